Context: an optimization exercise on an open-source flow, tuned for small area and a short achievable clock period. The choices shown serve that exercise and are no tape-out recipe. At most, simulation tests tie the RTL to the original design; equivalence was not proved. Order is by start time. A run may have started before the one above it ended, and the first run may already hold edits. Not every run is shown, and edits may drop behaviour that the tests do not exercise. No functional check of the RTL was part of runs 2, 8 and 9.

==> flow/run.sh <==
#!/bin/bash
# synth_recipe.tcl (not shown) runs the flow's synth.tcl, then flattens the netlist and writes it again
# the make line also repeats each setting of config.mk as NAME=value (left out here)
make -C /OpenROAD-flow-scripts/flow DESIGN_CONFIG=/design/flow/config.mk WORK_HOME=/design/flow/orfs CLKGATE_MAP_FILE= SYNTH_SCRIPT=/design/flow/synth_recipe.tcl finish
==> flow/config.mk <==
export PLATFORM = sky130hd
export DESIGN_NAME = fft_butterfly_pipe
export DESIGN_NICKNAME = fft_butterfly_pipe
export VERILOG_FILES = /design/flow/design.v
export SDC_FILE = /design/flow/constraint.sdc
export NUM_CORES = 4
export LEC_CHECK = 0
export CAP_MARGIN = 20
export CORE_MARGIN = 2
export CORE_UTILIZATION = 40
export SLEW_MARGIN = 20
==> flow/constraint.sdc <==
create_clock -name core_clock -period 10.0 [get_ports {clk}]
set_input_delay 2.0000 -clock core_clock [delete_from_list [all_inputs] [get_ports {clk}]]
set_output_delay 2.0000 -clock core_clock [all_outputs]
set_load 0.01 [all_outputs]
==> flow/design.v <==
package fft_consts;
  localparam int unsigned N_LOG2   = 4;
  localparam int unsigned DATA_W   = 16;
  localparam int unsigned TW_W     = 16;
  localparam int unsigned BFLY_LAT = 4;
  typedef struct packed {
    logic signed [DATA_W-1:0] re;
    logic signed [DATA_W-1:0] im;
  } cplx_t;
  typedef struct packed {
    logic [N_LOG2-1:0] addr_a;
    logic [N_LOG2-1:0] addr_b;
    logic [N_LOG2-1:0] stage;
    logic              wr_bank;
  } bfly_meta_t;
endpackage
module fft_cmul #(
  parameter int unsigned B_W = 16,
  parameter int unsigned W_W = 16
) (
  input  logic                  clk,
  input  logic                  rst,
  input  logic signed [B_W-1:0] b_re,
  input  logic signed [B_W-1:0] b_im,
  input  logic signed [W_W-1:0] w_re,
  input  logic signed [W_W-1:0] w_im,
  output logic signed [B_W:0]   p_re,
  output logic signed [B_W:0]   p_im
);
  localparam int unsigned PROD_W = B_W + W_W;
  localparam int unsigned SUM_W  = PROD_W + 1;
  localparam logic signed [SUM_W-1:0] RND = SUM_W'(1) << (W_W - 2);
  logic signed [PROD_W-1:0] rr, ii, ri, ir;
  logic signed [SUM_W-1:0]  sum_re, sum_im;
  logic signed [B_W:0]      p_re_c, p_im_c;
  always_comb begin
    rr     = PROD_W'(b_re) * PROD_W'(w_re);
    ii     = PROD_W'(b_im) * PROD_W'(w_im);
    ri     = PROD_W'(b_re) * PROD_W'(w_im);
    ir     = PROD_W'(b_im) * PROD_W'(w_re);
    sum_re = SUM_W'(rr) - SUM_W'(ii);
    sum_im = SUM_W'(ri) + SUM_W'(ir);
    p_re_c = (B_W+1)'((sum_re + RND) >>> (W_W - 1));
    p_im_c = (B_W+1)'((sum_im + RND) >>> (W_W - 1));
  end
  always_ff @(posedge clk or posedge rst) begin
    if (rst) begin
      p_re <= '0;
      p_im <= '0;
    end else begin
      p_re <= p_re_c;
      p_im <= p_im_c;
    end
  end
endmodule
module fft_butterfly_pipe #(
  parameter int unsigned N_LOG2 = fft_consts::N_LOG2,
  parameter int unsigned DATA_W = fft_consts::DATA_W,
  parameter int unsigned TW_W   = fft_consts::TW_W
) (
  input  logic                  clk,
  input  logic                  rst,
  input  logic                  in_valid,
  input  logic [N_LOG2-1:0]     rd_addrA,
  input  logic [N_LOG2-1:0]     rd_addrB,
  input  logic [N_LOG2-2:0]     twiddle_idx,
  input  logic [N_LOG2-1:0]     stage,
  input  logic                  bank_sel,
  input  logic                  agu_done,
  input  logic [2*DATA_W-1:0]   rd_dataA,
  input  logic [2*DATA_W-1:0]   rd_dataB,
  output logic [N_LOG2-2:0]     tw_addr,
  input  logic [2*TW_W-1:0]     tw_data,
  output logic                  wr_en,
  output logic                  wr_bank,
  output logic [N_LOG2-1:0]     wr_addrA,
  output logic [N_LOG2-1:0]     wr_addrB,
  output logic [2*DATA_W-1:0]   wr_dataA,
  output logic [2*DATA_W-1:0]   wr_dataB,
  output logic                  drained,
  output logic                  done_out,
  output logic                  hazard_err
);
  localparam int unsigned LAT = fft_consts::BFLY_LAT;
  localparam int unsigned CW  = 2 * DATA_W;
  localparam int unsigned PW  = DATA_W + 1;
  localparam int unsigned SW  = DATA_W + 2;
  localparam logic [N_LOG2-1:0]     STAGE_MAX = N_LOG2'(N_LOG2 - 1);
  localparam logic signed [SW-1:0]  SAT_MAX   = SW'((1 << (DATA_W - 1)) - 1);
  localparam logic signed [SW-1:0]  SAT_MIN   = ~SAT_MAX;
  logic [LAT-2:0]         v_q;
  logic [LAT-1:0][N_LOG2-1:0] maddr_a_q, maddr_b_q, mstage_q;
  logic [LAT-1:0]             mbank_q;
  logic signed [DATA_W-1:0] a2_re, a2_im, b2_re, b2_im, a3_re, a3_im;
  logic signed [TW_W-1:0]   w2_re, w2_im;
  logic signed [PW-1:0]     p_re, p_im;
  logic signed [SW-1:0]     sum_a_re, sum_a_im, sum_b_re, sum_b_im;
  logic                     agu_q, pending_done;
  logic                     agu_rise_c, drained_next_c, hazard_c;
  function automatic [DATA_W-1:0] reduce(input signed [SW-1:0] x);
    if (x > SAT_MAX)      reduce = DATA_W'(SAT_MAX);
    else if (x < SAT_MIN) reduce = DATA_W'(SAT_MIN);
    else                  reduce = DATA_W'(x);
  endfunction
  always_comb begin
    tw_addr = '0;
    if (stage <= STAGE_MAX) tw_addr = twiddle_idx << (STAGE_MAX - stage);
  end
  always_comb begin
    sum_a_re = SW'(a3_re) + SW'(p_re);
    sum_a_im = SW'(a3_im) + SW'(p_im);
    sum_b_re = SW'(a3_re) - SW'(p_re);
    sum_b_im = SW'(a3_im) - SW'(p_im);
  end
  always_comb begin
    hazard_c = 1'b0;
    for (int i = 0; i < LAT - 1; i++) begin
      if (v_q[i] && (mstage_q[i] != stage)) hazard_c = 1'b1;
    end
    if (wr_en && (mstage_q[LAT-1] != stage)) hazard_c = 1'b1;
    hazard_c = hazard_c & in_valid;
  end
  always_comb begin
    agu_rise_c     = agu_done & ~agu_q;
    drained_next_c = ~(in_valid | (|v_q));
    drained        = ~((|v_q) | wr_en);
  end
  fft_cmul #(
    .B_W (DATA_W),
    .W_W (TW_W)
  ) u_cmul (
    .clk  (clk),
    .rst  (rst),
    .b_re (b2_re),
    .b_im (b2_im),
    .w_re (w2_re),
    .w_im (w2_im),
    .p_re (p_re),
    .p_im (p_im)
  );
  always_ff @(posedge clk or posedge rst) begin
    if (rst) begin
      v_q          <= '0;
      maddr_a_q    <= '0;
      maddr_b_q    <= '0;
      mstage_q     <= '0;
      mbank_q      <= '0;
      a2_re        <= '0;
      a2_im        <= '0;
      b2_re        <= '0;
      b2_im        <= '0;
      w2_re        <= '0;
      w2_im        <= '0;
      a3_re        <= '0;
      a3_im        <= '0;
      wr_en        <= 1'b0;
      wr_dataA     <= '0;
      wr_dataB     <= '0;
      hazard_err   <= 1'b0;
      agu_q        <= 1'b0;
      pending_done <= 1'b0;
      done_out     <= 1'b0;
    end else begin
      v_q       <= {v_q[LAT-3:0], in_valid};
      maddr_a_q[0] <= rd_addrA;
      maddr_b_q[0] <= rd_addrB;
      mstage_q[0]  <= stage;
      mbank_q[0]   <= ~bank_sel;
      maddr_a_q[1] <= maddr_a_q[0];
      maddr_b_q[1] <= maddr_b_q[0];
      mstage_q[1]  <= mstage_q[0];
      mbank_q[1]   <= mbank_q[0];
      a2_re     <= rd_dataA[CW-1:DATA_W];
      a2_im     <= rd_dataA[DATA_W-1:0];
      b2_re     <= rd_dataB[CW-1:DATA_W];
      b2_im     <= rd_dataB[DATA_W-1:0];
      w2_re     <= tw_data[2*TW_W-1:TW_W];
      w2_im     <= tw_data[TW_W-1:0];
      maddr_a_q[2] <= maddr_a_q[1];
      maddr_b_q[2] <= maddr_b_q[1];
      mstage_q[2]  <= mstage_q[1];
      mbank_q[2]   <= mbank_q[1];
      a3_re     <= a2_re;
      a3_im     <= a2_im;
      wr_en     <= v_q[LAT-2];
      if (v_q[LAT-2]) begin
        maddr_a_q[LAT-1] <= maddr_a_q[2];
        maddr_b_q[LAT-1] <= maddr_b_q[2];
        mstage_q[LAT-1]  <= mstage_q[2];
        mbank_q[LAT-1]   <= mbank_q[2];
        wr_dataA      <= {reduce(sum_a_re), reduce(sum_a_im)};
        wr_dataB      <= {reduce(sum_b_re), reduce(sum_b_im)};
      end
      if (hazard_c) hazard_err <= 1'b1;
      agu_q <= agu_done;
      if ((pending_done | agu_rise_c) & drained_next_c) begin
        done_out     <= 1'b1;
        pending_done <= 1'b0;
      end else begin
        done_out <= 1'b0;
        if (agu_rise_c) pending_done <= 1'b1;
      end
    end
  end
  assign wr_bank  = mbank_q[LAT-1];
  assign wr_addrA = maddr_a_q[LAT-1];
  assign wr_addrB = maddr_b_q[LAT-1];
endmodule
==> results of run 1 <==
==> placed cells by master (no fill, tap or decap), drive strengths merged, types with 5 or more instances in the layout <==
master,netlist,final
nand4,8,8
o2bb2ai,8,8
nand3,14,14
o41ai,6,6
and3,5,5
dfrtp,286,286
or2,5,5
xnor2,98,98
nor4,11,11
nor3,27,27
o221ai,14,14
a21oi,74,74
o21bai,13,13
bufinv,0,6
a211oi,13,13
a21o,21,21
o211ai,8,8
buf,21,93
or3,7,7
a31oi,12,12
o22ai,14,14
a221oi,6,6
nand2,549,549
clkbuf,228,48
mux2,17,17
inv,1341,1345
a211o,18,18
clkinv,0,12
nor2,119,119
fa,1153,1153
nor2b,52,52
xor2,41,41
nand2b,40,40
o21ai,42,42
clkdlybuf4s50,0,195
ha,365,365
a311oi,6,6
o21a,20,20
and2,457,457
==> through the flow <==
| stage | instance area [µm²] | utilization | std cells | setup WS, ns | hold WS [ns] |
|---|---|---|---|---|---|
| finish | 56230 | 0.4426 | 6950 | 1.236 | 0.3458 |
| global route | 56220 | 0.4426 | 6949 | 0.5844 | 0.3515 |
| CTS | 56220 | 0.4426 | 6949 | 1.302 | 0.3473 |
| detailed placement | 54790 | 0.4314 | 6876 | 1.263 | 0.3358 |
| global placement | 54790 | 0.4313 | 6876 | 0.5916 | 0.3331 |
| floorplan | 51030 | - | 5175 | 0.1077 | 0.3312 |
==> sequential cells by signal, summed over array words and instances, names as in the netlist, 17 cells and up <==
register and flops:
wr_dataB 32, wr_dataA 32, u_cmul.p_im 17, u_cmul.p_re 17
==> critical path, stage by stage, from the launching register on <==
cell and delay (ns):
dfrtp_1 1.03, buf_4 0.38, nand2_1 0.11, fa_1 0.54, inv_1 0.05, fa_1 0.48, inv_1 0.05, fa_1 0.47
fa_1 0.61, fa_1 0.44, fa_1 0.46, fa_1 0.50, inv_1 0.05, fa_1 0.47, inv_1 0.04, ha_1 0.34
a211oi_1 0.36, nand2_1 0.13, a2111oi_0 0.31, a21oi_1 0.16, a221oi_1 0.63, a21oi_1 0.31, a2111oi_0 0.45, nor3_1 0.13
xnor2_1 0.14
==> area by class of cell <==
class / instances / area (µm²)
sequential: 286 / 7163
clock buffer: 48 / 1071
inverter: 1341 / 5041
timing repair buffer: 288 / 2663
clock inverter: 25 / 356.6
multi-input combinational: 3299 / 37850
antenna: 1 / 2.502
tap: 1662 / 2079
fill: 12280 / 70800
==> worst max path at each step <==
stage	endpoint	startpoint	cells past startpoint
after floorplan	a2_im[0]	rst	1
after global placement	u_cmul.p_im[15]	b2_re[10]	24
after detailed placement	u_cmul.p_re[16]	b2_im[15]	26
after CTS	u_cmul.p_re[16]	b2_im[15]	26
after global routing	u_cmul.p_re[16]	b2_im[15]	26
final	u_cmul.p_re[16]	b2_im[10]	24
==> Yosys cell counts, drive strengths merged, types with 7 or more instances <==
cell and count:
inv 1341, fa 1153, nand2 549, and2 457, ha 365, dfrtp 286, clkbuf 228, nor2 119
xnor2 98, a21oi 74, nor2b 52, o21ai 42, xor2 41, nand2b 40, nor3 27, a21o 21
buf 21, o21a 20, a211o 18, mux2 17, nand3 14, o221ai 14, o22ai 14, a211oi 13
o21bai 13, a31oi 12, nor4 11, nand4 8, o211ai 8, o2bb2ai 8, or3 7
==> layer usage <==
layer  part of all wire  vias to the layer above  global-route usage
met2               0.46                      866              0.3314
met3              0.060                      155             0.03191
met1               0.45                    17641              0.3013
met5            0.00010                        -                   0
met4              0.028                        2             0.05357
li1                   -                    15195                   -
==> cell families (layout without fill, tap and decap cells) <==
kind of cell	after synthesis	in the layout
buffers and inverters	1590	1702
adders and majority gates	1518	1518
and+or+nand+nor	1305	1305
AOI/OAI and AO/OA	317	317
DFF	286	286
xor gates and xnor gates	139	139
muxes	20	20
other	0	1
==> run summary, run 1 <==
first-pass GRT wire length=211200 µm; CTS clk-pin slew, worst paths=0.07 ns; Worst EP required=10.51 ns; wire per inst=18.72 µm; fraction of the yosys area taken by sequential cells=0.1402; top-area cell type share of the netlist area=0.4523; CTS Hold Bufs=0; Fmax=114.1 MHz; vias in the first global route=36832; die outline width=361.2 µm; DRT iter0 DRCs=2010; post-synthesis adder-cell area fraction=0.5418; skew final=~0.047 ns; reg-to-reg slack, setup=1.24 ns; critical path peak fanout=19; Final Critical Period=a little under 9 ns; area of the core=0.1270 mm²; Routed WL=130100 µm; via count=33859; Crit. End Element=flip-flop; Post-synth ARST share=1.000; Max Slew Vio Count=0; H-tree levels=2; mapped cell area=0.05103 mm²; post-CTS setup buffers=0; nets=~7000; yosys warns=2; setup_tns=0 ns; CP Launch Type=flip-flop; drt first pass iters=6; hpwl dp=107200 µm; compound-cell area share of the yosys netlist=0.04482; Longest Clk Path Bufs=3; pin count of the biggest net entering global routing=150; largest family of logic cells by synthesized area=adder cells; distinct cell type count after synthesis=71; GP Congestion=0.8828; Vias/cell=4.872; ys flop type=dfrtp_1; Num CTS Buffers=40; Critical R2R Launch=b2_im[10]; Initial Utilization=0.4017; post_cts resized=0; hold_sp=maddr_b_q[6]; Avg Cell Area, Syn=roughly 9.9 µm²; largest area contributor in the netlist=fa_1; drt drc=0; Post-synth EDFFs=0; Final Cycle Share=0.8764; Num Clock Sinks=about 290; Synth Register Bits=approximately 290; Worst Hold Class=flip-flop to flip-flop; count of final hold-check violations=0; Ports=a little under 200; Final setup viols=0; Reg-to-Reg End=u_cmul.p_re[16]; row count=131; TritonCTS clock tree=built; grt ovf=0; initial antenna violation count=3; Worst EP arrival=9.28 ns; Slew headroom=0.2502; Reg2Reg Depth=24; chip height=361.2 µm; slew at the pin closest to its max-slew limit=1.123 ns; layout cell share with drive strength beyond 1=0.03915; worst skew pair latency=0.64 ns; area share of and/or/nand/nor cells after synthesis=0.1268; P&R area growth vs syn=10.18%; DIE AREA=~0.13 mm²; status=finished clean; Hold Path Stages=0; RSZ-0062 raised after global routing=false; Hold Path Sink=maddr_b_q[10]; Port Buffers=195; critical path type=flip-flop to flip-flop; Max Cap Viol=0; Total GRT Usage=0.2095; clock root cell=clkbuf_16; Final ANT Viol Nets=0; post-synthesis xor/xnor area fraction=0.02386; ranking of synthesized cells by area=fa_1, dfrtp_1, inv_1; mux contribution to synthesized area=0.004340; Syn Inst Count=5175
Power of run 1 is left out: the tool's default activity adds up to more than one toggle a clock period on the data nets, which glitch-free logic cannot reach.
==> run 2: too many edits to list; what changed since run 1 <==
flow/design.v: 208 -> 1265 lines; modules unchanged: 0
  fft_cmul: edited, 39 -> 1061 lines, shown in part
  fft_fa: new, 10 lines
  fft_ha: new, 9 lines
  fft_bsel: new, 12 lines
  fft_aoi22: new, 9 lines
  fft_xnor2: new, 7 lines
  fft_butterfly_pipe: edited, 153 -> 128 lines
  fft_add3: new, 13 lines
==> module fft_cmul, changes in run 2, first 51 of 1095 lines <==
@@ -1,39 +1,1061 @@
-module fft_cmul #(
-  parameter int unsigned B_W = 16,
-  parameter int unsigned W_W = 16
-) (
-  input  logic                  clk,
-  input  logic                  rst,
-  input  logic signed [B_W-1:0] b_re,
-  input  logic signed [B_W-1:0] b_im,
-  input  logic signed [W_W-1:0] w_re,
-  input  logic signed [W_W-1:0] w_im,
-  output logic signed [B_W:0]   p_re,
-  output logic signed [B_W:0]   p_im
+module fft_cmul (
+  input  logic [15:0] b_re,
+  input  logic [15:0] b_im,
+  input  logic [15:0] w_re,
+  input  logic [15:0] w_im,
+  output logic [17:0] x_re,
+  output logic [17:0] y_re,
+  output logic        c_re,
+  output logic [17:0] x_im,
+  output logic [17:0] y_im,
+  output logic        c_im
 );
-  localparam int unsigned PROD_W = B_W + W_W;
-  localparam int unsigned SUM_W  = PROD_W + 1;
-  localparam logic signed [SUM_W-1:0] RND = SUM_W'(1) << (W_W - 2);
-  logic signed [PROD_W-1:0] rr, ii, ri, ir;
-  logic signed [SUM_W-1:0]  sum_re, sum_im;
-  logic signed [B_W:0]      p_re_c, p_im_c;
+  logic [7:0] w_re_one, w_re_two, w_re_neg;
   always_comb begin
-    rr     = PROD_W'(b_re) * PROD_W'(w_re);
-    ii     = PROD_W'(b_im) * PROD_W'(w_im);
-    ri     = PROD_W'(b_re) * PROD_W'(w_im);
-    ir     = PROD_W'(b_im) * PROD_W'(w_re);
-    sum_re = SUM_W'(rr) - SUM_W'(ii);
-    sum_im = SUM_W'(ri) + SUM_W'(ir);
-    p_re_c = (B_W+1)'((sum_re + RND) >>> (W_W - 1));
-    p_im_c = (B_W+1)'((sum_im + RND) >>> (W_W - 1));
+    for (int k = 0; k < 8; k++) begin
+      logic y2, y1, y0;
+      y2 = w_re[2*k+1];
+      y1 = w_re[2*k];
+      y0 = (k == 0) ? 1'b0 : w_re[2*k-1];
+      w_re_one[k] = y1 ^ y0;
+      w_re_two[k] = (y2 & ~y1 & ~y0) | (~y2 & y1 & y0);
+      w_re_neg[k] = y2;
+    end
   end
==> module fft_fa as of run 2 <==
module fft_fa (
  input  logic a,
  input  logic b,
  input  logic c,
  output logic s,
  output logic co
);
  assign s  = a ^ b ^ c;
  assign co = (a & b) | (a & c) | (b & c);
endmodule
==> module fft_ha as of run 2 <==
module fft_ha (
  input  logic a,
  input  logic b,
  output logic s,
  output logic co
);
  assign s  = a ^ b;
  assign co = a & b;
endmodule
==> module fft_bsel as of run 2 <==
module fft_bsel (
  input  logic one,
  input  logic two,
  input  logic neg,
  input  logic b1,
  input  logic b0,
  output logic e
);
  logic m_n;
  fft_aoi22 u_sel (.a1(one), .a2(b1), .b1(two), .b2(b0), .y(m_n));
  fft_xnor2 u_neg (.a(m_n), .b(neg), .y(e));
endmodule
==> module fft_aoi22 as of run 2 <==
module fft_aoi22 (
  input  logic a1,
  input  logic a2,
  input  logic b1,
  input  logic b2,
  output logic y
);
  assign y = ~((a1 & a2) | (b1 & b2));
endmodule
==> module fft_xnor2 as of run 2 <==
module fft_xnor2 (
  input  logic a,
  input  logic b,
  output logic y
);
  assign y = ~(a ^ b);
endmodule
==> module fft_butterfly_pipe as of run 2 <==
module fft_butterfly_pipe (
  input  logic        clk,
  input  logic        rst,
  input  logic        in_valid,
  input  logic [3:0]  rd_addrA,
  input  logic [3:0]  rd_addrB,
  input  logic [2:0]  twiddle_idx,
  input  logic [3:0]  stage,
  input  logic        bank_sel,
  input  logic        agu_done,
  input  logic [31:0] rd_dataA,
  input  logic [31:0] rd_dataB,
  output logic [2:0]  tw_addr,
  input  logic [31:0] tw_data,
  output logic        wr_en,
  output logic        wr_bank,
  output logic [3:0]  wr_addrA,
  output logic [3:0]  wr_addrB,
  output logic [31:0] wr_dataA,
  output logic [31:0] wr_dataB,
  output logic        drained,
  output logic        done_out,
  output logic        hazard_err
);
  logic        v1_q, v2_q, v3_q;
  logic [3:0]  stage_q;                           
  logic [8:0]  meta1_q, meta2_q, meta3_q, meta4_q;   
  logic [31:0] a2_q, b2_q, w2_q, a3_q;
  logic [17:0] x_re, y_re, x_im, y_im, x3_re, y3_re, x3_im, y3_im;
  logic        c_re, c_im, c3_re, c3_im;
  logic        wrap2, wrap3_q;
  logic        agu_q, pending_done;
  logic        busy, agu_rise, drained_next, hazard_c;
  logic [17:0] a3_re, a3_im;
  logic [17:0] za_re, za_im, zb_re, zb_im;
  logic [15:0] ra_re, ra_im, rb_re, rb_im;
  always_comb begin
    case (stage)
      4'd1:    tw_addr = {twiddle_idx[0], 2'b00};
      4'd2:    tw_addr = {twiddle_idx[1:0], 1'b0};
      4'd3:    tw_addr = twiddle_idx;
      default: tw_addr = 3'd0;
    endcase
  end
  always_comb begin
    busy         = v1_q | v2_q | v3_q | wr_en;
    hazard_c     = in_valid & busy & (stage != stage_q);
    agu_rise     = agu_done & ~agu_q;
    drained_next = ~(in_valid | v1_q | v2_q | v3_q);
    drained      = ~busy;
  end
  fft_cmul u_cmul (
    .b_re (b2_q[31:16]),
    .b_im (b2_q[15:0]),
    .w_re (w2_q[31:16]),
    .w_im (w2_q[15:0]),
    .x_re (x_re),
    .y_re (y_re),
    .c_re (c_re),
    .x_im (x_im),
    .y_im (y_im),
    .c_im (c_im)
  );
  assign wrap2 = (b2_q == 32'h8000_8000) && (w2_q == 32'h8000_8000);
  assign a3_re = {{2{a3_q[31]}}, a3_q[31:16]};
  assign a3_im = {{2{a3_q[15]}}, a3_q[15:0]};
  fft_add3 u_aa_re (.v(a3_re),  .x(x3_re), .y(y3_re), .c(c3_re), .z(za_re));
  fft_add3 u_aa_im (.v(a3_im),  .x(x3_im), .y(y3_im), .c(c3_im), .z(za_im));
  fft_add3 u_ab_re (.v(~a3_re), .x(x3_re), .y(y3_re), .c(c3_re), .z(zb_re));
  fft_add3 u_ab_im (.v(~a3_im), .x(x3_im), .y(y3_im), .c(c3_im), .z(zb_im));
  always_comb begin
    ra_re = (za_re[17:15] == 3'b000 || za_re[17:15] == 3'b111) ? za_re[15:0] : {za_re[17], {15{~za_re[17]}}};
    ra_im = (za_im[17:15] == 3'b000 || za_im[17:15] == 3'b111) ? za_im[15:0] : {za_im[17], {15{~za_im[17]}}};
    rb_re = (zb_re[17:15] == 3'b000 || zb_re[17:15] == 3'b111) ? ~zb_re[15:0] : {~zb_re[17], {15{zb_re[17]}}};
    rb_im = (zb_im[17:15] == 3'b000 || zb_im[17:15] == 3'b111) ? ~zb_im[15:0] : {~zb_im[17], {15{zb_im[17]}}};
    if (wrap3_q) begin
      ra_im = 16'h8000;
      rb_im = 16'h7fff;
    end
  end
  always_ff @(posedge clk or posedge rst) begin
    if (rst) begin
      v1_q         <= 1'b0;
      v2_q         <= 1'b0;
      v3_q         <= 1'b0;
      wr_en        <= 1'b0;
      hazard_err   <= 1'b0;
      agu_q        <= 1'b0;
      pending_done <= 1'b0;
      done_out     <= 1'b0;
    end else begin
      v1_q  <= in_valid;
      v2_q  <= v1_q;
      v3_q  <= v2_q;
      wr_en <= v3_q;
      if (hazard_c) hazard_err <= 1'b1;
      agu_q <= agu_done;
      if ((pending_done | agu_rise) & drained_next) begin
        done_out     <= 1'b1;
        pending_done <= 1'b0;
      end else begin
        done_out <= 1'b0;
        if (agu_rise) pending_done <= 1'b1;
      end
    end
  end
  always_ff @(posedge clk) begin
    if (in_valid) stage_q <= stage;
    meta1_q  <= {~bank_sel, rd_addrA, rd_addrB};
    meta2_q  <= meta1_q;
    meta3_q  <= meta2_q;
    meta4_q  <= meta3_q;
    a2_q     <= rd_dataA;
    b2_q     <= rd_dataB;
    w2_q     <= tw_data;
    a3_q     <= a2_q;
    x3_re    <= x_re;
    y3_re    <= y_re;
    c3_re    <= c_re;
    x3_im    <= x_im;
    y3_im    <= y_im;
    c3_im    <= c_im;
    wrap3_q  <= wrap2;
    wr_dataA <= {ra_re, ra_im};
    wr_dataB <= {rb_re, rb_im};
  end
  assign {wr_bank, wr_addrA, wr_addrB} = meta4_q;
endmodule
==> module fft_add3 as of run 2 <==
module fft_add3 (
  input  logic [17:0] v,
  input  logic [17:0] x,
  input  logic [17:0] y,
  input  logic        c,
  output logic [17:0] z
);
  logic [17:0] s, t;
  for (genvar i = 0; i < 18; i++) begin : g_csa
    fft_fa u_fa (.a(v[i]), .b(x[i]), .c(y[i]), .s(s[i]), .co(t[i]));
  end
  assign z = s + {t[16:0], c};
endmodule
--- a/flow/config.mk
+++ b/flow/config.mk
@@ -9,3 +9,4 @@
 export CORE_MARGIN = 2
 export CORE_UTILIZATION = 40
 export SLEW_MARGIN = 20
+export SYNTH_HIERARCHICAL = 1
==> run 2 against run 1 <==
Critical path depth fell by 9. Cell area decreased by 27%. Maximum frequency rose by 35%. Die area down 29%. Hold slack got worse by 0.046 ns. Synthesized cell count shrank 40%. Flip-flop and latch count rose by 29. Largest cell class unchanged.
==> run summary, run 2 <==
first-pass GRT wire length=about 170000 µm; worst skew pair latency=0.63 ns; skew final=0.04257 ns; Slew headroom=0.3214; via count=26250; count of final hold-check violations=0; Max Cap Viol=0; row count=109; post_cts resized=0; area of the core=around 0.089 mm²; setup ws final=3.531 ns; GP Congestion=0.9026; gr busiest metal=met2; slew at the pin closest to its max-slew limit=1.016 ns; Final ANT Viol Nets=0; ranking of synthesized cells by area=fa_1, dfxtp_1, a22oi_2; count leader, synth=xnor2_1; drt drc=0; Final setup viols=0; clock root cell=clkbuf_16; DP Worst Slack=3.659 ns; post-CTS setup buffers=0; chip height=303.5 µm; vias in the first global route=27239; synth cell count leaders=xnor2_1, fa_1, a22oi_2, dfxtp_1, nor2_1; most common cell after layout, fill and taps aside=xnor2_1; M1 GR Usage=0.3536; Avg Cell Area, Syn=11.49 µm²; Num Clock Sinks=around 320; distinct cell type count after synthesis=73; Crit. End Element=flip-flop; top-area cell type share of the netlist area=0.2924; grt ovf=0; hpwl dp=81870 µm; nets=4137; CP Launch Type=flip-flop; fin cells=4532; largest area contributor in the netlist=fa_1; TritonCTS clock tree=built; Final Cycle Share=0.6469; Worst EP arrival=a little under 7 ns; wire per inst=around 25 µm; Synth Register Bits=315; Syn Inst Count=3123; setup_tns=0 ns; die outline width=around 300 µm; placed insts=approximately 4500; mapped cell area=approximately 0.036 mm²; Final Critical Period=6.469 ns; Worst EP required=10.50 ns; Worst Hold Class=flip-flop to flip-flop; fraction of the yosys area taken by sequential cells=0.1780; critical path peak fanout=17; CTS clk-pin slew, worst paths=around 0.060 ns; Ports=between 150 and 200; RSZ-0062 raised after global routing=false; met3 Resource Use GR=0.04369; Longest Clk Path Bufs=3; Routed WL=111900 µm; ys flop type=dfxtp_1; pin count of the biggest net entering global routing=54; layout cell share with drive strength beyond 1=0.2269; DIE AREA=just over 0.09 mm²; DRT iter0 DRCs=2460; yosys warns=8; status=finished clean; Max Slew Vio Count=0; Post-synth ARST share=0.02540; Vias/cell=5.792; Post-synth EDFFs=4; antenna cells=0; H-tree levels=2; Num CTS Buffers=39; Fmax=154.6 MHz; P&R area growth vs syn=14.71%; Port Buffers=195; initial antenna violation count=0; CTS Hold Bufs=0; drt first pass iters=6; Total GRT Usage=0.2458; met2 Use GR=0.3768; most frequent cells in the layout=xnor2_1, fa_1, a22oi_2, dfxtp_1, clkdlybuf4s50_1; Initial Utilization=0.4047; critical path type=flip-flop to flip-flop
run 2: cell types whose count changed in the layout (fill, tap and decap cells not counted), sizes merged, moves of 207 or more:
cell | previous run | this run
fa | 1153 | 524
xnor2 | 98 | 542
inv | 1345 | 136
a22oi | 1 | 480
ha | 365 | 158
dfxtp | 0 | 303
nand2 | 549 | 146
dfrtp | 286 | 8
and2 | 457 | 0
run 2: final timing paths:
| kind | from | endpoint | slack, ns | depth (start not counted) |
|---|---|---|---|---|
| hold reg to reg | meta2_q[3] | meta3_q[3] | 0.30 | 0 |
| hold / removal | meta2_q[3] | meta3_q[3] | 0.30 | 0 |
| setup / recovery | w2_q[17] | c3_im | 3.53 | 15 |
| setup reg to reg | w2_q[17] | c3_im | 3.53 | 15 |
| max in group asynchronous | rst | v2_q | 8.15 | 2 |
| min in group asynchronous | rst | hazard_err | 1.62 | 2 |
run 2: metrics by stage:
step	hold slack, ns	util	instance area [µm²]
finish	0.3003	0.4642	41150
detailed placement	0.3121	0.4473	39650
floorplan	0.3096	-	35880
global placement	0.3096	0.4473	39650
global route	0.3220	0.4642	41150
CTS	0.2906	0.4637	41110
run 2: routing by layer:
metal / share of wire / wire length, µm / up-vias
li1: - / - / 11394
met1: 0.44 / 49710 / 13497
met2: 0.44 / 49650 / 1179
met3: 0.083 / 9261 / 180
met4: 0.029 / 3240 / 0
met5: 0 / 0 / -
run 2: kinds of logic (layout without fill, tap and decap cells):
| logic type | Yosys count | in the layout | share of synthesized area |
|---|---|---|---|
| fa+ha+maj | 684 | 684 | 0.3481 |
| flops | 315 | 315 | 0.1780 |
| mux | 25 | 25 | 0.007429 |
| other cells | 2 | 4 | 0.0002093 |
| xor+xnor | 584 | 584 | 0.1426 |
| simple gates | 416 | 416 | 0.05273 |
| compound gates | 837 | 837 | 0.2340 |
| buf+inv | 260 | 502 | 0.03693 |
run 2: worst max-delay path: stages (launching register included):
cell,delay (ns)
dfxtp_2,0.57
buf_4,0.36
xor2_4,0.84
buf_4,0.46
a22oi_2,0.14
xnor2_1,0.26
fa_1,0.48
fa_1,0.41
fa_1,0.54
fa_1,0.43
fa_1,0.40
fa_1,0.47
ha_1,0.32
and4_1,0.23
a221oi_1,0.31
o211ai_2,0.11
run 2: final cells by class:
type                       count  area, µm²
timing repair buffer         301       2755
tap                         1165       1458
fill                        8214      47500
clock inverter                20      374.1
sequential                   315       6440
multi-input combinational   2550      28540
clock buffer                  49       1085
inverter                     132      495.5
run 2: modules after synthesis (local to each module, per instance), a selection:
| module | cells | times used | flops+latches | area, µm² |
|---|---|---|---|---|
| fft_cmul | 493 | 1 | 0 | 3231 |
| fft_ha | 1 | 44 | 0 | 12.51 |
| fft_xnor2 | 1 | 480 | 0 | 8.758 |
| fft_add3 | 129 | 4 | 0 | 918.4 |
| fft_aoi22 | 1 | 480 | 0 | 12.51 |
| fft_butterfly_pipe | 590 | 1 | 315 | 7801 |
| fft_fa | 1 | 520 | 0 | 20.02 |
Power of run 2 is not shown: the default activity estimate is doubtful for this run.
==> run 3: too many edits to list; what changed since run 2 <==
flow/design.v: 1265 -> 1276 lines; modules unchanged: 2
  fft_cmul: edited, 1061 -> 1041 lines, shown in part
  fft_bsel: edited, 12 -> 12 lines
  fft_o22ai: new, 9 lines
  fft_xor2: new, 7 lines
  fft_butterfly_pipe: edited, 128 -> 157 lines
  fft_add3: edited, 13 -> 15 lines
  removed: fft_aoi22, fft_xnor2
==> module fft_cmul, changes in run 3, first 54 of 1392 lines <==
@@ -1,293 +1,273 @@
 module fft_cmul (
-  input  logic [15:0] b_re,
-  input  logic [15:0] b_im,
-  input  logic [15:0] w_re,
-  input  logic [15:0] w_im,
-  output logic [17:0] x_re,
-  output logic [17:0] y_re,
+  input  logic [15:0] nb_re,       
+  input  logic [15:0] nb_im,       
+  input  logic [7:0]  w_re_one_n,  
+  input  logic [7:0]  w_re_two_n,  
+  input  logic [7:0]  w_re_neg,    
+  input  logic [7:0]  w_im_one_n,
+  input  logic [7:0]  w_im_two_n,
+  input  logic [7:0]  w_im_neg,
+  output logic [22:0] x_re,
+  output logic [22:0] y_re,
   output logic        c_re,
-  output logic [17:0] x_im,
-  output logic [17:0] y_im,
+  output logic [22:0] x_im,
+  output logic [22:0] y_im,
   output logic        c_im
 );
-  logic [7:0] w_re_one, w_re_two, w_re_neg;
-  always_comb begin
-    for (int k = 0; k < 8; k++) begin
-      logic y2, y1, y0;
-      y2 = w_re[2*k+1];
-      y1 = w_re[2*k];
-      y0 = (k == 0) ? 1'b0 : w_re[2*k-1];
-      w_re_one[k] = y1 ^ y0;
-      w_re_two[k] = (y2 & ~y1 & ~y0) | (~y2 & y1 & y0);
-      w_re_neg[k] = y2;
-    end
-  end
-  logic [7:0] w_im_one, w_im_two, w_im_neg;
-  always_comb begin
-    for (int k = 0; k < 8; k++) begin
-      logic y2, y1, y0;
-      y2 = w_im[2*k+1];
-      y1 = w_im[2*k];
-      y0 = (k == 0) ? 1'b0 : w_im[2*k-1];
-      w_im_one[k] = y1 ^ y0;
-      w_im_two[k] = (y2 & ~y1 & ~y0) | (~y2 & y1 & y0);
-      w_im_neg[k] = y2;
-    end
-  end
   logic [232:0] re_s, re_c;
   logic [21:0] re_hs, re_hc;
   logic [239:0] re_pp;
-  fft_bsel u_re_pp0 (.one(w_re_one[0]), .two(w_re_two[0]), .neg(w_re_neg[0]), .b1(b_re[1]), .b0(b_re[0]), .e(re_pp[0]));
-  fft_bsel u_re_pp1 (.one(w_re_one[0]), .two(w_re_two[0]), .neg(w_re_neg[0]), .b1(b_re[2]), .b0(b_re[1]), .e(re_pp[1]));
==> module fft_bsel as of run 3 <==
module fft_bsel (
  input  logic one_n,
  input  logic two_n,
  input  logic neg,
  input  logic b1_n,
  input  logic b0_n,
  output logic e
);
  logic m;
  fft_o22ai u_sel (.a1(one_n), .a2(b1_n), .b1(two_n), .b2(b0_n), .y(m));
  fft_xor2  u_neg (.a(m), .b(neg), .y(e));
endmodule
==> module fft_o22ai as of run 3 <==
module fft_o22ai (
  input  logic a1,
  input  logic a2,
  input  logic b1,
  input  logic b2,
  output logic y
);
  assign y = ~((a1 | a2) & (b1 | b2));
endmodule
==> module fft_xor2 as of run 3 <==
module fft_xor2 (
  input  logic a,
  input  logic b,
  output logic y
);
  assign y = a ^ b;
endmodule
==> module fft_butterfly_pipe, changes in run 3 <==
@@ -25,10 +25,12 @@
   logic        v1_q, v2_q, v3_q;
   logic [3:0]  stage_q;                           
   logic [8:0]  meta1_q, meta2_q, meta3_q, meta4_q;   
-  logic [31:0] a2_q, b2_q, w2_q, a3_q;
-  logic [17:0] x_re, y_re, x_im, y_im, x3_re, y3_re, x3_im, y3_im;
+  logic [31:0] a2_q, nb2_q, a3_q;
+  logic [7:0]  one_n_re, two_n_re, neg_re, one_n_im, two_n_im, neg_im;
+  logic [7:0]  one_n2_re, two_n2_re, neg2_re, one_n2_im, two_n2_im, neg2_im;
+  logic [22:0] x_re, y_re, x_im, y_im, x3_re, y3_re, x3_im, y3_im;
   logic        c_re, c_im, c3_re, c3_im;
-  logic        wrap2, wrap3_q;
+  logic        wrap1, wrap2_q, wrap3_q;
   logic        agu_q, pending_done;
   logic        busy, agu_rise, drained_next, hazard_c;
   logic [17:0] a3_re, a3_im;
@@ -49,19 +51,40 @@
     drained_next = ~(in_valid | v1_q | v2_q | v3_q);
     drained      = ~busy;
   end
+  always_comb begin
+    for (int k = 0; k < 8; k++) begin
+      logic y2, y1, y0, z2, z1, z0;
+      y2 = tw_data[16+2*k+1];
+      y1 = tw_data[16+2*k];
+      y0 = (k == 0) ? 1'b0 : tw_data[16+2*k-1];
+      z2 = tw_data[2*k+1];
+      z1 = tw_data[2*k];
+      z0 = (k == 0) ? 1'b0 : tw_data[2*k-1];
+      one_n_re[k] = ~(y1 ^ y0);
+      two_n_re[k] = ~((y2 & ~y1 & ~y0) | (~y2 & y1 & y0));
+      neg_re[k]   = y2;
+      one_n_im[k] = ~(z1 ^ z0);
+      two_n_im[k] = ~((z2 & ~z1 & ~z0) | (~z2 & z1 & z0));
+      neg_im[k]   = z2;
+    end
+  end
+  assign wrap1 = (rd_dataB == 32'h8000_8000) && (tw_data == 32'h8000_8000);
   fft_cmul u_cmul (
-    .b_re (b2_q[31:16]),
-    .b_im (b2_q[15:0]),
-    .w_re (w2_q[31:16]),
-    .w_im (w2_q[15:0]),
-    .x_re (x_re),
-    .y_re (y_re),
-    .c_re (c_re),
-    .x_im (x_im),
-    .y_im (y_im),
-    .c_im (c_im)
+    .nb_re      (nb2_q[31:16]),
+    .nb_im      (nb2_q[15:0]),
+    .w_re_one_n (one_n2_re),
+    .w_re_two_n (two_n2_re),
+    .w_re_neg   (neg2_re),
+    .w_im_one_n (one_n2_im),
+    .w_im_two_n (two_n2_im),
+    .w_im_neg   (neg2_im),
+    .x_re       (x_re),
+    .y_re       (y_re),
+    .c_re       (c_re),
+    .x_im       (x_im),
+    .y_im       (y_im),
+    .c_im       (c_im)
   );
-  assign wrap2 = (b2_q == 32'h8000_8000) && (w2_q == 32'h8000_8000);
   assign a3_re = {{2{a3_q[31]}}, a3_q[31:16]};
   assign a3_im = {{2{a3_q[15]}}, a3_q[15:0]};
   fft_add3 u_aa_re (.v(a3_re),  .x(x3_re), .y(y3_re), .c(c3_re), .z(za_re));
@@ -110,17 +133,23 @@
     meta2_q  <= meta1_q;
     meta3_q  <= meta2_q;
     meta4_q  <= meta3_q;
-    a2_q     <= rd_dataA;
-    b2_q     <= rd_dataB;
-    w2_q     <= tw_data;
-    a3_q     <= a2_q;
+    a2_q      <= rd_dataA;
+    nb2_q     <= ~rd_dataB;
+    one_n2_re <= one_n_re;
+    two_n2_re <= two_n_re;
+    neg2_re   <= neg_re;
+    one_n2_im <= one_n_im;
+    two_n2_im <= two_n_im;
+    neg2_im   <= neg_im;
+    wrap2_q   <= wrap1;
+    a3_q      <= a2_q;
     x3_re    <= x_re;
     y3_re    <= y_re;
     c3_re    <= c_re;
     x3_im    <= x_im;
     y3_im    <= y_im;
     c3_im    <= c_im;
-    wrap3_q  <= wrap2;
+    wrap3_q  <= wrap2_q;
     wr_dataA <= {ra_re, ra_im};
     wr_dataB <= {rb_re, rb_im};
   end
==> module fft_add3 as of run 3 <==
module fft_add3 (
  input  logic [17:0] v,
  input  logic [22:0] x,
  input  logic [22:0] y,
  input  logic        c,
  output logic [17:0] z
);
  logic [17:0] s, t;
  logic [23:0] sum;
  for (genvar i = 0; i < 18; i++) begin : g_csa
    fft_fa u_fa (.a(v[i]), .b(x[i+5]), .c(y[i+5]), .s(s[i]), .co(t[i]));
  end
  assign sum = {s, x[4:0], 1'b1} + {t[16:0], 1'b0, y[4:0], c};
  assign z = sum[23:6];
endmodule
==> run 3 against run 2 <==
Count of clock-buffer cells in the layout increased by 5. Sequential share of layout area grew 3.2 points. Largest cell class unchanged. Non-clock buffer count shrank 48. Wire length shrank 8.3%. Synthesized area fell by 6.2%. Maximum frequency grew 16%. Highest routed layer unchanged. Core utilization shrank 0.70 points. Register-to-register slack improved by 1.6 ns. Still clean on timing, DRC and antenna.
==> run summary, run 3 <==
P&R area growth vs syn=13.47%; setup_tns=0 ns; most frequent cells in the layout=fa_1, xor2_1, o22ai_1, dfxtp_1, clkdlybuf4s50_1; post_cts resized=0; placed inst area=0.03668 mm²; Worst EP required=8.00 ns; DIE AREA=roughly 0.087 mm²; CTS Hold Bufs=0; top-area cell type share of the netlist area=0.3092; M1 GR Usage=0.3097; hpwl dp=66980 µm; Hold Path Stages=0; critical path peak fanout=6; H-tree levels=2; ranking of synthesized cells by area=fa_1, dfxtp_1, xor2_1; CP Launch Type=input pin; Fmax=between 150 and 200 MHz; skew final=0.03713 ns; grt ovf=0; Longest Clk Path Bufs=3; first-pass GRT wire length=157800 µm; wire per inst=23.21 µm; Max Slew Vio Count=0; DRT iter0 DRCs=2963; Slew headroom=0.2809; Ports=196; Num Clock Sinks=352; met2 Use GR=0.3718; status=finished clean; area of the core=0.08356 mm²; Avg Cell Area, Syn=10.74 µm²; pin count of the biggest net entering global routing=38; Final Cycle Share=0.5591; post-synthesis adder-cell area fraction=0.3702; Num CTS Buffers=42; RSZ-0062 raised after global routing=false; compound-cell area share of the yosys netlist=0.1554; antenna cells=0; post-layout instance area=approximately 0.038 mm²; Filler Cell Count=about 8000; drt first pass iters=6; Initial Utilization=0.4029; Final Critical Period=5.591 ns; largest family of logic cells by synthesized area=adder cells; Post-synth ARST share=0.02273; Reg2Reg Depth=10; Crit. End Element=output port; synth cell count leaders=fa_1, xor2_1, o22ai_1, dfxtp_1, ha_1; Post-synth EDFFs=4; distinct cell type count after synthesis=69; met3 Resource Use GR=0.05453; post-CTS setup buffers=0; ys flop type=dfxtp_1; mux contribution to synthesized area=0.0006318; die outline width=294.1 µm; drt drc=0; fraction of the yosys area taken by sequential cells=0.2117; Worst EP arrival=3.59 ns; Synth Register Bits=352; slew at the pin closest to its max-slew limit=~1.1 ns; mapped cell area=between 0.03 and 0.04 mm²; post-synthesis xor/xnor area fraction=0.1636; clock root cell=clkbuf_16; initial antenna violation count=0; Vias/cell=5.923; largest area contributor in the netlist=fa_1; vias in the first global route=27754; count of final hold-check violations=0; via count=26181; Max Cap Viol=0; Final ANT Viol Nets=0; Routed WL=102600 µm; CTS clk-pin slew, worst paths=0.06 ns; Total GRT Usage=0.2343; TritonCTS clock tree=built; Port Buffers=195; Final setup viols=0; gr busiest metal=met2; area share of and/or/nand/nor cells after synthesis=0.05534; Syn Inst Count=approximately 3100; Worst Hold Class=flip-flop to flip-flop; worst skew pair latency=0.61 ns; nets=4106; row count=106; yosys warns=7; layout cell share with drive strength beyond 1=0.07545; count leader, synth=fa_1; most common cell after layout, fill and taps aside=fa_1; GP Congestion=0.8699; critical path type=input pin to output port; chip height=294.1 µm; Hold WS=~0.32 ns
run 3: changes by cell type in the layout (fill, tap and decap cells not counted), moves of 26 or more:
cell	before	now
a22oi_2	480	0
buf_4	104	58
inv_1	131	161
nand2_1	146	113
nand4_1	9	35
nor2_1	160	120
o22ai_1	0	480
xnor2_1	542	114
xor2_1	26	511
run 3: final timing paths:
check | start | endpoint | slack, ns
max | stage[1] | tw_addr[2] | 4.41
min | a2_q[26] | a3_q[26] | 0.32
max reg2reg | neg2_re[7] | y3_re[9] | 5.10
min reg2reg | a2_q[26] | a3_q[26] | 0.32
max in group asynchronous | rst | v3_q | 8.11
min in group asynchronous | rst | wr_en | 1.66
run 3: final cells by class:
class / instances / area, µm² / area share
repair buffers: 253 / 2387 / 0.06249
flip-flops and latches: 352 / 7196 / 0.1884
inverters: 162 / 608.1 / 0.01592
clock inverters: 24 / 334.1 / 0.008745
well taps: 1080 / 1351 / 0.03537
clock buffers: 54 / 1166 / 0.03053
multi-input cells: 2495 / 25160 / 0.6586
run 3: critical path, cell delays in order:
cell and delay [ns]:
clkdlybuf4s50_1 0.51, mux2_2 0.27, nand2_1 0.04, a21boi_0 0.20, clkdlybuf4s50_1 0.57
run 3: stage by stage:
step	std cells	setup WS [ns]	utilization
after floorplan	3137	4.890	-
after global placement	4342	4.392	0.4390
after detailed placement	4342	4.377	0.4390
after CTS	4420	4.377	0.4569
after global routing	4420	4.337	0.4572
final	4420	4.409	0.4572
run 3: cell families (layout without fill, tap and decap cells):
group	after synthesis	after routing
compound gates	799	799
fa+ha+maj	684	684
simple gates	377	377
buf+inv	290	493
mux	2	2
xor+xnor	629	629
flops	352	352
other cells	2	4
run 3: per-module statistics from Yosys, one instance, submodules excluded, excerpt:
module	flip-flops and latches	cell area, µm²	cells	copies in the design
fft_add3	0	1011	135	4
fft_fa	0	20.02	1	520
fft_cmul	0	2397	351	1
fft_ha	0	12.51	1	44
fft_butterfly_pipe	352	9057	720	1
fft_o22ai	0	6.256	1	480
fft_xor2	0	8.758	1	480
run 3: per-layer routing:
layer | vias to the layer above | part of all wire
li1 | 11290 | -
met1 | 13014 | 0.40
met2 | 1566 | 0.46
met3 | 311 | 0.099
met4 | 0 | 0.040
met5 | - | 0
Power of run 3 is not shown: the default activity estimate is doubtful for this run.
==> inputs of run 4 (changes only) <==
--- a/flow/config.mk
+++ b/flow/config.mk
@@ -8,5 +8,6 @@
 export CAP_MARGIN = 20
 export CORE_MARGIN = 2
 export CORE_UTILIZATION = 40
+export SETUP_SLACK_MARGIN = 5.0
 export SLEW_MARGIN = 20
 export SYNTH_HIERARCHICAL = 1
==> run 4 against run 3 <==
Still clean on timing, DRC and antenna. Global-route usage is 0.17 points higher. Register-to-register slack better by 0.08 ns. Flip-flop and latch count stayed put. First-iteration DRC count is 2.4% higher. Clock skew is 0.012 ns higher. Wire length is 0.78% higher. Critical path type unchanged. Largest cell class unchanged. Highest routed layer unchanged.
==> run summary, run 4 <==
die outline width=~290 µm; initial antenna violation count=0; hpwl dp=67000 µm; GP Congestion=0.8493; area of the core=0.08356 mm²; cell chain of the critical path=dlygate4sd2_1 -> nor2_2 -> buf_4 -> and4_1 -> clkdlybuf4s15_2; worst skew pair latency=0.60 ns; TritonCTS clock tree=built; clock root cell=clkbuf_16; most frequent cells in the layout=fa_1, xor2_1, o22ai_1, dfxtp_1, clkdlybuf4s50_1; distinct cell type count after synthesis=between 60 and 70; critical path type=input pin to output port; first-pass GRT wire length=158500 µm; CTS Hold Bufs=0; DRT iter0 DRCs=just over 3000; post-layout instance area=0.03810 mm²; Final ANT Viol Nets=0; ys flop type=dfxtp_1; Worst EP arrival=around 3 ns; row count=106; Num Clock Sinks=352; critical path peak fanout=3; Max Slew Vio Count=0; Worst EP required=8.00 ns; CP Launch Type=input pin; Total GRT Usage=0.2360; Max stage delay on crit path=0.27 ns; Num CTS Buffers=42; H-tree levels=2; Post-synth ARST share=0.02273; Worst Path Buf+Inv=3; Synth Register Bits=~350; drt first pass iters=6; ranking of synthesized cells by area=fa_1, dfxtp_1, xor2_1; mapped cell area=0.03367 mm²; top-area cell type share of the netlist area=0.3092; skew final=0.04913 ns; fraction of the yosys area taken by sequential cells=0.2117; Final Critical Period=4.958 ns; Vias/cell=5.970; vias in the first global route=27728; Slowest cell on crit path=dlygate4sd2_1; Ports=196; Final setup viols=0; placed insts=4338; Worst Hold Class=flip-flop to flip-flop; Crit. End Element=output port; grt ovf=0; drt drc=0; slew at the pin closest to its max-slew limit=1.074 ns; RSZ-0062 raised after global routing=false; layout cell share with drive strength beyond 1=0.07554; Final Cycle Share=0.4958; wire per inst=23.41 µm; placed inst area=0.03665 mm²; most common cell after layout, fill and taps aside=fa_1; via count=roughly 26000; count of final hold-check violations=0; yosys warns=7; setup ws final=just over 5 ns; Fmax=201.7 MHz; CTS clk-pin slew, worst paths=about 0.060 ns; nets=slightly above 4000; DP Worst Slack=between 4 and 5 ns; Initial Utilization=0.4029; largest area contributor in the netlist=fa_1; Max Cap Viol=0; Longest Clk Path Bufs=3; chip height=294.1 µm; P&R area growth vs syn=13.16%; fin cells=4417; count leader, synth=fa_1; DIE AREA=0.08650 mm²; Syn Inst Count=3135; CP top delay family=buffers and inverters; Post-synth EDFFs=4; status=finished clean; synth cell count leaders=fa_1, xor2_1, o22ai_1, dfxtp_1, ha_1; Routed WL=just over 100000 µm; Avg Cell Area, Syn=10.74 µm²; setup_tns=0 ns; pin count of the biggest net entering global routing=38; Port Buffers=~200; Slew headroom=0.2839
-- run 4: Yosys stat by module (local to each module, per instance), a selection --
module / area (µm²) / flops+latches
fft_add3: 1011 / 0
fft_cmul: 2397 / 0
fft_xor2: 8.758 / 0
fft_fa: 20.02 / 0
fft_ha: 12.51 / 0
fft_o22ai: 6.256 / 0
fft_butterfly_pipe: 9057 / 352
-- run 4: worst reg2reg max path, delay by kind of cell, from the launching register on --
family | cells | cell delay (ns)
xor gates and xnor gates | 1 | 0.29
DFF | 1 | 0.31
adders and majority gates | 7 | 3.04
buffers and inverters | 2 | 1.03
-- run 4: cells by family after synthesis --
logic type,after synthesis,synth area share
AOI/OAI and AO/OA,799,0.1554
muxes,2,0.0006318
buffers and inverters,290,0.04293
DFF,352,0.2117
and+or+nand+nor,377,0.05534
other,2,0.0002231
adders and majority gates,684,0.3702
xor gates and xnor gates,629,0.1636
-- run 4: what timing repair did --
action	in CTS	in global routing
resized for setup	13	3
pin swaps	1	0
endpoints found under the setup margin	3	4
setup buffers	1	0
cloned	0	0
-- run 4: cell type report --
class,count,area (µm²)
flip-flops and latches,352,7193
diodes,1,2.502
well taps,1080,1351
fillers,7869,45460
multi-input cells,2495,25160
repair buffers,250,2357
clock buffers,57,1240
inverters,162,611.8
clock inverters,20,177.7
-- run 4: final timing paths --
kind                                 start          to  slack [ns]  cells after the start
worst max-delay path              stage[3]  tw_addr[0]        5.04                      5
max in group asynchronous              rst        v1_q        8.10                      2
worst min-delay path              a2_q[10]    a3_q[10]        0.32                      0
worst min register to register    a2_q[10]    a3_q[10]        0.32                      0
worst max register to register  neg2_re[7]    y3_re[9]        5.18                     10
min in group asynchronous              rst  hazard_err        1.68                      2
-- run 4: stage by stage --
step / hold slack (ns) / util
after floorplan: 0.3096 / -
after global placement: 0.3104 / 0.4386
after detailed placement: 0.3121 / 0.4386
after CTS: 0.3229 / 0.4556
after global routing: 0.3283 / 0.4559
final: 0.3204 / 0.4560
-- run 4: metal layers --
metal / routed length, µm / global-route usage / up-vias
met5: 0 / 0 / -
met3: 11030 / 0.05869 / 340
met2: 47010 / 0.3718 / 1686
met4: 4496 / 0.09594 / 0
li1: - / - / 11271
met1: 40870 / 0.3099 / 13073
Power of run 4 is not shown: the default activity estimate is doubtful for this run.
==> inputs of run 5 (changes only) <==
--- a/flow/design.v
+++ b/flow/design.v
@@ -23,6 +23,7 @@
   input  logic [7:0]  w_im_one_n,
   input  logic [7:0]  w_im_two_n,
   input  logic [7:0]  w_im_neg,
+  input  logic [7:0]  w_im_neg_n,  
   output logic [22:0] x_re,
   output logic [22:0] y_re,
   output logic        c_re,
@@ -153,137 +154,137 @@
   fft_bsel u_re_pp117 (.one_n(w_re_one_n[7]), .two_n(w_re_two_n[7]), .neg(w_re_neg[7]), .b1_n(nb_re[13]), .b0_n(nb_re[12]), .e(re_pp[117]));
   fft_bsel u_re_pp118 (.one_n(w_re_one_n[7]), .two_n(w_re_two_n[7]), .neg(w_re_neg[7]), .b1_n(nb_re[14]), .b0_n(nb_re[13]), .e(re_pp[118]));
   fft_bsel u_re_pp119 (.one_n(w_re_one_n[7]), .two_n(w_re_two_n[7]), .neg(w_re_neg[7]), .b1_n(nb_re[15]), .b0_n(nb_re[14]), .e(re_pp[119]));
-  fft_bsel u_re_pp120 (.one_n(w_im_one_n[0]), .two_n(w_im_two_n[0]), .neg(~w_im_neg[0]), .b1_n(nb_im[1]), .b0_n(nb_im[0]), .e(re_pp[120]));
-  fft_bsel u_re_pp121 (.one_n(w_im_one_n[0]), .two_n(w_im_two_n[0]), .neg(~w_im_neg[0]), .b1_n(nb_im[2]), .b0_n(nb_im[1]), .e(re_pp[121]));
-  fft_bsel u_re_pp122 (.one_n(w_im_one_n[0]), .two_n(w_im_two_n[0]), .neg(~w_im_neg[0]), .b1_n(nb_im[3]), .b0_n(nb_im[2]), .e(re_pp[122]));
-  fft_bsel u_re_pp123 (.one_n(w_im_one_n[0]), .two_n(w_im_two_n[0]), .neg(~w_im_neg[0]), .b1_n(nb_im[4]), .b0_n(nb_im[3]), .e(re_pp[123]));
-  fft_bsel u_re_pp124 (.one_n(w_im_one_n[0]), .two_n(w_im_two_n[0]), .neg(~w_im_neg[0]), .b1_n(nb_im[5]), .b0_n(nb_im[4]), .e(re_pp[124]));
-  fft_bsel u_re_pp125 (.one_n(w_im_one_n[0]), .two_n(w_im_two_n[0]), .neg(~w_im_neg[0]), .b1_n(nb_im[6]), .b0_n(nb_im[5]), .e(re_pp[125]));
-  fft_bsel u_re_pp126 (.one_n(w_im_one_n[0]), .two_n(w_im_two_n[0]), .neg(~w_im_neg[0]), .b1_n(nb_im[7]), .b0_n(nb_im[6]), .e(re_pp[126]));
-  fft_bsel u_re_pp127 (.one_n(w_im_one_n[0]), .two_n(w_im_two_n[0]), .neg(~w_im_neg[0]), .b1_n(nb_im[8]), .b0_n(nb_im[7]), .e(re_pp[127]));
-  fft_bsel u_re_pp128 (.one_n(w_im_one_n[0]), .two_n(w_im_two_n[0]), .neg(~w_im_neg[0]), .b1_n(nb_im[9]), .b0_n(nb_im[8]), .e(re_pp[128]));
-  fft_bsel u_re_pp129 (.one_n(w_im_one_n[0]), .two_n(w_im_two_n[0]), .neg(~w_im_neg[0]), .b1_n(nb_im[10]), .b0_n(nb_im[9]), .e(re_pp[129]));
-  fft_bsel u_re_pp130 (.one_n(w_im_one_n[0]), .two_n(w_im_two_n[0]), .neg(~w_im_neg[0]), .b1_n(nb_im[11]), .b0_n(nb_im[10]), .e(re_pp[130]));
-  fft_bsel u_re_pp131 (.one_n(w_im_one_n[0]), .two_n(w_im_two_n[0]), .neg(~w_im_neg[0]), .b1_n(nb_im[12]), .b0_n(nb_im[11]), .e(re_pp[131]));
-  fft_bsel u_re_pp132 (.one_n(w_im_one_n[0]), .two_n(w_im_two_n[0]), .neg(~w_im_neg[0]), .b1_n(nb_im[13]), .b0_n(nb_im[12]), .e(re_pp[132]));
-  fft_bsel u_re_pp133 (.one_n(w_im_one_n[0]), .two_n(w_im_two_n[0]), .neg(~w_im_neg[0]), .b1_n(nb_im[14]), .b0_n(nb_im[13]), .e(re_pp[133]));
-  fft_bsel u_re_pp134 (.one_n(w_im_one_n[0]), .two_n(w_im_two_n[0]), .neg(~w_im_neg[0]), .b1_n(nb_im[15]), .b0_n(nb_im[14]), .e(re_pp[134]));
-  fft_bsel u_re_pp135 (.one_n(w_im_one_n[1]), .two_n(w_im_two_n[1]), .neg(~w_im_neg[1]), .b1_n(nb_im[1]), .b0_n(nb_im[0]), .e(re_pp[135]));
-  fft_bsel u_re_pp136 (.one_n(w_im_one_n[1]), .two_n(w_im_two_n[1]), .neg(~w_im_neg[1]), .b1_n(nb_im[2]), .b0_n(nb_im[1]), .e(re_pp[136]));
-  fft_bsel u_re_pp137 (.one_n(w_im_one_n[1]), .two_n(w_im_two_n[1]), .neg(~w_im_neg[1]), .b1_n(nb_im[3]), .b0_n(nb_im[2]), .e(re_pp[137]));
-  fft_bsel u_re_pp138 (.one_n(w_im_one_n[1]), .two_n(w_im_two_n[1]), .neg(~w_im_neg[1]), .b1_n(nb_im[4]), .b0_n(nb_im[3]), .e(re_pp[138]));
-  fft_bsel u_re_pp139 (.one_n(w_im_one_n[1]), .two_n(w_im_two_n[1]), .neg(~w_im_neg[1]), .b1_n(nb_im[5]), .b0_n(nb_im[4]), .e(re_pp[139]));
-  fft_bsel u_re_pp140 (.one_n(w_im_one_n[1]), .two_n(w_im_two_n[1]), .neg(~w_im_neg[1]), .b1_n(nb_im[6]), .b0_n(nb_im[5]), .e(re_pp[140]));
-  fft_bsel u_re_pp141 (.one_n(w_im_one_n[1]), .two_n(w_im_two_n[1]), .neg(~w_im_neg[1]), .b1_n(nb_im[7]), .b0_n(nb_im[6]), .e(re_pp[141]));
-  fft_bsel u_re_pp142 (.one_n(w_im_one_n[1]), .two_n(w_im_two_n[1]), .neg(~w_im_neg[1]), .b1_n(nb_im[8]), .b0_n(nb_im[7]), .e(re_pp[142]));
-  fft_bsel u_re_pp143 (.one_n(w_im_one_n[1]), .two_n(w_im_two_n[1]), .neg(~w_im_neg[1]), .b1_n(nb_im[9]), .b0_n(nb_im[8]), .e(re_pp[143]));
-  fft_bsel u_re_pp144 (.one_n(w_im_one_n[1]), .two_n(w_im_two_n[1]), .neg(~w_im_neg[1]), .b1_n(nb_im[10]), .b0_n(nb_im[9]), .e(re_pp[144]));
-  fft_bsel u_re_pp145 (.one_n(w_im_one_n[1]), .two_n(w_im_two_n[1]), .neg(~w_im_neg[1]), .b1_n(nb_im[11]), .b0_n(nb_im[10]), .e(re_pp[145]));
-  fft_bsel u_re_pp146 (.one_n(w_im_one_n[1]), .two_n(w_im_two_n[1]), .neg(~w_im_neg[1]), .b1_n(nb_im[12]), .b0_n(nb_im[11]), .e(re_pp[146]));
-  fft_bsel u_re_pp147 (.one_n(w_im_one_n[1]), .two_n(w_im_two_n[1]), .neg(~w_im_neg[1]), .b1_n(nb_im[13]), .b0_n(nb_im[12]), .e(re_pp[147]));
-  fft_bsel u_re_pp148 (.one_n(w_im_one_n[1]), .two_n(w_im_two_n[1]), .neg(~w_im_neg[1]), .b1_n(nb_im[14]), .b0_n(nb_im[13]), .e(re_pp[148]));
-  fft_bsel u_re_pp149 (.one_n(w_im_one_n[1]), .two_n(w_im_two_n[1]), .neg(~w_im_neg[1]), .b1_n(nb_im[15]), .b0_n(nb_im[14]), .e(re_pp[149]));
-  fft_bsel u_re_pp150 (.one_n(w_im_one_n[2]), .two_n(w_im_two_n[2]), .neg(~w_im_neg[2]), .b1_n(nb_im[1]), .b0_n(nb_im[0]), .e(re_pp[150]));
-  fft_bsel u_re_pp151 (.one_n(w_im_one_n[2]), .two_n(w_im_two_n[2]), .neg(~w_im_neg[2]), .b1_n(nb_im[2]), .b0_n(nb_im[1]), .e(re_pp[151]));
-  fft_bsel u_re_pp152 (.one_n(w_im_one_n[2]), .two_n(w_im_two_n[2]), .neg(~w_im_neg[2]), .b1_n(nb_im[3]), .b0_n(nb_im[2]), .e(re_pp[152]));
-  fft_bsel u_re_pp153 (.one_n(w_im_one_n[2]), .two_n(w_im_two_n[2]), .neg(~w_im_neg[2]), .b1_n(nb_im[4]), .b0_n(nb_im[3]), .e(re_pp[153]));
-  fft_bsel u_re_pp154 (.one_n(w_im_one_n[2]), .two_n(w_im_two_n[2]), .neg(~w_im_neg[2]), .b1_n(nb_im[5]), .b0_n(nb_im[4]), .e(re_pp[154]));
-  fft_bsel u_re_pp155 (.one_n(w_im_one_n[2]), .two_n(w_im_two_n[2]), .neg(~w_im_neg[2]), .b1_n(nb_im[6]), .b0_n(nb_im[5]), .e(re_pp[155]));
-  fft_bsel u_re_pp156 (.one_n(w_im_one_n[2]), .two_n(w_im_two_n[2]), .neg(~w_im_neg[2]), .b1_n(nb_im[7]), .b0_n(nb_im[6]), .e(re_pp[156]));
-  fft_bsel u_re_pp157 (.one_n(w_im_one_n[2]), .two_n(w_im_two_n[2]), .neg(~w_im_neg[2]), .b1_n(nb_im[8]), .b0_n(nb_im[7]), .e(re_pp[157]));
-  fft_bsel u_re_pp158 (.one_n(w_im_one_n[2]), .two_n(w_im_two_n[2]), .neg(~w_im_neg[2]), .b1_n(nb_im[9]), .b0_n(nb_im[8]), .e(re_pp[158]));
-  fft_bsel u_re_pp159 (.one_n(w_im_one_n[2]), .two_n(w_im_two_n[2]), .neg(~w_im_neg[2]), .b1_n(nb_im[10]), .b0_n(nb_im[9]), .e(re_pp[159]));
-  fft_bsel u_re_pp160 (.one_n(w_im_one_n[2]), .two_n(w_im_two_n[2]), .neg(~w_im_neg[2]), .b1_n(nb_im[11]), .b0_n(nb_im[10]), .e(re_pp[160]));
-  fft_bsel u_re_pp161 (.one_n(w_im_one_n[2]), .two_n(w_im_two_n[2]), .neg(~w_im_neg[2]), .b1_n(nb_im[12]), .b0_n(nb_im[11]), .e(re_pp[161]));
-  fft_bsel u_re_pp162 (.one_n(w_im_one_n[2]), .two_n(w_im_two_n[2]), .neg(~w_im_neg[2]), .b1_n(nb_im[13]), .b0_n(nb_im[12]), .e(re_pp[162]));
-  fft_bsel u_re_pp163 (.one_n(w_im_one_n[2]), .two_n(w_im_two_n[2]), .neg(~w_im_neg[2]), .b1_n(nb_im[14]), .b0_n(nb_im[13]), .e(re_pp[163]));
-  fft_bsel u_re_pp164 (.one_n(w_im_one_n[2]), .two_n(w_im_two_n[2]), .neg(~w_im_neg[2]), .b1_n(nb_im[15]), .b0_n(nb_im[14]), .e(re_pp[164]));
-  fft_bsel u_re_pp165 (.one_n(w_im_one_n[3]), .two_n(w_im_two_n[3]), .neg(~w_im_neg[3]), .b1_n(nb_im[1]), .b0_n(nb_im[0]), .e(re_pp[165]));
-  fft_bsel u_re_pp166 (.one_n(w_im_one_n[3]), .two_n(w_im_two_n[3]), .neg(~w_im_neg[3]), .b1_n(nb_im[2]), .b0_n(nb_im[1]), .e(re_pp[166]));
-  fft_bsel u_re_pp167 (.one_n(w_im_one_n[3]), .two_n(w_im_two_n[3]), .neg(~w_im_neg[3]), .b1_n(nb_im[3]), .b0_n(nb_im[2]), .e(re_pp[167]));
-  fft_bsel u_re_pp168 (.one_n(w_im_one_n[3]), .two_n(w_im_two_n[3]), .neg(~w_im_neg[3]), .b1_n(nb_im[4]), .b0_n(nb_im[3]), .e(re_pp[168]));
-  fft_bsel u_re_pp169 (.one_n(w_im_one_n[3]), .two_n(w_im_two_n[3]), .neg(~w_im_neg[3]), .b1_n(nb_im[5]), .b0_n(nb_im[4]), .e(re_pp[169]));
-  fft_bsel u_re_pp170 (.one_n(w_im_one_n[3]), .two_n(w_im_two_n[3]), .neg(~w_im_neg[3]), .b1_n(nb_im[6]), .b0_n(nb_im[5]), .e(re_pp[170]));
-  fft_bsel u_re_pp171 (.one_n(w_im_one_n[3]), .two_n(w_im_two_n[3]), .neg(~w_im_neg[3]), .b1_n(nb_im[7]), .b0_n(nb_im[6]), .e(re_pp[171]));
-  fft_bsel u_re_pp172 (.one_n(w_im_one_n[3]), .two_n(w_im_two_n[3]), .neg(~w_im_neg[3]), .b1_n(nb_im[8]), .b0_n(nb_im[7]), .e(re_pp[172]));
-  fft_bsel u_re_pp173 (.one_n(w_im_one_n[3]), .two_n(w_im_two_n[3]), .neg(~w_im_neg[3]), .b1_n(nb_im[9]), .b0_n(nb_im[8]), .e(re_pp[173]));
-  fft_bsel u_re_pp174 (.one_n(w_im_one_n[3]), .two_n(w_im_two_n[3]), .neg(~w_im_neg[3]), .b1_n(nb_im[10]), .b0_n(nb_im[9]), .e(re_pp[174]));
-  fft_bsel u_re_pp175 (.one_n(w_im_one_n[3]), .two_n(w_im_two_n[3]), .neg(~w_im_neg[3]), .b1_n(nb_im[11]), .b0_n(nb_im[10]), .e(re_pp[175]));
-  fft_bsel u_re_pp176 (.one_n(w_im_one_n[3]), .two_n(w_im_two_n[3]), .neg(~w_im_neg[3]), .b1_n(nb_im[12]), .b0_n(nb_im[11]), .e(re_pp[176]));
-  fft_bsel u_re_pp177 (.one_n(w_im_one_n[3]), .two_n(w_im_two_n[3]), .neg(~w_im_neg[3]), .b1_n(nb_im[13]), .b0_n(nb_im[12]), .e(re_pp[177]));
-  fft_bsel u_re_pp178 (.one_n(w_im_one_n[3]), .two_n(w_im_two_n[3]), .neg(~w_im_neg[3]), .b1_n(nb_im[14]), .b0_n(nb_im[13]), .e(re_pp[178]));
-  fft_bsel u_re_pp179 (.one_n(w_im_one_n[3]), .two_n(w_im_two_n[3]), .neg(~w_im_neg[3]), .b1_n(nb_im[15]), .b0_n(nb_im[14]), .e(re_pp[179]));
-  fft_bsel u_re_pp180 (.one_n(w_im_one_n[4]), .two_n(w_im_two_n[4]), .neg(~w_im_neg[4]), .b1_n(nb_im[1]), .b0_n(nb_im[0]), .e(re_pp[180]));
-  fft_bsel u_re_pp181 (.one_n(w_im_one_n[4]), .two_n(w_im_two_n[4]), .neg(~w_im_neg[4]), .b1_n(nb_im[2]), .b0_n(nb_im[1]), .e(re_pp[181]));
-  fft_bsel u_re_pp182 (.one_n(w_im_one_n[4]), .two_n(w_im_two_n[4]), .neg(~w_im_neg[4]), .b1_n(nb_im[3]), .b0_n(nb_im[2]), .e(re_pp[182]));
-  fft_bsel u_re_pp183 (.one_n(w_im_one_n[4]), .two_n(w_im_two_n[4]), .neg(~w_im_neg[4]), .b1_n(nb_im[4]), .b0_n(nb_im[3]), .e(re_pp[183]));
-  fft_bsel u_re_pp184 (.one_n(w_im_one_n[4]), .two_n(w_im_two_n[4]), .neg(~w_im_neg[4]), .b1_n(nb_im[5]), .b0_n(nb_im[4]), .e(re_pp[184]));
-  fft_bsel u_re_pp185 (.one_n(w_im_one_n[4]), .two_n(w_im_two_n[4]), .neg(~w_im_neg[4]), .b1_n(nb_im[6]), .b0_n(nb_im[5]), .e(re_pp[185]));
-  fft_bsel u_re_pp186 (.one_n(w_im_one_n[4]), .two_n(w_im_two_n[4]), .neg(~w_im_neg[4]), .b1_n(nb_im[7]), .b0_n(nb_im[6]), .e(re_pp[186]));
-  fft_bsel u_re_pp187 (.one_n(w_im_one_n[4]), .two_n(w_im_two_n[4]), .neg(~w_im_neg[4]), .b1_n(nb_im[8]), .b0_n(nb_im[7]), .e(re_pp[187]));
-  fft_bsel u_re_pp188 (.one_n(w_im_one_n[4]), .two_n(w_im_two_n[4]), .neg(~w_im_neg[4]), .b1_n(nb_im[9]), .b0_n(nb_im[8]), .e(re_pp[188]));
-  fft_bsel u_re_pp189 (.one_n(w_im_one_n[4]), .two_n(w_im_two_n[4]), .neg(~w_im_neg[4]), .b1_n(nb_im[10]), .b0_n(nb_im[9]), .e(re_pp[189]));
-  fft_bsel u_re_pp190 (.one_n(w_im_one_n[4]), .two_n(w_im_two_n[4]), .neg(~w_im_neg[4]), .b1_n(nb_im[11]), .b0_n(nb_im[10]), .e(re_pp[190]));
-  fft_bsel u_re_pp191 (.one_n(w_im_one_n[4]), .two_n(w_im_two_n[4]), .neg(~w_im_neg[4]), .b1_n(nb_im[12]), .b0_n(nb_im[11]), .e(re_pp[191]));
-  fft_bsel u_re_pp192 (.one_n(w_im_one_n[4]), .two_n(w_im_two_n[4]), .neg(~w_im_neg[4]), .b1_n(nb_im[13]), .b0_n(nb_im[12]), .e(re_pp[192]));
-  fft_bsel u_re_pp193 (.one_n(w_im_one_n[4]), .two_n(w_im_two_n[4]), .neg(~w_im_neg[4]), .b1_n(nb_im[14]), .b0_n(nb_im[13]), .e(re_pp[193]));
-  fft_bsel u_re_pp194 (.one_n(w_im_one_n[4]), .two_n(w_im_two_n[4]), .neg(~w_im_neg[4]), .b1_n(nb_im[15]), .b0_n(nb_im[14]), .e(re_pp[194]));
-  fft_bsel u_re_pp195 (.one_n(w_im_one_n[5]), .two_n(w_im_two_n[5]), .neg(~w_im_neg[5]), .b1_n(nb_im[1]), .b0_n(nb_im[0]), .e(re_pp[195]));
-  fft_bsel u_re_pp196 (.one_n(w_im_one_n[5]), .two_n(w_im_two_n[5]), .neg(~w_im_neg[5]), .b1_n(nb_im[2]), .b0_n(nb_im[1]), .e(re_pp[196]));
-  fft_bsel u_re_pp197 (.one_n(w_im_one_n[5]), .two_n(w_im_two_n[5]), .neg(~w_im_neg[5]), .b1_n(nb_im[3]), .b0_n(nb_im[2]), .e(re_pp[197]));
-  fft_bsel u_re_pp198 (.one_n(w_im_one_n[5]), .two_n(w_im_two_n[5]), .neg(~w_im_neg[5]), .b1_n(nb_im[4]), .b0_n(nb_im[3]), .e(re_pp[198]));
-  fft_bsel u_re_pp199 (.one_n(w_im_one_n[5]), .two_n(w_im_two_n[5]), .neg(~w_im_neg[5]), .b1_n(nb_im[5]), .b0_n(nb_im[4]), .e(re_pp[199]));
-  fft_bsel u_re_pp200 (.one_n(w_im_one_n[5]), .two_n(w_im_two_n[5]), .neg(~w_im_neg[5]), .b1_n(nb_im[6]), .b0_n(nb_im[5]), .e(re_pp[200]));
-  fft_bsel u_re_pp201 (.one_n(w_im_one_n[5]), .two_n(w_im_two_n[5]), .neg(~w_im_neg[5]), .b1_n(nb_im[7]), .b0_n(nb_im[6]), .e(re_pp[201]));
-  fft_bsel u_re_pp202 (.one_n(w_im_one_n[5]), .two_n(w_im_two_n[5]), .neg(~w_im_neg[5]), .b1_n(nb_im[8]), .b0_n(nb_im[7]), .e(re_pp[202]));
-  fft_bsel u_re_pp203 (.one_n(w_im_one_n[5]), .two_n(w_im_two_n[5]), .neg(~w_im_neg[5]), .b1_n(nb_im[9]), .b0_n(nb_im[8]), .e(re_pp[203]));
-  fft_bsel u_re_pp204 (.one_n(w_im_one_n[5]), .two_n(w_im_two_n[5]), .neg(~w_im_neg[5]), .b1_n(nb_im[10]), .b0_n(nb_im[9]), .e(re_pp[204]));
-  fft_bsel u_re_pp205 (.one_n(w_im_one_n[5]), .two_n(w_im_two_n[5]), .neg(~w_im_neg[5]), .b1_n(nb_im[11]), .b0_n(nb_im[10]), .e(re_pp[205]));
-  fft_bsel u_re_pp206 (.one_n(w_im_one_n[5]), .two_n(w_im_two_n[5]), .neg(~w_im_neg[5]), .b1_n(nb_im[12]), .b0_n(nb_im[11]), .e(re_pp[206]));
-  fft_bsel u_re_pp207 (.one_n(w_im_one_n[5]), .two_n(w_im_two_n[5]), .neg(~w_im_neg[5]), .b1_n(nb_im[13]), .b0_n(nb_im[12]), .e(re_pp[207]));
-  fft_bsel u_re_pp208 (.one_n(w_im_one_n[5]), .two_n(w_im_two_n[5]), .neg(~w_im_neg[5]), .b1_n(nb_im[14]), .b0_n(nb_im[13]), .e(re_pp[208]));
-  fft_bsel u_re_pp209 (.one_n(w_im_one_n[5]), .two_n(w_im_two_n[5]), .neg(~w_im_neg[5]), .b1_n(nb_im[15]), .b0_n(nb_im[14]), .e(re_pp[209]));
-  fft_bsel u_re_pp210 (.one_n(w_im_one_n[6]), .two_n(w_im_two_n[6]), .neg(~w_im_neg[6]), .b1_n(nb_im[1]), .b0_n(nb_im[0]), .e(re_pp[210]));
-  fft_bsel u_re_pp211 (.one_n(w_im_one_n[6]), .two_n(w_im_two_n[6]), .neg(~w_im_neg[6]), .b1_n(nb_im[2]), .b0_n(nb_im[1]), .e(re_pp[211]));
-  fft_bsel u_re_pp212 (.one_n(w_im_one_n[6]), .two_n(w_im_two_n[6]), .neg(~w_im_neg[6]), .b1_n(nb_im[3]), .b0_n(nb_im[2]), .e(re_pp[212]));
-  fft_bsel u_re_pp213 (.one_n(w_im_one_n[6]), .two_n(w_im_two_n[6]), .neg(~w_im_neg[6]), .b1_n(nb_im[4]), .b0_n(nb_im[3]), .e(re_pp[213]));
-  fft_bsel u_re_pp214 (.one_n(w_im_one_n[6]), .two_n(w_im_two_n[6]), .neg(~w_im_neg[6]), .b1_n(nb_im[5]), .b0_n(nb_im[4]), .e(re_pp[214]));
-  fft_bsel u_re_pp215 (.one_n(w_im_one_n[6]), .two_n(w_im_two_n[6]), .neg(~w_im_neg[6]), .b1_n(nb_im[6]), .b0_n(nb_im[5]), .e(re_pp[215]));
-  fft_bsel u_re_pp216 (.one_n(w_im_one_n[6]), .two_n(w_im_two_n[6]), .neg(~w_im_neg[6]), .b1_n(nb_im[7]), .b0_n(nb_im[6]), .e(re_pp[216]));
-  fft_bsel u_re_pp217 (.one_n(w_im_one_n[6]), .two_n(w_im_two_n[6]), .neg(~w_im_neg[6]), .b1_n(nb_im[8]), .b0_n(nb_im[7]), .e(re_pp[217]));
-  fft_bsel u_re_pp218 (.one_n(w_im_one_n[6]), .two_n(w_im_two_n[6]), .neg(~w_im_neg[6]), .b1_n(nb_im[9]), .b0_n(nb_im[8]), .e(re_pp[218]));
-  fft_bsel u_re_pp219 (.one_n(w_im_one_n[6]), .two_n(w_im_two_n[6]), .neg(~w_im_neg[6]), .b1_n(nb_im[10]), .b0_n(nb_im[9]), .e(re_pp[219]));
-  fft_bsel u_re_pp220 (.one_n(w_im_one_n[6]), .two_n(w_im_two_n[6]), .neg(~w_im_neg[6]), .b1_n(nb_im[11]), .b0_n(nb_im[10]), .e(re_pp[220]));
-  fft_bsel u_re_pp221 (.one_n(w_im_one_n[6]), .two_n(w_im_two_n[6]), .neg(~w_im_neg[6]), .b1_n(nb_im[12]), .b0_n(nb_im[11]), .e(re_pp[221]));
-  fft_bsel u_re_pp222 (.one_n(w_im_one_n[6]), .two_n(w_im_two_n[6]), .neg(~w_im_neg[6]), .b1_n(nb_im[13]), .b0_n(nb_im[12]), .e(re_pp[222]));
-  fft_bsel u_re_pp223 (.one_n(w_im_one_n[6]), .two_n(w_im_two_n[6]), .neg(~w_im_neg[6]), .b1_n(nb_im[14]), .b0_n(nb_im[13]), .e(re_pp[223]));
-  fft_bsel u_re_pp224 (.one_n(w_im_one_n[6]), .two_n(w_im_two_n[6]), .neg(~w_im_neg[6]), .b1_n(nb_im[15]), .b0_n(nb_im[14]), .e(re_pp[224]));
-  fft_bsel u_re_pp225 (.one_n(w_im_one_n[7]), .two_n(w_im_two_n[7]), .neg(~w_im_neg[7]), .b1_n(nb_im[1]), .b0_n(nb_im[0]), .e(re_pp[225]));
-  fft_bsel u_re_pp226 (.one_n(w_im_one_n[7]), .two_n(w_im_two_n[7]), .neg(~w_im_neg[7]), .b1_n(nb_im[2]), .b0_n(nb_im[1]), .e(re_pp[226]));
-  fft_bsel u_re_pp227 (.one_n(w_im_one_n[7]), .two_n(w_im_two_n[7]), .neg(~w_im_neg[7]), .b1_n(nb_im[3]), .b0_n(nb_im[2]), .e(re_pp[227]));
-  fft_bsel u_re_pp228 (.one_n(w_im_one_n[7]), .two_n(w_im_two_n[7]), .neg(~w_im_neg[7]), .b1_n(nb_im[4]), .b0_n(nb_im[3]), .e(re_pp[228]));
-  fft_bsel u_re_pp229 (.one_n(w_im_one_n[7]), .two_n(w_im_two_n[7]), .neg(~w_im_neg[7]), .b1_n(nb_im[5]), .b0_n(nb_im[4]), .e(re_pp[229]));
-  fft_bsel u_re_pp230 (.one_n(w_im_one_n[7]), .two_n(w_im_two_n[7]), .neg(~w_im_neg[7]), .b1_n(nb_im[6]), .b0_n(nb_im[5]), .e(re_pp[230]));
-  fft_bsel u_re_pp231 (.one_n(w_im_one_n[7]), .two_n(w_im_two_n[7]), .neg(~w_im_neg[7]), .b1_n(nb_im[7]), .b0_n(nb_im[6]), .e(re_pp[231]));
-  fft_bsel u_re_pp232 (.one_n(w_im_one_n[7]), .two_n(w_im_two_n[7]), .neg(~w_im_neg[7]), .b1_n(nb_im[8]), .b0_n(nb_im[7]), .e(re_pp[232]));
-  fft_bsel u_re_pp233 (.one_n(w_im_one_n[7]), .two_n(w_im_two_n[7]), .neg(~w_im_neg[7]), .b1_n(nb_im[9]), .b0_n(nb_im[8]), .e(re_pp[233]));
-  fft_bsel u_re_pp234 (.one_n(w_im_one_n[7]), .two_n(w_im_two_n[7]), .neg(~w_im_neg[7]), .b1_n(nb_im[10]), .b0_n(nb_im[9]), .e(re_pp[234]));
-  fft_bsel u_re_pp235 (.one_n(w_im_one_n[7]), .two_n(w_im_two_n[7]), .neg(~w_im_neg[7]), .b1_n(nb_im[11]), .b0_n(nb_im[10]), .e(re_pp[235]));
-  fft_bsel u_re_pp236 (.one_n(w_im_one_n[7]), .two_n(w_im_two_n[7]), .neg(~w_im_neg[7]), .b1_n(nb_im[12]), .b0_n(nb_im[11]), .e(re_pp[236]));
-  fft_bsel u_re_pp237 (.one_n(w_im_one_n[7]), .two_n(w_im_two_n[7]), .neg(~w_im_neg[7]), .b1_n(nb_im[13]), .b0_n(nb_im[12]), .e(re_pp[237]));
-  fft_bsel u_re_pp238 (.one_n(w_im_one_n[7]), .two_n(w_im_two_n[7]), .neg(~w_im_neg[7]), .b1_n(nb_im[14]), .b0_n(nb_im[13]), .e(re_pp[238]));
-  fft_bsel u_re_pp239 (.one_n(w_im_one_n[7]), .two_n(w_im_two_n[7]), .neg(~w_im_neg[7]), .b1_n(nb_im[15]), .b0_n(nb_im[14]), .e(re_pp[239]));
-  fft_fa u_re_fa0 (.a(w_re_neg[0]), .b(~w_im_neg[0]), .c((~(w_re_one_n[0] | nb_re[0]) ^ w_re_neg[0])), .s(re_s[0]), .co(re_c[0]));
+  fft_bsel u_re_pp120 (.one_n(w_im_one_n[0]), .two_n(w_im_two_n[0]), .neg(w_im_neg_n[0]), .b1_n(nb_im[1]), .b0_n(nb_im[0]), .e(re_pp[120]));
+  fft_bsel u_re_pp121 (.one_n(w_im_one_n[0]), .two_n(w_im_two_n[0]), .neg(w_im_neg_n[0]), .b1_n(nb_im[2]), .b0_n(nb_im[1]), .e(re_pp[121]));
+  fft_bsel u_re_pp122 (.one_n(w_im_one_n[0]), .two_n(w_im_two_n[0]), .neg(w_im_neg_n[0]), .b1_n(nb_im[3]), .b0_n(nb_im[2]), .e(re_pp[122]));
+  fft_bsel u_re_pp123 (.one_n(w_im_one_n[0]), .two_n(w_im_two_n[0]), .neg(w_im_neg_n[0]), .b1_n(nb_im[4]), .b0_n(nb_im[3]), .e(re_pp[123]));
+  fft_bsel u_re_pp124 (.one_n(w_im_one_n[0]), .two_n(w_im_two_n[0]), .neg(w_im_neg_n[0]), .b1_n(nb_im[5]), .b0_n(nb_im[4]), .e(re_pp[124]));
+  fft_bsel u_re_pp125 (.one_n(w_im_one_n[0]), .two_n(w_im_two_n[0]), .neg(w_im_neg_n[0]), .b1_n(nb_im[6]), .b0_n(nb_im[5]), .e(re_pp[125]));
+  fft_bsel u_re_pp126 (.one_n(w_im_one_n[0]), .two_n(w_im_two_n[0]), .neg(w_im_neg_n[0]), .b1_n(nb_im[7]), .b0_n(nb_im[6]), .e(re_pp[126]));
+  fft_bsel u_re_pp127 (.one_n(w_im_one_n[0]), .two_n(w_im_two_n[0]), .neg(w_im_neg_n[0]), .b1_n(nb_im[8]), .b0_n(nb_im[7]), .e(re_pp[127]));
+  fft_bsel u_re_pp128 (.one_n(w_im_one_n[0]), .two_n(w_im_two_n[0]), .neg(w_im_neg_n[0]), .b1_n(nb_im[9]), .b0_n(nb_im[8]), .e(re_pp[128]));
+  fft_bsel u_re_pp129 (.one_n(w_im_one_n[0]), .two_n(w_im_two_n[0]), .neg(w_im_neg_n[0]), .b1_n(nb_im[10]), .b0_n(nb_im[9]), .e(re_pp[129]));
+  fft_bsel u_re_pp130 (.one_n(w_im_one_n[0]), .two_n(w_im_two_n[0]), .neg(w_im_neg_n[0]), .b1_n(nb_im[11]), .b0_n(nb_im[10]), .e(re_pp[130]));
+  fft_bsel u_re_pp131 (.one_n(w_im_one_n[0]), .two_n(w_im_two_n[0]), .neg(w_im_neg_n[0]), .b1_n(nb_im[12]), .b0_n(nb_im[11]), .e(re_pp[131]));
+  fft_bsel u_re_pp132 (.one_n(w_im_one_n[0]), .two_n(w_im_two_n[0]), .neg(w_im_neg_n[0]), .b1_n(nb_im[13]), .b0_n(nb_im[12]), .e(re_pp[132]));
+  fft_bsel u_re_pp133 (.one_n(w_im_one_n[0]), .two_n(w_im_two_n[0]), .neg(w_im_neg_n[0]), .b1_n(nb_im[14]), .b0_n(nb_im[13]), .e(re_pp[133]));
+  fft_bsel u_re_pp134 (.one_n(w_im_one_n[0]), .two_n(w_im_two_n[0]), .neg(w_im_neg_n[0]), .b1_n(nb_im[15]), .b0_n(nb_im[14]), .e(re_pp[134]));
+  fft_bsel u_re_pp135 (.one_n(w_im_one_n[1]), .two_n(w_im_two_n[1]), .neg(w_im_neg_n[1]), .b1_n(nb_im[1]), .b0_n(nb_im[0]), .e(re_pp[135]));
+  fft_bsel u_re_pp136 (.one_n(w_im_one_n[1]), .two_n(w_im_two_n[1]), .neg(w_im_neg_n[1]), .b1_n(nb_im[2]), .b0_n(nb_im[1]), .e(re_pp[136]));
+  fft_bsel u_re_pp137 (.one_n(w_im_one_n[1]), .two_n(w_im_two_n[1]), .neg(w_im_neg_n[1]), .b1_n(nb_im[3]), .b0_n(nb_im[2]), .e(re_pp[137]));
+  fft_bsel u_re_pp138 (.one_n(w_im_one_n[1]), .two_n(w_im_two_n[1]), .neg(w_im_neg_n[1]), .b1_n(nb_im[4]), .b0_n(nb_im[3]), .e(re_pp[138]));
+  fft_bsel u_re_pp139 (.one_n(w_im_one_n[1]), .two_n(w_im_two_n[1]), .neg(w_im_neg_n[1]), .b1_n(nb_im[5]), .b0_n(nb_im[4]), .e(re_pp[139]));
+  fft_bsel u_re_pp140 (.one_n(w_im_one_n[1]), .two_n(w_im_two_n[1]), .neg(w_im_neg_n[1]), .b1_n(nb_im[6]), .b0_n(nb_im[5]), .e(re_pp[140]));
+  fft_bsel u_re_pp141 (.one_n(w_im_one_n[1]), .two_n(w_im_two_n[1]), .neg(w_im_neg_n[1]), .b1_n(nb_im[7]), .b0_n(nb_im[6]), .e(re_pp[141]));
+  fft_bsel u_re_pp142 (.one_n(w_im_one_n[1]), .two_n(w_im_two_n[1]), .neg(w_im_neg_n[1]), .b1_n(nb_im[8]), .b0_n(nb_im[7]), .e(re_pp[142]));
+  fft_bsel u_re_pp143 (.one_n(w_im_one_n[1]), .two_n(w_im_two_n[1]), .neg(w_im_neg_n[1]), .b1_n(nb_im[9]), .b0_n(nb_im[8]), .e(re_pp[143]));
+  fft_bsel u_re_pp144 (.one_n(w_im_one_n[1]), .two_n(w_im_two_n[1]), .neg(w_im_neg_n[1]), .b1_n(nb_im[10]), .b0_n(nb_im[9]), .e(re_pp[144]));
+  fft_bsel u_re_pp145 (.one_n(w_im_one_n[1]), .two_n(w_im_two_n[1]), .neg(w_im_neg_n[1]), .b1_n(nb_im[11]), .b0_n(nb_im[10]), .e(re_pp[145]));
+  fft_bsel u_re_pp146 (.one_n(w_im_one_n[1]), .two_n(w_im_two_n[1]), .neg(w_im_neg_n[1]), .b1_n(nb_im[12]), .b0_n(nb_im[11]), .e(re_pp[146]));
+  fft_bsel u_re_pp147 (.one_n(w_im_one_n[1]), .two_n(w_im_two_n[1]), .neg(w_im_neg_n[1]), .b1_n(nb_im[13]), .b0_n(nb_im[12]), .e(re_pp[147]));
+  fft_bsel u_re_pp148 (.one_n(w_im_one_n[1]), .two_n(w_im_two_n[1]), .neg(w_im_neg_n[1]), .b1_n(nb_im[14]), .b0_n(nb_im[13]), .e(re_pp[148]));
+  fft_bsel u_re_pp149 (.one_n(w_im_one_n[1]), .two_n(w_im_two_n[1]), .neg(w_im_neg_n[1]), .b1_n(nb_im[15]), .b0_n(nb_im[14]), .e(re_pp[149]));
+  fft_bsel u_re_pp150 (.one_n(w_im_one_n[2]), .two_n(w_im_two_n[2]), .neg(w_im_neg_n[2]), .b1_n(nb_im[1]), .b0_n(nb_im[0]), .e(re_pp[150]));
+  fft_bsel u_re_pp151 (.one_n(w_im_one_n[2]), .two_n(w_im_two_n[2]), .neg(w_im_neg_n[2]), .b1_n(nb_im[2]), .b0_n(nb_im[1]), .e(re_pp[151]));
+  fft_bsel u_re_pp152 (.one_n(w_im_one_n[2]), .two_n(w_im_two_n[2]), .neg(w_im_neg_n[2]), .b1_n(nb_im[3]), .b0_n(nb_im[2]), .e(re_pp[152]));
+  fft_bsel u_re_pp153 (.one_n(w_im_one_n[2]), .two_n(w_im_two_n[2]), .neg(w_im_neg_n[2]), .b1_n(nb_im[4]), .b0_n(nb_im[3]), .e(re_pp[153]));
+  fft_bsel u_re_pp154 (.one_n(w_im_one_n[2]), .two_n(w_im_two_n[2]), .neg(w_im_neg_n[2]), .b1_n(nb_im[5]), .b0_n(nb_im[4]), .e(re_pp[154]));
+  fft_bsel u_re_pp155 (.one_n(w_im_one_n[2]), .two_n(w_im_two_n[2]), .neg(w_im_neg_n[2]), .b1_n(nb_im[6]), .b0_n(nb_im[5]), .e(re_pp[155]));
+  fft_bsel u_re_pp156 (.one_n(w_im_one_n[2]), .two_n(w_im_two_n[2]), .neg(w_im_neg_n[2]), .b1_n(nb_im[7]), .b0_n(nb_im[6]), .e(re_pp[156]));
+  fft_bsel u_re_pp157 (.one_n(w_im_one_n[2]), .two_n(w_im_two_n[2]), .neg(w_im_neg_n[2]), .b1_n(nb_im[8]), .b0_n(nb_im[7]), .e(re_pp[157]));
+  fft_bsel u_re_pp158 (.one_n(w_im_one_n[2]), .two_n(w_im_two_n[2]), .neg(w_im_neg_n[2]), .b1_n(nb_im[9]), .b0_n(nb_im[8]), .e(re_pp[158]));
+  fft_bsel u_re_pp159 (.one_n(w_im_one_n[2]), .two_n(w_im_two_n[2]), .neg(w_im_neg_n[2]), .b1_n(nb_im[10]), .b0_n(nb_im[9]), .e(re_pp[159]));
+  fft_bsel u_re_pp160 (.one_n(w_im_one_n[2]), .two_n(w_im_two_n[2]), .neg(w_im_neg_n[2]), .b1_n(nb_im[11]), .b0_n(nb_im[10]), .e(re_pp[160]));
+  fft_bsel u_re_pp161 (.one_n(w_im_one_n[2]), .two_n(w_im_two_n[2]), .neg(w_im_neg_n[2]), .b1_n(nb_im[12]), .b0_n(nb_im[11]), .e(re_pp[161]));
+  fft_bsel u_re_pp162 (.one_n(w_im_one_n[2]), .two_n(w_im_two_n[2]), .neg(w_im_neg_n[2]), .b1_n(nb_im[13]), .b0_n(nb_im[12]), .e(re_pp[162]));
+  fft_bsel u_re_pp163 (.one_n(w_im_one_n[2]), .two_n(w_im_two_n[2]), .neg(w_im_neg_n[2]), .b1_n(nb_im[14]), .b0_n(nb_im[13]), .e(re_pp[163]));
+  fft_bsel u_re_pp164 (.one_n(w_im_one_n[2]), .two_n(w_im_two_n[2]), .neg(w_im_neg_n[2]), .b1_n(nb_im[15]), .b0_n(nb_im[14]), .e(re_pp[164]));
+  fft_bsel u_re_pp165 (.one_n(w_im_one_n[3]), .two_n(w_im_two_n[3]), .neg(w_im_neg_n[3]), .b1_n(nb_im[1]), .b0_n(nb_im[0]), .e(re_pp[165]));
+  fft_bsel u_re_pp166 (.one_n(w_im_one_n[3]), .two_n(w_im_two_n[3]), .neg(w_im_neg_n[3]), .b1_n(nb_im[2]), .b0_n(nb_im[1]), .e(re_pp[166]));
+  fft_bsel u_re_pp167 (.one_n(w_im_one_n[3]), .two_n(w_im_two_n[3]), .neg(w_im_neg_n[3]), .b1_n(nb_im[3]), .b0_n(nb_im[2]), .e(re_pp[167]));
+  fft_bsel u_re_pp168 (.one_n(w_im_one_n[3]), .two_n(w_im_two_n[3]), .neg(w_im_neg_n[3]), .b1_n(nb_im[4]), .b0_n(nb_im[3]), .e(re_pp[168]));
+  fft_bsel u_re_pp169 (.one_n(w_im_one_n[3]), .two_n(w_im_two_n[3]), .neg(w_im_neg_n[3]), .b1_n(nb_im[5]), .b0_n(nb_im[4]), .e(re_pp[169]));
+  fft_bsel u_re_pp170 (.one_n(w_im_one_n[3]), .two_n(w_im_two_n[3]), .neg(w_im_neg_n[3]), .b1_n(nb_im[6]), .b0_n(nb_im[5]), .e(re_pp[170]));
+  fft_bsel u_re_pp171 (.one_n(w_im_one_n[3]), .two_n(w_im_two_n[3]), .neg(w_im_neg_n[3]), .b1_n(nb_im[7]), .b0_n(nb_im[6]), .e(re_pp[171]));
+  fft_bsel u_re_pp172 (.one_n(w_im_one_n[3]), .two_n(w_im_two_n[3]), .neg(w_im_neg_n[3]), .b1_n(nb_im[8]), .b0_n(nb_im[7]), .e(re_pp[172]));
+  fft_bsel u_re_pp173 (.one_n(w_im_one_n[3]), .two_n(w_im_two_n[3]), .neg(w_im_neg_n[3]), .b1_n(nb_im[9]), .b0_n(nb_im[8]), .e(re_pp[173]));
+  fft_bsel u_re_pp174 (.one_n(w_im_one_n[3]), .two_n(w_im_two_n[3]), .neg(w_im_neg_n[3]), .b1_n(nb_im[10]), .b0_n(nb_im[9]), .e(re_pp[174]));
+  fft_bsel u_re_pp175 (.one_n(w_im_one_n[3]), .two_n(w_im_two_n[3]), .neg(w_im_neg_n[3]), .b1_n(nb_im[11]), .b0_n(nb_im[10]), .e(re_pp[175]));
+  fft_bsel u_re_pp176 (.one_n(w_im_one_n[3]), .two_n(w_im_two_n[3]), .neg(w_im_neg_n[3]), .b1_n(nb_im[12]), .b0_n(nb_im[11]), .e(re_pp[176]));
+  fft_bsel u_re_pp177 (.one_n(w_im_one_n[3]), .two_n(w_im_two_n[3]), .neg(w_im_neg_n[3]), .b1_n(nb_im[13]), .b0_n(nb_im[12]), .e(re_pp[177]));
+  fft_bsel u_re_pp178 (.one_n(w_im_one_n[3]), .two_n(w_im_two_n[3]), .neg(w_im_neg_n[3]), .b1_n(nb_im[14]), .b0_n(nb_im[13]), .e(re_pp[178]));
+  fft_bsel u_re_pp179 (.one_n(w_im_one_n[3]), .two_n(w_im_two_n[3]), .neg(w_im_neg_n[3]), .b1_n(nb_im[15]), .b0_n(nb_im[14]), .e(re_pp[179]));
+  fft_bsel u_re_pp180 (.one_n(w_im_one_n[4]), .two_n(w_im_two_n[4]), .neg(w_im_neg_n[4]), .b1_n(nb_im[1]), .b0_n(nb_im[0]), .e(re_pp[180]));
+  fft_bsel u_re_pp181 (.one_n(w_im_one_n[4]), .two_n(w_im_two_n[4]), .neg(w_im_neg_n[4]), .b1_n(nb_im[2]), .b0_n(nb_im[1]), .e(re_pp[181]));
+  fft_bsel u_re_pp182 (.one_n(w_im_one_n[4]), .two_n(w_im_two_n[4]), .neg(w_im_neg_n[4]), .b1_n(nb_im[3]), .b0_n(nb_im[2]), .e(re_pp[182]));
+  fft_bsel u_re_pp183 (.one_n(w_im_one_n[4]), .two_n(w_im_two_n[4]), .neg(w_im_neg_n[4]), .b1_n(nb_im[4]), .b0_n(nb_im[3]), .e(re_pp[183]));
+  fft_bsel u_re_pp184 (.one_n(w_im_one_n[4]), .two_n(w_im_two_n[4]), .neg(w_im_neg_n[4]), .b1_n(nb_im[5]), .b0_n(nb_im[4]), .e(re_pp[184]));
+  fft_bsel u_re_pp185 (.one_n(w_im_one_n[4]), .two_n(w_im_two_n[4]), .neg(w_im_neg_n[4]), .b1_n(nb_im[6]), .b0_n(nb_im[5]), .e(re_pp[185]));
+  fft_bsel u_re_pp186 (.one_n(w_im_one_n[4]), .two_n(w_im_two_n[4]), .neg(w_im_neg_n[4]), .b1_n(nb_im[7]), .b0_n(nb_im[6]), .e(re_pp[186]));
+  fft_bsel u_re_pp187 (.one_n(w_im_one_n[4]), .two_n(w_im_two_n[4]), .neg(w_im_neg_n[4]), .b1_n(nb_im[8]), .b0_n(nb_im[7]), .e(re_pp[187]));
+  fft_bsel u_re_pp188 (.one_n(w_im_one_n[4]), .two_n(w_im_two_n[4]), .neg(w_im_neg_n[4]), .b1_n(nb_im[9]), .b0_n(nb_im[8]), .e(re_pp[188]));
+  fft_bsel u_re_pp189 (.one_n(w_im_one_n[4]), .two_n(w_im_two_n[4]), .neg(w_im_neg_n[4]), .b1_n(nb_im[10]), .b0_n(nb_im[9]), .e(re_pp[189]));
+  fft_bsel u_re_pp190 (.one_n(w_im_one_n[4]), .two_n(w_im_two_n[4]), .neg(w_im_neg_n[4]), .b1_n(nb_im[11]), .b0_n(nb_im[10]), .e(re_pp[190]));
+  fft_bsel u_re_pp191 (.one_n(w_im_one_n[4]), .two_n(w_im_two_n[4]), .neg(w_im_neg_n[4]), .b1_n(nb_im[12]), .b0_n(nb_im[11]), .e(re_pp[191]));
+  fft_bsel u_re_pp192 (.one_n(w_im_one_n[4]), .two_n(w_im_two_n[4]), .neg(w_im_neg_n[4]), .b1_n(nb_im[13]), .b0_n(nb_im[12]), .e(re_pp[192]));
+  fft_bsel u_re_pp193 (.one_n(w_im_one_n[4]), .two_n(w_im_two_n[4]), .neg(w_im_neg_n[4]), .b1_n(nb_im[14]), .b0_n(nb_im[13]), .e(re_pp[193]));
+  fft_bsel u_re_pp194 (.one_n(w_im_one_n[4]), .two_n(w_im_two_n[4]), .neg(w_im_neg_n[4]), .b1_n(nb_im[15]), .b0_n(nb_im[14]), .e(re_pp[194]));
+  fft_bsel u_re_pp195 (.one_n(w_im_one_n[5]), .two_n(w_im_two_n[5]), .neg(w_im_neg_n[5]), .b1_n(nb_im[1]), .b0_n(nb_im[0]), .e(re_pp[195]));
+  fft_bsel u_re_pp196 (.one_n(w_im_one_n[5]), .two_n(w_im_two_n[5]), .neg(w_im_neg_n[5]), .b1_n(nb_im[2]), .b0_n(nb_im[1]), .e(re_pp[196]));
+  fft_bsel u_re_pp197 (.one_n(w_im_one_n[5]), .two_n(w_im_two_n[5]), .neg(w_im_neg_n[5]), .b1_n(nb_im[3]), .b0_n(nb_im[2]), .e(re_pp[197]));
+  fft_bsel u_re_pp198 (.one_n(w_im_one_n[5]), .two_n(w_im_two_n[5]), .neg(w_im_neg_n[5]), .b1_n(nb_im[4]), .b0_n(nb_im[3]), .e(re_pp[198]));
+  fft_bsel u_re_pp199 (.one_n(w_im_one_n[5]), .two_n(w_im_two_n[5]), .neg(w_im_neg_n[5]), .b1_n(nb_im[5]), .b0_n(nb_im[4]), .e(re_pp[199]));
+  fft_bsel u_re_pp200 (.one_n(w_im_one_n[5]), .two_n(w_im_two_n[5]), .neg(w_im_neg_n[5]), .b1_n(nb_im[6]), .b0_n(nb_im[5]), .e(re_pp[200]));
+  fft_bsel u_re_pp201 (.one_n(w_im_one_n[5]), .two_n(w_im_two_n[5]), .neg(w_im_neg_n[5]), .b1_n(nb_im[7]), .b0_n(nb_im[6]), .e(re_pp[201]));
+  fft_bsel u_re_pp202 (.one_n(w_im_one_n[5]), .two_n(w_im_two_n[5]), .neg(w_im_neg_n[5]), .b1_n(nb_im[8]), .b0_n(nb_im[7]), .e(re_pp[202]));
+  fft_bsel u_re_pp203 (.one_n(w_im_one_n[5]), .two_n(w_im_two_n[5]), .neg(w_im_neg_n[5]), .b1_n(nb_im[9]), .b0_n(nb_im[8]), .e(re_pp[203]));
+  fft_bsel u_re_pp204 (.one_n(w_im_one_n[5]), .two_n(w_im_two_n[5]), .neg(w_im_neg_n[5]), .b1_n(nb_im[10]), .b0_n(nb_im[9]), .e(re_pp[204]));
+  fft_bsel u_re_pp205 (.one_n(w_im_one_n[5]), .two_n(w_im_two_n[5]), .neg(w_im_neg_n[5]), .b1_n(nb_im[11]), .b0_n(nb_im[10]), .e(re_pp[205]));
+  fft_bsel u_re_pp206 (.one_n(w_im_one_n[5]), .two_n(w_im_two_n[5]), .neg(w_im_neg_n[5]), .b1_n(nb_im[12]), .b0_n(nb_im[11]), .e(re_pp[206]));
+  fft_bsel u_re_pp207 (.one_n(w_im_one_n[5]), .two_n(w_im_two_n[5]), .neg(w_im_neg_n[5]), .b1_n(nb_im[13]), .b0_n(nb_im[12]), .e(re_pp[207]));
+  fft_bsel u_re_pp208 (.one_n(w_im_one_n[5]), .two_n(w_im_two_n[5]), .neg(w_im_neg_n[5]), .b1_n(nb_im[14]), .b0_n(nb_im[13]), .e(re_pp[208]));
+  fft_bsel u_re_pp209 (.one_n(w_im_one_n[5]), .two_n(w_im_two_n[5]), .neg(w_im_neg_n[5]), .b1_n(nb_im[15]), .b0_n(nb_im[14]), .e(re_pp[209]));
+  fft_bsel u_re_pp210 (.one_n(w_im_one_n[6]), .two_n(w_im_two_n[6]), .neg(w_im_neg_n[6]), .b1_n(nb_im[1]), .b0_n(nb_im[0]), .e(re_pp[210]));
+  fft_bsel u_re_pp211 (.one_n(w_im_one_n[6]), .two_n(w_im_two_n[6]), .neg(w_im_neg_n[6]), .b1_n(nb_im[2]), .b0_n(nb_im[1]), .e(re_pp[211]));
+  fft_bsel u_re_pp212 (.one_n(w_im_one_n[6]), .two_n(w_im_two_n[6]), .neg(w_im_neg_n[6]), .b1_n(nb_im[3]), .b0_n(nb_im[2]), .e(re_pp[212]));
+  fft_bsel u_re_pp213 (.one_n(w_im_one_n[6]), .two_n(w_im_two_n[6]), .neg(w_im_neg_n[6]), .b1_n(nb_im[4]), .b0_n(nb_im[3]), .e(re_pp[213]));
+  fft_bsel u_re_pp214 (.one_n(w_im_one_n[6]), .two_n(w_im_two_n[6]), .neg(w_im_neg_n[6]), .b1_n(nb_im[5]), .b0_n(nb_im[4]), .e(re_pp[214]));
+  fft_bsel u_re_pp215 (.one_n(w_im_one_n[6]), .two_n(w_im_two_n[6]), .neg(w_im_neg_n[6]), .b1_n(nb_im[6]), .b0_n(nb_im[5]), .e(re_pp[215]));
+  fft_bsel u_re_pp216 (.one_n(w_im_one_n[6]), .two_n(w_im_two_n[6]), .neg(w_im_neg_n[6]), .b1_n(nb_im[7]), .b0_n(nb_im[6]), .e(re_pp[216]));
+  fft_bsel u_re_pp217 (.one_n(w_im_one_n[6]), .two_n(w_im_two_n[6]), .neg(w_im_neg_n[6]), .b1_n(nb_im[8]), .b0_n(nb_im[7]), .e(re_pp[217]));
+  fft_bsel u_re_pp218 (.one_n(w_im_one_n[6]), .two_n(w_im_two_n[6]), .neg(w_im_neg_n[6]), .b1_n(nb_im[9]), .b0_n(nb_im[8]), .e(re_pp[218]));
+  fft_bsel u_re_pp219 (.one_n(w_im_one_n[6]), .two_n(w_im_two_n[6]), .neg(w_im_neg_n[6]), .b1_n(nb_im[10]), .b0_n(nb_im[9]), .e(re_pp[219]));
+  fft_bsel u_re_pp220 (.one_n(w_im_one_n[6]), .two_n(w_im_two_n[6]), .neg(w_im_neg_n[6]), .b1_n(nb_im[11]), .b0_n(nb_im[10]), .e(re_pp[220]));
+  fft_bsel u_re_pp221 (.one_n(w_im_one_n[6]), .two_n(w_im_two_n[6]), .neg(w_im_neg_n[6]), .b1_n(nb_im[12]), .b0_n(nb_im[11]), .e(re_pp[221]));
+  fft_bsel u_re_pp222 (.one_n(w_im_one_n[6]), .two_n(w_im_two_n[6]), .neg(w_im_neg_n[6]), .b1_n(nb_im[13]), .b0_n(nb_im[12]), .e(re_pp[222]));
+  fft_bsel u_re_pp223 (.one_n(w_im_one_n[6]), .two_n(w_im_two_n[6]), .neg(w_im_neg_n[6]), .b1_n(nb_im[14]), .b0_n(nb_im[13]), .e(re_pp[223]));
+  fft_bsel u_re_pp224 (.one_n(w_im_one_n[6]), .two_n(w_im_two_n[6]), .neg(w_im_neg_n[6]), .b1_n(nb_im[15]), .b0_n(nb_im[14]), .e(re_pp[224]));
+  fft_bsel u_re_pp225 (.one_n(w_im_one_n[7]), .two_n(w_im_two_n[7]), .neg(w_im_neg_n[7]), .b1_n(nb_im[1]), .b0_n(nb_im[0]), .e(re_pp[225]));
+  fft_bsel u_re_pp226 (.one_n(w_im_one_n[7]), .two_n(w_im_two_n[7]), .neg(w_im_neg_n[7]), .b1_n(nb_im[2]), .b0_n(nb_im[1]), .e(re_pp[226]));
+  fft_bsel u_re_pp227 (.one_n(w_im_one_n[7]), .two_n(w_im_two_n[7]), .neg(w_im_neg_n[7]), .b1_n(nb_im[3]), .b0_n(nb_im[2]), .e(re_pp[227]));
+  fft_bsel u_re_pp228 (.one_n(w_im_one_n[7]), .two_n(w_im_two_n[7]), .neg(w_im_neg_n[7]), .b1_n(nb_im[4]), .b0_n(nb_im[3]), .e(re_pp[228]));
+  fft_bsel u_re_pp229 (.one_n(w_im_one_n[7]), .two_n(w_im_two_n[7]), .neg(w_im_neg_n[7]), .b1_n(nb_im[5]), .b0_n(nb_im[4]), .e(re_pp[229]));
+  fft_bsel u_re_pp230 (.one_n(w_im_one_n[7]), .two_n(w_im_two_n[7]), .neg(w_im_neg_n[7]), .b1_n(nb_im[6]), .b0_n(nb_im[5]), .e(re_pp[230]));
+  fft_bsel u_re_pp231 (.one_n(w_im_one_n[7]), .two_n(w_im_two_n[7]), .neg(w_im_neg_n[7]), .b1_n(nb_im[7]), .b0_n(nb_im[6]), .e(re_pp[231]));
+  fft_bsel u_re_pp232 (.one_n(w_im_one_n[7]), .two_n(w_im_two_n[7]), .neg(w_im_neg_n[7]), .b1_n(nb_im[8]), .b0_n(nb_im[7]), .e(re_pp[232]));
+  fft_bsel u_re_pp233 (.one_n(w_im_one_n[7]), .two_n(w_im_two_n[7]), .neg(w_im_neg_n[7]), .b1_n(nb_im[9]), .b0_n(nb_im[8]), .e(re_pp[233]));
+  fft_bsel u_re_pp234 (.one_n(w_im_one_n[7]), .two_n(w_im_two_n[7]), .neg(w_im_neg_n[7]), .b1_n(nb_im[10]), .b0_n(nb_im[9]), .e(re_pp[234]));
+  fft_bsel u_re_pp235 (.one_n(w_im_one_n[7]), .two_n(w_im_two_n[7]), .neg(w_im_neg_n[7]), .b1_n(nb_im[11]), .b0_n(nb_im[10]), .e(re_pp[235]));
+  fft_bsel u_re_pp236 (.one_n(w_im_one_n[7]), .two_n(w_im_two_n[7]), .neg(w_im_neg_n[7]), .b1_n(nb_im[12]), .b0_n(nb_im[11]), .e(re_pp[236]));
+  fft_bsel u_re_pp237 (.one_n(w_im_one_n[7]), .two_n(w_im_two_n[7]), .neg(w_im_neg_n[7]), .b1_n(nb_im[13]), .b0_n(nb_im[12]), .e(re_pp[237]));
+  fft_bsel u_re_pp238 (.one_n(w_im_one_n[7]), .two_n(w_im_two_n[7]), .neg(w_im_neg_n[7]), .b1_n(nb_im[14]), .b0_n(nb_im[13]), .e(re_pp[238]));
+  fft_bsel u_re_pp239 (.one_n(w_im_one_n[7]), .two_n(w_im_two_n[7]), .neg(w_im_neg_n[7]), .b1_n(nb_im[15]), .b0_n(nb_im[14]), .e(re_pp[239]));
+  fft_fa u_re_fa0 (.a(w_re_neg[0]), .b(w_im_neg_n[0]), .c((~(w_re_one_n[0] | nb_re[0]) ^ w_re_neg[0])), .s(re_s[0]), .co(re_c[0]));
   fft_ha u_re_ha0 (.a(re_pp[0]), .b(re_pp[120]), .s(re_hs[0]), .co(re_hc[0]));
-  fft_fa u_re_fa1 (.a(w_re_neg[1]), .b(~w_im_neg[1]), .c(re_pp[1]), .s(re_s[1]), .co(re_c[1]));
-  fft_fa u_re_fa2 (.a((~(w_re_one_n[1] | nb_re[0]) ^ w_re_neg[1])), .b(re_pp[121]), .c((~(w_im_one_n[1] | nb_im[0]) ^ ~w_im_neg[1])), .s(re_s[2]), .co(re_c[2]));
+  fft_fa u_re_fa1 (.a(w_re_neg[1]), .b(w_im_neg_n[1]), .c(re_pp[1]), .s(re_s[1]), .co(re_c[1]));
+  fft_fa u_re_fa2 (.a((~(w_re_one_n[1] | nb_re[0]) ^ w_re_neg[1])), .b(re_pp[121]), .c((~(w_im_one_n[1] | nb_im[0]) ^ w_im_neg_n[1])), .s(re_s[2]), .co(re_c[2]));
   fft_ha u_re_ha1 (.a(re_hc[0]), .b(re_s[1]), .s(re_hs[1]), .co(re_hc[1]));
   fft_fa u_re_fa3 (.a(re_pp[2]), .b(re_pp[15]), .c(re_pp[122]), .s(re_s[3]), .co(re_c[3]));
   fft_fa u_re_fa4 (.a(re_pp[135]), .b(re_c[1]), .c(re_c[2]), .s(re_s[4]), .co(re_c[4]));
   fft_ha u_re_ha2 (.a(re_s[3]), .b(re_hc[1]), .s(re_hs[2]), .co(re_hc[2]));
-  fft_fa u_re_fa5 (.a(w_re_neg[2]), .b(~w_im_neg[2]), .c(re_pp[3]), .s(re_s[5]), .co(re_c[5]));
+  fft_fa u_re_fa5 (.a(w_re_neg[2]), .b(w_im_neg_n[2]), .c(re_pp[3]), .s(re_s[5]), .co(re_c[5]));
   fft_fa u_re_fa6 (.a(re_pp[16]), .b((~(w_re_one_n[2] | nb_re[0]) ^ w_re_neg[2])), .c(re_pp[123]), .s(re_s[6]), .co(re_c[6]));
-  fft_fa u_re_fa7 (.a(re_pp[136]), .b((~(w_im_one_n[2] | nb_im[0]) ^ ~w_im_neg[2])), .c(re_c[3]), .s(re_s[7]), .co(re_c[7]));
+  fft_fa u_re_fa7 (.a(re_pp[136]), .b((~(w_im_one_n[2] | nb_im[0]) ^ w_im_neg_n[2])), .c(re_c[3]), .s(re_s[7]), .co(re_c[7]));
   fft_fa u_re_fa8 (.a(re_s[5]), .b(re_s[6]), .c(re_c[4]), .s(re_s[8]), .co(re_c[8]));
   fft_ha u_re_ha3 (.a(re_s[7]), .b(re_hc[2]), .s(re_hs[3]), .co(re_hc[3]));
   fft_fa u_re_fa9 (.a(re_pp[4]), .b(re_pp[17]), .c(re_pp[30]), .s(re_s[9]), .co(re_c[9]));
@@ -291,10 +292,10 @@
   fft_fa u_re_fa11 (.a(re_c[5]), .b(re_c[6]), .c(re_s[9]), .s(re_s[11]), .co(re_c[11]));
   fft_fa u_re_fa12 (.a(re_s[10]), .b(re_c[7]), .c(re_s[11]), .s(re_s[12]), .co(re_c[12]));
   fft_ha u_re_ha4 (.a(re_hc[3]), .b(re_c[8]), .s(re_hs[4]), .co(re_hc[4]));
-  fft_fa u_re_fa13 (.a(w_re_neg[3]), .b(~w_im_neg[3]), .c(re_pp[5]), .s(re_s[13]), .co(re_c[13]));
+  fft_fa u_re_fa13 (.a(w_re_neg[3]), .b(w_im_neg_n[3]), .c(re_pp[5]), .s(re_s[13]), .co(re_c[13]));
   fft_fa u_re_fa14 (.a(re_pp[18]), .b(re_pp[31]), .c((~(w_re_one_n[3] | nb_re[0]) ^ w_re_neg[3])), .s(re_s[14]), .co(re_c[14]));
   fft_fa u_re_fa15 (.a(re_pp[125]), .b(re_pp[138]), .c(re_pp[151]), .s(re_s[15]), .co(re_c[15]));
-  fft_fa u_re_fa16 (.a((~(w_im_one_n[3] | nb_im[0]) ^ ~w_im_neg[3])), .b(re_c[9]), .c(re_c[10]), .s(re_s[16]), .co(re_c[16]));
+  fft_fa u_re_fa16 (.a((~(w_im_one_n[3] | nb_im[0]) ^ w_im_neg_n[3])), .b(re_c[9]), .c(re_c[10]), .s(re_s[16]), .co(re_c[16]));
   fft_fa u_re_fa17 (.a(re_s[13]), .b(re_s[14]), .c(re_s[15]), .s(re_s[17]), .co(re_c[17]));
   fft_fa u_re_fa18 (.a(re_c[11]), .b(re_s[16]), .c(re_s[17]), .s(re_s[18]), .co(re_c[18]));
   fft_ha u_re_ha5 (.a(re_c[12]), .b(re_s[18]), .s(re_hs[5]), .co(re_hc[5]));
@@ -305,10 +306,10 @@
   fft_fa u_re_fa23 (.a(re_s[20]), .b(re_c[16]), .c(re_c[17]), .s(re_s[23]), .co(re_c[23]));
   fft_fa u_re_fa24 (.a(re_s[21]), .b(re_s[22]), .c(re_s[23]), .s(re_s[24]), .co(re_c[24]));
   fft_ha u_re_ha6 (.a(re_c[18]), .b(re_hc[5]), .s(re_hs[6]), .co(re_hc[6]));
-  fft_fa u_re_fa25 (.a(w_re_neg[4]), .b(~w_im_neg[4]), .c(re_pp[7]), .s(re_s[25]), .co(re_c[25]));
+  fft_fa u_re_fa25 (.a(w_re_neg[4]), .b(w_im_neg_n[4]), .c(re_pp[7]), .s(re_s[25]), .co(re_c[25]));
   fft_fa u_re_fa26 (.a(re_pp[20]), .b(re_pp[33]), .c(re_pp[46]), .s(re_s[26]), .co(re_c[26]));
   fft_fa u_re_fa27 (.a((~(w_re_one_n[4] | nb_re[0]) ^ w_re_neg[4])), .b(re_pp[127]), .c(re_pp[140]), .s(re_s[27]), .co(re_c[27]));
-  fft_fa u_re_fa28 (.a(re_pp[153]), .b(re_pp[166]), .c((~(w_im_one_n[4] | nb_im[0]) ^ ~w_im_neg[4])), .s(re_s[28]), .co(re_c[28]));
+  fft_fa u_re_fa28 (.a(re_pp[153]), .b(re_pp[166]), .c((~(w_im_one_n[4] | nb_im[0]) ^ w_im_neg_n[4])), .s(re_s[28]), .co(re_c[28]));
   fft_fa u_re_fa29 (.a(re_c[19]), .b(re_c[20]), .c(re_s[25]), .s(re_s[29]), .co(re_c[29]));
   fft_fa u_re_fa30 (.a(re_s[26]), .b(re_s[27]), .c(re_s[28]), .s(re_s[30]), .co(re_c[30]));
   fft_fa u_re_fa31 (.a(re_c[21]), .b(re_c[22]), .c(re_s[29]), .s(re_s[31]), .co(re_c[31]));
@@ -323,11 +324,11 @@
   fft_fa u_re_fa39 (.a(re_c[30]), .b(re_s[36]), .c(re_s[37]), .s(re_s[39]), .co(re_c[39]));
   fft_fa u_re_fa40 (.a(re_s[38]), .b(re_c[31]), .c(re_s[39]), .s(re_s[40]), .co(re_c[40]));
   fft_ha u_re_ha8 (.a(re_c[32]), .b(re_s[40]), .s(re_hs[8]), .co(re_hc[8]));
-  fft_fa u_re_fa41 (.a(w_re_neg[5]), .b(~w_im_neg[5]), .c(re_pp[9]), .s(re_s[41]), .co(re_c[41]));
+  fft_fa u_re_fa41 (.a(w_re_neg[5]), .b(w_im_neg_n[5]), .c(re_pp[9]), .s(re_s[41]), .co(re_c[41]));
   fft_fa u_re_fa42 (.a(re_pp[22]), .b(re_pp[35]), .c(re_pp[48]), .s(re_s[42]), .co(re_c[42]));
   fft_fa u_re_fa43 (.a(re_pp[61]), .b((~(w_re_one_n[5] | nb_re[0]) ^ w_re_neg[5])), .c(re_pp[129]), .s(re_s[43]), .co(re_c[43]));
   fft_fa u_re_fa44 (.a(re_pp[142]), .b(re_pp[155]), .c(re_pp[168]), .s(re_s[44]), .co(re_c[44]));
-  fft_fa u_re_fa45 (.a(re_pp[181]), .b((~(w_im_one_n[5] | nb_im[0]) ^ ~w_im_neg[5])), .c(re_c[33]), .s(re_s[45]), .co(re_c[45]));
+  fft_fa u_re_fa45 (.a(re_pp[181]), .b((~(w_im_one_n[5] | nb_im[0]) ^ w_im_neg_n[5])), .c(re_c[33]), .s(re_s[45]), .co(re_c[45]));
   fft_fa u_re_fa46 (.a(re_c[34]), .b(re_c[35]), .c(re_s[41]), .s(re_s[46]), .co(re_c[46]));
   fft_fa u_re_fa47 (.a(re_s[42]), .b(re_s[43]), .c(re_s[44]), .s(re_s[47]), .co(re_c[47]));
   fft_fa u_re_fa48 (.a(re_c[36]), .b(re_c[37]), .c(re_s[45]), .s(re_s[48]), .co(re_c[48]));
@@ -345,12 +346,12 @@
   fft_fa u_re_fa59 (.a(re_s[56]), .b(re_s[57]), .c(re_c[48]), .s(re_s[59]), .co(re_c[59]));
   fft_fa u_re_fa60 (.a(re_s[58]), .b(re_c[49]), .c(re_s[59]), .s(re_s[60]), .co(re_c[60]));
   fft_ha u_re_ha10 (.a(re_c[50]), .b(re_s[60]), .s(re_hs[10]), .co(re_hc[10]));
-  fft_fa u_re_fa61 (.a(w_re_neg[6]), .b(~w_im_neg[6]), .c(re_pp[11]), .s(re_s[61]), .co(re_c[61]));
+  fft_fa u_re_fa61 (.a(w_re_neg[6]), .b(w_im_neg_n[6]), .c(re_pp[11]), .s(re_s[61]), .co(re_c[61]));
   fft_fa u_re_fa62 (.a(re_pp[24]), .b(re_pp[37]), .c(re_pp[50]), .s(re_s[62]), .co(re_c[62]));
   fft_fa u_re_fa63 (.a(re_pp[63]), .b(re_pp[76]), .c((~(w_re_one_n[6] | nb_re[0]) ^ w_re_neg[6])), .s(re_s[63]), .co(re_c[63]));
   fft_fa u_re_fa64 (.a(re_pp[131]), .b(re_pp[144]), .c(re_pp[157]), .s(re_s[64]), .co(re_c[64]));
   fft_fa u_re_fa65 (.a(re_pp[170]), .b(re_pp[183]), .c(re_pp[196]), .s(re_s[65]), .co(re_c[65]));
-  fft_fa u_re_fa66 (.a((~(w_im_one_n[6] | nb_im[0]) ^ ~w_im_neg[6])), .b(re_c[51]), .c(re_c[52]), .s(re_s[66]), .co(re_c[66]));
+  fft_fa u_re_fa66 (.a((~(w_im_one_n[6] | nb_im[0]) ^ w_im_neg_n[6])), .b(re_c[51]), .c(re_c[52]), .s(re_s[66]), .co(re_c[66]));
   fft_fa u_re_fa67 (.a(re_c[53]), .b(re_c[54]), .c(re_s[61]), .s(re_s[67]), .co(re_c[67]));
   fft_fa u_re_fa68 (.a(re_s[62]), .b(re_s[63]), .c(re_s[64]), .s(re_s[68]), .co(re_c[68]));
   fft_fa u_re_fa69 (.a(re_s[65]), .b(re_c[55]), .c(re_c[56]), .s(re_s[69]), .co(re_c[69]));
@@ -371,14 +372,14 @@
   fft_fa u_re_fa83 (.a(re_s[80]), .b(re_c[70]), .c(re_s[81]), .s(re_s[83]), .co(re_c[83]));
   fft_fa u_re_fa84 (.a(re_c[71]), .b(re_s[82]), .c(re_s[83]), .s(re_s[84]), .co(re_c[84]));
   fft_ha u_re_ha12 (.a(re_c[72]), .b(re_s[84]), .s(re_hs[12]), .co(re_hc[12]));
-  assign re_s[85] = ~(w_re_neg[7] ^ ~w_im_neg[7]);
-  assign re_c[85] = w_re_neg[7] | ~w_im_neg[7];
+  assign re_s[85] = ~(w_re_neg[7] ^ w_im_neg_n[7]);
+  assign re_c[85] = w_re_neg[7] | w_im_neg_n[7];
   fft_fa u_re_fa86 (.a(re_pp[13]), .b(re_pp[26]), .c(re_pp[39]), .s(re_s[86]), .co(re_c[86]));
   fft_fa u_re_fa87 (.a(re_pp[52]), .b(re_pp[65]), .c(re_pp[78]), .s(re_s[87]), .co(re_c[87]));
   fft_fa u_re_fa88 (.a(re_pp[91]), .b((~(w_re_one_n[7] | nb_re[0]) ^ w_re_neg[7])), .c(re_pp[133]), .s(re_s[88]), .co(re_c[88]));
   fft_fa u_re_fa89 (.a(re_pp[146]), .b(re_pp[159]), .c(re_pp[172]), .s(re_s[89]), .co(re_c[89]));
   fft_fa u_re_fa90 (.a(re_pp[185]), .b(re_pp[198]), .c(re_pp[211]), .s(re_s[90]), .co(re_c[90]));
-  fft_fa u_re_fa91 (.a((~(w_im_one_n[7] | nb_im[0]) ^ ~w_im_neg[7])), .b(re_s[85]), .c(re_c[73]), .s(re_s[91]), .co(re_c[91]));
+  fft_fa u_re_fa91 (.a((~(w_im_one_n[7] | nb_im[0]) ^ w_im_neg_n[7])), .b(re_s[85]), .c(re_c[73]), .s(re_s[91]), .co(re_c[91]));
   fft_fa u_re_fa92 (.a(re_c[74]), .b(re_c[75]), .c(re_c[76]), .s(re_s[92]), .co(re_c[92]));
   fft_fa u_re_fa93 (.a(re_s[86]), .b(re_s[87]), .c(re_s[88]), .s(re_s[93]), .co(re_c[93]));
   fft_fa u_re_fa94 (.a(re_s[89]), .b(re_s[90]), .c(re_c[77]), .s(re_s[94]), .co(re_c[94]));
@@ -404,7 +405,7 @@
   fft_ha u_re_ha13 (.a(re_c[98]), .b(re_s[113]), .s(re_hs[13]), .co(re_hc[13]));
   fft_fa u_re_fa114 (.a(~(~((w_re_one_n[0] & w_re_two_n[0]) | nb_re[15]) ^ w_re_neg[0])), .b(re_pp[28]), .c(re_pp[41]), .s(re_s[114]), .co(re_c[114]));
   fft_fa u_re_fa115 (.a(re_pp[54]), .b(re_pp[67]), .c(re_pp[80]), .s(re_s[115]), .co(re_c[115]));
-  fft_fa u_re_fa116 (.a(re_pp[93]), .b(re_pp[106]), .c(~(~((w_im_one_n[0] & w_im_two_n[0]) | nb_im[15]) ^ ~w_im_neg[0])), .s(re_s[116]), .co(re_c[116]));
+  fft_fa u_re_fa116 (.a(re_pp[93]), .b(re_pp[106]), .c(~(~((w_im_one_n[0] & w_im_two_n[0]) | nb_im[15]) ^ w_im_neg_n[0])), .s(re_s[116]), .co(re_c[116]));
   fft_fa u_re_fa117 (.a(re_pp[148]), .b(re_pp[161]), .c(re_pp[174]), .s(re_s[117]), .co(re_c[117]));
   fft_fa u_re_fa118 (.a(re_pp[187]), .b(re_pp[200]), .c(re_pp[213]), .s(re_s[118]), .co(re_c[118]));
   fft_fa u_re_fa119 (.a(re_pp[226]), .b(re_c[100]), .c(re_c[101]), .s(re_s[119]), .co(re_c[119]));
@@ -435,7 +436,7 @@
   assign re_s[142] = ~(~(~((w_re_one_n[1] & w_re_two_n[1]) | nb_re[15]) ^ w_re_neg[1]) ^ re_pp[43]);
   assign re_c[142] = ~(~((w_re_one_n[1] & w_re_two_n[1]) | nb_re[15]) ^ w_re_neg[1]) | re_pp[43];
   fft_fa u_re_fa143 (.a(re_pp[56]), .b(re_pp[69]), .c(re_pp[82]), .s(re_s[143]), .co(re_c[143]));
-  fft_fa u_re_fa144 (.a(re_pp[95]), .b(re_pp[108]), .c(~(~((w_im_one_n[1] & w_im_two_n[1]) | nb_im[15]) ^ ~w_im_neg[1])), .s(re_s[144]), .co(re_c[144]));
+  fft_fa u_re_fa144 (.a(re_pp[95]), .b(re_pp[108]), .c(~(~((w_im_one_n[1] & w_im_two_n[1]) | nb_im[15]) ^ w_im_neg_n[1])), .s(re_s[144]), .co(re_c[144]));
   fft_fa u_re_fa145 (.a(re_pp[163]), .b(re_pp[176]), .c(re_pp[189]), .s(re_s[145]), .co(re_c[145]));
   fft_fa u_re_fa146 (.a(re_pp[202]), .b(re_pp[215]), .c(re_pp[228]), .s(re_s[146]), .co(re_c[146]));
   fft_fa u_re_fa147 (.a(re_c[128]), .b(re_c[129]), .c(re_c[130]), .s(re_s[147]), .co(re_c[147]));
@@ -462,7 +463,7 @@
   assign re_s[167] = ~(~(~((w_re_one_n[2] & w_re_two_n[2]) | nb_re[15]) ^ w_re_neg[2]) ^ re_pp[58]);
   assign re_c[167] = ~(~((w_re_one_n[2] & w_re_two_n[2]) | nb_re[15]) ^ w_re_neg[2]) | re_pp[58];
   fft_fa u_re_fa168 (.a(re_pp[71]), .b(re_pp[84]), .c(re_pp[97]), .s(re_s[168]), .co(re_c[168]));
-  fft_fa u_re_fa169 (.a(re_pp[110]), .b(~(~((w_im_one_n[2] & w_im_two_n[2]) | nb_im[15]) ^ ~w_im_neg[2])), .c(re_pp[178]), .s(re_s[169]), .co(re_c[169]));
+  fft_fa u_re_fa169 (.a(re_pp[110]), .b(~(~((w_im_one_n[2] & w_im_two_n[2]) | nb_im[15]) ^ w_im_neg_n[2])), .c(re_pp[178]), .s(re_s[169]), .co(re_c[169]));
   fft_fa u_re_fa170 (.a(re_pp[191]), .b(re_pp[204]), .c(re_pp[217]), .s(re_s[170]), .co(re_c[170]));
   fft_fa u_re_fa171 (.a(re_pp[230]), .b(re_c[155]), .c(re_c[156]), .s(re_s[171]), .co(re_c[171]));
   fft_fa u_re_fa172 (.a(re_c[157]), .b(re_c[158]), .c(re_s[167]), .s(re_s[172]), .co(re_c[172]));
@@ -485,7 +486,7 @@
   assign re_s[188] = ~(~(~((w_re_one_n[3] & w_re_two_n[3]) | nb_re[15]) ^ w_re_neg[3]) ^ re_pp[73]);
   assign re_c[188] = ~(~((w_re_one_n[3] & w_re_two_n[3]) | nb_re[15]) ^ w_re_neg[3]) | re_pp[73];
   fft_fa u_re_fa189 (.a(re_pp[86]), .b(re_pp[99]), .c(re_pp[112]), .s(re_s[189]), .co(re_c[189]));
-  fft_fa u_re_fa190 (.a(~(~((w_im_one_n[3] & w_im_two_n[3]) | nb_im[15]) ^ ~w_im_neg[3])), .b(re_pp[193]), .c(re_pp[206]), .s(re_s[190]), .co(re_c[190]));
+  fft_fa u_re_fa190 (.a(~(~((w_im_one_n[3] & w_im_two_n[3]) | nb_im[15]) ^ w_im_neg_n[3])), .b(re_pp[193]), .c(re_pp[206]), .s(re_s[190]), .co(re_c[190]));
   fft_fa u_re_fa191 (.a(re_pp[219]), .b(re_pp[232]), .c(re_c[178]), .s(re_s[191]), .co(re_c[191]));
   fft_fa u_re_fa192 (.a(re_c[179]), .b(re_c[180]), .c(re_s[188]), .s(re_s[192]), .co(re_c[192]));
   fft_fa u_re_fa193 (.a(re_s[189]), .b(re_s[190]), .c(re_c[181]), .s(re_s[193]), .co(re_c[193]));
@@ -503,7 +504,7 @@
   fft_fa u_re_fa204 (.a(re_c[195]), .b(re_s[203]), .c(re_c[196]), .s(re_s[204]), .co(re_c[204]));
   assign re_s[205] = ~(~(~((w_re_one_n[4] & w_re_two_n[4]) | nb_re[15]) ^ w_re_neg[4]) ^ re_pp[88]);
   assign re_c[205] = ~(~((w_re_one_n[4] & w_re_two_n[4]) | nb_re[15]) ^ w_re_neg[4]) | re_pp[88];
-  fft_fa u_re_fa206 (.a(re_pp[101]), .b(re_pp[114]), .c(~(~((w_im_one_n[4] & w_im_two_n[4]) | nb_im[15]) ^ ~w_im_neg[4])), .s(re_s[206]), .co(re_c[206]));
+  fft_fa u_re_fa206 (.a(re_pp[101]), .b(re_pp[114]), .c(~(~((w_im_one_n[4] & w_im_two_n[4]) | nb_im[15]) ^ w_im_neg_n[4])), .s(re_s[206]), .co(re_c[206]));
   fft_fa u_re_fa207 (.a(re_pp[208]), .b(re_pp[221]), .c(re_pp[234]), .s(re_s[207]), .co(re_c[207]));
   fft_fa u_re_fa208 (.a(re_c[197]), .b(re_c[198]), .c(re_s[205]), .s(re_s[208]), .co(re_c[208]));
   fft_fa u_re_fa209 (.a(re_s[206]), .b(re_s[207]), .c(re_c[199]), .s(re_s[209]), .co(re_c[209]));
@@ -518,7 +519,7 @@
   fft_fa u_re_fa217 (.a(re_c[210]), .b(re_s[216]), .c(re_c[211]), .s(re_s[217]), .co(re_c[217]));
   assign re_s[218] = ~(~(~((w_re_one_n[5] & w_re_two_n[5]) | nb_re[15]) ^ w_re_neg[5]) ^ re_pp[103]);
   assign re_c[218] = ~(~((w_re_one_n[5] & w_re_two_n[5]) | nb_re[15]) ^ w_re_neg[5]) | re_pp[103];
-  fft_fa u_re_fa219 (.a(re_pp[116]), .b(~(~((w_im_one_n[5] & w_im_two_n[5]) | nb_im[15]) ^ ~w_im_neg[5])), .c(re_pp[223]), .s(re_s[219]), .co(re_c[219]));
+  fft_fa u_re_fa219 (.a(re_pp[116]), .b(~(~((w_im_one_n[5] & w_im_two_n[5]) | nb_im[15]) ^ w_im_neg_n[5])), .c(re_pp[223]), .s(re_s[219]), .co(re_c[219]));
   fft_fa u_re_fa220 (.a(re_pp[236]), .b(re_c[212]), .c(re_c[213]), .s(re_s[220]), .co(re_c[220]));
   fft_fa u_re_fa221 (.a(re_s[218]), .b(re_s[219]), .c(re_c[214]), .s(re_s[221]), .co(re_c[221]));
   fft_fa u_re_fa222 (.a(re_s[220]), .b(re_c[215]), .c(re_s[221]), .s(re_s[222]), .co(re_c[222]));
@@ -529,16 +530,16 @@
   fft_fa u_re_fa226 (.a(re_c[221]), .b(re_s[225]), .c(re_c[222]), .s(re_s[226]), .co(re_c[226]));
   assign re_s[227] = ~(~(~((w_re_one_n[6] & w_re_two_n[6]) | nb_re[15]) ^ w_re_neg[6]) ^ re_pp[118]);
   assign re_c[227] = ~(~((w_re_one_n[6] & w_re_two_n[6]) | nb_re[15]) ^ w_re_neg[6]) | re_pp[118];
-  fft_fa u_re_fa228 (.a(~(~((w_im_one_n[6] & w_im_two_n[6]) | nb_im[15]) ^ ~w_im_neg[6])), .b(re_pp[238]), .c(re_c[223]), .s(re_s[228]), .co(re_c[228]));
+  fft_fa u_re_fa228 (.a(~(~((w_im_one_n[6] & w_im_two_n[6]) | nb_im[15]) ^ w_im_neg_n[6])), .b(re_pp[238]), .c(re_c[223]), .s(re_s[228]), .co(re_c[228]));
   fft_fa u_re_fa229 (.a(re_s[227]), .b(re_c[224]), .c(re_s[228]), .s(re_s[229]), .co(re_c[229]));
   fft_ha u_re_ha20 (.a(re_c[225]), .b(re_s[229]), .s(re_hs[20]), .co(re_hc[20]));
   fft_fa u_re_fa230 (.a(re_pp[119]), .b(re_pp[239]), .c(re_c[227]), .s(re_s[230]), .co(re_c[230]));
   fft_fa u_re_fa231 (.a(re_c[228]), .b(re_s[230]), .c(re_c[229]), .s(re_s[231]), .co(re_c[231]));
-  assign re_s[232] = ~(~(~((w_re_one_n[7] & w_re_two_n[7]) | nb_re[15]) ^ w_re_neg[7]) ^ ~(~((w_im_one_n[7] & w_im_two_n[7]) | nb_im[15]) ^ ~w_im_neg[7]));
-  assign re_c[232] = ~(~((w_re_one_n[7] & w_re_two_n[7]) | nb_re[15]) ^ w_re_neg[7]) | ~(~((w_im_one_n[7] & w_im_two_n[7]) | nb_im[15]) ^ ~w_im_neg[7]);
+  assign re_s[232] = ~(~(~((w_re_one_n[7] & w_re_two_n[7]) | nb_re[15]) ^ w_re_neg[7]) ^ ~(~((w_im_one_n[7] & w_im_two_n[7]) | nb_im[15]) ^ w_im_neg_n[7]));
+  assign re_c[232] = ~(~((w_re_one_n[7] & w_re_two_n[7]) | nb_re[15]) ^ w_re_neg[7]) | ~(~((w_im_one_n[7] & w_im_two_n[7]) | nb_im[15]) ^ w_im_neg_n[7]);
   fft_ha u_re_ha21 (.a(re_s[232]), .b(re_c[230]), .s(re_hs[21]), .co(re_hc[21]));
   logic [10:0] re_lsum;
-  assign re_lsum = {1'b0, re_hc[7], re_s[32], re_s[24], re_hc[4], re_s[12], re_hs[3], re_s[4], re_s[2], re_hs[0], (~(w_im_one_n[0] | nb_im[0]) ^ ~w_im_neg[0])} + {1'b0, re_hs[8], re_hs[7], re_hs[6], re_hs[5], re_hs[4], re_s[8], re_hs[2], re_hs[1], re_c[0], re_s[0]};
+  assign re_lsum = {1'b0, re_hc[7], re_s[32], re_s[24], re_hc[4], re_s[12], re_hs[3], re_s[4], re_s[2], re_hs[0], (~(w_im_one_n[0] | nb_im[0]) ^ w_im_neg_n[0])} + {1'b0, re_hs[8], re_hs[7], re_hs[6], re_hs[5], re_hs[4], re_s[8], re_hs[2], re_hs[1], re_c[0], re_s[0]};
   assign x_re = {1'b1, re_c[232], re_hs[21], re_hc[20], re_hs[20], re_hc[19], re_hs[19], re_hc[18], re_hs[18], re_hc[17], re_hs[17], re_hc[16], re_hs[16], re_hc[15], re_hs[15], re_hc[14], re_hc[13], re_c[99], re_hc[12], re_hc[11], re_hc[10], re_hc[9], re_s[50]};
   assign y_re = {1'b0, re_hc[21], re_c[231], re_s[231], re_c[226], re_s[226], re_c[217], re_s[217], re_c[204], re_s[204], re_c[187], re_s[187], re_c[166], re_s[166], re_c[141], re_s[141], re_hs[14], re_hs[13], re_s[99], re_hs[12], re_hs[11], re_hs[10], re_hs[9]};
   assign c_re = re_lsum[10];
@@ -1131,13 +1132,14 @@
   logic [8:0]  meta1_q, meta2_q, meta3_q, meta4_q;   
   logic [31:0] a2_q, nb2_q, a3_q;
   logic [7:0]  one_n_re, two_n_re, neg_re, one_n_im, two_n_im, neg_im;
-  logic [7:0]  one_n2_re, two_n2_re, neg2_re, one_n2_im, two_n2_im, neg2_im;
+  logic [7:0]  one_n2_re, two_n2_re, neg2_re, one_n2_im, two_n2_im, neg2_im, neg_n2_im;
   logic [22:0] x_re, y_re, x_im, y_im, x3_re, y3_re, x3_im, y3_im;
   logic        c_re, c_im, c3_re, c3_im;
   logic        wrap1, wrap2_q, wrap3_q;
   logic        agu_q, pending_done;
   logic        busy, agu_rise, drained_next, hazard_c;
   logic [17:0] a3_re, a3_im;
+  logic [5:0]  lo_re, lo_im;
   logic [17:0] za_re, za_im, zb_re, zb_im;
   logic [15:0] ra_re, ra_im, rb_re, rb_im;
   always_comb begin
@@ -1182,6 +1184,7 @@
     .w_im_one_n (one_n2_im),
     .w_im_two_n (two_n2_im),
     .w_im_neg   (neg2_im),
+    .w_im_neg_n (neg_n2_im),
     .x_re       (x_re),
     .y_re       (y_re),
     .c_re       (c_re),
@@ -1189,12 +1192,14 @@
     .y_im       (y_im),
     .c_im       (c_im)
   );
+  assign lo_re = {1'b0, x3_re[4:0]} + {1'b0, y3_re[4:0]} + {5'd0, c3_re};
+  assign lo_im = {1'b0, x3_im[4:0]} + {1'b0, y3_im[4:0]} + {5'd0, c3_im};
   assign a3_re = {{2{a3_q[31]}}, a3_q[31:16]};
   assign a3_im = {{2{a3_q[15]}}, a3_q[15:0]};
-  fft_add3 u_aa_re (.v(a3_re),  .x(x3_re), .y(y3_re), .c(c3_re), .z(za_re));
-  fft_add3 u_aa_im (.v(a3_im),  .x(x3_im), .y(y3_im), .c(c3_im), .z(za_im));
-  fft_add3 u_ab_re (.v(~a3_re), .x(x3_re), .y(y3_re), .c(c3_re), .z(zb_re));
-  fft_add3 u_ab_im (.v(~a3_im), .x(x3_im), .y(y3_im), .c(c3_im), .z(zb_im));
+  fft_add3 u_aa_re (.v(a3_re),  .x(x3_re[22:5]), .y(y3_re[22:5]), .c(lo_re[5]), .z(za_re));
+  fft_add3 u_aa_im (.v(a3_im),  .x(x3_im[22:5]), .y(y3_im[22:5]), .c(lo_im[5]), .z(za_im));
+  fft_add3 u_ab_re (.v(~a3_re), .x(x3_re[22:5]), .y(y3_re[22:5]), .c(lo_re[5]), .z(zb_re));
+  fft_add3 u_ab_im (.v(~a3_im), .x(x3_im[22:5]), .y(y3_im[22:5]), .c(lo_im[5]), .z(zb_im));
   always_comb begin
     ra_re = (za_re[17:15] == 3'b000 || za_re[17:15] == 3'b111) ? za_re[15:0] : {za_re[17], {15{~za_re[17]}}};
     ra_im = (za_im[17:15] == 3'b000 || za_im[17:15] == 3'b111) ? za_im[15:0] : {za_im[17], {15{~za_im[17]}}};
@@ -1245,6 +1250,7 @@
     one_n2_im <= one_n_im;
     two_n2_im <= two_n_im;
     neg2_im   <= neg_im;
+    neg_n2_im <= ~neg_im;
     wrap2_q   <= wrap1;
     a3_q      <= a2_q;
     x3_re    <= x_re;
@@ -1261,16 +1267,16 @@
 endmodule
 module fft_add3 (
   input  logic [17:0] v,
-  input  logic [22:0] x,
-  input  logic [22:0] y,
+  input  logic [17:0] x,
+  input  logic [17:0] y,
   input  logic        c,
   output logic [17:0] z
 );
   logic [17:0] s, t;
-  logic [23:0] sum;
+  logic [18:0] sum;
   for (genvar i = 0; i < 18; i++) begin : g_csa
-    fft_fa u_fa (.a(v[i]), .b(x[i+5]), .c(y[i+5]), .s(s[i]), .co(t[i]));
+    fft_fa u_fa (.a(v[i]), .b(x[i]), .c(y[i]), .s(s[i]), .co(t[i]));
   end
-  assign sum = {s, x[4:0], 1'b1} + {t[16:0], 1'b0, y[4:0], c};
-  assign z = sum[23:6];
+  assign sum = {s, 1'b1} + {t[16:0], 1'b0, c};
+  assign z = sum[18:1];
 endmodule
==> flow/flow/run.sh (new file) <==
#!/bin/bash
set -euo pipefail
export BUFFER_PORTS_ARGS="-buffer_cell sky130_fd_sc_hd__buf_2"
export SETUP_SLACK_MARGIN=5.5
bash standard.sh > standard.log 2>&1
==> flow/standard.sh (new file) <==
#!/bin/bash
# synth_recipe.tcl (not shown) runs the flow's synth.tcl, then flattens the netlist and writes it again
# the make line also repeats each setting of config.mk as NAME=value (left out here)
make -C /OpenROAD-flow-scripts/flow DESIGN_CONFIG=/design/flow/config.mk WORK_HOME=/design/flow/orfs CLKGATE_MAP_FILE= SYNTH_SCRIPT=/design/flow/synth_recipe.tcl "${@:-finish}"
--- a/flow/config.mk
+++ b/flow/config.mk
@@ -8,6 +8,6 @@
 export CAP_MARGIN = 20
 export CORE_MARGIN = 2
 export CORE_UTILIZATION = 40
-export SETUP_SLACK_MARGIN = 5.0
+export CTS_BUF_LIST = sky130_fd_sc_hd__clkbuf_4 sky130_fd_sc_hd__clkbuf_8
 export SLEW_MARGIN = 20
 export SYNTH_HIERARCHICAL = 1
removed: flow/run.sh
==> run 5 against run 4 <==
Critical path type unchanged. Cell count is 0.20% higher. Critical path depth stayed put. Synthesized area is 0.59% lower. Core utilization is 0.90 points lower. Still clean on timing, DRC and antenna. Die area is 0.58% lower. Worst setup slack better by 0.33 ns. Sequential share of layout area is 0.88 points higher. Cell area is 2.3% lower. Maximum frequency is 7.2% higher. Count of clock-buffer cells in the layout is 37 higher. Via count is 2.2% lower.
==> run summary, run 5 <==
met3 WL=10060 µm; Critical R2R Launch=one_n2_re[1]; most common cell after layout, fill and taps aside=xor2_1; H-tree levels=3; Hold Path Stages=0; Worst EP required=8.00 ns; layout cell share with drive strength beyond 1=0.1423; ranking of synthesized cells by area=fa_1, dfxtp_1, xor2_1; Final setup viols=0; Max Used Layer=met5; die outline width=between 200 and 300 µm; Reg-to-Reg End=y3_re[7]; Reg2Reg Depth=10; via count=25792; grt ovf=0; P&R area growth vs syn=11.24%; Max Cap Viol=0; vias in the first global route=~27000; count of final hold-check violations=0; Final Critical Period=4.626 ns; Total GRT Usage=0.2246; skew final=0.02252 ns; Synth Register Bits=360; Routed WL=between 90000 and 100000 µm; DRT iter0 DRCs=2883; WL met2=43940 µm; Ports=between 150 and 200; largest area contributor in the netlist=fa_1; Worst EP arrival=2.63 ns; status=finished clean; pin count of the biggest net entering global routing=38; reg-to-reg slack, setup=about 5.6 ns; RSZ-0062 raised after global routing=true; TritonCTS clock tree=built; critical path peak fanout=2; Post-synth EDFFs=4; chip height=293.3 µm; area of the core=around 0.083 mm²; top-area cell type share of the netlist area=0.3111; row count=roughly 110; Initial Utilization=0.4018; hold_sp=meta2_q[4]; ys flop type=dfxtp_1; fraction of the yosys area taken by sequential cells=0.2177; yosys warns=7; count leader, synth=xor2_1; Worst Hold Class=flip-flop to flip-flop; CP Launch Type=input pin; Crit. End Element=output port; drt first pass iters=7; initial antenna violation count=1; clock root cell=clkbuf_8; wire per inst=21.97 µm; CTS clk-pin slew, worst paths=0.06 ns; GP Congestion=0.8625; distinct cell type count after synthesis=between 60 and 70; synth cell count leaders=xor2_1, fa_1, o22ai_1, dfxtp_1, ha_1; Num Clock Sinks=360; Slew headroom=0.2731; fin cells=approximately 4400; wl on met1=39320 µm; Avg Cell Area, Syn=10.86 µm²; Hold Path Sink=meta3_q[4]; Fmax=around 220 MHz; Post-synth ARST share=0.02222; nets=roughly 4100; placed insts=between 4000 and 5000; DIE AREA=0.08600 mm²; hpwl dp=64320 µm; drt drc=0; setup_tns=0 ns; Final Cycle Share=0.4626; Max Slew Vio Count=0; mapped cell area=roughly 0.033 mm²; critical path type=input pin to output port; Hold WS=~0.32 ns; Finished Core Util=0.4470; Syn Inst Count=3081; worst skew pair latency=0.69 ns; Final ANT Viol Nets=0; Port Buffers=195; most frequent cells in the layout=xor2_1, fa_1, o22ai_1, dfxtp_1, buf_2; Vias/cell=5.827; first-pass GRT wire length=about 150000 µm; Longest Clk Path Bufs=3; Num CTS Buffers=67; slew at the pin closest to its max-slew limit=about 1.1 ns
-- run 5: cell count changes after synthesis, sizes merged, moves of 14 or more --
cell / before / now
xor2: 511 / 550
inv: 161 / 132
o21ai: 62 / 39
a21o: 11 / 31
nor2: 120 / 134
xnor2: 118 / 74
-- run 5: logic make-up after synthesis --
family,Yosys count,synth area share
compound gates,777,0.1510
fa+ha+maj,678,0.3701
xor+xnor,624,0.1633
simple gates,369,0.05361
flops,360,0.2177
buf+inv,261,0.04098
mux,10,0.003028
other cells,2,0.0002244
-- run 5: area by class of cell --
type | instances | area, µm²
clock inverter | 21 | 302.8
sequential | 360 | 7356
timing repair buffer | 274 | 1617
antenna | 2 | 5.005
tap | 1080 | 1351
clock buffer | 94 | 1206
multi-input combinational | 2462 | 24890
fill | 7988 | 46060
inverter | 133 | 500.5
-- run 5: metal layers --
metal  vias up  global-route usage
met5         -             0.02042
met4         2             0.09843
met3       247             0.05439
met2      1532              0.3463
met1     12802              0.2988
li1      11209                   -
-- run 5: Yosys stat by module (local to each module, per instance), a selection --
| module | times used | cells |
|---|---|---|
| fft_ha | 44 | 1 |
| fft_add3 | 4 | 113 |
| fft_fa | 520 | 1 |
| fft_o22ai | 480 | 1 |
| fft_cmul | 1 | 347 |
| fft_xor2 | 480 | 1 |
| fft_butterfly_pipe | 1 | 758 |
-- run 5: how the worst max path moves through the flow --
stage	startpoint	to	slack (ns)	depth (start not counted)
floorplan	neg2_re[7]	y3_re[9]	5.45	10
CTS	stage[1]	tw_addr[2]	5.37	5
global route	stage[1]	tw_addr[2]	5.35	5
global placement	stage[1]	tw_addr[2]	5.28	5
finish	stage[1]	tw_addr[2]	5.37	5
detailed placement	stage[1]	tw_addr[2]	5.28	5
-- run 5: stage by stage --
step | area [µm²] | worst slack, ns
2_1_floorplan | 33480 | 5.452
3_3_place_gp | 35550 | 5.278
3_5_place_dp | 35570 | 5.278
4_1_cts | 37140 | 5.371
5_1_grt | 37230 | 5.346
6_report | 37230 | 5.374
-- run 5: critical path: stages --
cell and delay, ns:
buf_8 0.10, mux2_4 0.29, nand2_2 0.06, a21boi_1 0.05
buf_2 0.13
-- run 5: what timing repair did --
| action | CTS | global route |
|---|---|---|
| endpoints found under the setup margin | 16 | 18 |
| setup buffers | 1 | 1 |
| pin swaps | 5 | 5 |
| resized for setup | 21 | 21 |
| hold buffers | 0 | 0 |
| gates cloned | 0 | 0 |
Power of run 5 is not shown: the default activity estimate is doubtful for this run.
==> inputs of run 6 (changes only) <==
==> flow/flow/run.sh (replaced) <==
#!/bin/bash
set -euo pipefail
export BUFFER_PORTS_ARGS="-buffer_cell sky130_fd_sc_hd__buf_1"
export SETUP_SLACK_MARGIN=5.5
bash standard.sh > standard.log 2>&1
--- a/flow/config.mk
+++ b/flow/config.mk
@@ -8,6 +8,8 @@
 export CAP_MARGIN = 20
 export CORE_MARGIN = 2
 export CORE_UTILIZATION = 40
-export CTS_BUF_LIST = sky130_fd_sc_hd__clkbuf_4 sky130_fd_sc_hd__clkbuf_8
+export CTS_BUF_LIST = sky130_fd_sc_hd__clkbuf_8 sky130_fd_sc_hd__clkbuf_16
+export CTS_CLUSTER_DIAMETER = 80
+export CTS_CLUSTER_SIZE = 24
 export SLEW_MARGIN = 20
 export SYNTH_HIERARCHICAL = 1
==> run 6 against run 5 <==
Hold slack gained 0.0084 ns. Count of clock-buffer cells in the layout shrank 63. Still clean on timing, DRC and antenna. Clock skew grew 0.013 ns. Die area is the same. Sequential share of layout area grew 0.31 points. Register-to-register slack lost 0.02 ns. Cell count shrank 1.3%. Critical endpoint unchanged. Synthesized cell count is the same. Wire length shrank 2.2%. Worst setup slack gained 0.0029 ns. First-iteration DRC count shrank 5.1%. Flip-flop and latch count is the same.
==> run summary, run 6 <==
status=finished clean; Slew headroom=0.3096; yosys warns=7; Crit. End Element=output port; CTS clk-pin slew, worst paths=0.08 ns; worst skew pair latency=approximately 0.64 ns; Hold Path Stages=0; Synth Register Bits=360; chip height=~290 µm; Final setup viols=0; Syn Inst Count=3081; most frequent cells in the layout=xor2_1, fa_1, o22ai_1, dfxtp_1, buf_1; post-synthesis xor/xnor area fraction=0.1633; Max Slew Vio Count=0; Final ANT Viol Nets=0; critical path peak fanout=2; Final Cycle Share=0.4623; area share of and/or/nand/nor cells after synthesis=0.05361; fraction of the yosys area taken by sequential cells=0.2177; ys flop type=dfxtp_1; Fmax=216.3 MHz; via count=between 20000 and 30000; largest family of logic cells by synthesized area=adder cells; critical path type=input pin to output port; post-synthesis adder-cell area fraction=0.3701; Longest Clk Path Bufs=3; Vias/cell=5.804; Num Clock Sinks=360; synth cell count leaders=xor2_1, fa_1, o22ai_1, dfxtp_1, ha_1; CTS Hold Bufs=0; clock root cell=clkbuf_16; first-pass GRT wire length=148900 µm; skew final=0.03522 ns; slew at the pin closest to its max-slew limit=1.036 ns; DIE AREA=around 0.086 mm²; Post-synth ARST share=0.02222; GP Congestion=0.8732; Filler Cell Count=7910; compound-cell area share of the yosys netlist=0.1510; row count=between 100 and 150; Initial Utilization=0.4018; CP Launch Type=input pin; pin count of the biggest net entering global routing=38; Avg Cell Area, Syn=roughly 11 µm²; wire per inst=21.77 µm; Final Critical Period=4.623 ns; largest area contributor in the netlist=fa_1; Max Cap Viol=0; top-area cell type share of the netlist area=0.3111; DRT iter0 DRCs=2735; vias in the first global route=26576; Num CTS Buffers=29; area occupied by multi-input gates=0.02489 mm²; die outline width=293.3 µm; grt ovf=0; Worst EP required=8.00 ns; area of the core=around 0.083 mm²; TritonCTS clock tree=built; mux contribution to synthesized area=0.003028; initial antenna violation count=1; Reg2Reg Depth=10; Worst Hold Class=flip-flop to flip-flop; ranking of synthesized cells by area=fa_1, dfxtp_1, xor2_1; most common cell after layout, fill and taps aside=xor2_1; Port Buffers=195; Routed WL=95110 µm; distinct cell type count after synthesis=61; drt first pass iters=7; Ports=196; Post-synth EDFFs=4; mapped cell area=0.03347 mm²; Total GRT Usage=0.2192; Worst EP arrival=around 2.6 ns; hpwl dp=64790 µm; count leader, synth=xor2_1; layout cell share with drive strength beyond 1=0.07028; drt drc=0; nets=4061; H-tree levels=1; setup_tns=0 ns; count of final hold-check violations=0; register area=0.007360 mm²; RSZ-0062 raised after global routing=true; P&R area growth vs syn=9.579%
==> run 6: cell count changes in the layout (fill, tap and decap cells not counted), moves of 3 or more <==
| cell | previous run | this run |
|---|---|---|
| inv_16 | 0 | 7 |
| clkbuf_16 | 0 | 29 |
| clkinv_2 | 8 | 1 |
| inv_8 | 0 | 3 |
| bufinv_16 | 7 | 0 |
| buf_6 | 6 | 19 |
| buf_2 | 191 | 3 |
| clkbuf_4 | 14 | 0 |
| buf_4 | 75 | 67 |
| clkbuf_8 | 80 | 2 |
| buf_1 | 0 | 188 |
| inv_12 | 0 | 4 |
==> run 6: critical path: stages <==
cell and delay, ns:
buf_8 0.10, mux2_4 0.29, nand2_2 0.05, a21boi_1 0.05, buf_2 0.13
==> run 6: logic make-up after synthesis <==
family / count (synthesis)
other cells: 2
flops: 360
mux: 10
simple gates: 369
xor+xnor: 624
buf+inv: 261
compound gates: 777
fa+ha+maj: 678
==> run 6: area by class of cell <==
class,instances,area share
multi-input combinational,2462,0.6788
sequential,360,0.2007
timing repair buffer,281,0.04098
tap,1080,0.03685
clock buffer,31,0.02054
inverter,133,0.01365
clock inverter,20,0.008462
antenna,1,0.00006824
==> run 6: path summary, 6_finish.rpt <==
| kind | startpoint | to | slack [ns] |
|---|---|---|---|
| min | a2_q[17] | a3_q[17] | 0.33 |
| max in group asynchronous | rst | agu_q | 8.48 |
| min in group asynchronous | rst | pending_done | 1.28 |
| min reg2reg | a2_q[17] | a3_q[17] | 0.33 |
| max | stage[1] | tw_addr[2] | 5.38 |
| max reg2reg | nb2_q[21] | y3_im[9] | 5.57 |
==> run 6: timing repair <==
action | CTS | global route
setup endpoints to repair | 22 | 14
setup buffers | 1 | 2
gates resized for setup | 37 | 34
pin swaps | 4 | 3
==> run 6: metrics by stage <==
stage,instance area [µm²],instances,setup slack (ns),hold WS [ns],util
after floorplan,33480,3083,5.452,0.3096,-
after global placement,35340,4312,5.201,0.3096,0.4243
after detailed placement,35350,4313,5.220,0.3121,0.4244
after CTS,36500,4365,5.373,0.3310,0.4382
after global routing,36670,4367,5.353,0.3347,0.4403
final,36670,4368,5.377,0.3309,0.4403
==> run 6: per-module statistics from Yosys (local to each module, per instance), a selection <==
module	flip-flops and latches	copies in the design	cell area, µm²
fft_butterfly_pipe	360	1	9381
fft_cmul	0	1	2379
fft_add3	0	4	884.6
fft_fa	0	520	20.02
fft_ha	0	44	12.51
fft_xor2	0	480	8.758
fft_o22ai	0	480	6.256
==> run 6: metal layers <==
layer | global-route usage | wire (µm) | share of wire
met2 | 0.3420 | 43130 | 0.45
met3 | 0.04107 | 9117 | 0.096
met4 | 0.07952 | 3580 | 0.038
met5 | 0 | 0 | 0
met1 | 0.3039 | 39280 | 0.41
Power of run 6 is not shown: the default activity estimate is doubtful for this run.
==> inputs of run 7 (changes only) <==
==> flow/flow/run.sh (replaced) <==
#!/bin/bash
set -euo pipefail
export BUFFER_PORTS_ARGS="-buffer_cell sky130_fd_sc_hd__buf_1"
export SETUP_SLACK_MARGIN=5.5
export CTS_ARGS="-sink_clustering_enable -repair_clock_nets -sink_clustering_size 30 -sink_clustering_max_diameter 100 -buf_list {sky130_fd_sc_hd__clkbuf_8 sky130_fd_sc_hd__clkbuf_16} -dont_use_dummy_load"
bash standard.sh > standard.log 2>&1
==> flow/config.mk (replaced) <==
export PLATFORM = sky130hd
export DESIGN_NAME = fft_butterfly_pipe
export DESIGN_NICKNAME = fft_butterfly_pipe
export VERILOG_FILES = /design/flow/design.v
export SDC_FILE = /design/flow/constraint.sdc
export NUM_CORES = 4
export LEC_CHECK = 0
export CAP_MARGIN = 20
export CORE_MARGIN = 2
export CORE_UTILIZATION = 55
export SLEW_MARGIN = 20
export SYNTH_HIERARCHICAL = 1
==> run 7 against run 6 <==
Register-to-register slack worse by 0.04 ns. Critical endpoint unchanged. Maximum frequency hardly changed. Cell count is 7.9% lower. Via count is 2.3% higher. Synthesized area stayed put. Worst setup slack worse by 0.0010 ns. Core utilization is 15 points higher.
==> run summary, run 7 <==
clock root cell=clkbuf_16; count leader, synth=xor2_1; drt drc=0; DRT iter0 DRCs=2631; area of the core=0.06025 mm²; CTS Hold Bufs=0; Synth Register Bits=360; Post-synth EDFFs=4; Routed WL=103900 µm; RSZ-0062 raised after global routing=true; top-area cell type share of the netlist area=0.3111; grt ovf=0; pin count of the biggest net entering global routing=37; via count=25923; setup_tns=0 ns; largest area contributor in the netlist=fa_1; antenna cells=0; Filler Cell Count=5121; TritonCTS clock tree=built; critical path peak fanout=2; Avg Cell Area, Syn=~11 µm²; Syn Inst Count=3081; Longest Clk Path Bufs=3; row count=90; Slew headroom=0.2987; Post-synth ARST share=0.02222; Crit. End Element=output port; CP Launch Type=input pin; Max Slew Vio Count=0; Final setup viols=0; CTS clk-pin slew, worst paths=between 0.1 and 0.15 ns; layout cell share with drive strength beyond 1=0.06044; initial antenna violation count=0; Worst Hold Class=flip-flop to flip-flop; P&R area growth vs syn=6.898%; nets=4039; DIE AREA=0.06284 mm²; distinct cell type count after synthesis=61; Fmax=216.3 MHz; Final ANT Viol Nets=0; mapped cell area=0.03347 mm²; Max Cap Viol=0; ys flop type=dfxtp_1; vias in the first global route=26739; Final Critical Period=approximately 4.6 ns; Num Clock Sinks=360; fraction of the yosys area taken by sequential cells=0.2177; Final Cycle Share=0.4624; reg-to-reg slack, setup=5.53 ns; die outline width=250.7 µm; Worst EP required=~8 ns; H-tree levels=1; critical path type=input pin to output port; Initial Utilization=0.5555; hpwl dp=70430 µm; Num CTS Buffers=19; Ports=between 150 and 200; worst skew pair latency=0.58 ns; GP Congestion=0.9293; chip height=250.7 µm; most frequent cells in the layout=xor2_1, fa_1, o22ai_1, dfxtp_1, buf_1; first-pass GRT wire length=157700 µm; Total GRT Usage=0.3251; count of final hold-check violations=0; status=finished clean; Port Buffers=around 200; yosys warns=7; drt first pass iters=9; slew at the pin closest to its max-slew limit=around 1.1 ns; synth cell count leaders=xor2_1, fa_1, o22ai_1, dfxtp_1, ha_1; ranking of synthesized cells by area=fa_1, dfxtp_1, xor2_1; wire per inst=25.81 µm; Vias/cell=6.440; Worst EP arrival=2.62 ns; most common cell after layout, fill and taps aside=xor2_1; skew final=0.06420 ns
-- run 7: kinds of logic (layout without fill, tap and decap cells) --
logic type,Yosys count,in the layout,synth area share
AOI/OAI and AO/OA,777,777,0.1510
xor gates and xnor gates,624,624,0.1633
adders and majority gates,678,678,0.3701
buffers and inverters,261,421,0.04098
DFF,360,360,0.2177
muxes,10,10,0.003028
other,2,4,0.0002244
and+or+nand+nor,369,369,0.05361
-- run 7: per-module statistics from Yosys, one instance, submodules excluded, a selection --
module | area, µm² | times used | cells | flip-flops and latches
fft_add3 | 884.6 | 4 | 113 | 0
fft_butterfly_pipe | 9381 | 1 | 758 | 360
fft_cmul | 2379 | 1 | 347 | 0
fft_fa | 20.02 | 520 | 1 | 0
fft_ha | 12.51 | 44 | 1 | 0
fft_o22ai | 6.256 | 480 | 1 | 0
fft_xor2 | 8.758 | 480 | 1 | 0
-- run 7: layer usage --
| layer | track usage | share of wire | vias to the layer above |
|---|---|---|---|
| met4 | 0.1656 | 0.061 | 0 |
| met5 | 0 | 0 | - |
| met2 | 0.5114 | 0.45 | 1561 |
| met1 | 0.4389 | 0.40 | 12964 |
| li1 | - | - | 11049 |
| met3 | 0.04946 | 0.082 | 349 |
-- run 7: critical path, stage by stage --
cell	delay [ns]
buf_8	0.10
mux2_4	0.29
nand2_2	0.05
a21boi_1	0.05
buf_2	0.14
-- run 7: final timing paths --
path                       startpoint           end  cells past startpoint
max                          stage[1]    tw_addr[2]                      5
min                           a2_q[3]       a3_q[3]                      0
max reg2reg                 nb2_q[18]      y3_re[9]                     10
min reg2reg                   a2_q[3]       a3_q[3]                      0
max in group asynchronous         rst          v2_q                      2
min in group asynchronous         rst  pending_done                      2
-- run 7: area by class of cell --
type / instances / area [µm²] / share of cell area
Timing Repair Buffer: 269 / 1529 / 0.04274
Sequential cell: 360 / 7407 / 0.2071
Tap cell: 782 / 978.4 / 0.02735
Multi-Input combinational cell: 2462 / 24890 / 0.6956
Clock buffer: 19 / 475.5 / 0.01329
Inverter: 133 / 499.2 / 0.01395
-- run 7: timing repair --
| item | 4_1_cts | 5_1_grt |
|---|---|---|
| setup buffers | 1 | 6 |
| setup endpoints to repair | 26 | 17 |
| pin swaps | 5 | 5 |
| gates resized for setup | 54 | 44 |
| cloned | 0 | 0 |
-- run 7: metrics by stage --
step | cells | setup slack, ns | hold WS (ns) | utilization | area, µm²
after floorplan | 3083 | 5.452 | 0.3096 | - | 33480
after global placement | 3999 | 5.203 | 0.3098 | 0.5786 | 34860
after detailed placement | 3999 | 5.118 | 0.3121 | 0.5787 | 34860
after CTS | 4019 | 5.366 | 0.3167 | 0.5887 | 35470
after global routing | 4025 | 5.361 | 0.3188 | 0.5938 | 35770
final | 4025 | 5.376 | 0.3148 | 0.5938 | 35770
Power of run 7 is not shown: the default activity estimate is doubtful for this run.
==> inputs of run 8 (changes only) <==
--- a/flow/design.v
+++ b/flow/design.v
@@ -24,11 +24,11 @@
   input  logic [7:0]  w_im_two_n,
   input  logic [7:0]  w_im_neg,
   input  logic [7:0]  w_im_neg_n,  
-  output logic [22:0] x_re,
-  output logic [22:0] y_re,
+  output logic [20:0] x_re,
+  output logic [20:0] y_re,
   output logic        c_re,
-  output logic [22:0] x_im,
-  output logic [22:0] y_im,
+  output logic [20:0] x_im,
+  output logic [20:0] y_im,
   output logic        c_im
 );
   logic [232:0] re_s, re_c;
@@ -538,11 +538,11 @@
   assign re_s[232] = ~(~(~((w_re_one_n[7] & w_re_two_n[7]) | nb_re[15]) ^ w_re_neg[7]) ^ ~(~((w_im_one_n[7] & w_im_two_n[7]) | nb_im[15]) ^ w_im_neg_n[7]));
   assign re_c[232] = ~(~((w_re_one_n[7] & w_re_two_n[7]) | nb_re[15]) ^ w_re_neg[7]) | ~(~((w_im_one_n[7] & w_im_two_n[7]) | nb_im[15]) ^ w_im_neg_n[7]);
   fft_ha u_re_ha21 (.a(re_s[232]), .b(re_c[230]), .s(re_hs[21]), .co(re_hc[21]));
-  logic [10:0] re_lsum;
-  assign re_lsum = {1'b0, re_hc[7], re_s[32], re_s[24], re_hc[4], re_s[12], re_hs[3], re_s[4], re_s[2], re_hs[0], (~(w_im_one_n[0] | nb_im[0]) ^ w_im_neg_n[0])} + {1'b0, re_hs[8], re_hs[7], re_hs[6], re_hs[5], re_hs[4], re_s[8], re_hs[2], re_hs[1], re_c[0], re_s[0]};
-  assign x_re = {1'b1, re_c[232], re_hs[21], re_hc[20], re_hs[20], re_hc[19], re_hs[19], re_hc[18], re_hs[18], re_hc[17], re_hs[17], re_hc[16], re_hs[16], re_hc[15], re_hs[15], re_hc[14], re_hc[13], re_c[99], re_hc[12], re_hc[11], re_hc[10], re_hc[9], re_s[50]};
-  assign y_re = {1'b0, re_hc[21], re_c[231], re_s[231], re_c[226], re_s[226], re_c[217], re_s[217], re_c[204], re_s[204], re_c[187], re_s[187], re_c[166], re_s[166], re_c[141], re_s[141], re_hs[14], re_hs[13], re_s[99], re_hs[12], re_hs[11], re_hs[10], re_hs[9]};
-  assign c_re = re_lsum[10];
+  logic [12:0] re_lsum;
+  assign re_lsum = {1'b0, re_hc[9], re_s[50], re_hc[7], re_s[32], re_s[24], re_hc[4], re_s[12], re_hs[3], re_s[4], re_s[2], re_hs[0], (~(w_im_one_n[0] | nb_im[0]) ^ w_im_neg_n[0])} + {1'b0, re_hs[10], re_hs[9], re_hs[8], re_hs[7], re_hs[6], re_hs[5], re_hs[4], re_s[8], re_hs[2], re_hs[1], re_c[0], re_s[0]};
+  assign x_re = {1'b1, re_c[232], re_hs[21], re_hc[20], re_hs[20], re_hc[19], re_hs[19], re_hc[18], re_hs[18], re_hc[17], re_hs[17], re_hc[16], re_hs[16], re_hc[15], re_hs[15], re_hc[14], re_hc[13], re_c[99], re_hc[12], re_hc[11], re_hc[10]};
+  assign y_re = {1'b0, re_hc[21], re_c[231], re_s[231], re_c[226], re_s[226], re_c[217], re_s[217], re_c[204], re_s[204], re_c[187], re_s[187], re_c[166], re_s[166], re_c[141], re_s[141], re_hs[14], re_hs[13], re_s[99], re_hs[12], re_hs[11]};
+  assign c_re = re_lsum[12];
   logic [232:0] im_s, im_c;
   logic [21:0] im_hs, im_hc;
   logic [239:0] im_pp;
@@ -1050,11 +1050,11 @@
   assign im_s[232] = ~(~(~((w_im_one_n[7] & w_im_two_n[7]) | nb_re[15]) ^ w_im_neg[7]) ^ ~(~((w_re_one_n[7] & w_re_two_n[7]) | nb_im[15]) ^ w_re_neg[7]));
   assign im_c[232] = ~(~((w_im_one_n[7] & w_im_two_n[7]) | nb_re[15]) ^ w_im_neg[7]) | ~(~((w_re_one_n[7] & w_re_two_n[7]) | nb_im[15]) ^ w_re_neg[7]);
   fft_ha u_im_ha21 (.a(im_s[232]), .b(im_c[230]), .s(im_hs[21]), .co(im_hc[21]));
-  logic [10:0] im_lsum;
-  assign im_lsum = {1'b0, im_hc[7], im_s[32], im_s[24], im_hc[4], im_s[12], im_hs[3], im_s[4], im_s[2], im_hs[0], (~(w_re_one_n[0] | nb_im[0]) ^ w_re_neg[0])} + {1'b0, im_hs[8], im_hs[7], im_hs[6], im_hs[5], im_hs[4], im_s[8], im_hs[2], im_hs[1], im_c[0], im_s[0]};
-  assign x_im = {1'b1, im_c[232], im_hs[21], im_hc[20], im_hs[20], im_hc[19], im_hs[19], im_hc[18], im_hs[18], im_hc[17], im_hs[17], im_hc[16], im_hs[16], im_hc[15], im_hs[15], im_hc[14], im_hc[13], im_c[99], im_hc[12], im_hc[11], im_hc[10], im_hc[9], im_s[50]};
-  assign y_im = {1'b0, im_hc[21], im_c[231], im_s[231], im_c[226], im_s[226], im_c[217], im_s[217], im_c[204], im_s[204], im_c[187], im_s[187], im_c[166], im_s[166], im_c[141], im_s[141], im_hs[14], im_hs[13], im_s[99], im_hs[12], im_hs[11], im_hs[10], im_hs[9]};
-  assign c_im = im_lsum[10];
+  logic [12:0] im_lsum;
+  assign im_lsum = {1'b0, im_hc[9], im_s[50], im_hc[7], im_s[32], im_s[24], im_hc[4], im_s[12], im_hs[3], im_s[4], im_s[2], im_hs[0], (~(w_re_one_n[0] | nb_im[0]) ^ w_re_neg[0])} + {1'b0, im_hs[10], im_hs[9], im_hs[8], im_hs[7], im_hs[6], im_hs[5], im_hs[4], im_s[8], im_hs[2], im_hs[1], im_c[0], im_s[0]};
+  assign x_im = {1'b1, im_c[232], im_hs[21], im_hc[20], im_hs[20], im_hc[19], im_hs[19], im_hc[18], im_hs[18], im_hc[17], im_hs[17], im_hc[16], im_hs[16], im_hc[15], im_hs[15], im_hc[14], im_hc[13], im_c[99], im_hc[12], im_hc[11], im_hc[10]};
+  assign y_im = {1'b0, im_hc[21], im_c[231], im_s[231], im_c[226], im_s[226], im_c[217], im_s[217], im_c[204], im_s[204], im_c[187], im_s[187], im_c[166], im_s[166], im_c[141], im_s[141], im_hs[14], im_hs[13], im_s[99], im_hs[12], im_hs[11]};
+  assign c_im = im_lsum[12];
 endmodule
 module fft_fa (
   input  logic a,
@@ -1133,13 +1133,13 @@
   logic [31:0] a2_q, nb2_q, a3_q;
   logic [7:0]  one_n_re, two_n_re, neg_re, one_n_im, two_n_im, neg_im;
   logic [7:0]  one_n2_re, two_n2_re, neg2_re, one_n2_im, two_n2_im, neg2_im, neg_n2_im;
-  logic [22:0] x_re, y_re, x_im, y_im, x3_re, y3_re, x3_im, y3_im;
+  logic [20:0] x_re, y_re, x_im, y_im, x3_re, y3_re, x3_im, y3_im;
   logic        c_re, c_im, c3_re, c3_im;
   logic        wrap1, wrap2_q, wrap3_q;
   logic        agu_q, pending_done;
   logic        busy, agu_rise, drained_next, hazard_c;
   logic [17:0] a3_re, a3_im;
-  logic [5:0]  lo_re, lo_im;
+  logic [3:0]  lo_re, lo_im;
   logic [17:0] za_re, za_im, zb_re, zb_im;
   logic [15:0] ra_re, ra_im, rb_re, rb_im;
   always_comb begin
@@ -1192,14 +1192,14 @@
     .y_im       (y_im),
     .c_im       (c_im)
   );
-  assign lo_re = {1'b0, x3_re[4:0]} + {1'b0, y3_re[4:0]} + {5'd0, c3_re};
-  assign lo_im = {1'b0, x3_im[4:0]} + {1'b0, y3_im[4:0]} + {5'd0, c3_im};
+  assign lo_re = {1'b0, x3_re[2:0]} + {1'b0, y3_re[2:0]} + {3'd0, c3_re};
+  assign lo_im = {1'b0, x3_im[2:0]} + {1'b0, y3_im[2:0]} + {3'd0, c3_im};
   assign a3_re = {{2{a3_q[31]}}, a3_q[31:16]};
   assign a3_im = {{2{a3_q[15]}}, a3_q[15:0]};
-  fft_add3 u_aa_re (.v(a3_re),  .x(x3_re[22:5]), .y(y3_re[22:5]), .c(lo_re[5]), .z(za_re));
-  fft_add3 u_aa_im (.v(a3_im),  .x(x3_im[22:5]), .y(y3_im[22:5]), .c(lo_im[5]), .z(za_im));
-  fft_add3 u_ab_re (.v(~a3_re), .x(x3_re[22:5]), .y(y3_re[22:5]), .c(lo_re[5]), .z(zb_re));
-  fft_add3 u_ab_im (.v(~a3_im), .x(x3_im[22:5]), .y(y3_im[22:5]), .c(lo_im[5]), .z(zb_im));
+  fft_add3 u_aa_re (.v(a3_re),  .x(x3_re[20:3]), .y(y3_re[20:3]), .c(lo_re[3]), .z(za_re));
+  fft_add3 u_aa_im (.v(a3_im),  .x(x3_im[20:3]), .y(y3_im[20:3]), .c(lo_im[3]), .z(za_im));
+  fft_add3 u_ab_re (.v(~a3_re), .x(x3_re[20:3]), .y(y3_re[20:3]), .c(lo_re[3]), .z(zb_re));
+  fft_add3 u_ab_im (.v(~a3_im), .x(x3_im[20:3]), .y(y3_im[20:3]), .c(lo_im[3]), .z(zb_im));
   always_comb begin
     ra_re = (za_re[17:15] == 3'b000 || za_re[17:15] == 3'b111) ? za_re[15:0] : {za_re[17], {15{~za_re[17]}}};
     ra_im = (za_im[17:15] == 3'b000 || za_im[17:15] == 3'b111) ? za_im[15:0] : {za_im[17], {15{~za_im[17]}}};
==> flow/flow/run.sh (replaced) <==
#!/bin/bash
set -euo pipefail
export BUFFER_PORTS_ARGS="-buffer_cell sky130_fd_sc_hd__buf_1"
export SETUP_SLACK_MARGIN=5.5
export CTS_ARGS="-sink_clustering_enable -repair_clock_nets -sink_clustering_size 24 -sink_clustering_max_diameter 80 -buf_list {sky130_fd_sc_hd__clkbuf_8 sky130_fd_sc_hd__clkbuf_16} -dont_use_dummy_load"
bash standard.sh > standard.log 2>&1
--- a/flow/config.mk
+++ b/flow/config.mk
@@ -7,6 +7,6 @@
 export LEC_CHECK = 0
 export CAP_MARGIN = 20
 export CORE_MARGIN = 2
-export CORE_UTILIZATION = 55
+export CORE_UTILIZATION = 65
 export SLEW_MARGIN = 20
 export SYNTH_HIERARCHICAL = 1
==> run 8 against run 7 <==
Count of clock-buffer cells in the layout rose by 4. Highest routed layer unchanged. Maximum frequency fell by 0.19%. Clock skew rose by 0.022 ns. Synthesized area fell by 0.63%. First-iteration DRC count rose by 30%. Still clean on timing, DRC and antenna.
==> run summary, run 8 <==
count leader, synth=xor2_1; first-pass GRT wire length=159900 µm; met2 Use GR=0.6038; Max Cap Viol=0; DIE AREA=0.05299 mm²; vias in the first global route=27762; setup_tns=0 ns; Final Cycle Share=0.4633; mapped cell area=0.03326 mm²; Worst EP arrival=2.63 ns; slew at the pin closest to its max-slew limit=1.030 ns; ys flop type=dfxtp_1; antenna cells=0; Initial Utilization=0.6602; Port Buffers=195; Longest Clk Path Bufs=3; Routed WL=106300 µm; Syn Inst Count=3071; Hold WS=~0.33 ns; clock root cell=clkbuf_16; CTS clk-pin slew, worst paths=~0.10 ns; skew final=0.08658 ns; worst skew pair latency=0.61 ns; Final Critical Period=about 4.6 ns; P&R area growth vs syn=8.285%; most frequent cells in the layout=xor2_1, fa_1, o22ai_1, dfxtp_1, buf_1; Crit. End Element=output port; CP Launch Type=input pin; Fmax=215.9 MHz; Worst Hold Class=flip-flop to flip-flop; status=finished clean; synth cell count leaders=xor2_1, fa_1, o22ai_1, dfxtp_1, ha_1; largest area contributor in the netlist=fa_1; chip height=roughly 230 µm; post-layout instance area=0.03601 mm²; H-tree levels=1; met3 Resource Use GR=0.09028; Worst EP required=8.00 ns; gr busiest metal=met2; die outline width=230.2 µm; Post-synth EDFFs=4; M1 GR Usage=0.5026; most common cell after layout, fill and taps aside=xor2_1; fraction of the yosys area taken by sequential cells=0.2143; GP Congestion=between 0.9 and 1; Avg Cell Area, Syn=roughly 11 µm²; row count=82; initial antenna violation count=0; area of the core=0.05038 mm²; TritonCTS clock tree=built; top-area cell type share of the netlist area=0.3130; hpwl dp=around 69000 µm; critical path type=input pin to output port; Num CTS Buffers=23; distinct cell type count after synthesis=60; Max Slew Vio Count=0; Ports=196; drt first pass iters=8; Slew headroom=0.3112; Final setup viols=0; placed inst area=0.03467 mm²; DRT iter0 DRCs=3427; pin count of the biggest net entering global routing=38; layout cell share with drive strength beyond 1=0.06194; Post-synth ARST share=0.02273; Synth Register Bits=352; nets=slightly above 4000; ranking of synthesized cells by area=fa_1, dfxtp_1, xor2_1; drt drc=0; critical path peak fanout=2; Final ANT Viol Nets=0; grt ovf=0; yosys warns=7; RSZ-0062 raised after global routing=true; Vias/cell=between 6 and 7; count of final hold-check violations=0; Num Clock Sinks=352; via count=26852; wire per inst=~27 µm; Total GRT Usage=0.3946
[run 8: cell count changes in the layout (fill, tap and decap cells not counted), sizes merged]
cell	before	now
nor2	134	132
nand2	121	129
clkbuf	20	35
clkinv	1	0
buf	268	273
a21oi	132	138
a211oi	6	4
nand4	30	26
o21ai	39	41
clkinvlp	0	1
a211o	2	0
dfxtp	348	340
[run 8: kinds of logic (layout without fill, tap and decap cells)]
kind of cell | count (synthesis) | after routing | share of synthesized area
compound gates | 781 | 781 | 0.1522
xor+xnor | 624 | 624 | 0.1643
fa+ha+maj | 678 | 678 | 0.3725
buf+inv | 253 | 441 | 0.03958
flops | 352 | 352 | 0.2143
mux | 10 | 10 | 0.003048
other cells | 2 | 4 | 0.0002258
simple gates | 371 | 371 | 0.05388
[run 8: timing repair]
| item | 4_1_cts | 5_1_grt |
|---|---|---|
| pin swaps | 5 | 2 |
| setup buffers | 2 | 3 |
| setup endpoints to repair | 22 | 17 |
| gates resized for setup | 84 | 88 |
| cloned | 0 | 4 |
| hold buffers | 0 | 0 |
[run 8: worst paths after layout]
kind / start / to / slack (ns) / depth (start not counted)
max: stage[1] / tw_addr[2] / 5.37 / 5
min: meta2_q[1] / meta3_q[1] / 0.33 / 0
max reg2reg: one_n2_re[3] / c3_im / 5.49 / 14
min reg2reg: meta2_q[1] / meta3_q[1] / 0.33 / 0
max in group asynchronous: rst / v1_q / 8.44 / 2
min in group asynchronous: rst / wr_en / 1.29 / 2
[run 8: per-stage QoR]
step                      std cells    util  setup slack [ns]
after floorplan                3073       -             5.452
after global placement         3901  0.6881             5.111
after detailed placement       3901  0.6883             5.033
after CTS                      3926  0.7058             5.356
after global routing           3933  0.7148             5.327
final                          3933  0.7148             5.367
[run 8: final cells by class]
type	count	area (µm²)
multi-input cells	2468	24900
fillers	3743	14370
flip-flops and latches	352	7179
repair buffers	285	2014
well taps	672	840.8
clock buffers	23	575.6
inverters	133	503.0
[run 8: per-layer routing]
layer	up-vias	wire length (µm)
li1	11070	-
met1	13044	38970
met2	2164	46920
met3	574	11880
met4	0	8553
met5	-	0
[run 8: modules after synthesis (local to each module, per instance), a selection]
module / cells inside / flops+latches / copies in the design / cell area [µm²]
fft_o22ai: 1 / 0 / 480 / 6.256
fft_add3: 113 / 0 / 4 / 884.6
fft_butterfly_pipe: 740 / 352 / 1 / 9139
fft_cmul: 355 / 0 / 1 / 2411
fft_ha: 1 / 0 / 44 / 12.51
fft_fa: 1 / 0 / 520 / 20.02
fft_xor2: 1 / 0 / 480 / 8.758
[run 8: worst max-delay path, stage by stage]
cell and delay (ns):
buf_8 0.10, mux2_4 0.29, nand2_2 0.06, a21boi_2 0.04
buf_2 0.13
Power of run 8 is not shown: the default activity estimate is doubtful for this run.
==> inputs of run 9 (changes only) <==
==> flow/flow/run.sh (replaced) <==
#!/bin/bash
set -euo pipefail
export BUFFER_PORTS_ARGS="-buffer_cell sky130_fd_sc_hd__buf_1"
export SETUP_SLACK_MARGIN=5.5
export CTS_ARGS="-sink_clustering_enable -repair_clock_nets -sink_clustering_size 30 -sink_clustering_max_diameter 100 -buf_list {sky130_fd_sc_hd__clkbuf_8 sky130_fd_sc_hd__clkbuf_16} -dont_use_dummy_load"
bash standard.sh > standard.log 2>&1
--- a/flow/config.mk
+++ b/flow/config.mk
@@ -7,6 +7,6 @@
 export LEC_CHECK = 0
 export CAP_MARGIN = 20
 export CORE_MARGIN = 2
-export CORE_UTILIZATION = 65
+export CORE_UTILIZATION = 55
 export SLEW_MARGIN = 20
 export SYNTH_HIERARCHICAL = 1
==> run 9 against run 8 <==
Critical path depth unchanged. Maximum frequency down 0.16%. Global-route usage down 5.3 points. Flip-flop and latch count unchanged.
==> run summary, run 9 <==
clock root cell=clkbuf_16; Crit. End Element=output port; GP Congestion=0.9336; skew final=0.07404 ns; count of final hold-check violations=0; P&R area growth vs syn=11.09%; Finished Core Util=0.6155; Post-synth ARST share=0.02273; top-area cell type share of the netlist area=0.3130; nets=4087; ys flop type=dfxtp_1; wire per inst=27.71 µm; Avg Cell Area, Syn=10.83 µm²; status=finished clean; Ports=196; Worst Hold Class=flip-flop to flip-flop; Max Cap Viol=0; critical path type=input pin to output port; fin cells=4073; mapped cell area=0.03326 mm²; placed insts=4004; H-tree levels=1; Slew headroom=0.3969; first-pass GRT wire length=about 160000 µm; Final Critical Period=~4.6 ns; Vias/cell=6.550; DIE AREA=0.06245 mm²; Worst EP required=8.00 ns; wl on met1=42530 µm; Final setup viols=0; row count=90; most common cell after layout, fill and taps aside=xor2_1; ranking of synthesized cells by area=fa_1, dfxtp_1, xor2_1; Post-synth EDFFs=4; Filler Cell Count=around 5000; yosys warns=7; drt drc=0; drt first pass iters=6; via count=26680; setup_tns=0 ns; slew at the pin closest to its max-slew limit=between 0.9 and 1 ns; largest area contributor in the netlist=fa_1; vias in the first global route=27620; pin count of the biggest net entering global routing=38; CP Launch Type=input pin; RSZ-0062 raised after global routing=true; grt ovf=0; Initial Utilization=0.5541; fraction of the yosys area taken by sequential cells=0.2143; count leader, synth=xor2_1; hpwl dp=69740 µm; critical path peak fanout=2; Synth Register Bits=between 300 and 400; DRT iter0 DRCs=~2900; initial antenna violation count=0; Final Cycle Share=0.4640; Longest Clk Path Bufs=3; most frequent cells in the layout=xor2_1, fa_1, o22ai_1, dfxtp_1, buf_1; Max Used Layer=met4; layout cell share with drive strength beyond 1=0.08356; distinct cell type count after synthesis=60; die outline width=approximately 250 µm; area of the core=0.06002 mm²; Syn Inst Count=roughly 3100; synth cell count leaders=xor2_1, fa_1, o22ai_1, dfxtp_1, ha_1; Max Slew Vio Count=0; Num CTS Buffers=22; worst skew pair latency=0.59 ns; Routed WL=112900 µm; Final ANT Viol Nets=0; Total GRT Usage=0.3419; Worst EP arrival=~2.6 ns; Num Clock Sinks=roughly 350; met3 WL=12500 µm; TritonCTS clock tree=built; WL met2=49850 µm; Port Buffers=195; Fmax=215.5 MHz; chip height=249.9 µm; CTS clk-pin slew, worst paths=about 0.070 ns; CTS Hold Bufs=0; antenna cells=0
[run 9: cell counts after synthesis]
Identical to the previous run, type by type.
[run 9: worst paths after layout]
path                            cells past startpoint      endpoint          from  slack [ns]
worst max-delay path                                5    tw_addr[2]      stage[1]        5.36
worst min-delay path                                0      a3_q[21]      a2_q[21]        0.32
worst max register to register                     14         c3_im  one_n2_re[1]        5.49
worst min register to register                      0      a3_q[21]      a2_q[21]        0.32
max in group asynchronous                           2    hazard_err           rst        8.46
min in group asynchronous                           2  pending_done           rst        1.31
[run 9: logic make-up after synthesis]
logic type | after synthesis | synth area share
buffers and inverters | 253 | 0.03958
XOR/XNOR | 624 | 0.1643
multiplexers | 10 | 0.003048
flip-flops | 352 | 0.2143
other | 2 | 0.0002258
AO/OA/AOI/OAI | 781 | 0.1522
adder cells (fa/ha/maj) | 678 | 0.3725
AND/OR/NAND/NOR | 371 | 0.05388
[run 9: critical path, cell delays in order]
cell,delay [ns]
buf_8,0.10
mux2_4,0.29
nand2_2,0.06
a21boi_2,0.05
buf_2,0.14
[run 9: cell type report]
cell class | instances | area, µm² | area share
clock buffer | 22 | 550.5 | 0.01490
inverter | 133 | 500.5 | 0.01355
timing repair buffer | 316 | 2655 | 0.07187
tap | 782 | 978.4 | 0.02649
multi-input combinational | 2468 | 24990 | 0.6764
sequential | 352 | 7269 | 0.1968
[run 9: per-stage QoR]
step	setup slack [ns]	hold WS [ns]	cell area (µm²)
2_1_floorplan	5.452	0.3096	33270
3_3_place_gp	5.123	0.3095	34760
3_5_place_dp	5.011	0.3121	34760
4_1_cts	5.356	0.3244	36000
5_1_grt	5.336	0.3342	36940
6_report	5.360	0.3232	36940
[run 9: timing repair]
item                                   in CTS  in global routing
setup endpoints to repair                  23                 12
pin swaps                                   6                  2
setup buffers                              11                 17
endpoints found under the hold margin       0                  0
cloned                                      3                 16
resized for setup                         132                 96
[run 9: Yosys stat by module, one instance, submodules excluded, a selection]
| module | cell area [µm²] | cells | copies in the design | flops+latches |
|---|---|---|---|---|
| fft_fa | 20.02 | 1 | 520 | 0 |
| fft_o22ai | 6.256 | 1 | 480 | 0 |
| fft_xor2 | 8.758 | 1 | 480 | 0 |
| fft_add3 | 884.6 | 113 | 4 | 0 |
| fft_cmul | 2411 | 355 | 1 | 0 |
| fft_butterfly_pipe | 9139 | 740 | 1 | 352 |
| fft_ha | 12.51 | 1 | 44 | 0 |
[run 9: routing by layer]
metal / vias to the layer above / global-route usage
li1: 11143 / -
met1: 13154 / 0.4412
met4: 0 / 0.2060
met3: 477 / 0.06508
met2: 1906 / 0.5364
met5: - / 0
Power of run 9 is not shown: the default activity estimate is doubtful for this run.
==> inputs of run 10 (changes only) <==
==> flow/design.v: back to that of run 5 <==
==> flow/flow/run.sh (replaced) <==
#!/bin/bash
set -euo pipefail
export BUFFER_PORTS_ARGS="-buffer_cell sky130_fd_sc_hd__buf_1"
export SETUP_SLACK_MARGIN=5.4
export CTS_ARGS="-sink_clustering_enable -repair_clock_nets -sink_clustering_size 24 -sink_clustering_max_diameter 80 -buf_list {sky130_fd_sc_hd__clkbuf_8 sky130_fd_sc_hd__clkbuf_16} -dont_use_dummy_load"
bash standard.sh > standard.log 2>&1
--- a/flow/config.mk
+++ b/flow/config.mk
@@ -7,6 +7,6 @@
 export LEC_CHECK = 0
 export CAP_MARGIN = 20
 export CORE_MARGIN = 2
-export CORE_UTILIZATION = 55
+export CORE_UTILIZATION = 65
 export SLEW_MARGIN = 20
 export SYNTH_HIERARCHICAL = 1
==> run 10 against run 9 <==
Maximum frequency rose by 0.24%. Sequential share of layout area rose by 0.97 points. Highest routed layer unchanged. Clock skew rose by 0.059 ns. Die area fell by 15%. Worst setup slack improved by 0.011 ns. Non-clock buffer count fell by 47. Critical path type unchanged.
==> run summary, run 10 <==
Max stage delay on crit path=~0.29 ns; critical path peak fanout=2; first-pass GRT wire length=160900 µm; Fmax=216.0 MHz; row count=83; DRT iter0 DRCs=between 3000 and 4000; status=finished clean; drt first pass iters=7; fraction of the yosys area taken by sequential cells=0.2177; Hold WS=0.3034 ns; Routed WL=105500 µm; drt drc=0; ranking of synthesized cells by area=fa_1, dfxtp_1, xor2_1; Avg Cell Area, Syn=between 10 and 15 µm²; layout cell share with drive strength beyond 1=0.05819; Slew headroom=0.3023; critical path type=input pin to output port; slew at the pin closest to its max-slew limit=1.047 ns; Max Slew Vio Count=0; Port Buffers=195; distinct cell type count after synthesis=61; Synth Register Bits=360; Worst EP arrival=2.63 ns; Final ANT Viol Nets=0; CTS Hold Bufs=0; H-tree levels=1; Worst Path Buf+Inv=2; Worst EP required=8.00 ns; Reg2Reg Depth=10; synth cell count leaders=xor2_1, fa_1, o22ai_1, dfxtp_1, ha_1; setup_tns=0 ns; area of the core=0.05109 mm²; P&R area growth vs syn=6.363%; largest area contributor in the netlist=fa_1; Num Clock Sinks=360; Vias/cell=6.825; Final setup viols=0; Syn Inst Count=3081; nets=4044; count leader, synth=xor2_1; Crit. End Element=output port; Critical R2R Launch=nb2_q[22]; Longest Clk Path Bufs=3; count of final hold-check violations=0; Reg-to-Reg End=y3_im[7]; Num CTS Buffers=24; chip height=between 200 and 250 µm; yosys warns=7; fin cells=between 3000 and 4000; GP Congestion=0.9394; Filler Cell Count=3935; cell chain of the critical path=buf_8 -> mux2_4 -> nand2_2 -> a21boi_2 -> buf_2; DIE AREA=0.05332 mm²; Max Cap Viol=0; Hold Path Sink=meta2_q[2]; vias in the first global route=27556; wire per inst=26.87 µm; die outline width=230.9 µm; Ports=196; hpwl dp=70430 µm; hold_sp=meta1_q[2]; initial antenna violation count=0; Hold Path Stages=0; CP top delay family=multiplexers; skew final=0.1328 ns; most frequent cells in the layout=xor2_1, fa_1, o22ai_1, dfxtp_1, buf_1; reg-to-reg slack, setup=around 5.4 ns; RSZ-0062 raised after global routing=true; ys flop type=dfxtp_1; most common cell after layout, fill and taps aside=xor2_1; Total GRT Usage=0.3949; antenna cells=0; clock root cell=clkbuf_16; Final Cycle Share=0.4630; top-area cell type share of the netlist area=0.3111; grt ovf=0; placed insts=3902; via count=26808; TritonCTS clock tree=built; mapped cell area=between 0.03 and 0.04 mm²; pin count of the biggest net entering global routing=38; CTS clk-pin slew, worst paths=0.08 ns; Final Critical Period=between 4 and 5 ns; Worst Hold Class=flip-flop to flip-flop; Initial Utilization=0.6550; Slowest cell on crit path=mux2_4; Post-synth ARST share=0.02222; worst skew pair latency=0.62 ns; Post-synth EDFFs=4; CP Launch Type=input pin
-- run 10: changes by cell type in the layout (fill, tap and decap cells not counted), sizes merged, moves of 2 or more --
| cell | previous run | this run |
|---|---|---|
| nand2 | 129 | 121 |
| bufbuf | 3 | 0 |
| dfxtp | 340 | 348 |
| nand4 | 26 | 30 |
| a211o | 0 | 2 |
| clkbuf | 42 | 27 |
| a21oi | 138 | 132 |
| nor2 | 132 | 134 |
| buf | 293 | 266 |
| o21ai | 41 | 39 |
| a211oi | 4 | 6 |
-- run 10: cell type report --
| type | instances | area [µm²] | share of cell area |
|---|---|---|---|
| flip-flops and latches | 360 | 7351 | 0.2065 |
| clock buffers | 24 | 600.6 | 0.01687 |
| well taps | 680 | 850.8 | 0.02390 |
| repair buffers | 269 | 1403 | 0.03940 |
| inverters | 133 | 503.0 | 0.01413 |
| multi-input cells | 2462 | 24890 | 0.6992 |
-- run 10: layer usage --
metal / part of all wire / vias to the layer above / track usage
met5: 0 / - / 0
met4: 0.069 / 0 / 0.2319
met3: 0.11 / 571 / 0.09066
met2: 0.45 / 2066 / 0.6197
met1: 0.37 / 13118 / 0.5031
li1: - / 11053 / -
-- run 10: metrics by stage --
stage                     setup slack [ns]  instance area, µm²    util
after floorplan                      5.452               33480       -
after global placement               5.158               34770  0.6805
after detailed placement             5.076               34770  0.6805
after CTS                            5.359               35430  0.6934
after global routing                 5.350               35600  0.6967
final                                5.370               35600  0.6967
-- run 10: worst register-to-register path, cell delays in order (launching register included) --
cell,delay [ns]
dfxtp_1,0.33
buf_4,0.42
o22ai_1,0.26
xor2_1,0.20
fa_1,0.52
fa_1,0.42
fa_1,0.51
fa_1,0.43
fa_1,0.46
fa_1,0.40
fa_1,0.43
-- run 10: how the worst max path moves through the flow --
stage	slack (ns)	endpoint	startpoint	depth (start not counted)
4_1_cts	5.36	tw_addr[2]	stage[1]	5
5_1_grt	5.35	tw_addr[2]	twiddle_idx[0]	5
2_1_floorplan	5.45	y3_re[9]	neg2_re[7]	10
3_5_place_dp	5.08	y3_re[9]	neg2_re[7]	9
3_3_place_gp	5.16	tw_addr[2]	stage[1]	5
6_report	5.37	tw_addr[2]	stage[1]	5
-- run 10: per-module statistics from Yosys, one instance, submodules excluded, excerpt --
module              area, µm²  flops+latches  cells inside
fft_butterfly_pipe       9381            360           758
fft_cmul                 2379              0           347
fft_add3                884.6              0           113
fft_fa                  20.02              0             1
fft_ha                  12.51              0             1
fft_o22ai               6.256              0             1
-- run 10: cells by family (layout without fill, tap and decap cells) --
family | after synthesis | after routing | synth area share
muxes | 10 | 10 | 0.003028
and+or+nand+nor | 369 | 369 | 0.05361
other | 2 | 4 | 0.0002244
xor gates and xnor gates | 624 | 624 | 0.1633
adders and majority gates | 678 | 678 | 0.3701
AOI/OAI and AO/OA | 777 | 777 | 0.1510
DFF | 360 | 360 | 0.2177
buffers and inverters | 261 | 426 | 0.04098
-- run 10: repair_timing --
item                                    CTS  global route
gates resized for setup                  24            34
endpoints found under the hold margin     0             0
pin swaps                                 2             4
cloned                                    0             0
endpoints found under the setup margin   17            13
setup buffers                             1             1
Power of run 10 is not shown: the default activity estimate is doubtful for this run.
==> inputs of run 11 (changes only) <==
==> flow/flow/run.sh (replaced) <==
#!/bin/bash
set -euo pipefail
export BUFFER_PORTS_ARGS="-buffer_cell sky130_fd_sc_hd__buf_1"
export SETUP_SLACK_MARGIN=5.4
export CTS_ARGS="-sink_clustering_enable -repair_clock_nets -sink_clustering_size 30 -sink_clustering_max_diameter 100 -buf_list {sky130_fd_sc_hd__clkbuf_8 sky130_fd_sc_hd__clkbuf_16} -dont_use_dummy_load"
export RECOVER_POWER=100
bash standard.sh > standard.log 2>&1
--- a/flow/config.mk
+++ b/flow/config.mk
@@ -7,6 +7,6 @@
 export LEC_CHECK = 0
 export CAP_MARGIN = 20
 export CORE_MARGIN = 2
-export CORE_UTILIZATION = 65
+export CORE_UTILIZATION = 55
 export SLEW_MARGIN = 20
 export SYNTH_HIERARCHICAL = 1
==> run 11 against run 10 <==
Now fails the layout checks on max-capacitance violations, max-slew violations. Wire length is 2.2% lower. Core utilization is 11 points lower. Sequential share of layout area is 0.28 points higher. Die area is 18% higher. Hold slack worse by 0.015 ns. Cell area is 0.39% lower.
==> run summary, run 11 <==
Finished Core Util=0.5885; placed inst area=0.03484 mm²; GP Congestion=0.9387; most frequent cells in the layout=xor2_1, fa_1, o22ai_1, dfxtp_1, buf_1; slew at the pin closest to its max-slew limit=roughly 1.8 ns; Initial Utilization=0.5555; P&R area growth vs syn=5.945%; Final ANT Viol Nets=0; hpwl dp=71720 µm; Reg2Reg Depth=9; Slew headroom=-0.1669; Num Clock Sinks=between 300 and 400; Critical Path Sink=y3_re[7]; most common cell after layout, fill and taps aside=xor2_1; Critical R2R Launch=neg2_re[5]; count leader, synth=xor2_1; ranking of synthesized cells by area=fa_1, dfxtp_1, xor2_1; synth cell count leaders=xor2_1, fa_1, o22ai_1, dfxtp_1, ha_1; reg-to-reg slack, setup=3.94 ns; layout cell share with drive strength beyond 1=0.05377; drt drc=0; Final Cycle Share=0.6059; Synth Register Bits=360; Syn Inst Count=3081; chip height=250.7 µm; status=finished with violations; pin count of the biggest net entering global routing=38; yosys warns=7; ys flop type=dfxtp_1; Avg Cell Area, Syn=~11 µm²; fraction of the yosys area taken by sequential cells=0.2177; Max Cap Viol=1; post-layout instance area=0.03546 mm²; Longest Clk Path Bufs=3; DIE AREA=0.06284 mm²; row count=90; via count=25522; top-area cell type share of the netlist area=0.3111; TritonCTS clock tree=built; Crit. End Element=flip-flop; CP Launch Type=flip-flop; die outline width=250.7 µm; Worst Hold Class=flip-flop to flip-flop; Total GRT Usage=0.3284; Fmax=165.0 MHz; CP startpoint=neg2_re[5]; mapped cell area=about 0.033 mm²; skew final=approximately 0.073 ns; SO Faults=max-capacitance violations, max-slew violations; Worst EP arrival=roughly 6.5 ns; clock root cell=clkbuf_16; largest area contributor in the netlist=fa_1; Routed WL=~100000 µm; Final Critical Period=~6.1 ns; CTS clk-pin slew, worst paths=0.11 ns; worst skew pair latency=about 0.60 ns; area of the core=0.06025 mm²; vias in the first global route=26766; critical path type=flip-flop to flip-flop; initial antenna violation count=0; critical path peak fanout=21; H-tree levels=1; count of final hold-check violations=0; Num CTS Buffers=20; RSZ-0062 raised after global routing=true; Final setup viols=0; Max Slew Vio Count=22; Worst EP required=10.44 ns; Ports=196; hold_sp=a2_q[18]; grt ovf=0; Port Buffers=195; distinct cell type count after synthesis=61; setup_tns=0 ns; wire per inst=25.68 µm; Post-synth EDFFs=4; nets=4032; Post-synth ARST share=0.02222; Vias/cell=around 6.4; DRT iter0 DRCs=about 2500; antenna cells=0; first-pass GRT wire length=158600 µm; Reg-to-Reg End=y3_re[7]; drt first pass iters=5
[run 11: cell types whose count changed in the layout (fill, tap and decap cells not counted), moves of 4 or more]
cell,change
buf_4,+5
buf_6,-18
nor3_4,-4
clkbuf_16,-4
dfxtp_4,+21
dfxtp_2,-6
nor3_1,+4
dfxtp_1,-15
buf_1,-16
clkbuf_1,+27
[run 11: final cells by class]
type,instances,area [µm²]
tap,782,978.4
timing repair buffer,261,1229
inverter,133,500.5
sequential,360,7422
multi-input combinational,2462,24830
clock buffer,20,500.5
fill,5168,24790
[run 11: through the flow]
step | worst slack, ns | hold slack (ns) | std cells
final | 3.941 | 0.2882 | 4018
after global routing | 3.823 | 0.2906 | 4018
after CTS | 5.364 | 0.2927 | 4017
after detailed placement | 5.076 | 0.3121 | 3996
after global placement | 5.161 | 0.3095 | 3996
after floorplan | 5.452 | 0.3096 | 3083
[run 11: kinds of logic (layout without fill, tap and decap cells)]
family          after synthesis  in the layout  share of synthesized area
xor+xnor                    624            624                     0.1633
flops                       360            360                     0.2177
mux                          10             10                   0.003028
compound gates              777            777                     0.1510
fa+ha+maj                   678            678                     0.3701
buf+inv                     261            414                    0.04098
simple gates                369            369                    0.05361
other cells                   2              4                  0.0002244
[run 11: how the worst min path moves through the flow]
stage / cells past startpoint / to
4_1_cts: 0 / a3_q[18]
3_3_place_gp: 0 / a3_q[0]
3_5_place_dp: 0 / a3_q[12]
2_1_floorplan: 0 / a3_q[0]
5_1_grt: 0 / a3_q[18]
6_report: 0 / a3_q[18]
[run 11: worst max-delay path, cell delays in order (launching register included)]
cell and delay, ns:
dfxtp_1 1.14, clkbuf_1 1.33, xor2_1 0.25, fa_1 0.50
fa_1 0.45, fa_1 0.48, fa_1 0.43, fa_1 0.47
fa_1 0.40, fa_1 0.44
[run 11: Yosys stat by module (local to each module, per instance), excerpt]
module / area, µm² / cells inside
fft_add3: 884.6 / 113
fft_butterfly_pipe: 9381 / 758
fft_cmul: 2379 / 347
fft_fa: 20.02 / 1
fft_ha: 12.51 / 1
fft_o22ai: 6.256 / 1
fft_xor2: 8.758 / 1
[run 11: what timing repair did]
item,in CTS,in global routing
pin swaps,2,5
setup buffers,1,1
cloned,0,0
gates resized for setup,46,28
endpoints found under the setup margin,26,15
hold buffers,0,0
[run 11: per-layer routing]
| layer | vias up | global-route usage | part of all wire |
|---|---|---|---|
| met1 | 12696 | 0.4412 | 0.41 |
| met3 | 323 | 0.05466 | 0.084 |
| li1 | 11017 | - | - |
| met2 | 1486 | 0.5152 | 0.45 |
| met4 | 0 | 0.1677 | 0.056 |
| met5 | - | 0 | 0 |
Power of run 11 is not shown: the default activity estimate is doubtful for this run.
==> inputs of run 12 (changes only) <==
==> flow/flow/run.sh (replaced) <==
#!/bin/bash
set -euo pipefail
export BUFFER_PORTS_ARGS="-buffer_cell sky130_fd_sc_hd__buf_1"
export SETUP_SLACK_MARGIN=5.4
export CTS_ARGS="-sink_clustering_enable -repair_clock_nets -sink_clustering_size 30 -sink_clustering_max_diameter 100 -buf_list {sky130_fd_sc_hd__clkbuf_8 sky130_fd_sc_hd__clkbuf_16} -dont_use_dummy_load"
bash standard.sh > standard.log 2>&1
==> run 12 against run 11 <==
Now clean on timing, DRC and antenna. Hold slack barely moved. Critical endpoint is now tw_addr[2]. Wire length barely moved. Flip-flop and latch count did not move. Die area did not move. Clock skew fell by 0.00062 ns.
==> run summary, run 12 <==
Num CTS Buffers=20; Fmax=~220 MHz; Total GRT Usage=0.3284; Synth Register Bits=360; Slew headroom=0.3427; wire per inst=25.66 µm; GP Congestion=0.9387; layout cell share with drive strength beyond 1=0.06057; Worst Path Buf+Inv=2; largest area contributor in the netlist=fa_1; ranking of synthesized cells by area=fa_1, dfxtp_1, xor2_1; CP Launch Type=input pin; cell chain of the critical path=buf_8 -> mux2_4 -> nand2_2 -> a21boi_1 -> buf_2; hpwl dp=approximately 72000 µm; Final setup viols=0; Longest Clk Path Bufs=3; drt first pass iters=8; placed inst area=0.03484 mm²; count of final hold-check violations=0; mapped cell area=~0.033 mm²; grt ovf=0; Worst EP required=8.00 ns; Syn Inst Count=3081; row count=90; Final ANT Viol Nets=0; pin count of the biggest net entering global routing=38; Post-synth EDFFs=4; P&R area growth vs syn=6.311%; CTS clk-pin slew, worst paths=about 0.11 ns; critical path peak fanout=2; Final Cycle Share=0.4630; RSZ-0062 raised after global routing=true; initial antenna violation count=0; most frequent cells in the layout=xor2_1, fa_1, o22ai_1, dfxtp_1, buf_1; fin cells=4018; fraction of the yosys area taken by sequential cells=0.2177; TritonCTS clock tree=built; slew at the pin closest to its max-slew limit=0.9824 ns; yosys warns=7; Slowest cell on crit path=mux2_4; Post-synth ARST share=0.02222; Ports=~200; Max Cap Viol=0; via count=25614; Crit. End Element=output port; nets=4032; Port Buffers=slightly below 200; area of the core=between 0.06 and 0.07 mm²; post-layout instance area=0.03558 mm²; first-pass GRT wire length=roughly 160000 µm; H-tree levels=1; chip height=about 250 µm; Avg Cell Area, Syn=10.86 µm²; setup_tns=0 ns; Worst Hold Class=flip-flop to flip-flop; status=finished clean; Routed WL=103100 µm; skew final=0.07246 ns; area occupied by multi-input gates=0.02488 mm²; Filler Cell Count=5145; die outline width=250.7 µm; critical path type=input pin to output port; clock root cell=clkbuf_16; Vias/cell=6.375; synth cell count leaders=xor2_1, fa_1, o22ai_1, dfxtp_1, ha_1; Max stage delay on crit path=0.29 ns; worst skew pair latency=0.60 ns; most common cell after layout, fill and taps aside=xor2_1; placed insts=3996; drt drc=0; Num Clock Sinks=360; DIE AREA=about 0.063 mm²; Final Critical Period=4.630 ns; CP top delay family=multiplexers; distinct cell type count after synthesis=61; ys flop type=dfxtp_1; top-area cell type share of the netlist area=0.3111; Initial Utilization=0.5555; register area=0.007432 mm²; Max Slew Vio Count=0; DRT iter0 DRCs=2414; count leader, synth=xor2_1; Worst EP arrival=around 2.6 ns; vias in the first global route=26766; antenna cells=0
[run 12: layout make-up]
| cell class | count | share of cell area |
|---|---|---|
| Sequential cell | 360 | 0.2089 |
| Inverter | 133 | 0.01414 |
| Tap cell | 782 | 0.02750 |
| Multi-Input combinational cell | 2462 | 0.6993 |
| Timing Repair Buffer | 261 | 0.03612 |
| Clock buffer | 20 | 0.01407 |
[run 12: path summary, 6_finish.rpt]
check / start / endpoint / slack [ns] / cells after the start
max: stage[1] / tw_addr[2] / 5.37 / 5
min: a2_q[18] / a3_q[18] / 0.29 / 0
max reg2reg: neg2_re[6] / y3_re[9] / 5.44 / 9
min reg2reg: a2_q[18] / a3_q[18] / 0.29 / 0
max in group asynchronous: rst / wr_en / 8.45 / 2
min in group asynchronous: rst / v3_q / 1.30 / 2
[run 12: logic make-up (layout without fill, tap and decap cells)]
| kind of cell | after synthesis | after routing | synth area share |
|---|---|---|---|
| compound gates | 777 | 777 | 0.1510 |
| fa+ha+maj | 678 | 678 | 0.3701 |
| xor+xnor | 624 | 624 | 0.1633 |
| simple gates | 369 | 369 | 0.05361 |
| flops | 360 | 360 | 0.2177 |
| buf+inv | 261 | 414 | 0.04098 |
| mux | 10 | 10 | 0.003028 |
| other cells | 2 | 4 | 0.0002244 |
[run 12: Yosys stat by module (local to each module, per instance), excerpt]
module,times used,flip-flops and latches,area (µm²)
fft_o22ai,480,0,6.256
fft_add3,4,0,884.6
fft_fa,520,0,20.02
fft_cmul,1,0,2379
fft_butterfly_pipe,1,360,9381
fft_ha,44,0,12.51
fft_xor2,480,0,8.758
[run 12: stage by stage]
step | hold WS [ns] | setup WS (ns) | util
after global placement | 0.3095 | 5.161 | 0.5784
after detailed placement | 0.3121 | 5.076 | 0.5784
after CTS | 0.2927 | 5.364 | 0.5883
final | 0.2883 | 5.370 | 0.5906
after global routing | 0.2906 | 5.341 | 0.5906
after floorplan | 0.3096 | 5.452 | -
[run 12: repair_timing]
item,4_1_cts,5_1_grt
cloned,0,0
hold buffers,0,0
setup buffers,1,1
pin swaps,2,5
setup endpoints to repair,26,15
gates resized for setup,46,28
[run 12: per-layer routing]
metal  part of all wire  wire (µm)  global-route usage
met4              0.057       5874              0.1677
met1               0.41      41960              0.4412
met5                  0          0                   0
met2               0.45      46600              0.5152
met3              0.084       8664             0.05466
Power of run 12 is not shown: the default activity estimate is doubtful for this run.
==> inputs of run 13 (changes only) <==
--- a/flow/config.mk
+++ b/flow/config.mk
@@ -8,5 +8,6 @@
 export CAP_MARGIN = 20
 export CORE_MARGIN = 2
 export CORE_UTILIZATION = 55
+export GPL_TIMING_DRIVEN = 0
 export SLEW_MARGIN = 20
 export SYNTH_HIERARCHICAL = 1
==> run 13 against run 12 <==
Maximum frequency hardly changed. Sequential share of layout area shrank 0.80 points. Synthesized area unchanged. First-iteration DRC count up 25%. Count of clock-buffer cells in the layout did not move. Register-to-register slack got worse by 0.05 ns. Non-clock buffer count is 127 higher. Wire length grew 6.6%. Core utilization rose by 3.0 points. Clock skew increased by 0.0057 ns. Synthesized cell count did not move.
==> run summary, run 13 <==
worst skew pair latency=0.59 ns; CP startpoint=stage[1]; Hold Path Stages=0; largest area contributor in the netlist=fa_1; Num CTS Buffers=20; hold_sp=a2_q[26]; Port Buffers=about 200; die outline width=around 250 µm; hpwl dp=roughly 76000 µm; reg-to-reg slack, setup=5.39 ns; setup ws final=about 5.4 ns; Critical R2R Launch=nb2_q[12]; DP Worst Slack=4.388 ns; Reg2Reg Depth=11; Routed WL=around 110000 µm; DRT iter0 DRCs=3021; initial antenna violation count=1; register area=0.007512 mm²; Vias/cell=6.492; Final setup viols=0; Max Cap Viol=0; GP Congestion=roughly 0.88; H-tree levels=1; ys flop type=dfxtp_1; drt drc=0; count leader, synth=xor2_1; wire per inst=26.50 µm; Worst Hold Class=flip-flop to flip-flop; ranking of synthesized cells by area=fa_1, dfxtp_1, xor2_1; count of final hold-check violations=0; via count=26914; Post-synth EDFFs=4; Crit. End Element=output port; Filler Cell Count=between 4000 and 5000; Worst EP arrival=2.63 ns; yosys warns=7; skew final=0.07819 ns; chip height=between 200 and 300 µm; setup_tns=0 ns; Final Critical Period=4.628 ns; Max Slew Vio Count=0; Num Clock Sinks=360; row count=90; Post-synth ARST share=0.02222; Ports=~200; slew at the pin closest to its max-slew limit=0.8429 ns; top-area cell type share of the netlist area=0.3111; Fmax=216.1 MHz; distinct cell type count after synthesis=a little over 60; Longest Clk Path Bufs=3; Initial Utilization=0.5555; TritonCTS clock tree=built; RSZ-0062 raised after global routing=true; critical path peak fanout=2; Final ANT Viol Nets=0; DIE AREA=0.06284 mm²; Hold Path Sink=a3_q[26]; Final Cycle Share=0.4628; area occupied by multi-input gates=0.02483 mm²; P&R area growth vs syn=11.72%; first-pass GRT wire length=164700 µm; mapped cell area=0.03347 mm²; Worst EP required=8.00 ns; Hold WS=0.3077 ns; drt first pass iters=6; Avg Cell Area, Syn=10.86 µm²; grt ovf=0; Slew headroom=0.4381; pin count of the biggest net entering global routing=38; clock root cell=clkbuf_16; Syn Inst Count=3081; CTS clk-pin slew, worst paths=0.09 ns; layout cell share with drive strength beyond 1=0.1023; Reg-to-Reg End=y3_re[9]; area of the core=0.06025 mm²; critical path type=input pin to output port; fraction of the yosys area taken by sequential cells=0.2177; Total GRT Usage=0.3420; nets=4159; Synth Register Bits=360; most common cell after layout, fill and taps aside=xor2_1; synth cell count leaders=xor2_1, fa_1, o22ai_1, dfxtp_1, ha_1; most frequent cells in the layout=xor2_1, fa_1, o22ai_1, dfxtp_1, buf_1; CP Launch Type=input pin; status=finished clean; vias in the first global route=approximately 28000
-- run 13: cell counts after synthesis --
No cell type changed its count.
-- run 13: repair_timing --
action | 4_1_cts | 5_1_grt
pin swaps | 1 | 4
setup buffers | 9 | 7
hold buffers | 0 | 0
resized for setup | 47 | 30
endpoints found under the setup margin | 64 | 17
-- run 13: area by class of cell --
cell class,instances,share of cell area
diodes,1,0.00006693
plain buffers,128,0.02376
well taps,782,0.02617
repair buffers,260,0.05826
clock buffers,20,0.01339
flip-flops and latches,360,0.2009
multi-input cells,2462,0.6640
inverters,133,0.01339
-- run 13: cells by family after synthesis --
logic type	Yosys count	synth area share
AND/OR/NAND/NOR	369	0.05361
other	2	0.0002244
XOR/XNOR	624	0.1633
multiplexers	10	0.003028
buffers and inverters	261	0.04098
adder cells (fa/ha/maj)	678	0.3701
AO/OA/AOI/OAI	777	0.1510
flip-flops	360	0.2177
-- run 13: metal layers --
metal	share of wire	vias to the layer above	wire length, µm	GRT usage
li1	-	11307	-	-
met1	0.38	13294	41950	0.4404
met2	0.44	1842	48870	0.5310
met5	0	-	0	0
met4	0.070	0	7698	0.2046
met3	0.10	471	11330	0.07461
-- run 13: modules after synthesis, one instance, submodules excluded, a selection --
module,flops+latches,cell area [µm²],cells inside
fft_add3,0,884.6,113
fft_fa,0,20.02,1
fft_o22ai,0,6.256,1
fft_butterfly_pipe,360,9381,758
fft_ha,0,12.51,1
fft_cmul,0,2379,347
fft_xor2,0,8.758,1
-- run 13: worst max path at each step --
stage | slack [ns] | depth (start not counted) | end
3_5_place_dp | 4.39 | 11 | y3_im[7]
3_3_place_gp | 4.34 | 11 | y3_re[7]
4_1_cts | 5.36 | 5 | tw_addr[2]
6_report | 5.37 | 5 | tw_addr[2]
5_1_grt | 5.35 | 5 | tw_addr[2]
2_1_floorplan | 5.45 | 10 | y3_re[9]
-- run 13: per-stage QoR --
step | instances | instance area (µm²) | util
final | 4146 | 37390 | 0.6206
after detailed placement | 4109 | 36480 | 0.6056
after CTS | 4138 | 37180 | 0.6171
after global routing | 4145 | 37390 | 0.6206
after floorplan | 3083 | 33480 | -
after global placement | 4060 | 35190 | 0.5842
-- run 13: worst max-delay path, stage by stage --
cell and delay, ns:
buf_8 0.10, mux2_4 0.29, nand2_2 0.06, a21boi_2 0.04, buf_2 0.13
Power of run 13 is not shown: the default activity estimate is doubtful for this run.
==> inputs of run 14 (changes only) <==
--- a/flow/design.v
+++ b/flow/design.v
@@ -1140,6 +1140,8 @@
   logic        busy, agu_rise, drained_next, hazard_c;
   logic [17:0] a3_re, a3_im;
   logic [5:0]  lo_re, lo_im;
+  logic [17:0] s_aa_re, t_aa_re, s_aa_im, t_aa_im, s_ab_re, t_ab_re, s_ab_im, t_ab_im;
+  logic [18:0] sum_aa_re, sum_aa_im, sum_ab_re, sum_ab_im;
   logic [17:0] za_re, za_im, zb_re, zb_im;
   logic [15:0] ra_re, ra_im, rb_re, rb_im;
   always_comb begin
@@ -1196,10 +1198,20 @@
   assign lo_im = {1'b0, x3_im[4:0]} + {1'b0, y3_im[4:0]} + {5'd0, c3_im};
   assign a3_re = {{2{a3_q[31]}}, a3_q[31:16]};
   assign a3_im = {{2{a3_q[15]}}, a3_q[15:0]};
-  fft_add3 u_aa_re (.v(a3_re),  .x(x3_re[22:5]), .y(y3_re[22:5]), .c(lo_re[5]), .z(za_re));
-  fft_add3 u_aa_im (.v(a3_im),  .x(x3_im[22:5]), .y(y3_im[22:5]), .c(lo_im[5]), .z(za_im));
-  fft_add3 u_ab_re (.v(~a3_re), .x(x3_re[22:5]), .y(y3_re[22:5]), .c(lo_re[5]), .z(zb_re));
-  fft_add3 u_ab_im (.v(~a3_im), .x(x3_im[22:5]), .y(y3_im[22:5]), .c(lo_im[5]), .z(zb_im));
+  for (genvar i = 0; i < 18; i++) begin : g_csa
+    fft_fa u_fa_aa_re (.a(a3_re[i]),  .b(x3_re[i+5]), .c(y3_re[i+5]), .s(s_aa_re[i]), .co(t_aa_re[i]));
+    fft_fa u_fa_aa_im (.a(a3_im[i]),  .b(x3_im[i+5]), .c(y3_im[i+5]), .s(s_aa_im[i]), .co(t_aa_im[i]));
+    fft_fa u_fa_ab_re (.a(~a3_re[i]), .b(x3_re[i+5]), .c(y3_re[i+5]), .s(s_ab_re[i]), .co(t_ab_re[i]));
+    fft_fa u_fa_ab_im (.a(~a3_im[i]), .b(x3_im[i+5]), .c(y3_im[i+5]), .s(s_ab_im[i]), .co(t_ab_im[i]));
+  end
+  assign sum_aa_re = {s_aa_re, 1'b1} + {t_aa_re[16:0], 1'b0, lo_re[5]};
+  assign sum_aa_im = {s_aa_im, 1'b1} + {t_aa_im[16:0], 1'b0, lo_im[5]};
+  assign sum_ab_re = {s_ab_re, 1'b1} + {t_ab_re[16:0], 1'b0, lo_re[5]};
+  assign sum_ab_im = {s_ab_im, 1'b1} + {t_ab_im[16:0], 1'b0, lo_im[5]};
+  assign za_re = sum_aa_re[18:1];
+  assign za_im = sum_aa_im[18:1];
+  assign zb_re = sum_ab_re[18:1];
+  assign zb_im = sum_ab_im[18:1];
   always_comb begin
     ra_re = (za_re[17:15] == 3'b000 || za_re[17:15] == 3'b111) ? za_re[15:0] : {za_re[17], {15{~za_re[17]}}};
     ra_im = (za_im[17:15] == 3'b000 || za_im[17:15] == 3'b111) ? za_im[15:0] : {za_im[17], {15{~za_im[17]}}};
@@ -1265,18 +1277,3 @@
   end
   assign {wr_bank, wr_addrA, wr_addrB} = meta4_q;
 endmodule
-module fft_add3 (
-  input  logic [17:0] v,
-  input  logic [17:0] x,
-  input  logic [17:0] y,
-  input  logic        c,
-  output logic [17:0] z
-);
-  logic [17:0] s, t;
-  logic [18:0] sum;
-  for (genvar i = 0; i < 18; i++) begin : g_csa
-    fft_fa u_fa (.a(v[i]), .b(x[i]), .c(y[i]), .s(s[i]), .co(t[i]));
-  end
-  assign sum = {s, 1'b1} + {t[16:0], 1'b0, c};
-  assign z = sum[18:1];
-endmodule
--- a/flow/config.mk
+++ b/flow/config.mk
@@ -8,6 +8,5 @@
 export CAP_MARGIN = 20
 export CORE_MARGIN = 2
 export CORE_UTILIZATION = 55
-export GPL_TIMING_DRIVEN = 0
 export SLEW_MARGIN = 20
 export SYNTH_HIERARCHICAL = 1
==> run 14 against run 13 <==
Sequential share of layout area rose by 0.97 points. Count of clock-buffer cells in the layout increased by 1. Cell area shrank 6.6%. Register-to-register slack improved by 0.06 ns. Via count is 5.1% lower. Critical path depth unchanged. Largest cell class unchanged. Highest routed layer unchanged. Non-clock buffer count shrank 118.
==> run summary, run 14 <==
count leader, synth=xor2_1; row count=89; DRT iter0 DRCs=between 2000 and 3000; H-tree levels=1; Max Slew Vio Count=0; Avg Cell Area, Syn=11.04 µm²; TritonCTS clock tree=built; worst skew pair latency=0.58 ns; CP Launch Type=input pin; hpwl dp=66870 µm; ys flop type=dfxtp_1; synth cell count leaders=xor2_1, fa_1, o22ai_1, dfxtp_1, ha_1; Reg2Reg Depth=10; DP Worst Slack=5.036 ns; Port Buffers=195; CTS clk-pin slew, worst paths=0.08 ns; Routed WL=102200 µm; count of final hold-check violations=0; Filler Cell Count=5057; instance count on the critical path=5; first-pass GRT wire length=155900 µm; Vias/cell=6.507; gr busiest metal=met2; Hold Path Stages=0; setup ws final=around 5.3 ns; fraction of the yosys area taken by sequential cells=0.2223; Final setup viols=0; CTS Hold Bufs=0; Ports=196; slew at the pin closest to its max-slew limit=about 0.87 ns; Synth Register Bits=360; area occupied by multi-input gates=0.02416 mm²; top-area cell type share of the netlist area=0.3176; Final Critical Period=4.684 ns; Reg-to-Reg End=y3_im[9]; Num Clock Sinks=360; area of the core=0.05902 mm²; reg-to-reg slack, setup=5.45 ns; most common cell after layout, fill and taps aside=xor2_1; Post-synth EDFFs=4; Post-synth ARST share=0.02222; met3 Resource Use GR=0.06841; die outline width=248.1 µm; via count=25539; pin count of the biggest net entering global routing=38; distinct cell type count after synthesis=between 70 and 80; initial antenna violation count=0; hold_sp=a2_q[3]; Hold Path Sink=a3_q[3]; setup_tns=0 ns; Critical R2R Launch=one_n2_im[3]; clock root cell=clkbuf_16; Worst EP arrival=about 2.7 ns; Final Cycle Share=0.4684; critical path type=input pin to output port; Finished Core Util=0.5919; Longest Clk Path Bufs=3; most frequent cells in the layout=xor2_1, fa_1, o22ai_1, dfxtp_1, buf_1; grt ovf=0; Fmax=approximately 210 MHz; Total GRT Usage=0.3328; DIE AREA=0.06157 mm²; status=finished clean; Max stage delay on crit path=a little under 0.3 ns; largest area contributor in the netlist=fa_1; Syn Inst Count=slightly below 3000; Crit. End Element=output port; Num CTS Buffers=21; wire per inst=26.05 µm; P&R area growth vs syn=6.581%; Final ANT Viol Nets=0; nets=slightly below 4000; met2 Use GR=0.5239; Max Cap Viol=0; ranking of synthesized cells by area=fa_1, dfxtp_1, xor2_1; Slowest cell on crit path=mux2_4; layout cell share with drive strength beyond 1=0.05203; drt first pass iters=8; RSZ-0062 raised after global routing=true; Worst Hold Class=flip-flop to flip-flop; GP Congestion=0.8904; skew final=0.05404 ns; antenna cells=0; Slew headroom=0.4226; drt drc=0; cell chain of the critical path=buf_8 -> mux2_4 -> a21oi_2 -> nor3_1 -> buf_2; CP top delay family=multiplexers; register area=0.007360 mm²; M1 GR Usage=0.4403; mapped cell area=approximately 0.033 mm²; vias in the first global route=between 20000 and 30000; Worst EP required=8.00 ns; chip height=approximately 250 µm; placed insts=3902; fin cells=3925; Worst Path Buf+Inv=2; critical path peak fanout=3; Initial Utilization=0.5554; yosys warns=7
[run 14: how the worst max path moves through the flow]
stage | to | from
global placement | y3_re[9] | neg2_re[7]
global route | tw_addr[2] | stage[1]
detailed placement | y3_re[9] | neg2_re[7]
CTS | tw_addr[2] | stage[1]
finish | tw_addr[2] | stage[1]
floorplan | y3_re[9] | neg2_re[7]
[run 14: Yosys stat by module (local to each module, per instance), excerpt]
module / cells inside / flip-flops and latches
fft_butterfly_pipe: 1098 / 360
fft_cmul: 347 / 0
fft_fa: 1 / 0
fft_ha: 1 / 0
fft_o22ai: 1 / 0
fft_xor2: 1 / 0
[run 14: kinds of logic after synthesis]
family / share of synthesized area
AO/OA/AOI/OAI: 0.1526
buffers and inverters: 0.04138
AND/OR/NAND/NOR: 0.03748
adder cells (fa/ha/maj): 0.3779
flip-flops: 0.2223
multiplexers: 0.001412
other: 0.0002291
XOR/XNOR: 0.1667
[run 14: worst register-to-register path, delay by kind of cell, from the launching register on]
family                   cells  cell delay (ns)
adder cells (fa/ha/maj)      7             3.13
XOR/XNOR                     1             0.30
buffers and inverters        1             0.45
AO/OA/AOI/OAI                1             0.18
flip-flops                   1             0.33
[run 14: per-layer routing]
metal | part of all wire | wire length (µm) | vias to the layer above
met4 | 0.054 | 5564 | 0
li1 | - | - | 10708
met5 | 0 | 0 | -
met3 | 0.095 | 9734 | 369
met1 | 0.39 | 40210 | 12775
met2 | 0.46 | 46730 | 1687
[run 14: layout make-up]
cell class | count | share of cell area
timing repair buffer | 270 | 0.03886
clock buffer | 21 | 0.01504
sequential | 360 | 0.2107
inverter | 151 | 0.01622
tap | 773 | 0.02768
multi-input combinational | 2350 | 0.6915
[run 14: repair_timing]
item | CTS | global route
setup buffers | 1 | 1
endpoints found under the setup margin | 20 | 30
gates cloned | 0 | 0
endpoints found under the hold margin | 0 | 0
pin swaps | 2 | 0
resized for setup | 21 | 17
[run 14: metrics by stage]
stage	hold slack, ns	area [µm²]
2_1_floorplan	0.3096	32800
6_report	0.3145	34940
3_3_place_gp	0.3099	34280
3_5_place_dp	0.3121	34280
4_1_cts	0.3174	34870
5_1_grt	0.3338	34940
Power of run 14 is not shown: the default activity estimate is doubtful for this run.
==> inputs of run 15 (changes only) <==
--- a/flow/design.v
+++ b/flow/design.v
@@ -1144,14 +1144,17 @@
   logic [18:0] sum_aa_re, sum_aa_im, sum_ab_re, sum_ab_im;
   logic [17:0] za_re, za_im, zb_re, zb_im;
   logic [15:0] ra_re, ra_im, rb_re, rb_im;
-  always_comb begin
-    case (stage)
-      4'd1:    tw_addr = {twiddle_idx[0], 2'b00};
-      4'd2:    tw_addr = {twiddle_idx[1:0], 1'b0};
-      4'd3:    tw_addr = twiddle_idx;
-      default: tw_addr = 3'd0;
-    endcase
-  end
+  logic hi_stage, p2_1, p2_2, p2_3, p1_2, p1_3, p0_3;
+  fft_or2    u_tw_hi  (.a(stage[3]), .b(stage[2]), .y(hi_stage));
+  fft_nand3b u_tw_p21 (.a_n(stage[1]), .b(stage[0]), .c(twiddle_idx[0]), .y(p2_1));
+  fft_nand3b u_tw_p22 (.a_n(stage[0]), .b(stage[1]), .c(twiddle_idx[1]), .y(p2_2));
+  fft_nand3  u_tw_p23 (.a(stage[1]),   .b(stage[0]), .c(twiddle_idx[2]), .y(p2_3));
+  fft_nand3b u_tw_p12 (.a_n(stage[0]), .b(stage[1]), .c(twiddle_idx[0]), .y(p1_2));
+  fft_nand3  u_tw_p13 (.a(stage[1]),   .b(stage[0]), .c(twiddle_idx[1]), .y(p1_3));
+  fft_nand3  u_tw_p03 (.a(stage[1]),   .b(stage[0]), .c(twiddle_idx[0]), .y(p0_3));
+  fft_a31oi  u_tw_2   (.a1(p2_1), .a2(p2_2), .a3(p2_3), .b1(hi_stage), .y(tw_addr[2]));
+  fft_a21oi  u_tw_1   (.a1(p1_2), .a2(p1_3), .b1(hi_stage), .y(tw_addr[1]));
+  fft_nor2   u_tw_0   (.a(p0_3), .b(hi_stage), .y(tw_addr[0]));
   always_comb begin
     busy         = v1_q | v2_q | v3_q | wr_en;
     hazard_c     = in_valid & busy & (stage != stage_q);
@@ -1277,3 +1280,21 @@
   end
   assign {wr_bank, wr_addrA, wr_addrB} = meta4_q;
 endmodule
+module fft_or2 (input logic a, input logic b, output logic y);
+  assign y = a | b;
+endmodule
+module fft_nor2 (input logic a, input logic b, output logic y);
+  assign y = ~(a | b);
+endmodule
+module fft_nand3 (input logic a, input logic b, input logic c, output logic y);
+  assign y = ~(a & b & c);
+endmodule
+module fft_nand3b (input logic a_n, input logic b, input logic c, output logic y);
+  assign y = ~(~a_n & b & c);
+endmodule
+module fft_a31oi (input logic a1, input logic a2, input logic a3, input logic b1, output logic y);
+  assign y = ~((a1 & a2 & a3) | b1);
+endmodule
+module fft_a21oi (input logic a1, input logic a2, input logic b1, output logic y);
+  assign y = ~((a1 & a2) | b1);
+endmodule
==> run 15 against run 14 <==
Core utilization increased by 0.22 points. Flip-flop and latch count unchanged. Cell area increased by 0.75%. Synthesized area increased by 0.94%. Critical path depth decreased by 1. Count of clock-buffer cells in the layout decreased by 1. Sequential share of layout area decreased by 0.10 points. Clock skew increased by 0.028 ns. Global-route usage decreased by 0.30 points. Wire length increased by 1.4%. Worst setup slack improved by 0.073 ns. Synthesized cell count increased by 1.7%. Critical path type unchanged. Largest cell class unchanged.
==> run summary, run 15 <==
most frequent cells in the layout=xor2_1, fa_1, o22ai_1, dfxtp_1, buf_1; RSZ-0062 raised after global routing=true; Num Clock Sinks=360; initial antenna violation count=1; ys flop type=dfxtp_1; drt drc=0; pin count of the biggest net entering global routing=38; die outline width=249.3 µm; drt first pass iters=8; placed inst area=0.03453 mm²; Final setup viols=0; Fmax=216.9 MHz; Vias/cell=6.482; area occupied by multi-input gates=0.02442 mm²; slew at the pin closest to its max-slew limit=0.9426 ns; wire per inst=26.15 µm; yosys warns=7; DRT iter0 DRCs=2696; Synth Register Bits=360; top-area cell type share of the netlist area=0.3146; critical path peak fanout=3; CTS Hold Bufs=0; DP Worst Slack=5.069 ns; Max Cap Viol=0; hpwl dp=69140 µm; area of the core=0.05924 mm²; first-pass GRT wire length=between 150000 and 200000 µm; setup_tns=0 ns; Max Slew Vio Count=0; Longest Clk Path Bufs=3; fin cells=3965; status=finished clean; placed insts=3942; Final ANT Viol Nets=0; Post-synth EDFFs=4; Worst EP arrival=2.61 ns; CP Launch Type=input pin; Total GRT Usage=0.3298; count of final hold-check violations=0; distinct cell type count after synthesis=between 70 and 80; chip height=249.3 µm; via count=between 20000 and 30000; layout cell share with drive strength beyond 1=0.04950; compound-cell area share of the yosys netlist=0.1556; grt ovf=0; largest area contributor in the netlist=fa_1; Slew headroom=0.3686; row count=between 80 and 90; nets=3988; synth cell count leaders=xor2_1, fa_1, o22ai_1, dfxtp_1, inv_1; vias in the first global route=between 20000 and 30000; H-tree levels=1; antenna cells=0; post-synthesis adder-cell area fraction=0.3744; Ports=196; Crit. End Element=output port; Num CTS Buffers=20; most common cell after layout, fill and taps aside=xor2_1; post-layout instance area=about 0.035 mm²; Worst EP required=8.00 ns; Initial Utilization=0.5585; Final Cycle Share=0.4611; skew final=0.08221 ns; fraction of the yosys area taken by sequential cells=0.2202; count leader, synth=xor2_1; post-synthesis xor/xnor area fraction=0.1628; CTS clk-pin slew, worst paths=0.10 ns; critical path type=input pin to output port; P&R area growth vs syn=6.387%; DIE AREA=0.06213 mm²; worst skew pair latency=between 0.5 and 0.6 ns; ranking of synthesized cells by area=fa_1, dfxtp_1, xor2_1; mapped cell area=about 0.033 mm²; Avg Cell Area, Syn=10.96 µm²; clock root cell=clkbuf_16; area share of and/or/nand/nor cells after synthesis=0.04224; register area=0.007378 mm²; Worst Hold Class=flip-flop to flip-flop; largest family of logic cells by synthesized area=adder cells; Final Critical Period=4.611 ns; Filler Cell Count=approximately 5000; GP Congestion=0.9279; TritonCTS clock tree=built; Post-synth ARST share=0.02222; setup ws final=approximately 5.4 ns; Port Buffers=195; Routed WL=103700 µm; Syn Inst Count=3020; mux contribution to synthesized area=0.001853
[run 15: cell count changes after synthesis, sizes merged, moves of 10 or more]
cell	change
a21o	-15
a21oi	+11
o211ai	+12
nand3	+16
nor2	-15
a31oi	+10
[run 15: logic make-up after synthesis]
| kind of cell | Yosys count |
|---|---|
| AO/OA/AOI/OAI | 822 |
| adder cells (fa/ha/maj) | 678 |
| XOR/XNOR | 615 |
| flip-flops | 360 |
| buffers and inverters | 276 |
| AND/OR/NAND/NOR | 262 |
| multiplexers | 5 |
| other | 2 |
[run 15: final cells by class]
cell class / count / area share
multi-input cells: 2386 / 0.6937
inverters: 160 / 0.01706
clock buffers: 20 / 0.01422
well taps: 773 / 0.02748
flip-flops and latches: 360 / 0.2096
repair buffers: 266 / 0.03793
[run 15: timing repair]
action,in CTS,in global routing
endpoints found under the setup margin,16,29
pin swaps,1,1
setup buffers,1,2
cloned,0,0
gates resized for setup,23,25
[run 15: path summary, 6_finish.rpt]
check                        startpoint           end  slack, ns  cells after the start
max in group asynchronous           rst          v1_q       8.47                      2
hold reg to reg              meta1_q[0]    meta2_q[0]       0.26                      0
setup / recovery               stage[3]    tw_addr[2]       5.39                      4
min in group asynchronous           rst  pending_done       1.31                      2
setup reg to reg           one_n2_re[1]      y3_re[7]       5.50                     10
hold / removal               meta1_q[0]    meta2_q[0]       0.26                      0
[run 15: stage by stage]
stage                     hold slack [ns]    util
after floorplan                    0.3096       -
after global placement             0.3098  0.5828
after detailed placement           0.3121  0.5829
after CTS                          0.2660  0.5924
after global routing               0.2731  0.5942
final                              0.2635  0.5942
[run 15: per-module statistics from Yosys, one instance, submodules excluded, a selection]
module / flops+latches / copies in the design
fft_a21oi: 0 / 1
fft_o22ai: 0 / 480
fft_ha: 0 / 44
fft_xor2: 0 / 480
fft_butterfly_pipe: 360 / 1
fft_nand3b: 0 / 3
fft_nor2: 0 / 1
fft_nand3: 0 / 3
fft_or2: 0 / 1
fft_cmul: 0 / 1
fft_a31oi: 0 / 1
fft_fa: 0 / 520
[run 15: layer usage]
metal / track usage / up-vias / wire length (µm)
met3: 0.05507 / 381 / 9027
met4: 0.1793 / 2 / 6357
li1: - / 10961 / -
met5: 0 / - / 10
met1: 0.4378 / 12810 / 41280
met2: 0.5182 / 1549 / 46990
[run 15: critical path, stage by stage]
cell and delay (ns):
buf_6 0.09, or2_4 0.25, a31oi_1 0.12, buf_2 0.14
Power of run 15 is not shown: the default activity estimate is doubtful for this run.
==> inputs of run 16 (changes only) <==
==> flow/flow/run.sh (replaced) <==
#!/bin/bash
set -euo pipefail
export BUFFER_PORTS_ARGS="-buffer_cell sky130_fd_sc_hd__buf_1"
export SETUP_SLACK_MARGIN=5.5
export CTS_ARGS="-sink_clustering_enable -repair_clock_nets -sink_clustering_size 30 -sink_clustering_max_diameter 100 -buf_list {sky130_fd_sc_hd__clkbuf_8 sky130_fd_sc_hd__clkbuf_16} -dont_use_dummy_load"
bash standard.sh > standard.log 2>&1
==> run 16 against run 15 <==
Still clean. Global-route usage hardly changed. Synthesized cell count stayed put. Synthesized area stayed put. Via count is 0.17% higher. Worst setup slack hardly changed. Flip-flop and latch count stayed put. Critical path depth stayed put. Critical path type unchanged. Largest cell class unchanged.
==> run summary, run 16 <==
Routed WL=104600 µm; DRT iter0 DRCs=2631; Syn Inst Count=3020; drt drc=0; CP Launch Type=input pin; Final Critical Period=4.611 ns; status=finished clean; initial antenna violation count=0; register area=~0.0074 mm²; nets=3991; Hold Path Stages=0; distinct cell type count after synthesis=~70; worst skew pair latency=a little under 0.6 ns; skew final=0.08112 ns; GP Congestion=0.9279; placed inst area=around 0.035 mm²; Port Buffers=195; CP startpoint=stage[3]; mapped cell area=0.03309 mm²; Critical R2R Launch=one_n2_re[7]; DIE AREA=0.06213 mm²; clock root cell=clkbuf_16; row count=89; hold_sp=meta1_q[0]; Ports=196; critical path peak fanout=3; Final setup viols=0; Hold Path Sink=meta2_q[0]; CP top delay family=simple AND/OR/NAND/NOR gates; cell chain of the critical path=buf_6 -> or2_4 -> a31oi_1 -> buf_2; P&R area growth vs syn=7.023%; post-layout instance area=0.03541 mm²; first-pass GRT wire length=159100 µm; Worst Path Buf+Inv=2; count leader, synth=xor2_1; Slowest cell on crit path=or2_4; ranking of synthesized cells by area=fa_1, dfxtp_1, xor2_1; Final ANT Viol Nets=0; Worst EP required=8.00 ns; Max Slew Vio Count=0; Worst EP arrival=around 2.6 ns; antenna cells=0; drt first pass iters=6; Crit. End Element=output port; ys flop type=dfxtp_1; CTS clk-pin slew, worst paths=0.10 ns; chip height=249.3 µm; Fmax=around 220 MHz; wire per inst=roughly 26 µm; setup ws final=between 5 and 6 ns; Filler Cell Count=5089; DP Worst Slack=a little over 5 ns; fraction of the yosys area taken by sequential cells=0.2202; Reg2Reg Depth=10; count of final hold-check violations=0; Reg-to-Reg End=y3_re[9]; via count=about 26000; Longest Clk Path Bufs=3; slew at the pin closest to its max-slew limit=0.9205 ns; yosys warns=7; grt ovf=0; Max Cap Viol=0; synth cell count leaders=xor2_1, fa_1, o22ai_1, dfxtp_1, inv_1; die outline width=around 250 µm; critical path type=input pin to output port; Vias/cell=approximately 6.5; Synth Register Bits=between 300 and 400; CTS Hold Bufs=0; reg-to-reg slack, setup=5.58 ns; setup_tns=0 ns; pin count of the biggest net entering global routing=38; Post-synth ARST share=0.02222; most frequent cells in the layout=xor2_1, fa_1, o22ai_1, dfxtp_1, buf_1; area occupied by multi-input gates=0.02442 mm²; Hold WS=between 0.2 and 0.3 ns; layout cell share with drive strength beyond 1=0.05102; Post-synth EDFFs=4; H-tree levels=1; most common cell after layout, fill and taps aside=xor2_1; Slew headroom=0.3834; TritonCTS clock tree=built; Total GRT Usage=0.3299; top-area cell type share of the netlist area=0.3146; RSZ-0062 raised after global routing=true; hpwl dp=roughly 70000 µm; largest area contributor in the netlist=fa_1; Max stage delay on crit path=0.25 ns; vias in the first global route=around 27000; area of the core=0.05924 mm²; Avg Cell Area, Syn=roughly 11 µm²; Num CTS Buffers=20; Initial Utilization=0.5585; Worst Hold Class=flip-flop to flip-flop; Final Cycle Share=0.4611; Num Clock Sinks=360
run 16: logic make-up after synthesis:
family,count (synthesis),share of synthesized area
adders and majority gates,678,0.3744
and+or+nand+nor,262,0.04224
other,2,0.0002270
xor gates and xnor gates,615,0.1628
buffers and inverters,276,0.04266
AOI/OAI and AO/OA,822,0.1556
DFF,360,0.2202
muxes,5,0.001853
run 16: layout make-up:
class,count,share of cell area
Clock buffer,20,0.01413
Inverter,160,0.01696
Multi-Input combinational cell,2386,0.6897
Sequential cell,360,0.2084
Tap cell,773,0.02731
Timing Repair Buffer,269,0.04350
run 16: how the worst max path moves through the flow:
stage / to / cells past startpoint
final: tw_addr[2] / 4
after global routing: tw_addr[2] / 4
after CTS: tw_addr[2] / 4
after detailed placement: y3_re[9] / 9
after global placement: y3_re[9] / 9
after floorplan: y3_re[9] / 10
run 16: per-module statistics from Yosys, one instance, submodules excluded, a selection:
module | cells inside | flip-flops and latches
fft_xor2 | 1 | 0
fft_nand3 | 1 | 0
fft_a21oi | 1 | 0
fft_cmul | 347 | 0
fft_or2 | 1 | 0
fft_ha | 1 | 0
fft_butterfly_pipe | 1139 | 360
fft_a31oi | 1 | 0
fft_nor2 | 1 | 0
fft_o22ai | 1 | 0
fft_nand3b | 1 | 0
fft_fa | 1 | 0
run 16: per-stage QoR:
stage | utilization | std cells
after global placement | 0.5828 | 3942
after detailed placement | 0.5829 | 3942
after CTS | 0.5931 | 3964
after floorplan | - | 3022
final | 0.5977 | 3968
after global routing | 0.5977 | 3968
run 16: routing by layer:
| layer | global-route usage | part of all wire |
|---|---|---|
| met1 | 0.4380 | 0.40 |
| met2 | 0.5190 | 0.45 |
| met3 | 0.05444 | 0.089 |
| met4 | 0.1795 | 0.064 |
| met5 | 0 | 0 |
run 16: repair_timing:
action | CTS | global route
gates resized for setup | 37 | 53
endpoints found under the setup margin | 23 | 46
pin swaps | 3 | 2
setup buffers | 2 | 4
Power of run 16 is not shown: the default activity estimate is doubtful for this run.
==> inputs of run 17 (changes only) <==
==> flow/flow/run.sh (replaced) <==
#!/bin/bash
set -euo pipefail
export BUFFER_PORTS_ARGS="-buffer_cell sky130_fd_sc_hd__buf_1"
export SETUP_SLACK_MARGIN=5.4
export CTS_ARGS="-sink_clustering_enable -repair_clock_nets -sink_clustering_size 30 -sink_clustering_max_diameter 100 -buf_list {sky130_fd_sc_hd__clkbuf_8 sky130_fd_sc_hd__clkbuf_16} -dont_use_dummy_load"
bash standard.sh > standard.log 2>&1
--- a/flow/config.mk
+++ b/flow/config.mk
@@ -7,6 +7,7 @@
 export LEC_CHECK = 0
 export CAP_MARGIN = 20
 export CORE_MARGIN = 2
-export CORE_UTILIZATION = 55
+export CORE_UTILIZATION = 62
+export PLACE_DENSITY = 0.7
 export SLEW_MARGIN = 20
 export SYNTH_HIERARCHICAL = 1
==> run 17 against run 16 <==
Cell area decreased by 0.99%. Flip-flop and latch count unchanged. Worst setup slack got worse by 0.021 ns. Global-route usage increased by 1.2 points. Count of clock-buffer cells in the layout decreased by 3. Sequential share of layout area about the same. First-iteration DRC count increased by 41%. Non-clock buffer count increased by 16. Critical path type unchanged. Maximum frequency decreased by 0.46%. Still clean. Hold slack improved by 0.069 ns.
==> run summary, run 17 <==
Worst Path Buf+Inv=2; register area=0.007312 mm²; distinct cell type count after synthesis=72; count of final hold-check violations=0; Final setup viols=0; Total GRT Usage=0.3416; Worst EP required=8.00 ns; grt ovf=0; Final Critical Period=4.632 ns; worst skew pair latency=0.56 ns; chip height=approximately 240 µm; Worst Hold Class=flip-flop to flip-flop; synth cell count leaders=xor2_1, fa_1, o22ai_1, dfxtp_1, inv_1; Max Slew Vio Count=0; placed inst area=0.03454 mm²; Critical R2R Launch=one_n2_im[5]; skew final=0.05078 ns; Final Cycle Share=0.4632; top-area cell type share of the netlist area=0.3146; most frequent cells in the layout=xor2_1, fa_1, o22ai_1, dfxtp_1, buf_1; CP Launch Type=input pin; setup ws final=around 5.4 ns; hpwl dp=64390 µm; fraction of the yosys area taken by sequential cells=0.2202; clock root cell=clkbuf_16; largest area contributor in the netlist=fa_1; area of the core=between 0.05 and 0.06 mm²; Post-synth EDFFs=4; P&R area growth vs syn=5.964%; ranking of synthesized cells by area=fa_1, dfxtp_1, xor2_1; H-tree levels=1; hold_sp=wrap2_q; area occupied by multi-input gates=~0.024 mm²; Longest Clk Path Bufs=3; Num CTS Buffers=17; pin count of the biggest net entering global routing=37; Max Cap Viol=0; yosys warns=7; drt drc=0; Fmax=215.9 MHz; ys flop type=dfxtp_1; Ports=196; cell chain of the critical path=buf_8 -> or2_4 -> a31oi_1 -> buf_2; CTS clk-pin slew, worst paths=approximately 0.11 ns; DRT iter0 DRCs=roughly 3700; Routed WL=95750 µm; Post-synth ARST share=0.02222; GP Congestion=0.9158; Slew headroom=0.2389; Avg Cell Area, Syn=10.96 µm²; CP startpoint=stage[2]; mapped cell area=0.03309 mm²; Num Clock Sinks=360; RSZ-0062 raised after global routing=true; slew at the pin closest to its max-slew limit=1.132 ns; die outline width=235.0 µm; critical path peak fanout=3; vias in the first global route=27724; first-pass GRT wire length=149500 µm; Slowest cell on crit path=or2_4; via count=26352; nets=4004; wire per inst=24.57 µm; setup_tns=0 ns; DIE AREA=approximately 0.055 mm²; Worst EP arrival=2.63 ns; row count=84; Filler Cell Count=approximately 4200; Port Buffers=195; layout cell share with drive strength beyond 1=0.04800; Final ANT Viol Nets=0; most common cell after layout, fill and taps aside=xor2_1; TritonCTS clock tree=built; drt first pass iters=9; post-layout instance area=0.03506 mm²; critical path type=input pin to output port; DP Worst Slack=5.252 ns; CP top delay family=buffers and inverters; Vias/cell=6.762; status=finished clean; Syn Inst Count=3020; count leader, synth=xor2_1; Initial Utilization=0.6283; Crit. End Element=output port; Max stage delay on crit path=around 0.25 ns; initial antenna violation count=1; Synth Register Bits=360
run 17: cell counts after synthesis:
No cell type changed its count.
run 17: through the flow:
step                hold WS, ns    util  cells
finish                   0.3328  0.6658   3897
global route             0.3373  0.6658   3896
CTS                      0.3347  0.6647   3893
detailed placement       0.3121  0.6559   3875
global placement         0.3100  0.6559   3875
floorplan                0.3096       -   3022
run 17: kinds of logic (layout without fill, tap and decap cells):
kind of cell	Yosys count	in the layout	synth area share
mux	5	5	0.001853
compound gates	822	822	0.1556
fa+ha+maj	678	678	0.3744
other cells	2	5	0.0002270
simple gates	262	262	0.04224
flops	360	360	0.2202
buf+inv	276	462	0.04266
xor+xnor	615	615	0.1628
run 17: modules after synthesis, one instance, submodules excluded, a selection:
module	cell area [µm²]	copies in the design	flip-flops and latches	cells
fft_or2	6.256	1	0	1
fft_o22ai	6.256	480	0	1
fft_ha	12.51	44	0	1
fft_nand3	5.005	3	0	1
fft_cmul	2379	1	0	347
fft_butterfly_pipe	12480	1	360	1139
fft_xor2	8.758	480	0	1
fft_nand3b	7.507	3	0	1
fft_a31oi	6.256	1	0	1
fft_nor2	3.754	1	0	1
fft_a21oi	8.758	1	0	1
fft_fa	20.02	520	0	1
run 17: worst register-to-register path, delay by kind of cell (launching register included):
family                     cells  cell delay (ns)
xor gates and xnor gates       1             0.19
DFF                            1             0.60
adders and majority gates      7             3.06
AOI/OAI and AO/OA              1             0.14
buffers and inverters          1             0.37
run 17: repair_timing:
item | in CTS | in global routing
pin swaps | 1 | 3
cloned | 0 | 0
setup buffers | 1 | 1
resized for setup | 15 | 10
setup endpoints to repair | 12 | 13
hold buffers | 0 | 0
run 17: layer usage:
layer	track usage	part of all wire	vias to the layer above
li1	-	-	11015
met1	0.4670	0.38	12946
met2	0.5133	0.44	1975
met3	0.08694	0.12	412
met4	0.1559	0.053	4
met5	0.006061	0.00045	-
run 17: final timing paths:
| path | to | slack (ns) | cells past startpoint |
|---|---|---|---|
| max | tw_addr[2] | 5.37 | 4 |
| min | wrap3_q | 0.33 | 0 |
| max reg2reg | y3_re[7] | 5.50 | 10 |
| min reg2reg | wrap3_q | 0.33 | 0 |
| max in group asynchronous | done_out | 8.36 | 2 |
| min in group asynchronous | v1_q | 1.37 | 2 |
run 17: final cells by class:
cell class | count | area share
multi-input combinational | 2386 | 0.6964
sequential | 360 | 0.2086
timing repair buffer | 285 | 0.04115
tap | 688 | 0.02455
inverter | 160 | 0.01713
clock buffer | 17 | 0.01213
antenna | 1 | 0.00007138
Power of run 17 is not shown: the default activity estimate is doubtful for this run.
==> inputs of run 18 (changes only) <==
==> flow/flow/run.sh (replaced) <==
#!/bin/bash
set -euo pipefail
export BUFFER_PORTS_ARGS="-buffer_cell sky130_fd_sc_hd__buf_1"
export SETUP_SLACK_MARGIN=5.4
export CTS_ARGS="-sink_clustering_enable -repair_clock_nets -sink_clustering_size 20 -sink_clustering_max_diameter 80 -buf_list {sky130_fd_sc_hd__clkbuf_8} -dont_use_dummy_load"
bash standard.sh > standard.log 2>&1
--- a/flow/config.mk
+++ b/flow/config.mk
@@ -7,7 +7,6 @@
 export LEC_CHECK = 0
 export CAP_MARGIN = 20
 export CORE_MARGIN = 2
-export CORE_UTILIZATION = 62
-export PLACE_DENSITY = 0.7
+export CORE_UTILIZATION = 55
 export SLEW_MARGIN = 20
 export SYNTH_HIERARCHICAL = 1
==> run 18 against run 17 <==
Still clean on timing, DRC and antenna. Cell area is essentially flat. Core utilization shrank 7.4 points. Via count shrank 2.4%.
==> run summary, run 18 <==
status=finished clean; Longest Clk Path Bufs=3; drt first pass iters=5; Max Slew Vio Count=0; Max Cap Viol=0; most frequent cells in the layout=xor2_1, fa_1, o22ai_1, dfxtp_1, buf_1; critical path type=input pin to output port; Post-synth ARST share=0.02222; skew final=between 0.1 and 0.15 ns; CTS clk-pin slew, worst paths=0.10 ns; Routed WL=about 100000 µm; grt ovf=0; hpwl dp=69140 µm; drt drc=0; fin cells=approximately 4000; worst skew pair latency=0.68 ns; Crit. End Element=output port; Avg Cell Area, Syn=10.96 µm²; ys flop type=dfxtp_1; via count=between 20000 and 30000; initial antenna violation count=2; reg-to-reg slack, setup=5.49 ns; die outline width=249.3 µm; largest area contributor in the netlist=fa_1; Vias/cell=6.475; pin count of the biggest net entering global routing=38; Total GRT Usage=0.3293; Num CTS Buffers=27; Hold Path Sink=meta2_q[2]; P&R area growth vs syn=5.930%; wire per inst=26.02 µm; clock root cell=clkbuf_8; Initial Utilization=0.5585; DIE AREA=0.06213 mm²; Worst Hold Class=flip-flop to flip-flop; DRT iter0 DRCs=2577; GP Congestion=0.9279; ranking of synthesized cells by area=fa_1, dfxtp_1, xor2_1; hold_sp=meta1_q[2]; chip height=249.3 µm; Fmax=around 220 MHz; fraction of the yosys area taken by sequential cells=0.2202; Hold Path Stages=0; Final ANT Viol Nets=0; yosys warns=7; Final Cycle Share=0.4612; Reg-to-Reg End=y3_re[9]; count leader, synth=xor2_1; CP Launch Type=input pin; RSZ-0062 raised after global routing=true; Post-synth EDFFs=4; Syn Inst Count=roughly 3000; top-area cell type share of the netlist area=0.3146; placed insts=3942; TritonCTS clock tree=built; Worst EP required=8.00 ns; count of final hold-check violations=0; Synth Register Bits=360; Final Critical Period=4.612 ns; first-pass GRT wire length=158800 µm; critical path peak fanout=3; Final setup viols=0; row count=between 80 and 90; CTS Hold Bufs=0; Reg2Reg Depth=9; Num Clock Sinks=between 300 and 400; layout cell share with drive strength beyond 1=0.05158; H-tree levels=1; setup_tns=0 ns; Critical R2R Launch=neg2_re[3]; Port Buffers=195; Slew headroom=0.3773; most common cell after layout, fill and taps aside=xor2_1; synth cell count leaders=xor2_1, fa_1, o22ai_1, dfxtp_1, inv_1; vias in the first global route=26727; Worst EP arrival=2.61 ns; area of the core=0.05924 mm²; distinct cell type count after synthesis=72; Ports=196; nets=3995; slew at the pin closest to its max-slew limit=roughly 0.93 ns; mapped cell area=about 0.033 mm²; Finished Core Util=0.5916
## run 18: cell count changes in the layout (fill, tap and decap cells not counted), moves of 2 or more
| cell | delta |
|---|---|
| clkbuf_4 | -2 |
| buf_6 | +4 |
| clkbuf_8 | +27 |
| clkbuf_16 | -17 |
| buf_8 | -2 |
| dfxtp_1 | -21 |
| dfxtp_2 | +6 |
| buf_4 | -20 |
| dfxtp_4 | +15 |
## run 18: per-module statistics from Yosys (local to each module, per instance), excerpt
module | flip-flops and latches | area, µm² | copies in the design | cells inside
fft_fa | 0 | 20.02 | 520 | 1
fft_cmul | 0 | 2379 | 1 | 347
fft_xor2 | 0 | 8.758 | 480 | 1
fft_a21oi | 0 | 8.758 | 1 | 1
fft_nand3b | 0 | 7.507 | 3 | 1
fft_a31oi | 0 | 6.256 | 1 | 1
fft_o22ai | 0 | 6.256 | 480 | 1
fft_ha | 0 | 12.51 | 44 | 1
## run 18: cell type report
cell class | count | area (µm²)
repair buffers | 266 | 1320
diodes | 1 | 2.502
clock buffers | 27 | 371.6
multi-input cells | 2386 | 24410
inverters | 160 | 600.6
fillers | 5158 | 24190
well taps | 773 | 967.2
flip-flops and latches | 360 | 7376
## run 18: worst max path at each step
stage | cells past startpoint | slack [ns] | startpoint | to
3_5_place_dp | 9 | 5.07 | neg2_re[7] | y3_re[9]
5_1_grt | 4 | 5.36 | stage[3] | tw_addr[2]
2_1_floorplan | 10 | 5.45 | neg2_re[7] | y3_re[9]
4_1_cts | 4 | 5.39 | stage[3] | tw_addr[2]
6_report | 4 | 5.39 | stage[3] | tw_addr[2]
3_3_place_gp | 9 | 5.13 | neg2_re[7] | y3_re[9]
## run 18: critical path, cell delays in order
cell	delay, ns
buf_6	0.09
or2_4	0.25
a31oi_1	0.12
buf_2	0.14
## run 18: cell families (layout without fill, tap and decap cells)
group,Yosys count,count (layout),synth area share
compound gates,822,822,0.1556
fa+ha+maj,678,678,0.3744
buf+inv,276,453,0.04266
flops,360,360,0.2202
mux,5,5,0.001853
xor+xnor,615,615,0.1628
simple gates,262,262,0.04224
other cells,2,5,0.0002270
## run 18: what timing repair did
item / 4_1_cts / 5_1_grt
setup buffers: 1 / 2
setup endpoints to repair: 14 / 28
hold endpoints to repair: 0 / 0
resized for setup: 19 / 22
pin swaps: 1 / 1
## run 18: layer usage
| layer | track usage | vias up | part of all wire |
|---|---|---|---|
| li1 | - | 10980 | - |
| met1 | 0.4365 | 12846 | 0.40 |
| met2 | 0.5169 | 1531 | 0.45 |
| met3 | 0.05507 | 365 | 0.085 |
| met4 | 0.1818 | 2 | 0.060 |
| met5 | 0 | - | 0.000097 |
## run 18: per-stage QoR
step / setup slack (ns) / cell area (µm²) / hold WS, ns
floorplan: 5.452 / 33100 / 0.3096
global placement: 5.127 / 34530 / 0.3098
detailed placement: 5.069 / 34530 / 0.3121
CTS: 5.387 / 34950 / 0.3089
global route: 5.355 / 35050 / 0.3083
finish: 5.388 / 35050 / 0.3068
Power of run 18 is not shown: the default activity estimate is doubtful for this run.

[what the ideal ports hide]
In the flow no input, the clock included, has a driving cell. The finished layouts below were timed again as built, in two steps. Step 1 (the two cells are an assumption about what drives the block):
set clk [get_ports {clk}]
set_driving_cell -lib_cell sky130_fd_sc_hd__clkbuf_16 $clk
set_driving_cell -lib_cell sky130_fd_sc_hd__buf_2 [delete_from_list [all_inputs] $clk]
Step 2, shift: input delay + t, output delay - t, t = (earliest + latest rising clock arrival at the registers) / 2. This alone moves slack from input paths to output paths. a / b / c = ideal ports / drivers / drivers and shift; a / b = the first two.
run	t, ns	setup WS [ns]	worst register clock-pin slew, ns
run 1	0.696	1.236 / 1.236 / 1.236	0.07 / 0.07
run 2	0.674	3.531 / 3.531 / 3.531	0.07 / 0.07
run 3	0.652	4.409 / 4.388 / 4.388	0.06 / 0.06
run 4	0.637	5.042 / 5.025 / 5.025	0.07 / 0.07
run 5	0.732	5.374 / 5.336 / 5.336	0.07 / 0.07
run 6	0.686	5.377 / 5.327 / 5.327	0.10 / 0.10
run 7	0.610	5.376 / 5.331 / 5.331	0.11 / 0.11
run 8	0.633	5.367 / 5.324 / 5.324	0.10 / 0.10
run 9	0.617	5.360 / 5.317 / 5.317	0.11 / 0.11
run 10	0.621	5.370 / 5.327 / 5.327	0.09 / 0.09
run 11	0.633	3.941 / 3.941 / 3.941	0.11 / 0.11
run 12	0.635	5.370 / 5.326 / 5.326	0.11 / 0.11
run 13	0.616	5.372 / 5.332 / 5.332	0.11 / 0.11
run 14	0.615	5.316 / 5.272 / 5.272	0.11 / 0.11
run 15	0.618	5.389 / 5.356 / 5.356	0.11 / 0.11
run 16	0.616	5.389 / 5.356 / 5.356	0.12 / 0.12
run 17	0.599	5.368 / 5.327 / 5.327	0.12 / 0.12
run 18	0.687	5.388 / 5.355 / 5.355	0.12 / 0.12
The setup slack of run 6, which loses most, moves by -0.050 ns with the drivers and by -0.050 ns with both steps.
